Context: an optimization exercise on an open-source flow, tuned for small area, a short achievable clock period and few clock cycles per item. The choices shown serve that exercise and are no tape-out recipe. Where RTL was checked, it was by simulation tests only, not by an equivalence proof against the original. Runs are listed by start time; runs that overlapped did not see each other's results, and the first one shown may already differ from the original design. Some runs may be left out. An edit can pass the tests and still lose a function that they never use. Only the layout flow was run in runs 5 to 15; the RTL was not checked for function there.

--- flow/run.sh ---
#!/bin/bash
# synth_recipe.tcl (not shown) runs the flow's synth.tcl, then flattens the netlist and writes it again
# the make line also repeats each setting of config.mk as NAME=value (left out here)
make -C /OpenROAD-flow-scripts/flow DESIGN_CONFIG=/design/flow/config.mk WORK_HOME=/design/flow/orfs CLKGATE_MAP_FILE= SYNTH_SCRIPT=/design/flow/synth_recipe.tcl finish
--- flow/config.mk ---
export PLATFORM = sky130hd
export DESIGN_NAME = cache_mem_arbiter
export DESIGN_NICKNAME = cache_mem_arbiter
export VERILOG_FILES = /design/flow/design.v
export SDC_FILE = /design/flow/constraint.sdc
export NUM_CORES = 4
export LEC_CHECK = 0
export CAP_MARGIN = 20
export CORE_AREA = 10 10 450 450
export DIE_AREA = 0 0 460 460
export SLEW_MARGIN = 20
--- flow/constraint.sdc ---
create_clock -name core_clock -period 6.0 [get_ports {clk}]
set_input_delay 1.2000 -clock core_clock [delete_from_list [all_inputs] [get_ports {clk}]]
set_output_delay 1.2000 -clock core_clock [all_outputs]
set_load 0.01 [all_outputs]
--- flow/design.v ---
`default_nettype none
package cache_pkg;
  localparam int LINE_ADDR_LEN_DEF = 3;
  localparam int WORD_BYTES        = 4;
  typedef logic [1:0] state_t;
  localparam state_t IDLE  = 2'd0;
  localparam state_t BURST = 2'd1;
  localparam state_t DONE  = 2'd2;
  typedef logic [0:0] req_id_t;
  localparam req_id_t REQ_I = 1'b0;
  localparam req_id_t REQ_D = 1'b1;
endpackage
`default_nettype wire
`default_nettype none
module rr_arbiter2 (
  input  logic [1:0] req,
  input  cache_pkg::req_id_t last_grant,
  output logic       grant_valid,
  output cache_pkg::req_id_t grant_id
);
  always_comb begin
    grant_valid = |req;
    grant_id    = cache_pkg::REQ_I;
    if (req[cache_pkg::REQ_D] && req[cache_pkg::REQ_I]) begin
      grant_id = ~last_grant;
    end else if (req[cache_pkg::REQ_D]) begin
      grant_id = cache_pkg::REQ_D;
    end
  end
endmodule
`default_nettype wire
`default_nettype none
module cache_mem_arbiter #(
  parameter int LINE_ADDR_LEN = cache_pkg::LINE_ADDR_LEN_DEF,
  parameter int ADDR_W        = 32
) (
  input  logic                           clk,
  input  logic                           rst_n,
  input  logic                           i_req,
  input  logic                           i_we,
  input  logic [ADDR_W-1:0]              i_addr,
  input  logic [32*(1<<LINE_ADDR_LEN)-1:0] i_wline,
  output logic [32*(1<<LINE_ADDR_LEN)-1:0] i_rline,
  output logic                           i_done,
  input  logic                           d_req,
  input  logic                           d_we,
  input  logic [ADDR_W-1:0]              d_addr,
  input  logic [32*(1<<LINE_ADDR_LEN)-1:0] d_wline,
  output logic [32*(1<<LINE_ADDR_LEN)-1:0] d_rline,
  output logic                           d_done,
  output logic                           mem_req,
  output logic                           mem_we,
  output logic [ADDR_W-1:0]              mem_addr,
  output logic [31:0]                    mem_wdata,
  input  logic [31:0]                    mem_rdata,
  input  logic                           mem_ready,
  output logic [31:0]                    i_served_cnt,
  output logic [31:0]                    d_served_cnt
);
  localparam int                       LINE_WORDS = 1 << LINE_ADDR_LEN;
  localparam int                       WORD_SH    = $clog2(cache_pkg::WORD_BYTES);
  localparam int                       OFF_BITS   = LINE_ADDR_LEN + WORD_SH;
  localparam logic [ADDR_W-1:0]        LINE_MASK  = {{(ADDR_W-OFF_BITS){1'b1}}, {OFF_BITS{1'b0}}};
  localparam logic [LINE_ADDR_LEN-1:0] LAST_BEAT  = {LINE_ADDR_LEN{1'b1}};
  cache_pkg::state_t                    r_state, w_state_next;
  cache_pkg::req_id_t                   r_owner, r_last_grant, w_gnt_id;
  logic                      r_we, w_gnt_valid;
  logic [ADDR_W-1:0]         r_line_addr;
  logic [LINE_ADDR_LEN-1:0]  r_beat;
  logic [32*LINE_WORDS-1:0]  r_buf, r_i_rline, r_d_rline;
  logic [31:0]               r_i_served_cnt, r_d_served_cnt;
  logic                      w_last_beat;
  assign w_last_beat  = (r_beat == LAST_BEAT);
  assign i_served_cnt = r_i_served_cnt;
  assign d_served_cnt = r_d_served_cnt;
  rr_arbiter2 u_rr (
    .req         ({d_req, i_req}),
    .last_grant  (r_last_grant),
    .grant_valid (w_gnt_valid),
    .grant_id    (w_gnt_id)
  );
  always_ff @(posedge clk or negedge rst_n) begin
    if (!rst_n) r_state <= cache_pkg::IDLE;
    else        r_state <= w_state_next;
  end
  always_comb begin
    w_state_next = r_state;
    case (r_state)
      cache_pkg::IDLE:    if (w_gnt_valid) w_state_next = cache_pkg::BURST;
      cache_pkg::BURST:   if (mem_ready && w_last_beat) w_state_next = cache_pkg::DONE;
      cache_pkg::DONE:    w_state_next = cache_pkg::IDLE;
      default: w_state_next = cache_pkg::IDLE;
    endcase
  end
  always_ff @(posedge clk or negedge rst_n) begin
    if (!rst_n) begin
      r_owner        <= cache_pkg::REQ_I;
      r_last_grant   <= cache_pkg::REQ_I;
      r_we           <= 1'b0;
      r_line_addr    <= '0;
      r_beat         <= '0;
      r_buf          <= '0;
      r_i_rline      <= '0;
      r_d_rline      <= '0;
      r_i_served_cnt <= '0;
      r_d_served_cnt <= '0;
    end else begin
      case (r_state)
        cache_pkg::IDLE: if (w_gnt_valid) begin
          r_owner     <= w_gnt_id;
          r_we        <= (w_gnt_id == cache_pkg::REQ_D) ? d_we : i_we;
          r_line_addr <= ((w_gnt_id == cache_pkg::REQ_D) ? d_addr : i_addr) & LINE_MASK;
          r_buf       <= (w_gnt_id == cache_pkg::REQ_D) ? d_wline : i_wline;
          r_beat      <= '0;
        end
        cache_pkg::BURST: if (mem_ready) begin
          if (!r_we) r_buf[{r_beat, 5'd0} +: 32] <= mem_rdata;
          if (!w_last_beat) r_beat <= r_beat + 1'b1;
        end
        cache_pkg::DONE: begin
          r_last_grant <= r_owner;
          if (r_owner == cache_pkg::REQ_D) begin
            r_d_served_cnt <= r_d_served_cnt + 32'd1;
            r_d_rline      <= r_buf;
          end else begin
            r_i_served_cnt <= r_i_served_cnt + 32'd1;
            r_i_rline      <= r_buf;
          end
        end
        default: ;
      endcase
    end
  end
  always_comb begin
    mem_req   = 1'b0;
    mem_we    = 1'b0;
    mem_addr  = '0;
    mem_wdata = '0;
    i_done    = 1'b0;
    d_done    = 1'b0;
    i_rline   = r_i_rline;
    d_rline   = r_d_rline;
    case (r_state)
      cache_pkg::BURST: begin
        mem_req   = 1'b1;
        mem_we    = r_we;
        mem_addr  = r_line_addr | {{(ADDR_W-OFF_BITS){1'b0}}, r_beat, {WORD_SH{1'b0}}};
        mem_wdata = r_buf[{r_beat, 5'd0} +: 32];
      end
      cache_pkg::DONE: begin
        if (r_owner == cache_pkg::REQ_D) begin
          d_done  = 1'b1;
          d_rline = r_buf;
        end else begin
          i_done  = 1'b1;
          i_rline = r_buf;
        end
      end
      default: ;
    endcase
  end
endmodule
`default_nettype wire
==> results.txt, run 1 <==
Max Freq 0.193 GHz; Req. time, crit path 4800 ps; CP Class reg2out; Post-CTS Resized 0; Compound-Gate Fraction of Synth Area 10.9%; Max FO, Critical Path 29; Main synth FF type dfrtp_1; worst hold path type reg2reg; GR Layer Usage met1 28.6%; routed vias 36200; CTS root buf clkbuf_16; H-tree depth 3; Async S/R FF share, synth 100%; post-DR wirelength/cell 34.5 µm; Via density 4.93; fin. max-slew vios 0; row count 161; final wirelength 253 mm; Final Cycle Share 86.3%; CTS Sinks 867; #FFs+latches synth 867; synth cell count leaders 959 x nand2_1, 867 x dfrtp_1, 265 x mux2i_1; number of global-route vias before repair 36100; Iter 0 DRT Violations 3848; initial antenna violation count 142; total CTS buffers 103; adder-cell share of the synthesized area 0.254%; largest cells by area after synthesis dfrtp_1 55%, nand2_1 9.1%, mux2_2 7.4%; critical path arrival 3980 ps; ANT nets after route 0; sequential share of the synthesized area 55.0%; CTS tree built; clock tree buffer depth 3; GRT busiest layer met2; CP Launch Type flip-flop; post-route cell area 58700 µm²; Mean Syn Cell Area 11.2 µm²; Die Ht 460 µm; cts hold-fix bufs 0; post-synth top area share 55.0%; first-pass iteration count of the detailed router 8; simple-gate share of the synthesized area 11.5%; Final nets 5309; gate count after technology mapping 3510; Clock Latency Late Sink 750 ps; max_cap viols 0; Fin Clk Skew 36.4 ps; initial core utilization 20.5%; Remaining DRCs 0; Die Wd 460 µm; Core Footprint 193000 µm²; M3 GR Usage 8.96%; Hold Startpoint r_d_rline[152]; largest net degree at the start of global routing 148; post-DP HPWL 200 mm; Total Routing Usage GR 22.7%; area delta synth->final 48.7%; Post-synth EDFFs 0; crit path from r_beat[0]; Final min period 5180 ps; multiplexer share of the synthesized area 17.8%; GRT overflow 0; # Post-CTS Setup Buffers 0; RSZ-0062 raised after global routing no; final setup fails 0; crit end category output pin; measured slew at the worst slew-check pin 1140 ps; top-count cell post-synth nand2_1; status complete, no violations; reg2reg start r_state[1]; share of cells above drive strength 1 13.0%; placed cell areas 55000 µm²; xor and xnor fraction of the mapped netlist area 1.38%; first-pass GRT wire length 332 mm; register clock-pin slew on the reported worst setup and hold paths 60 ps; number of fill cells 19800; Port Buffers 1246; gpl congestion 0.942; Hold Vio Cnt, Final 0; synth warn 2; Distinct cells, synth 56; met2 Usage GRT 34.7%; register area 21700 µm²; Syn Std Cell Area 39500 µm²; Slew headroom 23.5%; Fin Setup TNS 0 ps; full die area 212000 µm²; num ports 1259; cell taking the most area after synthesis dfrtp_1; multi-input combinational cell area 16700 µm²; main combinational cell family by area after synthesis multiplexers
[worst paths after layout]
kind	end	slack [ps]	cells past startpoint
hold reg to reg	r_d_rline[152]	470	2
setup reg to reg	r_buf[5]	1940	6
hold / removal	r_d_rline[152]	470	2
max in group asynchronous	r_i_rline[95]	3810	2
min in group asynchronous	r_d_rline[4]	560	1
setup / recovery	mem_wdata[2]	820	5
[worst max-delay path, cell delays in order, from the launching register on]
cell,delay (ps)
dfrtp_4,770
buf_4,740
mux4_2,510
nand2_1,80
a21oi_1,330
clkdlybuf4s50_1,740
[flip-flops by register name, summed over array words and instances, names as in the netlist]
signal          cells
r_i_rline         256
r_i_served_cnt     32
r_d_served_cnt     32
r_we                1
r_d_rline         256
r_beat              3
r_owner             1
r_line_addr        27
r_buf             256
r_last_grant        1
r_state             2
[metrics by stage]
stage               util [%]  instances  setup WS [ps]  hold slack (ps)
floorplan                  -       3511           3000              442
global placement        28.6       7107           1450              456
detailed placement      28.6       7107           1460              457
CTS                     30.4       7293            620              472
global route            30.5       7323            620              485
finish                  30.5       7341            825              468
[layer usage]
metal | up-vias | share of wire, %
li1 | 14900 | -
met1 | 18600 | 40
met2 | 2250 | 44
met3 | 442 | 12
met4 | 76 | 4.2
met5 | - | 0.19
[logic make-up after synthesis]
kind of cell	Yosys count
AND/OR/NAND/NOR	1110
flip-flops	867
AO/OA/AOI/OAI	590
multiplexers	588
buffers and inverters	284
XOR/XNOR	62
adder cells (fa/ha/maj)	8
other	1
[placed cells by master, fill, tap and decap left out, drive strengths merged, types with 48 or more instances in the layout]
cell type and count:
clkdlybuf4s50 1245, nand2 959, dfrtp 867, mux2i 265, mux2 259, a22o 240
o22ai 224, clkbuf 149, buf 99, mux4 64, a21oi 52, xnor2 51
diode 48
[area by class of cell]
type	count	area share (%)
clock buffer	149	5.15
clock inverter	37	0.925
tap	2526	5.39
multi-input combinational	2360	28.4
antenna	48	0.205
inverter	10	0.0895
sequential	867	37.0
timing repair buffer	1344	22.9
Testbench counts, summed over its fixed seeds: cycles 7,127, lines 640.
Power of run 1 is not shown: the default activity estimate is doubtful for this run.
==> inputs of run 2 (changes only) <==
==> flow/design.v (replaced) <==
`default_nettype none
package cache_pkg;
  localparam int LINE_ADDR_LEN_DEF = 3;
  localparam int WORD_BYTES        = 4;
  typedef logic [1:0] state_t;
  localparam state_t IDLE  = 2'd0;
  localparam state_t BURST = 2'd1;
  localparam state_t DONE  = 2'd2;
  typedef logic [0:0] req_id_t;
  localparam req_id_t REQ_I = 1'b0;
  localparam req_id_t REQ_D = 1'b1;
endpackage
`default_nettype wire
`default_nettype none
module rr_arbiter2 (
  input  logic [1:0] req,
  input  cache_pkg::req_id_t last_grant,
  output logic       grant_valid,
  output cache_pkg::req_id_t grant_id
);
  always_comb begin
    grant_valid = |req;
    grant_id    = cache_pkg::REQ_I;
    if (req[cache_pkg::REQ_D] && req[cache_pkg::REQ_I]) begin
      grant_id = ~last_grant;
    end else if (req[cache_pkg::REQ_D]) begin
      grant_id = cache_pkg::REQ_D;
    end
  end
endmodule
`default_nettype wire
`default_nettype none
module cache_mem_arbiter #(
  parameter int LINE_ADDR_LEN = cache_pkg::LINE_ADDR_LEN_DEF,
  parameter int ADDR_W        = 32
) (
  input  logic                           clk,
  input  logic                           rst_n,
  input  logic                           i_req,
  input  logic                           i_we,
  input  logic [ADDR_W-1:0]              i_addr,
  input  logic [32*(1<<LINE_ADDR_LEN)-1:0] i_wline,
  output logic [32*(1<<LINE_ADDR_LEN)-1:0] i_rline,
  output logic                           i_done,
  input  logic                           d_req,
  input  logic                           d_we,
  input  logic [ADDR_W-1:0]              d_addr,
  input  logic [32*(1<<LINE_ADDR_LEN)-1:0] d_wline,
  output logic [32*(1<<LINE_ADDR_LEN)-1:0] d_rline,
  output logic                           d_done,
  output logic                           mem_req,
  output logic                           mem_we,
  output logic [ADDR_W-1:0]              mem_addr,
  output logic [31:0]                    mem_wdata,
  input  logic [31:0]                    mem_rdata,
  input  logic                           mem_ready,
  output logic [31:0]                    i_served_cnt,
  output logic [31:0]                    d_served_cnt
);
  localparam int                       LINE_WORDS = 1 << LINE_ADDR_LEN;
  localparam int                       WORD_SH    = $clog2(cache_pkg::WORD_BYTES);
  localparam int                       OFF_BITS   = LINE_ADDR_LEN + WORD_SH;
  localparam logic [LINE_ADDR_LEN-1:0] LAST_BEAT  = {LINE_ADDR_LEN{1'b1}};
  logic                      r_act;           
  cache_pkg::req_id_t        r_owner;         
  logic                      r_we;
  logic [LINE_ADDR_LEN-1:0]  r_beat;
  logic [ADDR_W-1:OFF_BITS]  r_line;          
  logic [31:0]               r_wdata;         
  logic                      r_i_busy, r_d_busy;    
  logic                      r_i_done, r_d_done;
  logic [32*LINE_WORDS-1:0]  r_i_rline, r_d_rline;
  logic [31:0]               r_i_served_cnt, r_d_served_cnt;
  logic [32*(LINE_WORDS-1)-1:0] r_buf;
  logic                      w_beat, w_last, w_free, w_gnt_valid;
  cache_pkg::req_id_t        w_gnt_id, w_side_n;
  logic [LINE_ADDR_LEN-1:0]  w_beat_n;
  logic [31:0]               w_word;
  logic [32*LINE_WORDS-1:0]  w_wline_n;
  assign w_beat = r_act & mem_ready;
  assign w_last = w_beat & (r_beat == LAST_BEAT);
  assign w_free = ~r_act | (mem_ready & (r_beat == LAST_BEAT));
  rr_arbiter2 u_rr (
    .req         ({d_req & ~r_d_busy, i_req & ~r_i_busy}),
    .last_grant  (r_owner),
    .grant_valid (w_gnt_valid),
    .grant_id    (w_gnt_id)
  );
  assign w_side_n  = (w_free & w_gnt_valid) ? w_gnt_id : r_owner;
  assign w_beat_n  = (w_free & w_gnt_valid) ? '0 :
                     (w_beat ? r_beat + 1'b1 : r_beat);
  assign w_wline_n = (w_side_n == cache_pkg::REQ_D) ? d_wline : i_wline;
  assign w_word    = r_we ? r_wdata : mem_rdata;
  always_ff @(posedge clk or negedge rst_n) begin
    if (!rst_n) begin
      r_act          <= 1'b0;
      r_owner        <= cache_pkg::REQ_I;
      r_beat         <= '0;
      r_i_busy       <= 1'b0;
      r_d_busy       <= 1'b0;
      r_i_done       <= 1'b0;
      r_d_done       <= 1'b0;
      r_i_rline      <= '0;
      r_d_rline      <= '0;
      r_i_served_cnt <= '0;
      r_d_served_cnt <= '0;
    end else begin
      r_act    <= (w_free & w_gnt_valid) | (r_act & ~w_last);
      r_owner  <= w_side_n;
      r_beat   <= w_beat_n;
      r_i_busy <= (r_i_busy & ~r_i_done) |
                  (w_free & w_gnt_valid & (w_gnt_id == cache_pkg::REQ_I));
      r_d_busy <= (r_d_busy & ~r_d_done) |
                  (w_free & w_gnt_valid & (w_gnt_id == cache_pkg::REQ_D));
      r_i_done <= w_last & (r_owner == cache_pkg::REQ_I);
      r_d_done <= w_last & (r_owner == cache_pkg::REQ_D);
      if (w_last & (r_owner == cache_pkg::REQ_I)) r_i_rline <= {w_word, r_buf};
      if (w_last & (r_owner == cache_pkg::REQ_D)) r_d_rline <= {w_word, r_buf};
      r_i_served_cnt <= r_i_served_cnt + {31'd0, r_i_done};
      r_d_served_cnt <= r_d_served_cnt + {31'd0, r_d_done};
    end
  end
  always_ff @(posedge clk) begin
    if (w_free & w_gnt_valid)
      r_we <= (w_gnt_id == cache_pkg::REQ_D) ? d_we : i_we;
    r_line  <= (w_side_n == cache_pkg::REQ_D) ? d_addr[ADDR_W-1:OFF_BITS] : i_addr[ADDR_W-1:OFF_BITS];
    r_wdata <= w_wline_n[{w_beat_n, 5'd0} +: 32];
    for (int w = 0; w < LINE_WORDS - 1; w++)
      if (mem_ready && r_beat == LINE_ADDR_LEN'(w)) r_buf[32*w +: 32] <= w_word;
  end
  assign mem_req      = r_act;
  assign mem_we       = r_we;
  assign mem_addr     = {r_line, r_beat, {WORD_SH{1'b0}}};
  assign mem_wdata    = r_wdata;
  assign i_done       = r_i_done;
  assign d_done       = r_d_done;
  assign i_rline      = r_i_rline;
  assign d_rline      = r_d_rline;
  assign i_served_cnt = r_i_served_cnt;
  assign d_served_cnt = r_d_served_cnt;
endmodule
`default_nettype wire
==> results.txt, run 2 <==
status complete, no violations; sequential share of the synthesized area 59.4%; clock tree buffer depth 3; reg2reg start r_beat[2]; # Post-CTS Setup Buffers 0; pre-CTS WS 1420 ps; ANT nets after route 0; Final nets 5635; Distinct cells, synth 45; synth cell count leaders 1499 x nand2_1, 585 x dfrtp_1, 225 x edfxtp_1; H-tree depth 3; post-DR wirelength/cell 30.2 µm; first-pass GRT wire length 311 mm; total CTS buffers 97; area delta synth->final 49.7%; Clock Latency Late Sink 740 ps; number of global-route vias before repair 36200; Req. time, crit path 6670 ps; GRT overflow 0; gpl congestion 0.974; WHS Path Cells 2; Final min period 3890 ps; final setup fails 0; Die Ht 460 µm; Via density 4.77; setup slack, reg-to-reg 2260 ps; gate count after technology mapping 3870; Max FO, Critical Path 22; cell taking the most area after synthesis dfrtp_1; synth warn 2; post-synth top area share 38.5%; Fin Setup TNS 0 ps; routed vias 36500; first-pass iteration count of the detailed router 6; worst hold path type reg2reg; largest net degree at the start of global routing 144; Async S/R FF share, synth 67.3%; length in cells of the worst reg-to-reg path 8; Port Buffers 1246; commonest non-fill, non-tap cell in the layout nand2_1; Mean Syn Cell Area 9.81 µm²; Fin Clk Skew 57.5 ps; Post-synth EDFFs 225; row count 161; Total Routing Usage GR 20.8%; full die area 212000 µm²; Hold Startpoint r_buf[36]; Syn Std Cell Area 38000 µm²; #FFs+latches synth 869; crit end category flip-flop; Final Worst Setup Slack 2110 ps; final wirelength 231 mm; max_cap viols 0; Iter 0 DRT Violations 3770; Layout Utilization 29.5%; initial core utilization 19.7%; register clock-pin slew on the reported worst setup and hold paths 60 ps; Hold Crit Endpoint r_i_rline[36]; CP Launch Type input port; post-route cell area 56800 µm²; most frequent cells in the layout 1498 x nand2_1, 1245 x clkdlybuf4s50_1, 584 x dfrtp_1, 225 x edfxtp_1, 132 x o21ai_0; CTS Sinks 869; Max Freq 0.257 GHz; CP Class in2reg; initial antenna violation count 103; fin. max-slew vios 0; Core Footprint 193000 µm²; measured slew at the worst slew-check pin 1160 ps; Hold Vio Cnt, Final 0; top-count cell post-synth nand2_1; post-DP HPWL 181 mm; CTS root buf clkbuf_16; critical path arrival 4560 ps; largest cells by area after synthesis dfrtp_1 39%, edfxtp_1 18%, nand2_1 15%; RSZ-0062 raised after global routing no; Post-CTS Resized 0; Slew headroom 22.6%; Regs by FF count r_d_rline (256), r_i_rline (256), r_buf (224); Final Cycle Share 64.8%; RR Endpoint r_wdata[3]; num ports 1259; Die Wd 460 µm; placed cell areas 53500 µm²; cts hold-fix bufs 0; CTS tree built; Main synth FF type dfrtp_1; Remaining DRCs 0; share of cells above drive strength 1 6.70%
[run 2: cell types whose count changed after synthesis, moves of 197 or more]
cell / delta
a22o_1: -240
nand2_1: +540
mux2_2: -197
mux2i_1: -201
dfrtp_1: -282
edfxtp_1: +225
[run 2: how the worst max path moves through the flow]
stage / startpoint / end / slack, ps
global placement: mem_ready / r_wdata[0] / 1440
detailed placement: mem_ready / r_wdata[0] / 1420
floorplan: mem_ready / r_buf[0] / 2800
global route: r_owner / r_i_rline[173] / 2070
finish: mem_ready / r_wdata[3] / 2110
CTS: mem_ready / r_wdata[0] / 2250
[run 2: critical path, cell delays in order]
cell and delay [ps]:
clkdlybuf4s50_1 760, a21boi_4 200, nor2_4 670, buf_4 350, a221oi_1 100, o221ai_1 740
nand3_1 320, nand4_1 150
[run 2: area by class of cell]
| cell class | instances | area [µm²] |
|---|---|---|
| clock inverters | 43 | 459 |
| inverters | 45 | 191 |
| flip-flops and latches | 869 | 22600 |
| clock buffers | 139 | 2800 |
| fillers | 20100 | 136000 |
| diodes | 46 | 115 |
| well taps | 2526 | 3160 |
| multi-input cells | 2667 | 14200 |
| repair buffers | 1330 | 13300 |
[run 2: cell families after synthesis]
group,after synthesis,synth area share (%)
mux,126,3.53
simple gates,1849,19.9
compound gates,618,11.8
flops,869,59.4
xor+xnor,62,1.45
buf+inv,335,3.55
fa+ha+maj,10,0.329
other cells,1,0.00987
[run 2: stage by stage]
| step | cells | hold slack [ps] |
|---|---|---|
| after floorplan | 3871 | 441 |
| after global placement | 7436 | 450 |
| after global routing | 7657 | 476 |
| after detailed placement | 7437 | 450 |
| after CTS | 7619 | 448 |
| final | 7665 | 451 |
[run 2: routing by layer]
metal / track usage [%] / routed length (µm)
met5: 0 / 108
met4: 12.2 / 13000
met3: 4.38 / 16800
met2: 35.1 / 114000
met1: 24.2 / 87500
Testbench counts for the RTL of run 2, summed over its fixed seeds: cycles 5,821, lines 640.
Power of run 2 is not shown: the default activity estimate is doubtful for this run.
==> inputs of run 3 (changes only) <==
--- a/flow/config.mk
+++ b/flow/config.mk
@@ -6,6 +6,8 @@
 export NUM_CORES = 4
 export LEC_CHECK = 0
+export ABC_CLOCK_PERIOD_IN_PS = 2500
 export CAP_MARGIN = 20
-export CORE_AREA = 10 10 450 450
-export DIE_AREA = 0 0 460 460
+export CORE_AREA = 5 5 295 295
+export DIE_AREA = 0 0 300 300
+export SETUP_SLACK_MARGIN = 3.5
 export SLEW_MARGIN = 20
==> results.txt, run 3 <==
Distinct cells, synth 45; row count 106; Mean Syn Cell Area 9.81 µm²; cell taking the most area after synthesis dfrtp_1; #FFs+latches synth 869; Post-synth EDFFs 225; post-synth top area share 38.5%; Die Ht 300 µm; status stopped before the end; Async S/R FF share, synth 67.3%; Err [ERROR PPL-0024] Number of IO pins (1259) exceeds maximum number of available positions (1082). Increase the die perimeter from 1200.00um to 1712.24um.; synth warn 2; top-count cell post-synth nand2_1; synth cell count leaders 1499 x nand2_1, 585 x dfrtp_1, 225 x edfxtp_1; sequential share of the synthesized area 59.4%; gate count after technology mapping 3870; initial core utilization 45.5%; largest cells by area after synthesis dfrtp_1 39%, edfxtp_1 18%, nand2_1 15%; Main synth FF type dfrtp_1; Die Wd 300 µm; Exit stage I/O pin placement; Syn Std Cell Area 38000 µm²
==> run 3: cell counts after synthesis <==
No cell type changed its count.
==> run 3: cell families after synthesis <==
logic type,after synthesis,share of synthesized area (%)
mux,126,3.53
compound gates,618,11.8
fa+ha+maj,10,0.329
xor+xnor,62,1.45
other cells,1,0.00987
buf+inv,335,3.55
flops,869,59.4
simple gates,1849,19.9
==> inputs of run 4 (changes only) <==
--- a/flow/config.mk
+++ b/flow/config.mk
@@ -8,6 +8,6 @@
 export ABC_CLOCK_PERIOD_IN_PS = 2500
 export CAP_MARGIN = 20
-export CORE_AREA = 5 5 295 295
-export DIE_AREA = 0 0 300 300
+export CORE_AREA = 10 10 450 450
+export DIE_AREA = 0 0 460 460
 export SETUP_SLACK_MARGIN = 3.5
 export SLEW_MARGIN = 20
==> results.txt, run 4 <==
CTS tree built; Via density 4.83; Clock Latency Late Sink 720 ps; Post-synth EDFFs 225; Remaining DRCs 0; Async S/R FF share, synth 67.3%; Max FO, Critical Path 66; initial core utilization 19.7%; Iter 0 DRT Violations 4441; number of global-route vias before repair 38100; Fin Clk Skew 27.1 ps; CP Launch Type input port; simple-gate share of the synthesized area 19.9%; #FFs+latches synth 869; post-DR wirelength/cell 30.7 µm; adder-cell share of the synthesized area 0.329%; RSZ-0062 raised after global routing yes; num ports 1259; share of cells above drive strength 1 31.4%; cell taking the most area after synthesis dfrtp_1; Fin Setup TNS 0 ps; xor and xnor fraction of the mapped netlist area 1.45%; largest net degree at the start of global routing 146; Distinct cells, synth 45; status complete, no violations; CTS Sinks 869; Hold Vio Cnt, Final 0; CP Class in2reg; Core Footprint 193000 µm²; H-tree depth 3; measured slew at the worst slew-check pin 939 ps; sequential share of the synthesized area 59.4%; max_cap viols 0; Final Cycle Share 46.1%; most frequent cells in the layout 1497 x nand2_1, 601 x clkdlybuf4s50_1, 565 x dfrtp_1, 501 x buf_6, 488 x buf_4; Regs by FF count r_d_rline (256), r_i_rline (256), r_buf (224); first-pass iteration count of the detailed router 6; first-pass GRT wire length 328 mm; synth warn 2; Port Buffers 1246; top-count cell post-synth nand2_1; Die Ht 460 µm; final setup fails 0; Compound-Gate Fraction of Synth Area 11.8%; post-DP HPWL 179 mm; Syn Std Cell Area 38000 µm²; post-synth top area share 38.5%; CTS root buf clkbuf_16; full die area 212000 µm²; Req. time, crit path 6650 ps; synth cell count leaders 1499 x nand2_1, 585 x dfrtp_1, 225 x edfxtp_1; Total Routing Usage GR 22.1%; largest cells by area after synthesis dfrtp_1 39%, edfxtp_1 18%, nand2_1 15%; main combinational cell family by area after synthesis simple AND/OR/NAND/NOR gates; clock tree buffer depth 3; Final nets 6150; worst hold path type reg2reg; final wirelength 252 mm; row count 161; commonest non-fill, non-tap cell in the layout nand2_1; fin. max-slew vios 0; gate count after technology mapping 3870; register clock-pin slew on the reported worst setup and hold paths 60 ps; Mean Syn Cell Area 9.81 µm²; Slew headroom 37.4%; gpl congestion 0.957; cts hold-fix bufs 0; multiplexer share of the synthesized area 3.53%; area delta synth->final 66.7%; routed vias 39600; critical path arrival 3410 ps; crit end category flip-flop; Main synth FF type dfrtp_1; Max Freq 0.362 GHz; total CTS buffers 97; ANT nets after route 0; GRT overflow 0; Final min period 2760 ps; initial antenna violation count 122; Die Wd 460 µm
-- run 4: cell counts after synthesis --
Identical to the previous run, type by type.
-- run 4: what timing repair did --
item	in CTS	in global routing
resized for setup	3533	277
endpoints found under the setup margin	1563	843
setup buffers	311	177
pin swaps	59	90
cloned	21	10
-- run 4: logic make-up (layout without fill, tap and decap cells) --
logic type | after synthesis | count (layout)
xor gates and xnor gates | 62 | 62
DFF | 869 | 869
other | 1 | 74
and+or+nand+nor | 1849 | 1854
buffers and inverters | 335 | 2068
muxes | 126 | 126
adders and majority gates | 10 | 10
AOI/OAI and AO/OA | 618 | 618
-- run 4: worst paths after layout --
kind | start | endpoint | slack, ps | depth (start not counted)
setup / recovery | d_req | r_wdata[16] | 3240 | 7
hold / removal | r_buf[37] | r_d_rline[37] | 440 | 2
setup reg to reg | r_beat[0] | r_wdata[13] | 3260 | 13
hold reg to reg | r_buf[37] | r_d_rline[37] | 440 | 2
max in group asynchronous | rst_n | r_d_rline[247] | 4060 | 2
min in group asynchronous | rst_n | r_d_rline[63] | 480 | 1
-- run 4: area by class of cell --
class                           instances  area [µm²]
Antenna cell                           72         180
Clock buffer                          142        2800
Clock inverter                         41         479
Fill cell                           19700      129000
Inverter                               45         293
Multi-Input combinational cell       2672       15600
Sequential cell                       869       22700
Tap cell                             2526        3160
Timing Repair Buffer                 1837       18000
Timing Repair inverter                  3        26.3
-- run 4: worst max-delay path, cell delays in order --
cell and delay (ps):
dlygate4sd2_1 300, nand2b_4 180, buf_6 630, a221oi_1 230
o221ai_1 320, nand3_2 250, nand4_1 160
-- run 4: stage by stage --
step                hold WS (ps)  area (µm²)  std cells  setup slack, ps  utilization [%]
floorplan                    441       38100       3871             3260                -
global placement             447       53500       7433             1190             27.8
detailed placement           452       53500       7433             1210             27.8
CTS                          429       60000       7948             3240             31.2
global route                 469       63300       8187             3240             32.8
finish                       440       63300       8207             3240             32.9
-- run 4: metal layers --
layer,track usage (%),vias up,routed length [µm]
met1,24.5,19600,89300
met3,5.81,659,21600
met5,0,-,262
met2,37.1,2501,122000
met4,14.8,40,19000
li1,-,16800,-
Power of run 4 is not shown: the default activity estimate is doubtful for this run.
==> inputs of run 5 (changes only) <==
--- a/flow/design.v
+++ b/flow/design.v
@@ -68,4 +68,6 @@
   logic [ADDR_W-1:OFF_BITS]  r_line;          
   logic [31:0]               r_wdata;         
+  logic                      r_nxt_valid;
+  cache_pkg::req_id_t        r_nxt_id;
   logic                      r_i_busy, r_d_busy;    
   logic                      r_i_done, r_d_done;
@@ -73,23 +75,28 @@
   logic [31:0]               r_i_served_cnt, r_d_served_cnt;
   logic [32*(LINE_WORDS-1)-1:0] r_buf;
-  logic                      w_beat, w_last, w_free, w_gnt_valid;
-  cache_pkg::req_id_t        w_gnt_id, w_side_n;
-  logic [LINE_ADDR_LEN-1:0]  w_beat_n;
-  logic [31:0]               w_word;
-  logic [32*LINE_WORDS-1:0]  w_wline_n;
-  assign w_beat = r_act & mem_ready;
-  assign w_last = w_beat & (r_beat == LAST_BEAT);
-  assign w_free = ~r_act | (mem_ready & (r_beat == LAST_BEAT));
+  logic                      w_at_last, w_last, w_free, w_gnt;
+  logic                      w_gnt_valid;
+  cache_pkg::req_id_t        w_gnt_id, w_owner_n;
+  logic                      w_i_pend, w_d_pend;
+  logic [31:0]               w_word, w_next_word;
+  logic [32*LINE_WORDS-1:0]  w_nxt_wline, w_own_wline;
+  assign w_at_last = r_act & (r_beat == LAST_BEAT);
+  assign w_last    = w_at_last & mem_ready;
+  assign w_free    = ~r_act | (mem_ready & (r_beat == LAST_BEAT));
+  assign w_gnt     = w_free & r_nxt_valid;
+  assign w_owner_n = w_gnt ? r_nxt_id : r_owner;
+  assign w_i_pend = i_req & ~r_i_busy & ~(w_gnt & (r_nxt_id == cache_pkg::REQ_I));
+  assign w_d_pend = d_req & ~r_d_busy & ~(w_gnt & (r_nxt_id == cache_pkg::REQ_D));
   rr_arbiter2 u_rr (
-    .req         ({d_req & ~r_d_busy, i_req & ~r_i_busy}),
-    .last_grant  (r_owner),
+    .req         ({w_d_pend, w_i_pend}),
+    .last_grant  (w_owner_n),
     .grant_valid (w_gnt_valid),
     .grant_id    (w_gnt_id)
   );
-  assign w_side_n  = (w_free & w_gnt_valid) ? w_gnt_id : r_owner;
-  assign w_beat_n  = (w_free & w_gnt_valid) ? '0 :
-                     (w_beat ? r_beat + 1'b1 : r_beat);
-  assign w_wline_n = (w_side_n == cache_pkg::REQ_D) ? d_wline : i_wline;
-  assign w_word    = r_we ? r_wdata : mem_rdata;
+  assign w_word      = r_we ? r_wdata : mem_rdata;
+  assign w_nxt_wline = (r_nxt_id == cache_pkg::REQ_D) ? d_wline : i_wline;
+  assign w_own_wline = (r_owner == cache_pkg::REQ_D) ? d_wline : i_wline;
+  assign w_next_word = (~r_act | (r_beat == LAST_BEAT)) ? w_nxt_wline[31:0] :
+                       w_own_wline[{r_beat + 1'b1, 5'd0} +: 32];
   always_ff @(posedge clk or negedge rst_n) begin
     if (!rst_n) begin
@@ -97,4 +104,6 @@
       r_owner        <= cache_pkg::REQ_I;
       r_beat         <= '0;
+      r_nxt_valid    <= 1'b0;
+      r_nxt_id       <= cache_pkg::REQ_I;
       r_i_busy       <= 1'b0;
       r_d_busy       <= 1'b0;
@@ -106,13 +115,14 @@
       r_d_served_cnt <= '0;
     end else begin
-      r_act    <= (w_free & w_gnt_valid) | (r_act & ~w_last);
-      r_owner  <= w_side_n;
-      r_beat   <= w_beat_n;
-      r_i_busy <= (r_i_busy & ~r_i_done) |
-                  (w_free & w_gnt_valid & (w_gnt_id == cache_pkg::REQ_I));
-      r_d_busy <= (r_d_busy & ~r_d_done) |
-                  (w_free & w_gnt_valid & (w_gnt_id == cache_pkg::REQ_D));
-      r_i_done <= w_last & (r_owner == cache_pkg::REQ_I);
-      r_d_done <= w_last & (r_owner == cache_pkg::REQ_D);
+      r_act       <= w_gnt | (r_act & ~w_last);
+      r_owner     <= w_owner_n;
+      if (w_gnt)                      r_beat <= '0;
+      else if (r_act & mem_ready)     r_beat <= r_beat + 1'b1;
+      r_nxt_valid <= w_gnt_valid;
+      r_nxt_id    <= w_gnt_id;
+      r_i_busy    <= (r_i_busy & ~r_i_done) | (w_gnt & (r_nxt_id == cache_pkg::REQ_I));
+      r_d_busy    <= (r_d_busy & ~r_d_done) | (w_gnt & (r_nxt_id == cache_pkg::REQ_D));
+      r_i_done    <= w_last & (r_owner == cache_pkg::REQ_I);
+      r_d_done    <= w_last & (r_owner == cache_pkg::REQ_D);
       if (w_last & (r_owner == cache_pkg::REQ_I)) r_i_rline <= {w_word, r_buf};
       if (w_last & (r_owner == cache_pkg::REQ_D)) r_d_rline <= {w_word, r_buf};
@@ -122,8 +132,9 @@
   end
   always_ff @(posedge clk) begin
-    if (w_free & w_gnt_valid)
-      r_we <= (w_gnt_id == cache_pkg::REQ_D) ? d_we : i_we;
-    r_line  <= (w_side_n == cache_pkg::REQ_D) ? d_addr[ADDR_W-1:OFF_BITS] : i_addr[ADDR_W-1:OFF_BITS];
-    r_wdata <= w_wline_n[{w_beat_n, 5'd0} +: 32];
+    if (w_gnt)
+      r_we <= (r_nxt_id == cache_pkg::REQ_D) ? d_we : i_we;
+    r_line <= (w_owner_n == cache_pkg::REQ_D) ? d_addr[ADDR_W-1:OFF_BITS] : i_addr[ADDR_W-1:OFF_BITS];
+    if (~r_act | mem_ready)
+      r_wdata <= w_next_word;
     for (int w = 0; w < LINE_WORDS - 1; w++)
       if (mem_ready && r_beat == LINE_ADDR_LEN'(w)) r_buf[32*w +: 32] <= w_word;
==> flow/flow/run.sh (new file) <==
#!/bin/bash
# The standard layout (standard.sh), except that the port buffers that
# buffer_ports inserts are sky130_fd_sc_hd__buf_2 cells (the resizer still sizes
# them afterwards) instead of the delay cell it picks by default.
set -euo pipefail
export BUFFER_PORTS_ARGS="-buffer_cell sky130_fd_sc_hd__buf_2"
bash standard.sh finish > standard_make.log 2>&1
==> flow/standard.sh (new file) <==
#!/bin/bash
# synth_recipe.tcl (not shown) runs the flow's synth.tcl, then flattens the netlist and writes it again
# the make line also repeats each setting of config.mk as NAME=value (left out here)
make -C /OpenROAD-flow-scripts/flow DESIGN_CONFIG=/design/flow/config.mk WORK_HOME=/design/flow/orfs CLKGATE_MAP_FILE= SYNTH_SCRIPT=/design/flow/synth_recipe.tcl "${@:-finish}"
--- a/flow/config.mk
+++ b/flow/config.mk
@@ -10,4 +10,4 @@
 export CORE_AREA = 10 10 450 450
 export DIE_AREA = 0 0 460 460
-export SETUP_SLACK_MARGIN = 3.5
+export SETUP_SLACK_MARGIN = 3.6
 export SLEW_MARGIN = 20
removed: flow/run.sh
==> results.txt, run 5 <==
crit path buf inv count 2; measured slew at the worst slew-check pin 968 ps; Hold Startpoint r_buf[185]; cts hold-fix bufs 0; Final min period 2730 ps; sequential share of the synthesized area 63.8%; Max FO, Critical Path 5; share of cells above drive strength 1 44.7%; Final nets 5435; largest cells by area after synthesis dfrtp_1 41%, edfxtp_1 21%, nand2_1 15%; top-count cell post-synth nand2_1; Port Buffers 1246; Mean Syn Cell Area 11.5 µm²; register clock-pin slew on the reported worst setup and hold paths 60 ps; worst hold path type reg2reg; reg2reg start r_beat[0]; CTS Sinks 871; Regs by FF count r_d_rline (256), r_i_rline (256), r_buf (224); first-pass iteration count of the detailed router 7; initial core utilization 18.7%; length in cells of the worst reg-to-reg path 9; total CTS buffers 99; max_cap viols 0; CTS root buf clkbuf_16; Post-synth EDFFs 257; gate count after technology mapping 3131; Iter 0 DRT Violations 3596; Worst path max stage delay 450 ps; Die Wd 460 µm; most frequent cells in the layout 1433 x nand2_1, 850 x buf_2, 556 x dfrtp_1, 438 x buf_4, 399 x buf_6; post-DP HPWL 185 mm; full die area 212000 µm²; Slew headroom 35.5%; Main synth FF type dfrtp_1; routed vias 33400; commonest non-fill, non-tap cell in the layout nand2_1; first-pass GRT wire length 302 mm; CP Launch Type flip-flop; Max Freq 0.367 GHz; Core Footprint 193000 µm²; CP Class reg2out; Hold Vio Cnt, Final 0; clock tree buffer depth 3; setup slack, reg-to-reg 3500 ps; cell taking the most area after synthesis dfrtp_1; crit end category output pin; final setup fails 0; fin. max-slew vios 0; RSZ-0062 raised after global routing yes; Crit-path slowest cell edfxtp_1; Async S/R FF share, synth 67.4%; H-tree depth 3; Hold Crit Endpoint r_d_rline[185]; Die Ht 460 µm; number of global-route vias before repair 32300; critical path arrival 1530 ps; RR Endpoint r_wdata[27]; Syn Std Cell Area 36000 µm²; delay-heaviest family, CP flip-flops; GRT overflow 0; gpl congestion 1.04; synth warn 2; post-DR wirelength/cell 31.9 µm; Fin Clk Skew 55.7 ps; Cell Chain, Critical Path buf_12, buf_6; Clock Latency Late Sink 760 ps; Total Routing Usage GR 21.1%; CTS tree built; Remaining DRCs 0; WHS Path Cells 2; Via density 4.42; row count 161; num ports 1259; post-synth top area share 40.8%; Final Cycle Share 45.5%; final wirelength 241 mm; Fin Setup TNS 0 ps; Req. time, crit path 4800 ps; ANT nets after route 0; initial antenna violation count 210; synth cell count leaders 1434 x nand2_1, 587 x dfrtp_1, 257 x edfxtp_1; status complete, no violations; #FFs+latches synth 871; largest net degree at the start of global routing 148; area delta synth->final 55.7%; Distinct cells, synth 46
[run 5: kinds of logic (layout without fill, tap and decap cells)]
kind of cell             count (synthesis)  after routing  synth area share (%)
AO/OA/AOI/OAI                          173            174                  3.16
XOR/XNOR                                60             60                  1.46
adder cells (fa/ha/maj)                 10             10                 0.348
buffers and inverters                  227           1985                  3.01
flip-flops                             871            871                  63.8
multiplexers                           220            220                  10.9
other                                    1            150                0.0104
AND/OR/NAND/NOR                       1569           1570                  17.4
[run 5: stage by stage]
step                      instances  util [%]  hold slack [ps]  cell area (µm²)  worst slack, ps
after floorplan                3132         -              441            36000             3560
after global placement         6765      23.4              449            45100             2310
after detailed placement       6766      23.4              450            45100             2280
after CTS                      7217      27.6              446            53100             3150
after global routing           7524      29.0              455            55900             3210
final                          7566      29.1              428            56000             3270
[run 5: layout make-up]
| cell class | count | area, µm² |
|---|---|---|
| Clock inverter | 43 | 498 |
| Inverter | 44 | 243 |
| Timing Repair Buffer | 1756 | 13500 |
| Fill cell | 19900 | 137000 |
| Multi-Input combinational cell | 2036 | 12400 |
| Tap cell | 2526 | 3160 |
| Sequential cell | 871 | 23000 |
| Timing Repair inverter | 2 | 20.0 |
| Antenna cell | 148 | 370 |
| Clock buffer | 140 | 2740 |
[run 5: how the worst max path moves through the flow]
stage / startpoint / endpoint / slack, ps / depth (start not counted)
2_1_floorplan: mem_ready / r_buf[160] / 3560 / 3
3_3_place_gp: r_beat[0] / r_i_rline[255] / 2310 / 7
3_5_place_dp: r_beat[0] / r_i_rline[241] / 2280 / 7
4_1_cts: r_we / mem_we / 3150 / 2
5_1_grt: r_we / mem_we / 3210 / 2
6_report: r_we / mem_we / 3270 / 2
[run 5: per-layer routing]
metal	up-vias	GRT usage [%]	wire length (µm)
li1	14100	-	-
met1	16700	21.6	79600
met2	1994	35.9	119000
met3	640	7.09	21500
met4	100	15.7	20700
met5	-	0	637
[run 5: timing repair]
item                        CTS  global route
setup buffers               259           190
gates cloned                  9            11
setup endpoints to repair  1489           930
pin swaps                     9            13
gates resized for setup     641           144
[run 5: tightest hold or removal path: stages (launching register included)]
cell	delay, ps
edfxtp_1	340
nand2_1	50
nand2_1	50
Power of run 5 is not shown: the default activity estimate is doubtful for this run.
==> inputs of run 6 (changes only) <==
==> flow/flow/run.sh (replaced) <==
#!/bin/bash
# The standard layout (standard.sh), except that the port buffers that
# buffer_ports inserts are sky130_fd_sc_hd__buf_1 cells (the resizer still sizes
# them afterwards) instead of the delay cell it picks by default.
set -euo pipefail
export BUFFER_PORTS_ARGS="-buffer_cell sky130_fd_sc_hd__buf_1"
bash standard.sh finish > standard_make.log 2>&1
==> results.txt, run 6 <==
status complete, no violations; max_cap viols 0; length in cells of the worst reg-to-reg path 6; Main synth FF type dfrtp_1; Distinct cells, synth 46; Mean Syn Cell Area 11.5 µm²; initial antenna violation count 185; gate count after technology mapping 3131; routed vias 33400; Syn Std Cell Area 36000 µm²; H-tree depth 3; total CTS buffers 99; area delta synth->final 53.7%; Cell Chain, Critical Path buf_12, buf_8; top-count cell post-synth nand2_1; CTS tree built; Post-synth EDFFs 257; Final Cycle Share 44.9%; gpl congestion 0.988; most frequent cells in the layout 1433 x nand2_1, 606 x buf_1, 562 x dfrtp_1, 439 x buf_4, 395 x buf_6; Die Wd 460 µm; clock tree buffer depth 3; cell taking the most area after synthesis dfrtp_1; CP Class reg2out; row count 161; Hold Vio Cnt, Final 0; CTS Sinks 871; final wirelength 242 mm; GRT overflow 0; synth cell count leaders 1434 x nand2_1, 587 x dfrtp_1, 257 x edfxtp_1; met2 Usage GRT 37.3%; sequential share of the synthesized area 63.8%; Final min period 2700 ps; Core Footprint 193000 µm²; Slew headroom 36.1%; RR Endpoint r_buf[75]; largest net degree at the start of global routing 107; Total Routing Usage GR 21.5%; Max FO, Critical Path 4; worst hold path type reg2reg; num ports 1259; post-synth top area share 40.8%; Clock Latency Late Sink 760 ps; CTS root buf clkbuf_16; initial core utilization 18.7%; largest cells by area after synthesis dfrtp_1 41%, edfxtp_1 21%, nand2_1 15%; Regs by FF count r_d_rline (256), r_i_rline (256), r_buf (224); fin. max-slew vios 0; GR Layer Usage met1 22.0%; ANT nets after route 0; Max Freq 0.371 GHz; Final nets 5440; Via density 4.46; Async S/R FF share, synth 67.4%; number of fill cells 19900; register clock-pin slew on the reported worst setup and hold paths 60 ps; measured slew at the worst slew-check pin 957 ps; first-pass GRT wire length 308 mm; Remaining DRCs 0; M3 GR Usage 7.56%; full die area 212000 µm²; RSZ-0062 raised after global routing yes; setup slack, reg-to-reg 3400 ps; post-DR wirelength/cell 32.4 µm; Die Ht 460 µm; CP Launch Type flip-flop; Worst path max stage delay 420 ps; critical path arrival 1500 ps; post-DP HPWL 184 mm; Req. time, crit path 4800 ps; #FFs+latches synth 871; multi-input combinational cell area 12600 µm²; Hold Crit Endpoint r_d_rline[159]; Fin Clk Skew 68.6 ps; WHS Path Cells 2; synth warn 2; Iter 0 DRT Violations 3219; register area 23000 µm²; commonest non-fill, non-tap cell in the layout nand2_1; Hold Startpoint r_buf[159]; Port Buffers 1246; number of global-route vias before repair 32500; first-pass iteration count of the detailed router 7; Fin Setup TNS 0 ps; final setup fails 0; Crit-path slowest cell edfxtp_1; reg2reg start r_we; share of cells above drive strength 1 32.9%; GRT busiest layer met2; cts hold-fix bufs 0; crit end category output pin
## run 6: cell types whose count changed in the layout (fill, tap and decap cells not counted), sizes merged
cell,change
nand4,+1
clkbuf,+75
buf,-70
bufinv,+3
bufbuf,-1
clkinvlp,+3
or2,+1
nand2b,+1
diode,-81
inv,+3
clkinv,-11
nor2b,+1
## run 6: per-layer routing
metal	wire length, µm	vias up
met1	80800	16700
met3	21800	600
li1	-	14000
met4	16600	96
met5	646	-
met2	122000	1972
## run 6: how the worst max path moves through the flow
| stage | from | endpoint | slack, ps | depth (start not counted) |
|---|---|---|---|---|
| 6_report | r_we | mem_we | 3300 | 2 |
| 5_1_grt | r_we | mem_we | 3220 | 2 |
| 4_1_cts | r_we | mem_we | 3180 | 2 |
| 3_5_place_dp | mem_ready | r_i_rline[174] | 2090 | 7 |
| 3_3_place_gp | mem_ready | r_i_rline[77] | 2110 | 7 |
| 2_1_floorplan | mem_ready | r_buf[160] | 3560 | 3 |
## run 6: logic make-up (layout without fill, tap and decap cells)
group	after synthesis	in the layout	share of synthesized area (%)
and+or+nand+nor	1569	1574	17.4
adders and majority gates	10	10	0.348
DFF	871	871	63.8
xor gates and xnor gates	60	60	1.46
buffers and inverters	227	1987	3.01
AOI/OAI and AO/OA	173	174	3.16
other	1	69	0.0104
muxes	220	220	10.9
## run 6: worst max-delay path: cells and delay by family (launching register included)
family / cells / cell delay [ps]
DFF: 1 / 420
buffers and inverters: 2 / 310
## run 6: metrics by stage
step                std cells  hold WS (ps)  worst slack (ps)  instance area [µm²]  utilization, %
floorplan                3132           441              3560                36000               -
global placement         6770           451              2110                43500            22.6
detailed placement       6772           449              2090                43600            22.6
CTS                      7239           424              3180                52600            27.3
global route             7467           480              3220                55300            28.7
finish                   7491           428              3300                55300            28.7
## run 6: what timing repair did
action | CTS | global route
endpoints found under the setup margin | 1470 | 1172
gates resized for setup | 1178 | 297
endpoints found under the hold margin | 0 | 0
cloned | 14 | 4
pin swaps | 8 | 21
setup buffers | 269 | 181
## run 6: area by class of cell
type / count / share of cell area, %
sequential: 871 / 41.6
timing repair buffer: 1756 / 22.9
multi-input combinational: 2040 / 22.8
tap: 2526 / 5.71
clock buffer: 144 / 5.04
clock inverter: 40 / 1.08
inverter: 44 / 0.459
antenna: 67 / 0.303
timing repair inverter: 3 / 0.0520
Power of run 6 is not shown: the default activity estimate is doubtful for this run.
==> inputs of run 7 (changes only) <==
--- a/flow/design.v
+++ b/flow/design.v
@@ -80,5 +80,6 @@
   logic                      w_i_pend, w_d_pend;
   logic [31:0]               w_word, w_next_word;
-  logic [32*LINE_WORDS-1:0]  w_nxt_wline, w_own_wline;
+  logic [LINE_ADDR_LEN-1:0]  w_beat_n;
+  logic [32*LINE_WORDS-1:0]  w_owner_wl;
   assign w_at_last = r_act & (r_beat == LAST_BEAT);
   assign w_last    = w_at_last & mem_ready;
@@ -95,8 +96,7 @@
   );
   assign w_word      = r_we ? r_wdata : mem_rdata;
-  assign w_nxt_wline = (r_nxt_id == cache_pkg::REQ_D) ? d_wline : i_wline;
-  assign w_own_wline = (r_owner == cache_pkg::REQ_D) ? d_wline : i_wline;
-  assign w_next_word = (~r_act | (r_beat == LAST_BEAT)) ? w_nxt_wline[31:0] :
-                       w_own_wline[{r_beat + 1'b1, 5'd0} +: 32];
+  assign w_beat_n    = w_gnt ? '0 : ((r_act & mem_ready) ? r_beat + 1'b1 : r_beat);
+  assign w_owner_wl  = (w_owner_n == cache_pkg::REQ_D) ? d_wline : i_wline;
+  assign w_next_word = w_owner_wl[{w_beat_n, 5'd0} +: 32];
   always_ff @(posedge clk or negedge rst_n) begin
     if (!rst_n) begin
@@ -117,6 +117,5 @@
       r_act       <= w_gnt | (r_act & ~w_last);
       r_owner     <= w_owner_n;
-      if (w_gnt)                      r_beat <= '0;
-      else if (r_act & mem_ready)     r_beat <= r_beat + 1'b1;
+      r_beat      <= w_beat_n;
       r_nxt_valid <= w_gnt_valid;
       r_nxt_id    <= w_gnt_id;
@@ -132,9 +131,7 @@
   end
   always_ff @(posedge clk) begin
-    if (w_gnt)
-      r_we <= (r_nxt_id == cache_pkg::REQ_D) ? d_we : i_we;
-    r_line <= (w_owner_n == cache_pkg::REQ_D) ? d_addr[ADDR_W-1:OFF_BITS] : i_addr[ADDR_W-1:OFF_BITS];
-    if (~r_act | mem_ready)
-      r_wdata <= w_next_word;
+    r_we    <= (w_owner_n == cache_pkg::REQ_D) ? d_we : i_we;
+    r_line  <= (w_owner_n == cache_pkg::REQ_D) ? d_addr[ADDR_W-1:OFF_BITS] : i_addr[ADDR_W-1:OFF_BITS];
+    r_wdata <= w_next_word;
     for (int w = 0; w < LINE_WORDS - 1; w++)
       if (mem_ready && r_beat == LINE_ADDR_LEN'(w)) r_buf[32*w +: 32] <= w_word;
==> flow/flow/run.sh (replaced) <==
#!/bin/bash
# The standard layout (standard.sh), except that the port buffers that
# buffer_ports inserts are sky130_fd_sc_hd__buf_1 cells (the resizer still sizes
# them afterwards) instead of the delay cell it picks by default, and pins may
# sit on neighbouring routing tracks so that they fit on a smaller die.
set -euo pipefail
export BUFFER_PORTS_ARGS="-buffer_cell sky130_fd_sc_hd__buf_1"
export PLACE_PINS_ARGS="-min_distance 1 -min_distance_in_tracks"
bash standard.sh finish > standard_make.log 2>&1
--- a/flow/config.mk
+++ b/flow/config.mk
@@ -8,6 +8,6 @@
 export ABC_CLOCK_PERIOD_IN_PS = 2500
 export CAP_MARGIN = 20
-export CORE_AREA = 10 10 450 450
-export DIE_AREA = 0 0 460 460
+export CORE_AREA = 5 5 295 295
+export DIE_AREA = 0 0 300 300
 export SETUP_SLACK_MARGIN = 3.6
 export SLEW_MARGIN = 20
==> results.txt, run 7 <==
gate count after technology mapping 3732; post-synth top area share 40.2%; Fin Clk Skew 40.2 ps; full die area 90000 µm²; CTS root buf clkbuf_16; #FFs+latches synth 871; sequential share of the synthesized area 61.9%; most frequent cells in the layout 1583 x nand2_1, 683 x buf_1, 577 x dfrtp_1, 352 x buf_4, 340 x buf_6; worst hold path type reg2reg; register clock-pin slew on the reported worst setup and hold paths 60 ps; Mean Syn Cell Area 9.79 µm²; Via density 5.59; Fin Setup TNS 0 ps; Final nets 5873; share of cells above drive strength 1 25.4%; Cell Chain, Critical Path ha_4, ha_4, a21bo_4, and2_4, nor2_8, clkinv_8, buf_16, o2111ai_4, o2111ai_4, a32oi_2; status complete, no violations; Core Footprint 83600 µm²; Max FO, Critical Path 14; area delta synth->final 45.5%; top-count cell post-synth nand2_1; initial core utilization 43.7%; routed vias 36200; Iter 0 DRT Violations 3696; Die Wd 300 µm; Port Buffers 1246; first-pass GRT wire length 254 mm; ANT nets after route 0; Syn Std Cell Area 36500 µm²; crit end category flip-flop; CTS Sinks 871; synth warn 2; Regs by FF count r_d_rline (256), r_i_rline (256), r_buf (224); Remaining DRCs 0; synth cell count leaders 1590 x nand2_1, 587 x dfrtp_1, 224 x edfxtp_1; RSZ-0062 raised after global routing yes; Layout Utilization 63.6%; Worst path max stage delay 420 ps; fin. max-slew vios 0; Slew headroom 28.2%; Max Freq 0.362 GHz; commonest non-fill, non-tap cell in the layout nand2_1; Post-synth EDFFs 224; Final Cycle Share 46.0%; post-DP HPWL 128 mm; largest cells by area after synthesis dfrtp_1 40%, edfxtp_1 18%, nand2_1 16%; first-pass iteration count of the detailed router 6; final setup fails 0; Die Ht 300 µm; cts hold-fix bufs 0; Main synth FF type dfrtp_1; critical path arrival 3270 ps; CTS tree built; measured slew at the worst slew-check pin 1080 ps; Final min period 2760 ps; Async S/R FF share, synth 67.4%; hold slack 443 ps; CP Class reg2reg; cell taking the most area after synthesis dfrtp_1; Req. time, crit path 6510 ps; largest net degree at the start of global routing 193; Hold Vio Cnt, Final 0; initial antenna violation count 103; number of global-route vias before repair 34900; Crit-path slowest cell dfrtp_1; row count 106; max_cap viols 0; CP Launch Type flip-flop; total CTS buffers 87; clock tree buffer depth 3; num ports 1259; final wirelength 188 mm; post-DR wirelength/cell 29.0 µm; GRT overflow 0; Distinct cells, synth 54; H-tree depth 3; gpl congestion 1.04; Total Routing Usage GR 39.2%; Clock Latency Late Sink 650 ps
==> run 7: final timing paths <==
kind,startpoint,endpoint,slack [ps],cells after the start
min in group asynchronous,rst_n,r_d_rline[62],650,1
min,r_buf[1],r_i_rline[1],440,2
max reg2reg,r_beat[1],r_wdata[31],3240,10
max in group asynchronous,rst_n,r_i_served_cnt[25],3920,2
min reg2reg,r_buf[1],r_i_rline[1],440,2
max,r_beat[1],r_wdata[31],3240,10
==> run 7: timing repair <==
item	in CTS	in global routing
pin swaps	54	64
cloned	30	13
setup buffers	187	157
gates resized for setup	1165	282
setup endpoints to repair	1152	819
==> run 7: worst max-delay path: cells and delay by family, from the launching register on <==
kind | cells | cell delay, ps
AOI/OAI and AO/OA | 4 | 1080
and+or+nand+nor | 2 | 440
DFF | 1 | 420
adders and majority gates | 2 | 360
buffers and inverters | 2 | 310
==> run 7: final cells by class <==
type	count	area, µm²
Fill cell	7038	30400
Sequential cell	871	22700
Multi-Input combinational cell	2540	13800
Timing Repair Buffer	1672	11800
Clock buffer	125	2460
Tap cell	1080	1350
Clock inverter	37	457
Inverter	73	345
Antenna cell	82	205
Timing Repair inverter	3	26.3
==> run 7: logic make-up after synthesis <==
group                    Yosys count  share of synthesized area (%)
buffers and inverters            333                           3.84
multiplexers                      84                           2.30
AO/OA/AOI/OAI                    487                           9.37
adder cells (fa/ha/maj)           10                          0.343
other                              1                         0.0103
AND/OR/NAND/NOR                 1886                           20.8
XOR/XNOR                          60                           1.44
flip-flops                       871                           61.9
==> run 7: layer usage <==
metal / vias up / routed length [µm] / GRT usage [%]
met5: - / 369 / 0.974
met4: 48 / 18600 / 31.7
met3: 662 / 20800 / 14.6
met2: 2283 / 84400 / 59.8
met1: 17500 / 64000 / 44.0
li1: 15700 / - / -
==> run 7: through the flow <==
stage               instance area (µm²)  worst slack, ps  instances
global placement                  42300             1450       5849
CTS                               50600             3330       6230
detailed placement                42400             1430       5851
floorplan                         37000             3320       3733
global route                      53100             3260       6451
finish                            53100             3240       6483
Power of run 7 is not shown: the default activity estimate is doubtful for this run.
==> inputs of run 8 (changes only) <==
==> flow/flow/run.sh (replaced) <==
#!/bin/bash
# The standard layout (standard.sh), except that the port buffers that
# buffer_ports inserts are sky130_fd_sc_hd__buf_1 cells (the resizer still sizes
# them afterwards) instead of the delay cell it picks by default.
set -euo pipefail
export BUFFER_PORTS_ARGS="-buffer_cell sky130_fd_sc_hd__buf_1"
bash standard.sh finish > standard_make.log 2>&1
--- a/flow/config.mk
+++ b/flow/config.mk
@@ -8,6 +8,6 @@
 export ABC_CLOCK_PERIOD_IN_PS = 2500
 export CAP_MARGIN = 20
-export CORE_AREA = 5 5 295 295
-export DIE_AREA = 0 0 300 300
+export CORE_AREA = 10 10 450 450
+export DIE_AREA = 0 0 460 460
 export SETUP_SLACK_MARGIN = 3.6
 export SLEW_MARGIN = 20
==> results.txt, run 8 <==
Syn Std Cell Area 36500 µm²; row count 161; first-pass GRT wire length 338 mm; initial antenna violation count 155; gate count after technology mapping 3732; Fin Setup TNS 0 ps; reg2reg start r_beat[1]; synth warn 2; Post-synth EDFFs 224; highest routed metal layer met5; Hold Crit Endpoint r_d_rline[196]; top-count cell post-synth nand2_1; Clock Latency Late Sink 760 ps; largest net degree at the start of global routing 152; largest cells by area after synthesis dfrtp_1 40%, edfxtp_1 18%, nand2_1 16%; Final min period 2820 ps; WHS Path Cells 2; Mean Syn Cell Area 9.79 µm²; setup slack, reg-to-reg 3180 ps; total CTS buffers 97; status complete, no violations; Hold Startpoint r_buf[196]; Die Wd 460 µm; full die area 212000 µm²; share of cells above drive strength 1 31.4%; gpl congestion 1.02; register clock-pin slew on the reported worst setup and hold paths 60 ps; Final nets 6072; RR Endpoint r_wdata[24]; met3 wire length 20.9 mm; CP Launch Type flip-flop; Port Buffers 1246; Hold Vio Cnt, Final 0; initial core utilization 19.0%; cell taking the most area after synthesis dfrtp_1; crit end category flip-flop; most frequent cells in the layout 1528 x nand2_1, 603 x buf_1, 577 x dfrtp_1, 467 x buf_4, 418 x buf_6; post-DP HPWL 191 mm; GRT overflow 0; Routed met1 length 93.0 mm; clock tree buffer depth 3; first-pass iteration count of the detailed router 8; critical path arrival 3470 ps; Fin Clk Skew 71.4 ps; H-tree depth 3; post-DR wirelength/cell 33.3 µm; fin. max-slew vios 0; register area 22800 µm²; CTS root buf clkbuf_16; Final Cycle Share 47.1%; RSZ-0062 raised after global routing yes; Async S/R FF share, synth 67.4%; area delta synth->final 60.9%; Total Routing Usage GR 23.4%; Remaining DRCs 0; Distinct cells, synth 54; max_cap viols 0; worst hold path type reg2reg; Main synth FF type dfrtp_1; number of fill cells 19900; Max FO, Critical Path 7; #FFs+latches synth 871; Req. time, crit path 6640 ps; Max Freq 0.354 GHz; Core Footprint 193000 µm²; commonest non-fill, non-tap cell in the layout nand2_1; Die Ht 460 µm; num ports 1259; measured slew at the worst slew-check pin 1070 ps; Via density 4.75; multi-input combinational cell area 14000 µm²; post-synth top area share 40.2%; Iter 0 DRT Violations 4566; final wirelength 272 mm; Post-Layout Cell Count 8160; ANT nets after route 0; number of global-route vias before repair 37300; Placed Cells 7318; sequential share of the synthesized area 61.9%; CTS Sinks 871; length in cells of the worst reg-to-reg path 11; Regs by FF count r_d_rline (256), r_i_rline (256), r_buf (224); pre-CTS WS 1400 ps; routed vias 38800; CP Class reg2reg; Slew headroom 28.7%; CTS tree built; metal2 WL 132 mm; cts hold-fix bufs 0; Final Worst Setup Slack 3180 ps; final setup fails 0; synth cell count leaders 1590 x nand2_1, 587 x dfrtp_1, 224 x edfxtp_1
## run 8: kinds of logic after synthesis
family,share of synthesized area (%)
muxes,2.30
adders and majority gates,0.343
AOI/OAI and AO/OA,9.37
xor gates and xnor gates,1.44
other,0.0103
buffers and inverters,3.84
DFF,61.9
and+or+nand+nor,20.8
## run 8: timing repair
| item | CTS | global route |
|---|---|---|
| setup endpoints to repair | 1499 | 1038 |
| pin swaps | 82 | 62 |
| setup buffers | 296 | 191 |
| cloned | 42 | 27 |
| resized for setup | 1397 | 405 |
## run 8: layout make-up
type / instances / share of cell area [%]
antenna: 102 / 0.434
clock buffer: 149 / 4.86
clock inverter: 35 / 0.868
inverter: 73 / 0.724
multi-input combinational: 2534 / 23.8
sequential: 871 / 38.7
tap: 2526 / 5.38
timing repair buffer: 1858 / 24.8
timing repair inverter: 12 / 0.385
## run 8: worst max-delay path by stage
stage,startpoint,cells after the start,slack (ps),end
after floorplan,mem_ready,3,3320,r_buf[0]
after global placement,mem_ready,9,1470,r_wdata[11]
after detailed placement,mem_ready,9,1400,r_wdata[11]
after CTS,r_beat[1],2,3270,mem_addr[3]
after global routing,r_beat[1],11,3200,r_wdata[24]
final,r_beat[1],11,3180,r_wdata[24]
## run 8: metrics by stage
stage,cell area [µm²],utilization [%],hold WS (ps)
3_5_place_dp,44400,23.1,451
6_report,58800,30.5,455
3_3_place_gp,44400,23.0,446
5_1_grt,58700,30.5,468
4_1_cts,55100,28.6,442
2_1_floorplan,37000,-,440
## run 8: per-layer routing
metal	up-vias	track usage [%]
met5	-	0
met4	28	19.6
met3	766	5.17
met2	2676	39.2
met1	19200	25.1
li1	16100	-
## run 8: critical path, stage by stage (launching register included)
cell	delay, ps
dfrtp_1	440
ha_4	200
ha_4	160
a21bo_4	250
a21oi_4	190
buf_6	150
nor2_8	50
buf_12	150
buf_16	170
mux2i_4	240
a221o_1	420
a32oi_1	260
Power of run 8 is not shown: the default activity estimate is doubtful for this run.
==> inputs of run 9 (changes only) <==
--- a/flow/design.v
+++ b/flow/design.v
@@ -80,6 +80,5 @@
   logic                      w_i_pend, w_d_pend;
   logic [31:0]               w_word, w_next_word;
-  logic [LINE_ADDR_LEN-1:0]  w_beat_n;
-  logic [32*LINE_WORDS-1:0]  w_owner_wl;
+  logic [32*LINE_WORDS-1:0]  w_nxt_wline, w_own_wline;
   assign w_at_last = r_act & (r_beat == LAST_BEAT);
   assign w_last    = w_at_last & mem_ready;
@@ -96,7 +95,8 @@
   );
   assign w_word      = r_we ? r_wdata : mem_rdata;
-  assign w_beat_n    = w_gnt ? '0 : ((r_act & mem_ready) ? r_beat + 1'b1 : r_beat);
-  assign w_owner_wl  = (w_owner_n == cache_pkg::REQ_D) ? d_wline : i_wline;
-  assign w_next_word = w_owner_wl[{w_beat_n, 5'd0} +: 32];
+  assign w_nxt_wline = (r_nxt_id == cache_pkg::REQ_D) ? d_wline : i_wline;
+  assign w_own_wline = (r_owner == cache_pkg::REQ_D) ? d_wline : i_wline;
+  assign w_next_word = (~r_act | (r_beat == LAST_BEAT)) ? w_nxt_wline[31:0] :
+                       w_own_wline[{r_beat + 1'b1, 5'd0} +: 32];
   always_ff @(posedge clk or negedge rst_n) begin
     if (!rst_n) begin
@@ -117,5 +117,6 @@
       r_act       <= w_gnt | (r_act & ~w_last);
       r_owner     <= w_owner_n;
-      r_beat      <= w_beat_n;
+      if (w_gnt)                      r_beat <= '0;
+      else if (r_act & mem_ready)     r_beat <= r_beat + 1'b1;
       r_nxt_valid <= w_gnt_valid;
       r_nxt_id    <= w_gnt_id;
@@ -131,7 +132,8 @@
   end
   always_ff @(posedge clk) begin
-    r_we    <= (w_owner_n == cache_pkg::REQ_D) ? d_we : i_we;
-    r_line  <= (w_owner_n == cache_pkg::REQ_D) ? d_addr[ADDR_W-1:OFF_BITS] : i_addr[ADDR_W-1:OFF_BITS];
-    r_wdata <= w_next_word;
+    r_we   <= (w_owner_n == cache_pkg::REQ_D) ? d_we : i_we;
+    r_line <= (w_owner_n == cache_pkg::REQ_D) ? d_addr[ADDR_W-1:OFF_BITS] : i_addr[ADDR_W-1:OFF_BITS];
+    if (~r_act | mem_ready)
+      r_wdata <= w_next_word;
     for (int w = 0; w < LINE_WORDS - 1; w++)
       if (mem_ready && r_beat == LINE_ADDR_LEN'(w)) r_buf[32*w +: 32] <= w_word;
==> flow/flow/run.sh (replaced) <==
#!/bin/bash
# The standard layout (standard.sh), except that the port buffers that
# buffer_ports inserts are sky130_fd_sc_hd__buf_1 cells (the resizer still sizes
# them afterwards) instead of the delay cell it picks by default, and pins may
# sit on neighbouring routing tracks so that they fit on a smaller die.
set -euo pipefail
export BUFFER_PORTS_ARGS="-buffer_cell sky130_fd_sc_hd__buf_1"
export PLACE_PINS_ARGS="-min_distance 1 -min_distance_in_tracks"
bash standard.sh finish > standard_make.log 2>&1
--- a/flow/config.mk
+++ b/flow/config.mk
@@ -8,6 +8,6 @@
 export ABC_CLOCK_PERIOD_IN_PS = 2500
 export CAP_MARGIN = 20
-export CORE_AREA = 10 10 450 450
-export DIE_AREA = 0 0 460 460
+export CORE_AREA = 5 5 295 295
+export DIE_AREA = 0 0 300 300
 export SETUP_SLACK_MARGIN = 3.6
 export SLEW_MARGIN = 20
==> results.txt, run 9 <==
RSZ-0062 raised after global routing yes; Core Footprint 83600 µm²; Post-synth EDFFs 256; post-route cell area 50300 µm²; routed vias 32200; Max FO, Critical Path 4; max_cap viols 0; Die Ht 300 µm; Clock Latency Late Sink 650 ps; Fin Clk Skew 36.2 ps; CTS tree built; worst hold path type reg2reg; CP Launch Type flip-flop; final setup fails 0; post-DP HPWL 132 mm; commonest non-fill, non-tap cell in the layout nand2_1; Die Wd 300 µm; row count 106; Port Buffers 1246; ANT nets after route 0; hold slack 441 ps; Max Freq 0.381 GHz; number of fill cells 7015; RR Endpoint r_i_served_cnt[20]; share of cells above drive strength 1 25.1%; cell taking the most area after synthesis dfrtp_1; Mean Syn Cell Area 11.4 µm²; Syn Std Cell Area 35800 µm²; Hold Vio Cnt, Final 0; Iter 0 DRT Violations 3554; sequential share of the synthesized area 64.0%; post-synth top area share 41.0%; register clock-pin slew on the reported worst setup and hold paths 60 ps; Req. time, crit path 4800 ps; Regs by FF count r_d_rline (256), r_i_rline (256), r_buf (224); synth cell count leaders 1432 x nand2_1, 587 x dfrtp_1, 256 x edfxtp_1; area delta synth->final 40.4%; length in cells of the worst reg-to-reg path 7; WHS Path Cells 2; Via density 5.53; H-tree depth 3; Fin Setup TNS 0 ps; first-pass iteration count of the detailed router 22; num ports 1259; synth warn 2; GRT overflow 0; largest net degree at the start of global routing 148; status complete, no violations; #FFs+latches synth 871; largest cells by area after synthesis dfrtp_1 41%, edfxtp_1 21%, nand2_1 15%; full die area 90000 µm²; crit end category output pin; CP Class reg2out; CTS root buf clkbuf_16; first-pass GRT wire length 248 mm; setup slack, reg-to-reg 3600 ps; Async S/R FF share, synth 67.4%; Distinct cells, synth 47; final wirelength 183 mm; number of global-route vias before repair 31400; reg2reg start r_i_done; initial antenna violation count 146; post-DR wirelength/cell 31.5 µm; measured slew at the worst slew-check pin 1030 ps; Layout Utilization 60.2%; initial core utilization 42.9%; placed cell areas 41500 µm²; Final Cycle Share 43.7%; total CTS buffers 90; Final min period 2620 ps; top-count cell post-synth nand2_1; gpl congestion 1.10; Slew headroom 31.6%; most frequent cells in the layout 1428 x nand2_1, 709 x buf_1, 566 x dfrtp_1, 388 x buf_6, 256 x edfxtp_1; Remaining DRCs 0; fin. max-slew vios 0; Hold Crit Endpoint r_i_rline[215]; Total Routing Usage GR 39.2%; Hold Startpoint r_buf[215]; critical path arrival 1420 ps; gate count after technology mapping 3142; clock tree buffer depth 3; CTS Sinks 871; Main synth FF type dfrtp_1; Final nets 5182
-- run 9: changes by cell type in the layout (fill, tap and decap cells not counted), sizes merged, moves of 34 or more --
cell	delta
a32oi	-52
and3	-34
buf	-325
mux4	+128
o21ai	-138
clkbuf	-66
nand3	-151
a22oi	-34
nand2	-160
o2111ai	-52
-- run 9: critical path, cell delays in order (launching register included) --
cell     delay (ps)
dfrtp_4         520
buf_12          160
buf_6           120
-- run 9: worst max path at each step --
stage | from | endpoint | slack, ps
3_3_place_gp | mem_ready | r_i_rline[105] | 2370
2_1_floorplan | mem_ready | r_i_rline[105] | 3580
3_5_place_dp | mem_ready | r_i_rline[114] | 2320
4_1_cts | r_beat[0] | mem_addr[2] | 3340
6_report | r_beat[0] | mem_addr[2] | 3380
5_1_grt | r_beat[0] | mem_addr[2] | 3340
-- run 9: timing repair --
| action | CTS | global route |
|---|---|---|
| setup endpoints to repair | 1188 | 539 |
| pin swaps | 2 | 2 |
| hold buffers | 0 | 0 |
| gates cloned | 14 | 1 |
| resized for setup | 1190 | 147 |
| setup buffers | 143 | 66 |
-- run 9: routing by layer --
metal | vias to the layer above | share of wire [%] | GRT usage, %
met5 | - | 0.24 | 2.11
met4 | 52 | 8.2 | 25.8
met3 | 654 | 13 | 19.1
met2 | 2137 | 42 | 56.0
met1 | 15800 | 36 | 46.9
li1 | 13500 | - | -
-- run 9: metrics by stage --
| step | instances | setup slack, ps |
|---|---|---|
| final | 5815 | 3380 |
| after global routing | 5785 | 3340 |
| after CTS | 5645 | 3340 |
| after detailed placement | 5320 | 2320 |
| after global placement | 5320 | 2370 |
| after floorplan | 3143 | 3580 |
-- run 9: logic make-up (layout without fill, tap and decap cells) --
group | Yosys count | after routing | synth area share (%)
buffers and inverters | 235 | 1721 | 2.73
xor gates and xnor gates | 60 | 60 | 1.47
muxes | 220 | 220 | 10.7
adders and majority gates | 10 | 10 | 0.349
DFF | 871 | 871 | 64.0
AOI/OAI and AO/OA | 173 | 174 | 3.15
and+or+nand+nor | 1572 | 1575 | 17.6
other | 1 | 104 | 0.0105
-- run 9: final cells by class --
class,count,area [µm²],area share [%]
Timing Repair Buffer,1502,10300,20.5
Tap cell,1080,1350,2.69
Clock buffer,119,2530,5.04
Sequential cell,871,23000,45.7
Antenna cell,102,255,0.507
Clock inverter,49,463,0.920
Inverter,49,234,0.465
Multi-Input combinational cell,2041,12100,24.1
Timing Repair inverter,2,17.5,0.0348
Power of run 9 is not shown: the default activity estimate is doubtful for this run.
==> inputs of run 10 (changes only) <==
--- a/flow/design.v
+++ b/flow/design.v
@@ -65,5 +65,6 @@
   cache_pkg::req_id_t        r_owner;         
   logic                      r_we;
-  logic [LINE_ADDR_LEN-1:0]  r_beat;
+  logic [LINE_ADDR_LEN-1:0]  r_beat;          
+  logic [LINE_WORDS-1:0]     r_slot;          
   logic [ADDR_W-1:OFF_BITS]  r_line;          
   logic [31:0]               r_wdata;         
@@ -80,8 +81,8 @@
   logic                      w_i_pend, w_d_pend;
   logic [31:0]               w_word, w_next_word;
-  logic [32*LINE_WORDS-1:0]  w_nxt_wline, w_own_wline;
-  assign w_at_last = r_act & (r_beat == LAST_BEAT);
+  logic [LINE_WORDS-1:0]     w_i_sel, w_d_sel;
+  assign w_at_last = r_act & r_slot[LINE_WORDS-1];
   assign w_last    = w_at_last & mem_ready;
-  assign w_free    = ~r_act | (mem_ready & (r_beat == LAST_BEAT));
+  assign w_free    = ~r_act | w_last;
   assign w_gnt     = w_free & r_nxt_valid;
   assign w_owner_n = w_gnt ? r_nxt_id : r_owner;
@@ -94,9 +95,20 @@
     .grant_id    (w_gnt_id)
   );
-  assign w_word      = r_we ? r_wdata : mem_rdata;
-  assign w_nxt_wline = (r_nxt_id == cache_pkg::REQ_D) ? d_wline : i_wline;
-  assign w_own_wline = (r_owner == cache_pkg::REQ_D) ? d_wline : i_wline;
-  assign w_next_word = (~r_act | (r_beat == LAST_BEAT)) ? w_nxt_wline[31:0] :
-                       w_own_wline[{r_beat + 1'b1, 5'd0} +: 32];
+  assign w_word = r_we ? r_wdata : mem_rdata;
+  always_comb begin
+    for (int w = 0; w < LINE_WORDS; w++) begin
+      if (w == 0) begin
+        w_i_sel[w] = (~r_act | r_slot[LINE_WORDS-1]) & (r_nxt_id == cache_pkg::REQ_I);
+        w_d_sel[w] = (~r_act | r_slot[LINE_WORDS-1]) & (r_nxt_id == cache_pkg::REQ_D);
+      end else begin
+        w_i_sel[w] = r_act & r_slot[w-1] & (r_owner == cache_pkg::REQ_I);
+        w_d_sel[w] = r_act & r_slot[w-1] & (r_owner == cache_pkg::REQ_D);
+      end
+    end
+    w_next_word = '0;
+    for (int w = 0; w < LINE_WORDS; w++)
+      w_next_word = w_next_word | ({32{w_i_sel[w]}} & i_wline[32*w +: 32])
+                                | ({32{w_d_sel[w]}} & d_wline[32*w +: 32]);
+  end
   always_ff @(posedge clk or negedge rst_n) begin
     if (!rst_n) begin
@@ -104,4 +116,6 @@
       r_owner        <= cache_pkg::REQ_I;
       r_beat         <= '0;
+      r_slot         <= '0;
+      r_wdata        <= '0;
       r_nxt_valid    <= 1'b0;
       r_nxt_id       <= cache_pkg::REQ_I;
@@ -117,6 +131,13 @@
       r_act       <= w_gnt | (r_act & ~w_last);
       r_owner     <= w_owner_n;
-      if (w_gnt)                      r_beat <= '0;
-      else if (r_act & mem_ready)     r_beat <= r_beat + 1'b1;
+      if (w_gnt) begin
+        r_beat <= '0;
+        r_slot <= {{(LINE_WORDS-1){1'b0}}, 1'b1};
+      end else if (r_act & mem_ready) begin
+        r_beat <= r_beat + 1'b1;
+        r_slot <= {r_slot[LINE_WORDS-2:0], r_slot[LINE_WORDS-1]};
+      end
+      if (~r_act | mem_ready)
+        r_wdata <= w_next_word;
       r_nxt_valid <= w_gnt_valid;
       r_nxt_id    <= w_gnt_id;
@@ -134,8 +155,6 @@
     r_we   <= (w_owner_n == cache_pkg::REQ_D) ? d_we : i_we;
     r_line <= (w_owner_n == cache_pkg::REQ_D) ? d_addr[ADDR_W-1:OFF_BITS] : i_addr[ADDR_W-1:OFF_BITS];
-    if (~r_act | mem_ready)
-      r_wdata <= w_next_word;
     for (int w = 0; w < LINE_WORDS - 1; w++)
-      if (mem_ready && r_beat == LINE_ADDR_LEN'(w)) r_buf[32*w +: 32] <= w_word;
+      if (mem_ready && r_slot[w]) r_buf[32*w +: 32] <= w_word;
   end
   assign mem_req      = r_act;
==> results.txt, run 10 <==
gpl congestion 1.11; post-synth top area share 44.3%; synth warn 2; ANT nets after route 0; largest cells by area after synthesis dfrtp_1 44%, edfxtp_1 19%, nand2_1 15%; Fin Clk Skew 28.0 ps; routed vias 33400; first-pass iteration count of the detailed router 31; RR Endpoint r_wdata[1]; Regs by FF count r_d_rline (256), r_i_rline (256), r_buf (224); commonest non-fill, non-tap cell in the layout nand2_1; Distinct cells, synth 66; top-count cell post-synth nand2_1; CTS root buf clkbuf_16; initial antenna violation count 96; gate count after technology mapping 3380; fin. max-slew vios 0; post-DP HPWL 124 mm; Final Cycle Share 42.2%; delay-heaviest family, CP flip-flops; H-tree depth 3; first-pass GRT wire length 248 mm; critical path arrival 1330 ps; Post-synth EDFFs 224; crit end category output pin; Die Wd 300 µm; clock tree buffer depth 3; Max Freq 0.394 GHz; worst hold path type reg2reg; reg2reg start r_owner; Clock Latency Late Sink 650 ps; Main synth FF type dfrtp_1; Hold Vio Cnt, Final 0; crit path buf inv count 1; Via density 5.55; #FFs+latches synth 879; area delta synth->final 37.6%; share of cells above drive strength 1 21.3%; CTS tree built; sequential share of the synthesized area 64.9%; largest net degree at the start of global routing 133; Mean Syn Cell Area 10.5 µm²; measured slew at the worst slew-check pin 1080 ps; post-DR wirelength/cell 30.0 µm; Async S/R FF share, synth 71.3%; length in cells of the worst reg-to-reg path 5; crit path from r_wdata[22]; Core Footprint 83600 µm²; Syn Std Cell Area 35400 µm²; num ports 1259; Crit-path slowest cell dfrtp_2; Total Routing Usage GR 38.6%; worst setup path end mem_wdata[22]; Max FO, Critical Path 2; Iter 0 DRT Violations 3281; cell taking the most area after synthesis dfrtp_1; max_cap viols 0; RSZ-0062 raised after global routing yes; number of global-route vias before repair 32700; initial core utilization 42.4%; Cell Chain, Critical Path buf_6; final setup fails 0; CP Class reg2out; status complete, no violations; number of fill cells 7457; Remaining DRCs 0; Final nets 5409; Layout Utilization 58.3%; register clock-pin slew on the reported worst setup and hold paths 60 ps; Die Ht 300 µm; final wirelength 181 mm; critical path depth 1; Req. time, crit path 4800 ps; Port Buffers 1246; setup slack, reg-to-reg 3570 ps; Fin Setup TNS 0 ps; synth cell count leaders 1459 x nand2_1, 627 x dfrtp_1, 224 x edfxtp_1; full die area 90000 µm²; row count 106; Worst path max stage delay 520 ps; GRT overflow 0; cts hold-fix bufs 0; most frequent cells in the layout 1459 x nand2_1, 746 x buf_1, 580 x dfrtp_1, 293 x buf_6, 254 x buf_4; CP Launch Type flip-flop; Slew headroom 28.3%; Final min period 2530 ps; total CTS buffers 90; CTS Sinks 879
-- run 10: changes by cell type in the layout (fill, tap and decap cells not counted), moves of 31 or more --
cell      change
a21oi_1      +43
a22oi_1     +127
buf_1        +37
buf_6        -95
clkbuf_2     +43
edfxtp_1     -32
mux4_2      -128
nand2_1      +31
nand3_1      +38
nor2b_1      -31
-- run 10: cells by family (layout without fill, tap and decap cells) --
kind of cell | after synthesis | count (layout) | synth area share, %
muxes | 118 | 118 | 3.58
and+or+nand+nor | 1655 | 1660 | 18.6
buffers and inverters | 255 | 1735 | 3.26
AOI/OAI and AO/OA | 407 | 407 | 7.96
adders and majority gates | 5 | 5 | 0.177
other | 1 | 74 | 0.0106
xor gates and xnor gates | 60 | 60 | 1.48
DFF | 879 | 879 | 64.9
-- run 10: final cells by class --
cell class / instances / area [µm²] / share of cell area, %
flip-flops and latches: 879 / 23000 / 47.3
multi-input cells: 2252 / 11400 / 23.4
repair buffers: 1514 / 9480 / 19.5
clock buffers: 131 / 2600 / 5.34
well taps: 1080 / 1350 / 2.77
clock inverters: 38 / 424 / 0.870
inverters: 48 / 215 / 0.442
diodes: 72 / 180 / 0.370
repair inverters: 4 / 37.5 / 0.0770
-- run 10: layer usage --
layer	vias up	wire (µm)	track usage (%)
met1	16300	63500	44.4
met4	46	15900	28.7
met3	605	20900	14.7
met2	2104	80300	58.6
met5	-	330	0.487
li1	14300	-	-
-- run 10: worst min path at each step --
stage | startpoint | end | slack, ps | cells after the start
floorplan | r_buf[165] | r_i_rline[165] | 440 | 2
global placement | r_buf[115] | r_d_rline[115] | 450 | 2
detailed placement | r_buf[83] | r_d_rline[83] | 450 | 2
CTS | r_buf[201] | r_i_rline[201] | 450 | 2
global route | r_buf[41] | r_d_rline[41] | 480 | 2
finish | r_buf[47] | r_i_rline[47] | 460 | 2
-- run 10: per-stage QoR --
stage	instances	worst slack [ps]	hold slack, ps	cell area [µm²]
2_1_floorplan	3381	3510	440	35400
3_3_place_gp	5539	1850	448	40900
3_5_place_dp	5539	1820	450	40900
4_1_cts	5872	3450	453	47600
5_1_grt	5993	3460	475	48700
6_report	6018	3470	455	48700
-- run 10: timing repair --
action,in CTS,in global routing
setup buffers,151,74
endpoints found under the setup margin,1260,522
pin swaps,2,0
gates resized for setup,936,174
gates cloned,13,0
hold endpoints to repair,0,0
Power of run 10 is not shown: the default activity estimate is doubtful for this run.
==> inputs of run 11 (changes only) <==
--- a/flow/config.mk
+++ b/flow/config.mk
@@ -9,4 +9,6 @@
 export CAP_MARGIN = 20
 export CORE_AREA = 5 5 295 295
+export CTS_CLUSTER_DIAMETER = 80
+export CTS_CLUSTER_SIZE = 24
 export DIE_AREA = 0 0 300 300
 export SETUP_SLACK_MARGIN = 3.6
==> results.txt, run 11 <==
gpl congestion 1.11; Final nets 5436; number of global-route vias before repair 32300; full die area 90000 µm²; area delta synth->final 36.1%; Slew headroom 30.7%; total CTS buffers 46; Die Ht 300 µm; synth warn 2; Final Cycle Share 41.8%; post-DP HPWL 124 mm; largest net degree at the start of global routing 173; Post-synth EDFFs 224; cts hold-fix bufs 0; max_cap viols 0; Total Routing Usage GR 38.2%; Req. time, crit path 4800 ps; Syn Std Cell Area 35400 µm²; CP Launch Type flip-flop; CP Class reg2out; RSZ-0062 raised after global routing yes; Worst path max stage delay 550 ps; share of cells above drive strength 1 22.4%; Clock Latency Late Sink 630 ps; first-pass GRT wire length 246 mm; GRT overflow 0; crit end category output pin; Max FO, Critical Path 4; Fin Clk Skew 36.0 ps; post-synth top area share 44.3%; Regs by FF count r_d_rline (256), r_i_rline (256), r_buf (224); Async S/R FF share, synth 71.3%; largest cells by area after synthesis dfrtp_1 44%, edfxtp_1 19%, nand2_1 15%; CTS tree built; ANT nets after route 0; synth cell count leaders 1459 x nand2_1, 627 x dfrtp_1, 224 x edfxtp_1; Core Footprint 83600 µm²; Main synth FF type dfrtp_1; Die Wd 300 µm; final setup fails 0; Cell Chain, Critical Path buf_6; post-DR wirelength/cell 30.1 µm; Iter 0 DRT Violations 3724; Distinct cells, synth 66; Port Buffers 1246; commonest non-fill, non-tap cell in the layout nand2_1; top-count cell post-synth nand2_1; Via density 5.53; worst hold path type reg2reg; Final min period 2510 ps; gate count after technology mapping 3380; measured slew at the worst slew-check pin 1040 ps; crit path buf inv count 1; number of fill cells 7538; row count 106; final wirelength 181 mm; initial antenna violation count 97; first-pass iteration count of the detailed router 31; delay-heaviest family, CP flip-flops; status complete, no violations; CTS Sinks 879; cell taking the most area after synthesis dfrtp_1; sequential share of the synthesized area 64.9%; multi-input combinational cell area 11400 µm²; register area 23000 µm²; num ports 1259; Remaining DRCs 0; Crit-path slowest cell dfrtp_4; #FFs+latches synth 879; H-tree depth 2; Max Freq 0.398 GHz; register clock-pin slew on the reported worst setup and hold paths 100 ps; critical path arrival 1310 ps; Mean Syn Cell Area 10.5 µm²; Fin Setup TNS 0 ps; initial core utilization 42.4%; most frequent cells in the layout 1459 x nand2_1, 696 x buf_1, 580 x dfrtp_1, 361 x buf_6, 313 x buf_4; Hold Vio Cnt, Final 0; CTS root buf clkbuf_16; clock tree buffer depth 3; fin. max-slew vios 0; routed vias 33200
run 11: cell counts after synthesis:
No cell type changed its count.
run 11: kinds of logic (layout without fill, tap and decap cells):
family,after synthesis,count (layout),share of synthesized area [%]
AOI/OAI and AO/OA,407,407,7.96
xor gates and xnor gates,60,60,1.48
adders and majority gates,5,5,0.177
buffers and inverters,255,1724,3.26
DFF,879,879,64.9
muxes,118,118,3.58
other,1,73,0.0106
and+or+nand+nor,1655,1659,18.6
run 11: timing repair:
| action | CTS | global route |
|---|---|---|
| endpoints found under the setup margin | 1278 | 820 |
| hold endpoints to repair | 0 | 0 |
| setup buffers | 175 | 121 |
| pin swaps | 3 | 1 |
| gates cloned | 10 | 3 |
| gates resized for setup | 1019 | 242 |
run 11: final cells by class:
type | count | share of cell area, %
tap | 1080 | 2.80
multi-input combinational | 2251 | 23.7
timing repair buffer | 1587 | 21.8
clock buffer | 74 | 2.69
sequential | 879 | 47.8
clock inverter | 12 | 0.319
inverter | 48 | 0.467
antenna | 71 | 0.369
timing repair inverter | 3 | 0.0597
run 11: per-stage QoR:
| step | utilization, % | setup slack (ps) | hold WS, ps | instances | instance area [µm²] |
|---|---|---|---|---|---|
| after floorplan | - | 3510 | 440 | 3381 | 35400 |
| after global placement | 49.0 | 1850 | 448 | 5539 | 40900 |
| after detailed placement | 49.0 | 1820 | 450 | 5539 | 40900 |
| after CTS | 55.6 | 3440 | 466 | 5810 | 46400 |
| after global routing | 57.6 | 3450 | 484 | 5977 | 48100 |
| final | 57.7 | 3490 | 456 | 6005 | 48200 |
run 11: worst paths after layout:
path | end | slack, ps | cells past startpoint | start
setup / recovery | mem_req | 3490 | 1 | r_act
hold / removal | r_d_rline[4] | 460 | 2 | r_buf[4]
setup reg to reg | r_wdata[6] | 3530 | 5 | r_slot[1]
hold reg to reg | r_d_rline[4] | 460 | 2 | r_buf[4]
max in group asynchronous | r_i_served_cnt[12] | 3850 | 2 | rst_n
min in group asynchronous | r_i_rline[78] | 710 | 1 | rst_n
run 11: layer usage:
metal  vias to the layer above  part of all wire [%]  GRT usage [%]
met5                         -                  0.21          0.866
met1                     16300                    36           44.8
li1                      14300                     -              -
met4                        46                   8.8           26.4
met3                       551                    11           14.2
met2                      2075                    44           58.4
Power of run 11 is not shown: the default activity estimate is doubtful for this run.
==> inputs of run 12 (changes only) <==
--- a/flow/config.mk
+++ b/flow/config.mk
@@ -12,4 +12,5 @@
 export CTS_CLUSTER_SIZE = 24
 export DIE_AREA = 0 0 300 300
-export SETUP_SLACK_MARGIN = 3.6
+export SETUP_SLACK_MARGIN = 5
 export SLEW_MARGIN = 20
+export TNS_END_PERCENT = 0
==> results.txt, run 12 <==
status complete, no violations; commonest non-fill, non-tap cell in the layout nand2_1; max_cap viols 0; H-tree depth 2; Async S/R FF share, synth 71.3%; Die Ht 300 µm; Final min period 2600 ps; length in cells of the worst reg-to-reg path 6; final wirelength 167 mm; first-pass iteration count of the detailed router 24; Regs by FF count r_d_rline (256), r_i_rline (256), r_buf (224); CTS tree built; Max FO, Critical Path 3; row count 106; Total Routing Usage GR 35.6%; area delta synth->final 21.1%; Layout Utilization 51.3%; CP Class reg2out; Final nets 5144; number of global-route vias before repair 30700; post-synth top area share 44.3%; Distinct cells, synth 66; setup slack, reg-to-reg 3450 ps; Clock Latency Late Sink 630 ps; synth cell count leaders 1459 x nand2_1, 627 x dfrtp_1, 224 x edfxtp_1; total CTS buffers 46; gpl congestion 1.06; Mean Syn Cell Area 10.5 µm²; cell taking the most area after synthesis dfrtp_1; crit end category output pin; Req. time, crit path 4800 ps; ANT nets after route 0; crit path buf inv count 1; post-DP HPWL 121 mm; Post-synth EDFFs 224; reg2reg start r_slot[7]; metal2 WL 74.5 mm; Core Footprint 83600 µm²; Remaining DRCs 0; most frequent cells in the layout 1459 x nand2_1, 1229 x buf_1, 610 x dfrtp_1, 224 x edfxtp_1, 127 x a22oi_1; register clock-pin slew on the reported worst setup and hold paths 100 ps; CTS root buf clkbuf_16; num ports 1259; Final Cycle Share 43.3%; crit path from r_wdata[1]; post-DR wirelength/cell 29.2 µm; Max Freq 0.385 GHz; initial core utilization 42.4%; Slew headroom 28.7%; final setup fails 0; fin. max-slew vios 0; sequential share of the synthesized area 64.9%; largest net degree at the start of global routing 145; Cell Chain, Critical Path buf_1; highest routed metal layer met5; CTS Sinks 879; Iter 0 DRT Violations 3091; Worst path max stage delay 570 ps; gate count after technology mapping 3380; largest cells by area after synthesis dfrtp_1 44%, edfxtp_1 19%, nand2_1 15%; Syn Std Cell Area 35400 µm²; Fin Setup TNS 0 ps; Crit-path slowest cell dfrtp_1; first-pass GRT wire length 231 mm; clock tree buffer depth 3; routed vias 31200; share of cells above drive strength 1 4.87%; RR Endpoint r_i_rline[86]; Via density 5.47; CP Launch Type flip-flop; #FFs+latches synth 879; Fin Clk Skew 27.6 ps; number of fill cells 8064; Hold Vio Cnt, Final 0; cts hold-fix bufs 0; initial antenna violation count 81; GRT overflow 0; critical path depth 1; RSZ-0062 raised after global routing yes; Port Buffers 1246; full die area 90000 µm²; met3 wire length 17.7 mm; critical path arrival 1400 ps; Die Wd 300 µm; synth warn 2; top-count cell post-synth nand2_1; delay-heaviest family, CP flip-flops; measured slew at the worst slew-check pin 1070 ps; worst setup path end mem_wdata[1]; worst hold path type reg2reg; Main synth FF type dfrtp_1; Routed met1 length 59.5 mm
## run 12: through the flow
stage          hold slack [ps]  cell area (µm²)  std cells  worst slack [ps]
4_1_cts                    467            42700       5638              3400
5_1_grt                    477            42800       5688              3400
6_report                   463            42900       5706              3400
3_5_place_dp               449            40900       5542              2100
3_3_place_gp               447            40900       5542              2160
2_1_floorplan              440            35400       3381              3510
## run 12: how the worst min path moves through the flow
| stage | cells after the start | slack [ps] | to | from |
|---|---|---|---|---|
| after detailed placement | 2 | 450 | r_d_rline[185] | r_buf[185] |
| after CTS | 2 | 470 | r_d_rline[208] | r_buf[208] |
| after global placement | 2 | 450 | r_d_rline[165] | r_buf[165] |
| after floorplan | 2 | 440 | r_i_rline[165] | r_buf[165] |
| after global routing | 2 | 480 | r_d_rline[208] | r_buf[208] |
| final | 2 | 460 | r_d_rline[208] | r_buf[208] |
## run 12: layout make-up
type	count	area [µm²]	area share [%]
Multi-Input combinational cell	2249	11300	26.4
Sequential cell	879	23000	53.6
Clock inverter	12	159	0.370
Clock buffer	71	1290	3.00
Tap cell	1080	1350	3.15
Timing Repair inverter	2	17.5	0.0408
Inverter	48	219	0.510
Timing Repair Buffer	1298	5360	12.5
Antenna cell	67	168	0.391
## run 12: cells by family after synthesis
kind of cell	synth area share [%]
simple gates	18.6
flops	64.9
compound gates	7.96
buf+inv	3.26
mux	3.58
xor+xnor	1.48
fa+ha+maj	0.177
other cells	0.0106
## run 12: repair_timing
action,4_1_cts,5_1_grt
resized for setup,43,17
cloned,7,1
setup buffers,6,0
endpoints found under the setup margin,2369,2370
pin swaps,2,1
## run 12: layer usage
layer  up-vias  track usage [%]
met4        26             25.6
met5         -            0.271
li1      13700                -
met3       448             11.6
met2      1804             54.6
met1     15300             42.4
Power of run 12 is not shown: the default activity estimate is doubtful for this run.
==> inputs of run 13 (changes only) <==
--- a/flow/config.mk
+++ b/flow/config.mk
@@ -12,5 +12,5 @@
 export CTS_CLUSTER_SIZE = 24
 export DIE_AREA = 0 0 300 300
-export SETUP_SLACK_MARGIN = 5
+export SETUP_SLACK_MARGIN = 3.6
 export SLEW_MARGIN = 20
 export TNS_END_PERCENT = 0
==> results.txt, run 13 <==
Main synth FF type dfrtp_1; RR Endpoint r_i_rline[188]; sequential share of the synthesized area 64.9%; Slew headroom 28.1%; Max FO, Critical Path 144; number of fill cells 8083; Worst path max stage delay 460 ps; Mean Syn Cell Area 10.5 µm²; #FFs+latches synth 879; largest cells by area after synthesis dfrtp_1 44%, edfxtp_1 19%, nand2_1 15%; top-count cell post-synth nand2_1; H-tree depth 2; num ports 1259; first-pass GRT wire length 229 mm; final wirelength 167 mm; initial antenna violation count 84; cts hold-fix bufs 0; row count 106; share of cells above drive strength 1 4.82%; most frequent cells in the layout 1458 x nand2_1, 1232 x buf_1, 614 x dfrtp_1, 224 x edfxtp_1, 126 x a22oi_1; number of global-route vias before repair 30800; measured slew at the worst slew-check pin 1080 ps; Regs by FF count r_d_rline (256), r_i_rline (256), r_buf (224); RSZ-0062 raised after global routing yes; CTS root buf clkbuf_16; post-synth top area share 44.3%; Final Cycle Share 45.0%; post-DP HPWL 121 mm; cell taking the most area after synthesis dfrtp_1; Max Freq 0.370 GHz; register clock-pin slew on the reported worst setup and hold paths 100 ps; Post-synth EDFFs 224; final setup fails 0; Crit-path slowest cell buf_6; status complete, no violations; CTS tree built; Fin Clk Skew 36.8 ps; gpl congestion 1.07; Die Wd 300 µm; register area 23000 µm²; Port Buffers 1246; Remaining DRCs 0; multi-input combinational cell area 11300 µm²; WHS Path Cells 2; Die Ht 300 µm; full die area 90000 µm²; ANT nets after route 0; GRT overflow 0; Cell Chain, Critical Path clkbuf_4, nand2b_4, or2_4, clkinv_16, buf_6, nand2_1, nand2_1; largest net degree at the start of global routing 185; Final nets 5144; worst hold path type reg2reg; fin. max-slew vios 0; area delta synth->final 21.4%; routed vias 31500; Core Footprint 83600 µm²; synth cell count leaders 1459 x nand2_1, 627 x dfrtp_1, 224 x edfxtp_1; crit end category flip-flop; reg2reg start r_owner; critical path arrival 3210 ps; Req. time, crit path 6510 ps; setup slack, reg-to-reg 3440 ps; clock tree buffer depth 3; Clock Latency Late Sink 630 ps; CP Launch Type input port; Total Routing Usage GR 35.3%; first-pass iteration count of the detailed router 26; Async S/R FF share, synth 71.3%; Syn Std Cell Area 35400 µm²; Hold Vio Cnt, Final 0; Distinct cells, synth 66; Crit path top cell by count nand2_1; total CTS buffers 46; length in cells of the worst reg-to-reg path 6; worst setup path end r_i_rline[188]; gate count after technology mapping 3380; max_cap viols 0; Via density 5.52; commonest non-fill, non-tap cell in the layout nand2_1; post-DR wirelength/cell 29.3 µm; CP Class in2reg; Fin Setup TNS 0 ps; CTS Sinks 879; Final min period 2700 ps; crit path from mem_ready; synth warn 2; Iter 0 DRT Violations 3225; initial core utilization 42.4%
run 13: worst min path at each step:
stage | startpoint | to | slack (ps)
floorplan | r_buf[165] | r_i_rline[165] | 440
global placement | r_buf[110] | r_d_rline[110] | 450
detailed placement | r_buf[109] | r_d_rline[109] | 450
CTS | r_buf[18] | r_i_rline[18] | 450
global route | r_buf[61] | r_d_rline[61] | 480
finish | r_buf[18] | r_i_rline[18] | 460
run 13: cell families (layout without fill, tap and decap cells):
group | count (synthesis) | count (layout) | synth area share [%]
buffers and inverters | 255 | 1434 | 3.26
DFF | 879 | 879 | 64.9
xor gates and xnor gates | 60 | 60 | 1.48
adders and majority gates | 5 | 5 | 0.177
AOI/OAI and AO/OA | 407 | 407 | 7.96
and+or+nand+nor | 1655 | 1657 | 18.6
muxes | 118 | 118 | 3.58
other | 1 | 66 | 0.0106
run 13: repair_timing:
action                                   CTS  global route
resized for setup                         29            22
endpoints found under the setup margin  1278          1105
gates cloned                               4             4
setup buffers                              1            12
pin swaps                                  2             0
run 13: through the flow:
step	hold WS [ps]	setup WS, ps	area [µm²]	util (%)	std cells
after floorplan	440	3450	35400	-	3381
after global placement	447	1860	40900	48.9	5535
after detailed placement	450	1840	40900	48.9	5535
after CTS	449	3330	42500	50.9	5626
after global routing	482	3390	42900	51.4	5689
final	460	3300	43000	51.4	5706
run 13: cell type report:
| type | instances | area share [%] |
|---|---|---|
| tap | 1080 | 3.14 |
| multi-input combinational | 2249 | 26.4 |
| antenna | 64 | 0.373 |
| timing repair inverter | 1 | 0.0204 |
| clock buffer | 75 | 3.10 |
| inverter | 48 | 0.547 |
| timing repair buffer | 1299 | 12.5 |
| clock inverter | 11 | 0.416 |
| sequential | 879 | 53.5 |
run 13: per-layer routing:
| layer | part of all wire, % | vias up | GRT usage, % |
|---|---|---|---|
| li1 | - | 13700 | - |
| met1 | 36 | 15400 | 42.2 |
| met5 | 0.12 | - | 0 |
| met2 | 45 | 1882 | 54.1 |
| met4 | 8.5 | 32 | 24.7 |
| met3 | 11 | 471 | 11.7 |
run 13: critical path, delay by kind of cell:
kind / cells / cell delay, ps
buffers and inverters: 3 / 950
AND/OR/NAND/NOR: 4 / 670
Power of run 13 is not shown: the default activity estimate is doubtful for this run.
==> inputs of run 14 (changes only) <==
--- a/flow/design.v
+++ b/flow/design.v
@@ -63,6 +63,8 @@
   localparam logic [LINE_ADDR_LEN-1:0] LAST_BEAT  = {LINE_ADDR_LEN{1'b1}};
   logic                      r_act;           
+  logic                      r_idle;          
   cache_pkg::req_id_t        r_owner;         
-  logic                      r_we;
+  logic                      r_we;            
+  logic                      r_rd;            
   logic [LINE_ADDR_LEN-1:0]  r_beat;          
   logic [LINE_WORDS-1:0]     r_slot;          
@@ -72,8 +74,10 @@
   cache_pkg::req_id_t        r_nxt_id;
   logic                      r_i_busy, r_d_busy;    
+  logic                      r_i_fin, r_d_fin;      
   logic                      r_i_done, r_d_done;
   logic [32*LINE_WORDS-1:0]  r_i_rline, r_d_rline;
   logic [31:0]               r_i_served_cnt, r_d_served_cnt;
   logic [32*(LINE_WORDS-1)-1:0] r_buf;
+  logic [31:0]               r_word;
   logic                      w_at_last, w_last, w_free, w_gnt;
   logic                      w_gnt_valid;
@@ -82,7 +86,7 @@
   logic [31:0]               w_word, w_next_word;
   logic [LINE_WORDS-1:0]     w_i_sel, w_d_sel;
-  assign w_at_last = r_act & r_slot[LINE_WORDS-1];
+  assign w_at_last = ~r_idle & r_slot[LINE_WORDS-1];
   assign w_last    = w_at_last & mem_ready;
-  assign w_free    = ~r_act | w_last;
+  assign w_free    = r_idle | w_last;
   assign w_gnt     = w_free & r_nxt_valid;
   assign w_owner_n = w_gnt ? r_nxt_id : r_owner;
@@ -95,13 +99,13 @@
     .grant_id    (w_gnt_id)
   );
-  assign w_word = r_we ? r_wdata : mem_rdata;
+  assign w_word = r_rd ? mem_rdata : r_wdata;
   always_comb begin
     for (int w = 0; w < LINE_WORDS; w++) begin
       if (w == 0) begin
-        w_i_sel[w] = (~r_act | r_slot[LINE_WORDS-1]) & (r_nxt_id == cache_pkg::REQ_I);
-        w_d_sel[w] = (~r_act | r_slot[LINE_WORDS-1]) & (r_nxt_id == cache_pkg::REQ_D);
+        w_i_sel[w] = (r_idle | r_slot[LINE_WORDS-1]) & (r_nxt_id == cache_pkg::REQ_I);
+        w_d_sel[w] = (r_idle | r_slot[LINE_WORDS-1]) & (r_nxt_id == cache_pkg::REQ_D);
       end else begin
-        w_i_sel[w] = r_act & r_slot[w-1] & (r_owner == cache_pkg::REQ_I);
-        w_d_sel[w] = r_act & r_slot[w-1] & (r_owner == cache_pkg::REQ_D);
+        w_i_sel[w] = ~r_idle & r_slot[w-1] & (r_owner == cache_pkg::REQ_I);
+        w_d_sel[w] = ~r_idle & r_slot[w-1] & (r_owner == cache_pkg::REQ_D);
       end
     end
@@ -114,4 +118,5 @@
     if (!rst_n) begin
       r_act          <= 1'b0;
+      r_idle         <= 1'b1;
       r_owner        <= cache_pkg::REQ_I;
       r_beat         <= '0;
@@ -122,4 +127,6 @@
       r_i_busy       <= 1'b0;
       r_d_busy       <= 1'b0;
+      r_i_fin        <= 1'b0;
+      r_d_fin        <= 1'b0;
       r_i_done       <= 1'b0;
       r_d_done       <= 1'b0;
@@ -129,14 +136,15 @@
       r_d_served_cnt <= '0;
     end else begin
-      r_act       <= w_gnt | (r_act & ~w_last);
+      r_act       <= w_gnt | (~r_idle & ~w_last);
+      r_idle      <= ~w_gnt & (r_idle | w_last);
       r_owner     <= w_owner_n;
       if (w_gnt) begin
         r_beat <= '0;
         r_slot <= {{(LINE_WORDS-1){1'b0}}, 1'b1};
-      end else if (r_act & mem_ready) begin
+      end else if (~r_idle & mem_ready) begin
         r_beat <= r_beat + 1'b1;
         r_slot <= {r_slot[LINE_WORDS-2:0], r_slot[LINE_WORDS-1]};
       end
-      if (~r_act | mem_ready)
+      if (r_idle | mem_ready)
         r_wdata <= w_next_word;
       r_nxt_valid <= w_gnt_valid;
@@ -144,8 +152,10 @@
       r_i_busy    <= (r_i_busy & ~r_i_done) | (w_gnt & (r_nxt_id == cache_pkg::REQ_I));
       r_d_busy    <= (r_d_busy & ~r_d_done) | (w_gnt & (r_nxt_id == cache_pkg::REQ_D));
-      r_i_done    <= w_last & (r_owner == cache_pkg::REQ_I);
-      r_d_done    <= w_last & (r_owner == cache_pkg::REQ_D);
-      if (w_last & (r_owner == cache_pkg::REQ_I)) r_i_rline <= {w_word, r_buf};
-      if (w_last & (r_owner == cache_pkg::REQ_D)) r_d_rline <= {w_word, r_buf};
+      r_i_fin     <= w_last & (r_owner == cache_pkg::REQ_I);
+      r_d_fin     <= w_last & (r_owner == cache_pkg::REQ_D);
+      r_i_done    <= r_i_fin;
+      r_d_done    <= r_d_fin;
+      if (r_i_fin) r_i_rline <= {r_word, r_buf};
+      if (r_d_fin) r_d_rline <= {r_word, r_buf};
       r_i_served_cnt <= r_i_served_cnt + {31'd0, r_i_done};
       r_d_served_cnt <= r_d_served_cnt + {31'd0, r_d_done};
@@ -154,5 +164,7 @@
   always_ff @(posedge clk) begin
     r_we   <= (w_owner_n == cache_pkg::REQ_D) ? d_we : i_we;
+    r_rd   <= (w_owner_n == cache_pkg::REQ_D) ? ~d_we : ~i_we;
     r_line <= (w_owner_n == cache_pkg::REQ_D) ? d_addr[ADDR_W-1:OFF_BITS] : i_addr[ADDR_W-1:OFF_BITS];
+    r_word <= w_word;
     for (int w = 0; w < LINE_WORDS - 1; w++)
       if (mem_ready && r_slot[w]) r_buf[32*w +: 32] <= w_word;
--- a/flow/config.mk
+++ b/flow/config.mk
@@ -6,5 +6,5 @@
 export NUM_CORES = 4
 export LEC_CHECK = 0
-export ABC_CLOCK_PERIOD_IN_PS = 2500
+export ABC_AREA = 1
 export CAP_MARGIN = 20
 export CORE_AREA = 5 5 295 295
@@ -12,5 +12,5 @@
 export CTS_CLUSTER_SIZE = 24
 export DIE_AREA = 0 0 300 300
-export SETUP_SLACK_MARGIN = 3.6
+export SETUP_SLACK_MARGIN = 5
 export SLEW_MARGIN = 20
 export TNS_END_PERCENT = 0
==> results.txt, run 14 <==
reg2reg start r_idle; Via density 5.65; total CTS buffers 47; Crit path top cell by count nor2_1; Fin Setup TNS 0 ps; gate count after technology mapping 3198; Post-Layout Cell Count 5567; Worst path max stage delay 820 ps; register clock-pin slew on the reported worst setup and hold paths 100 ps; synth cell count leaders 629 x dfrtp_1, 544 x mux2_2, 431 x nand2_1; worst hold path type reg2reg; Distinct cells, synth 38; routed vias 31400; Max FO, Critical Path 91; sequential share of the synthesized area 62.0%; Max Freq 0.398 GHz; area delta synth->final 21.1%; synth warn 2; Core Footprint 83600 µm²; Fin Clk Skew 39.1 ps; Crit-path slowest cell dfstp_4; top-count cell post-synth dfrtp_1; Syn Std Cell Area 38300 µm²; number of fill cells 7653; gpl congestion 1.02; H-tree depth 2; GRT overflow 0; RR Endpoint r_wdata[22]; commonest non-fill, non-tap cell in the layout buf_1; cts hold-fix bufs 0; initial antenna violation count 86; Cell Chain, Critical Path clkinv_16, buf_16, nand3_4, nor2_1, nor2_2, nand3_1, nor2_1, nor2_1; post-DR wirelength/cell 30.5 µm; Final nets 5001; Regs by FF count r_d_rline (256), r_i_rline (256), r_buf (224); final wirelength 170 mm; first-pass GRT wire length 233 mm; #FFs+latches synth 915; largest net degree at the start of global routing 163; Final min period 2510 ps; post-DP HPWL 127 mm; row count 106; Final Worst Setup Slack 3490 ps; CTS tree built; Final Cycle Share 41.9%; Main synth FF type dfrtp_1; number of global-route vias before repair 30900; Remaining DRCs 0; cell taking the most area after synthesis dfrtp_1; Die Wd 300 µm; max_cap viols 0; Iter 0 DRT Violations 2840; Hold Startpoint r_word[2]; measured slew at the worst slew-check pin 1060 ps; largest cells by area after synthesis dfrtp_1 41%, edfxtp_1 18%, mux2_2 16%; Async S/R FF share, synth 68.9%; length in cells of the worst reg-to-reg path 8; Clock Latency Late Sink 640 ps; first-pass iteration count of the detailed router 6; CTS Sinks 915; WHS Path Cells 1; initial core utilization 45.8%; num ports 1259; Post-synth EDFFs 224; final setup fails 0; CP Launch Type flip-flop; Die Ht 300 µm; full die area 90000 µm²; RSZ-0062 raised after global routing yes; critical path arrival 3030 ps; most frequent cells in the layout 1090 x buf_1, 591 x dfrtp_1, 544 x mux2_2, 421 x nand2_1, 323 x nand4_1; Hold Crit Endpoint r_d_rline[226]; Placed Cells 5361; setup slack, reg-to-reg 3490 ps; ANT nets after route 0; pre-CTS WS 2370 ps; clock tree buffer depth 3; Req. time, crit path 6520 ps; post-synth top area share 41.1%; share of cells above drive strength 1 21.2%; CP Class reg2reg; Slew headroom 29.6%; crit end category flip-flop; CTS root buf clkbuf_16; fin. max-slew vios 0; status complete, no violations; Total Routing Usage GR 36.1%; Hold Vio Cnt, Final 0; Mean Syn Cell Area 12.0 µm²; Port Buffers 1246
## run 14: changes by cell type after synthesis, sizes merged, moves of 30 or more
cell | previous run | this run
a22oi | 127 | 0
clkbuf | 77 | 44
o21ai | 90 | 36
mux2 | 43 | 544
nand3b | 1 | 31
dfxtp | 28 | 61
nor2 | 35 | 314
inv | 46 | 177
nand2 | 1461 | 433
mux2i | 75 | 0
nand4 | 26 | 323
## run 14: how the worst max path moves through the flow
stage | startpoint | endpoint
floorplan | mem_ready | r_line[12]
global placement | mem_ready | r_wdata[28]
detailed placement | mem_ready | r_wdata[28]
CTS | r_wdata[24] | mem_wdata[24]
global route | r_beat[1] | mem_addr[3]
finish | r_idle | r_wdata[22]
## run 14: through the flow
step | utilization (%) | cell area (µm²) | hold WS [ps]
2_1_floorplan | - | 38300 | 406
3_3_place_gp | 52.3 | 43700 | 461
3_5_place_dp | 52.4 | 43700 | 466
4_1_cts | 54.8 | 45800 | 469
5_1_grt | 55.4 | 46300 | 478
6_report | 55.4 | 46300 | 468
## run 14: metal layers
layer	global-route usage [%]	wire length, µm
met1	43.0	61600
met4	27.5	16000
met3	12.2	17500
met2	54.2	74700
met5	0.866	255
## run 14: cells by family (layout without fill, tap and decap cells)
family	count (synthesis)	count (layout)	synth area share, %
other cells	1	69	0.00980
fa+ha+maj	5	5	0.164
buf+inv	373	1594	4.29
simple gates	1208	1208	14.8
xor+xnor	55	55	1.26
flops	915	915	62.0
mux	544	544	16.0
compound gates	97	97	1.46
## run 14: cell type report
type	count	area [µm²]	area share (%)
diodes	67	168	0.362
clock buffers	75	1300	2.81
clock inverters	13	166	0.359
inverters	177	751	1.62
multi-input cells	1911	13100	28.2
flip-flops and latches	915	23800	51.3
well taps	1080	1350	2.92
repair buffers	1320	5660	12.2
repair inverters	9	75.1	0.162
## run 14: repair_timing
item                        CTS  global route
pin swaps                     1             0
gates cloned                  8             2
setup buffers                21            20
resized for setup           195            62
setup endpoints to repair  2408          2409
## run 14: critical path, delay by kind of cell, from the launching register on
kind | cells | cell delay (ps)
buf+inv | 2 | 470
flops | 1 | 820
simple gates | 6 | 1010
Power of run 14 is not shown: the default activity estimate is doubtful for this run.
==> inputs of run 15 (changes only) <==
--- a/flow/config.mk
+++ b/flow/config.mk
@@ -6,5 +6,5 @@
 export NUM_CORES = 4
 export LEC_CHECK = 0
-export ABC_AREA = 1
+export ABC_CLOCK_PERIOD_IN_PS = 2500
 export CAP_MARGIN = 20
 export CORE_AREA = 5 5 295 295
==> results.txt, run 15 <==
final wirelength 148 mm; Syn Std Cell Area 35900 µm²; CTS Sinks 915; Fin Clk Skew 32.3 ps; routed vias 27000; initial core utilization 43.0%; area delta synth->final 22.2%; Via density 5.63; worst hold path type reg2reg; max_cap viols 0; #FFs+latches synth 915; largest cells by area after synthesis dfrtp_1 44%, edfxtp_1 19%, mux2_2 16%; Distinct cells, synth 71; Final nets 4233; measured slew at the worst slew-check pin 1110 ps; Main synth FF type dfrtp_1; Cell Chain, Critical Path buf_1; critical path arrival 1300 ps; CP Class reg2out; Slew headroom 26.1%; Port Buffers 1246; num ports 1259; post-DP HPWL 112 mm; CP Launch Type flip-flop; largest net degree at the start of global routing 187; post-synth top area share 43.8%; Final min period 2500 ps; Total Routing Usage GR 31.7%; clock tree buffer depth 3; Max Freq 0.400 GHz; total CTS buffers 48; Post-synth EDFFs 224; commonest non-fill, non-tap cell in the layout buf_1; fin. max-slew vios 0; gate count after technology mapping 2404; Final Cycle Share 41.7%; H-tree depth 2; Remaining DRCs 0; top-count cell post-synth dfrtp_1; CTS root buf clkbuf_16; Worst path max stage delay 490 ps; Max FO, Critical Path 2; Iter 0 DRT Violations 2350; number of global-route vias before repair 27500; ANT nets after route 0; gpl congestion 1.04; sequential share of the synthesized area 66.0%; multi-input combinational cell area 11600 µm²; Die Ht 300 µm; CTS tree built; Async S/R FF share, synth 68.9%; register area 23800 µm²; register clock-pin slew on the reported worst setup and hold paths 100 ps; crit end category output pin; Hold Vio Cnt, Final 0; Req. time, crit path 4800 ps; most frequent cells in the layout 1163 x buf_1, 575 x dfrtp_1, 521 x mux2_2, 224 x edfxtp_1, 121 x a22oi_1; row count 106; Final Worst Setup Slack 3500 ps; status complete, no violations; RSZ-0062 raised after global routing yes; Mean Syn Cell Area 14.9 µm²; crit path buf inv count 1; final setup fails 0; Fin Setup TNS 0 ps; Core Footprint 83600 µm²; Die Wd 300 µm; full die area 90000 µm²; number of fill cells 7558; post-DR wirelength/cell 30.9 µm; hold slack 475 ps; synth warn 2; cell taking the most area after synthesis dfrtp_1; synth cell count leaders 629 x dfrtp_1, 521 x mux2_2, 224 x edfxtp_1; first-pass GRT wire length 206 mm; share of cells above drive strength 1 22.7%; initial antenna violation count 80; pre-CTS WS 3000 ps; Regs by FF count r_d_rline (256), r_i_rline (256), r_buf (224); cts hold-fix bufs 0; Clock Latency Late Sink 630 ps; delay-heaviest family, CP flip-flops; first-pass iteration count of the detailed router 29; Crit-path slowest cell dfrtp_2; GRT overflow 0
-- run 15: changes by cell type after synthesis, moves of 69 or more --
cell     before  now
nand4_1     323   20
nor2_1      312   45
inv_1       170   17
a22oi_1       0  121
nand2_1     431  107
buf_2       108   39
-- run 15: layout make-up --
cell class / instances / area share [%]
Tap cell: 1080 / 3.08
Sequential cell: 915 / 54.2
Clock buffer: 76 / 3.07
Antenna cell: 62 / 0.353
Inverter: 20 / 0.188
Timing Repair Buffer: 1307 / 12.2
Clock inverter: 13 / 0.513
Multi-Input combinational cell: 1321 / 26.4
-- run 15: worst paths after layout --
check | start | to | slack, ps | depth (start not counted)
setup reg to reg | r_slot[1] | r_wdata[10] | 3520 | 5
max in group asynchronous | rst_n | r_d_rline[81] | 3870 | 3
min in group asynchronous | rst_n | r_i_busy | 690 | 1
setup / recovery | r_wdata[0] | mem_wdata[0] | 3500 | 1
hold reg to reg | r_d_served_cnt[31] | r_d_served_cnt[31] | 470 | 1
hold / removal | r_d_served_cnt[31] | r_d_served_cnt[31] | 470 | 1
-- run 15: repair_timing --
action / CTS / global route
setup endpoints to repair: 2409 / 2411
pin swaps: 1 / 2
resized for setup: 79 / 69
setup buffers: 10 / 12
hold endpoints to repair: 0 / 0
-- run 15: through the flow --
stage	area, µm²	cells	utilization, %
final	43900	4794	52.6
after global routing	43900	4786	52.5
after CTS	43500	4719	52.1
after detailed placement	41700	4620	50.0
after global placement	41700	4620	50.0
after floorplan	36000	2405	-
-- run 15: cell families after synthesis --
kind of cell | share of synthesized area, %
flip-flops | 66.0
multiplexers | 19.2
AO/OA/AOI/OAI | 6.54
AND/OR/NAND/NOR | 4.68
buffers and inverters | 1.94
XOR/XNOR | 1.46
adder cells (fa/ha/maj) | 0.174
other | 0.0104
-- run 15: metal layers --
layer | global-route usage [%] | wire length (µm) | up-vias
met1 | 35.6 | 52400 | 13600
met5 | 0.0541 | 171 | -
li1 | - | - | 11400
met2 | 49.9 | 67800 | 1491
met4 | 24.8 | 14400 | 26
met3 | 10.3 | 13500 | 501
-- run 15: worst reg2reg max path, cell delays in order (launching register included) --
cell      delay, ps
dfrtp_2         930
buf_4           510
a22oi_1         180
nand4_1         230
o21ai_0         230
a221oi_1        310
Power of run 15 is not shown: the default activity estimate is doubtful for this run.
==> inputs of run 16 (changes only) <==
--- a/flow/design.v
+++ b/flow/design.v
@@ -71,4 +71,5 @@
   logic [ADDR_W-1:OFF_BITS]  r_line;          
   logic [31:0]               r_wdata;         
+  logic [LINE_WORDS-1:0]     r_i_sel, r_d_sel;    
   logic                      r_nxt_valid;
   cache_pkg::req_id_t        r_nxt_id;
@@ -85,5 +86,6 @@
   logic                      w_i_pend, w_d_pend;
   logic [31:0]               w_word, w_next_word;
-  logic [LINE_WORDS-1:0]     w_i_sel, w_d_sel;
+  logic [LINE_WORDS-1:0]     w_i_sel, w_d_sel, w_slot_n;
+  logic                      w_idle_n;
   assign w_at_last = ~r_idle & r_slot[LINE_WORDS-1];
   assign w_last    = w_at_last & mem_ready;
@@ -100,18 +102,21 @@
   );
   assign w_word = r_rd ? mem_rdata : r_wdata;
+  assign w_idle_n = ~w_gnt & (r_idle | w_last);
+  assign w_slot_n = w_gnt ? {{(LINE_WORDS-1){1'b0}}, 1'b1} :
+                    ((~r_idle & mem_ready) ? {r_slot[LINE_WORDS-2:0], r_slot[LINE_WORDS-1]} : r_slot);
   always_comb begin
     for (int w = 0; w < LINE_WORDS; w++) begin
       if (w == 0) begin
-        w_i_sel[w] = (r_idle | r_slot[LINE_WORDS-1]) & (r_nxt_id == cache_pkg::REQ_I);
-        w_d_sel[w] = (r_idle | r_slot[LINE_WORDS-1]) & (r_nxt_id == cache_pkg::REQ_D);
+        w_i_sel[w] = (w_idle_n | w_slot_n[LINE_WORDS-1]) & (w_gnt_id == cache_pkg::REQ_I);
+        w_d_sel[w] = (w_idle_n | w_slot_n[LINE_WORDS-1]) & (w_gnt_id == cache_pkg::REQ_D);
       end else begin
-        w_i_sel[w] = ~r_idle & r_slot[w-1] & (r_owner == cache_pkg::REQ_I);
-        w_d_sel[w] = ~r_idle & r_slot[w-1] & (r_owner == cache_pkg::REQ_D);
+        w_i_sel[w] = ~w_idle_n & w_slot_n[w-1] & (w_owner_n == cache_pkg::REQ_I);
+        w_d_sel[w] = ~w_idle_n & w_slot_n[w-1] & (w_owner_n == cache_pkg::REQ_D);
       end
     end
     w_next_word = '0;
     for (int w = 0; w < LINE_WORDS; w++)
-      w_next_word = w_next_word | ({32{w_i_sel[w]}} & i_wline[32*w +: 32])
-                                | ({32{w_d_sel[w]}} & d_wline[32*w +: 32]);
+      w_next_word = w_next_word | ({32{r_i_sel[w]}} & i_wline[32*w +: 32])
+                                | ({32{r_d_sel[w]}} & d_wline[32*w +: 32]);
   end
   always_ff @(posedge clk or negedge rst_n) begin
@@ -122,4 +127,6 @@
       r_beat         <= '0;
       r_slot         <= '0;
+      r_i_sel        <= '0;
+      r_d_sel        <= '0;
       r_wdata        <= '0;
       r_nxt_valid    <= 1'b0;
@@ -137,13 +144,11 @@
     end else begin
       r_act       <= w_gnt | (~r_idle & ~w_last);
-      r_idle      <= ~w_gnt & (r_idle | w_last);
+      r_idle      <= w_idle_n;
       r_owner     <= w_owner_n;
-      if (w_gnt) begin
-        r_beat <= '0;
-        r_slot <= {{(LINE_WORDS-1){1'b0}}, 1'b1};
-      end else if (~r_idle & mem_ready) begin
-        r_beat <= r_beat + 1'b1;
-        r_slot <= {r_slot[LINE_WORDS-2:0], r_slot[LINE_WORDS-1]};
-      end
+      r_slot      <= w_slot_n;
+      r_i_sel     <= w_i_sel;
+      r_d_sel     <= w_d_sel;
+      if (w_gnt)                      r_beat <= '0;
+      else if (~r_idle & mem_ready)   r_beat <= r_beat + 1'b1;
       if (r_idle | mem_ready)
         r_wdata <= w_next_word;
==> flow/flow/run.sh (replaced) <==
#!/bin/bash
# The standard layout (standard.sh) with three changes to how the ports are
# laid out; nothing else in the flow changes:
#  - the port buffers that buffer_ports inserts are sky130_fd_sc_hd__buf_1 cells
#    (the resizer still sizes them afterwards) instead of the delay cell it picks;
#  - pins may sit on neighbouring routing tracks, so that they fit on a smaller die;
#  - the clock pin is placed at the middle of the left edge (flow/io_pre.tcl) and
#    the other pins keep clear of it.
# All tool output goes to standard_make.log and ORFS's own logs under orfs/logs.
set -euo pipefail
export BUFFER_PORTS_ARGS="-buffer_cell sky130_fd_sc_hd__buf_1"
export PRE_IO_PLACEMENT_TCL="$PWD/flow/io_pre.tcl"
# The clock pin sits at the middle of the left edge; keep other pins 6 um away.
half=$(awk '/^export DIE_AREA/ {print ($NF - $(NF-2)) / 2}' config.mk)
export PLACE_PINS_ARGS="-min_distance 1 -min_distance_in_tracks -exclude left:$(awk -v h="$half" 'BEGIN{print h-6 "-" h+6}')"
bash standard.sh finish > standard_make.log 2>&1
==> flow/flow/io_pre.tcl (new file) <==
# Runs before place_pins (ORFS PRE_IO_PLACEMENT hook). Puts the clock pin at the
# middle of the left die edge on met3, on a met3 track; run.sh keeps the other
# pins a few um away from it, since the clock net is routed with wider spacing.
set block [ord::get_db_block]
set dbu [$block getDbUnitsPerMicron]
set die [$block getDieArea]
set mid [expr {($die yMin + $die yMax) / 2.0 / $dbu}]
set y [expr {0.34 + 0.68 * round(($mid - 0.34) / 0.68)}]
place_pin -pin_name clk -layer met3 -location [list 0.4 $y] -pin_size {0.8 0.3}
==> results.txt, run 16 <==
cell taking the most area after synthesis dfrtp_1; row count 106; synth cell count leaders 645 x dfrtp_1, 565 x mux2_2, 224 x edfxtp_1; post-synth top area share 45.2%; simple-gate share of the synthesized area 3.67%; status stopped before the end; Exit stage I/O pin placement; Syn Std Cell Area 35700 µm²; largest cells by area after synthesis dfrtp_1 45%, edfxtp_1 19%, mux2_2 18%; main combinational cell family by area after synthesis multiplexers; adder-cell share of the synthesized area 0.175%; Mean Syn Cell Area 15.8 µm²; xor and xnor fraction of the mapped netlist area 1.52%; top-count cell post-synth dfrtp_1; Main synth FF type dfrtp_1; synth warn 2; multiplexer share of the synthesized area 18.1%; Async S/R FF share, synth 69.4%; Distinct cells, synth 53; gate count after technology mapping 2262; sequential share of the synthesized area 67.5%; Post-synth EDFFs 224; Die Wd 300 µm; initial core utilization 42.8%; Die Ht 300 µm; #FFs+latches synth 931; Compound-Gate Fraction of Synth Area 7.25%; Err Error: io_placement.tcl, 21 invalid bareword "yMin"
## run 16: logic make-up after synthesis
family / Yosys count
mux: 573
flops: 931
other cells: 1
xor+xnor: 62
simple gates: 240
fa+ha+maj: 5
compound gates: 312
buf+inv: 138
Testbench counts for the RTL of run 16, summed over its fixed seeds: cycles 5,894, lines 640.
==> inputs of run 17 (changes only) <==
--- a/flow/config.mk
+++ b/flow/config.mk
@@ -8,8 +8,9 @@
 export ABC_CLOCK_PERIOD_IN_PS = 2500
 export CAP_MARGIN = 20
-export CORE_AREA = 5 5 295 295
+export CORE_AREA = 5 5 260 260
 export CTS_CLUSTER_DIAMETER = 80
 export CTS_CLUSTER_SIZE = 24
-export DIE_AREA = 0 0 300 300
+export DIE_AREA = 0 0 265 265
+export PLACE_DENSITY = 0.72
 export SETUP_SLACK_MARGIN = 5
 export SLEW_MARGIN = 20
==> results.txt, run 17 <==
initial core utilization 55.4%; Err Error: io_placement.tcl, 21 invalid bareword "yMin"; post-synth top area share 45.2%; #FFs+latches synth 931; Main synth FF type dfrtp_1; gate count after technology mapping 2262; row count 93; top-count cell post-synth dfrtp_1; Async S/R FF share, synth 69.4%; Mean Syn Cell Area 15.8 µm²; xor and xnor fraction of the mapped netlist area 1.52%; sequential share of the synthesized area 67.5%; Syn Std Cell Area 35700 µm²; largest cells by area after synthesis dfrtp_1 45%, edfxtp_1 19%, mux2_2 18%; Die Ht 265 µm; status stopped before the end; multiplexer share of the synthesized area 18.1%; main combinational cell family by area after synthesis multiplexers; Distinct cells, synth 53; Post-synth EDFFs 224; cell taking the most area after synthesis dfrtp_1; Exit stage I/O pin placement; synth warn 2; Die Wd 265 µm; simple-gate share of the synthesized area 3.67%; synth cell count leaders 645 x dfrtp_1, 565 x mux2_2, 224 x edfxtp_1; adder-cell share of the synthesized area 0.175%; Compound-Gate Fraction of Synth Area 7.25%
==> run 17: cells by family after synthesis <==
group | Yosys count
AOI/OAI and AO/OA | 312
xor gates and xnor gates | 62
adders and majority gates | 5
buffers and inverters | 138
DFF | 931
muxes | 573
other | 1
and+or+nand+nor | 240
==> inputs of run 18 (changes only) <==
--- a/flow/flow/io_pre.tcl
+++ b/flow/flow/io_pre.tcl
@@ -5,5 +5,5 @@
 set dbu [$block getDbUnitsPerMicron]
 set die [$block getDieArea]
-set mid [expr {($die yMin + $die yMax) / 2.0 / $dbu}]
+set mid [expr {([$die yMin] + [$die yMax]) / 2.0 / $dbu}]
 set y [expr {0.34 + 0.68 * round(($mid - 0.34) / 0.68)}]
 place_pin -pin_name clk -layer met3 -location [list 0.4 $y] -pin_size {0.8 0.3}
--- a/flow/config.mk
+++ b/flow/config.mk
@@ -8,9 +8,8 @@
 export ABC_CLOCK_PERIOD_IN_PS = 2500
 export CAP_MARGIN = 20
-export CORE_AREA = 5 5 260 260
+export CORE_AREA = 5 5 295 295
 export CTS_CLUSTER_DIAMETER = 80
 export CTS_CLUSTER_SIZE = 24
-export DIE_AREA = 0 0 265 265
-export PLACE_DENSITY = 0.72
+export DIE_AREA = 0 0 300 300
 export SETUP_SLACK_MARGIN = 5
 export SLEW_MARGIN = 20
==> results.txt, run 18 <==
status complete, no violations; H-tree depth 2; ANT nets after route 0; cell taking the most area after synthesis dfrtp_1; crit path buf inv count 1; synth cell count leaders 645 x dfrtp_1, 565 x mux2_2, 224 x edfxtp_1; Worst path max stage delay 390 ps; Mean Syn Cell Area 15.8 µm²; full die area 90000 µm²; Regs by FF count r_d_rline (256), r_i_rline (256), r_buf (224); Clock Latency Late Sink 640 ps; setup slack, reg-to-reg 3550 ps; first-pass iteration count of the detailed router 9; CTS tree built; reg2reg start r_i_sel[6]; Port Buffers 1246; clock tree buffer depth 3; worst hold path type reg2reg; Distinct cells, synth 53; RR Endpoint r_wdata[31]; WHS Path Cells 1; CTS Sinks 931; share of cells above drive strength 1 24.1%; Hold Startpoint r_d_served_cnt[31]; Max Freq 0.393 GHz; Final Cycle Share 42.4%; Cell Chain, Critical Path buf_1; critical path arrival 1340 ps; sequential share of the synthesized area 67.5%; num ports 1259; hold slack 481 ps; Via density 5.76; Final min period 2540 ps; RSZ-0062 raised after global routing yes; row count 106; Async S/R FF share, synth 69.4%; commonest non-fill, non-tap cell in the layout buf_1; fin. max-slew vios 0; largest cells by area after synthesis dfrtp_1 45%, edfxtp_1 19%, mux2_2 18%; final setup fails 0; post-DR wirelength/cell 33.3 µm; first-pass GRT wire length 213 mm; CP Launch Type flip-flop; Fin Setup TNS 0 ps; initial core utilization 42.8%; synth warn 2; CTS root buf clkbuf_16; area delta synth->final 22.6%; post-synth top area share 45.2%; routed vias 27100; total CTS buffers 49; Hold Crit Endpoint r_d_served_cnt[31]; max_cap viols 0; register clock-pin slew on the reported worst setup and hold paths 100 ps; #FFs+latches synth 931; Crit-path slowest cell buf_1; Post-synth EDFFs 224; length in cells of the worst reg-to-reg path 4; Req. time, crit path 4800 ps; gpl congestion 1.07; Die Wd 300 µm; post-DP HPWL 118 mm; Iter 0 DRT Violations 2415; Syn Std Cell Area 35700 µm²; number of global-route vias before repair 27300; Core Footprint 83600 µm²; measured slew at the worst slew-check pin 1070 ps; Final nets 4105; crit end category output pin; CP Class reg2out; Fin Clk Skew 55.0 ps; GRT overflow 0; Hold Vio Cnt, Final 0; final wirelength 157 mm; initial antenna violation count 114; Remaining DRCs 0; Slew headroom 28.9%; Die Ht 300 µm; Main synth FF type dfrtp_1; Post-Layout Cell Count 4708; Placed Cells 4492; most frequent cells in the layout 1167 x buf_1, 594 x dfrtp_1, 559 x mux2_2, 224 x edfxtp_1, 96 x a22o_1; Total Routing Usage GR 33.3%; gate count after technology mapping 2262; Max FO, Critical Path 1; top-count cell post-synth dfrtp_1; largest net degree at the start of global routing 154; delay-heaviest family, CP buffers and inverters
## run 18: layout make-up
type / instances / area, µm²
multi-input cells: 1194 / 11000
diodes: 103 / 258
well taps: 1080 / 1350
repair buffers: 1300 / 5330
fillers: 7454 / 39800
clock inverters: 16 / 183
inverters: 9 / 33.8
flip-flops and latches: 931 / 24200
clock buffers: 75 / 1410
## run 18: worst max path at each step
stage	start	cells past startpoint	to
final	r_line[20]	1	mem_addr[20]
after global routing	r_i_served_cnt[10]	1	i_served_cnt[10]
after CTS	r_wdata[14]	1	mem_wdata[14]
after detailed placement	mem_ready	7	r_line[5]
after global placement	mem_ready	6	r_line[27]
after floorplan	mem_ready	5	r_line[14]
## run 18: worst register-to-register path, stage by stage, from the launching register on
cell and delay, ps:
dfrtp_1 750, buf_4 410, a221oi_1 710, and3_1 280, a41oi_1 110
## run 18: timing repair
item / 4_1_cts / 5_1_grt
setup buffers: 14 / 8
endpoints found under the setup margin: 2440 / 2441
hold buffers: 0 / 0
resized for setup: 96 / 46
pin swaps: 0 / 0
## run 18: cells by family after synthesis
family | Yosys count | share of synthesized area (%)
fa+ha+maj | 5 | 0.175
xor+xnor | 62 | 1.52
buf+inv | 138 | 1.78
compound gates | 312 | 7.25
other cells | 1 | 0.0105
mux | 573 | 18.1
simple gates | 240 | 3.67
flops | 931 | 67.5
## run 18: routing by layer
layer	vias to the layer above	share of wire, %	track usage (%)
li1	11100	-	-
met1	13700	34	36.9
met2	1711	44	49.8
met3	619	9.9	11.8
met4	26	12	31.2
met5	-	0.15	1.41
## run 18: stage by stage
stage | util [%] | worst slack, ps | area, µm²
finish | 52.4 | 3460 | 43800
global route | 52.3 | 3480 | 43700
CTS | 51.9 | 3480 | 43400
detailed placement | 49.7 | 2960 | 41600
global placement | 49.7 | 2720 | 41500
floorplan | - | 3780 | 35800
Power of run 18 is not shown: the default activity estimate is doubtful for this run.
==> inputs of run 19 (changes only) <==
--- a/flow/config.mk
+++ b/flow/config.mk
@@ -8,8 +8,9 @@
 export ABC_CLOCK_PERIOD_IN_PS = 2500
 export CAP_MARGIN = 20
-export CORE_AREA = 5 5 295 295
+export CORE_AREA = 5 5 260 260
 export CTS_CLUSTER_DIAMETER = 80
 export CTS_CLUSTER_SIZE = 24
-export DIE_AREA = 0 0 300 300
+export DIE_AREA = 0 0 265 265
+export PLACE_DENSITY = 0.72
 export SETUP_SLACK_MARGIN = 5
 export SLEW_MARGIN = 20
==> results.txt, run 19 <==
worst hold path type reg2reg; post-synth top area share 45.2%; final setup fails 0; Final nets 4104; total CTS buffers 50; measured slew at the worst slew-check pin 1320 ps; Max FO, Critical Path 2; Post-synth EDFFs 224; Die Ht 265 µm; crit path from r_i_rline[198]; Syn Std Cell Area 35700 µm²; largest net degree at the start of global routing 193; Mean Syn Cell Area 15.8 µm²; Final min period 2570 ps; synth warn 2; Port Buffers 1246; Crit-path slowest cell dfrtp_1; H-tree depth 2; status complete, no violations; num ports 1259; Main synth FF type dfrtp_1; routed vias 30400; max_cap viols 0; initial antenna violation count 154; Total Routing Usage GR 51.8%; clock tree buffer depth 3; Cell Chain, Critical Path buf_1; Fin Setup TNS 0 ps; sequential share of the synthesized area 67.5%; share of cells above drive strength 1 27.3%; Req. time, crit path 4800 ps; gate count after technology mapping 2262; row count 93; RR Endpoint r_i_rline[115]; Async S/R FF share, synth 69.4%; ANT nets after route 0; post-DP HPWL 141 mm; post-route cell area 43800 µm²; Iter 0 DRT Violations 4784; CTS root buf clkbuf_16; CTS Sinks 931; reg2reg start r_i_fin; first-pass iteration count of the detailed router 6; placed cell areas 41200 µm²; GRT overflow 0; length in cells of the worst reg-to-reg path 2; gpl congestion 1.20; top-count cell post-synth dfrtp_1; register clock-pin slew on the reported worst setup and hold paths 100 ps; Fin Clk Skew 58.7 ps; CP Launch Type flip-flop; synth cell count leaders 645 x dfrtp_1, 565 x mux2_2, 224 x edfxtp_1; final wirelength 191 mm; Final Cycle Share 42.8%; Worst path max stage delay 440 ps; crit end category output pin; worst setup path end i_rline[198]; crit path buf inv count 1; #FFs+latches synth 931; initial core utilization 55.4%; CP Class reg2out; post-DR wirelength/cell 42.3 µm; Remaining DRCs 0; Via density 6.73; fin. max-slew vios 0; area delta synth->final 22.7%; RSZ-0062 raised after global routing yes; number of global-route vias before repair 30300; Clock Latency Late Sink 680 ps; Slew headroom 12.2%; full die area 70200 µm²; Hold Vio Cnt, Final 0; critical path depth 1; Core Footprint 64500 µm²; Max Freq 0.389 GHz; critical path arrival 1370 ps; largest cells by area after synthesis dfrtp_1 45%, edfxtp_1 19%, mux2_2 18%; Die Wd 265 µm; cts hold-fix bufs 0; commonest non-fill, non-tap cell in the layout buf_1; Distinct cells, synth 53; first-pass GRT wire length 253 mm; most frequent cells in the layout 1021 x buf_1, 617 x dfrtp_1, 559 x mux2_2, 224 x edfxtp_1, 152 x buf_2; cell taking the most area after synthesis dfrtp_1; Regs by FF count r_d_rline (256), r_i_rline (256), r_buf (224); setup slack, reg-to-reg 3520 ps; delay-heaviest family, CP flip-flops; CTS tree built
## run 19: logic make-up (layout without fill, tap and decap cells)
kind of cell	Yosys count	count (layout)	share of synthesized area [%]
AO/OA/AOI/OAI	312	312	7.25
XOR/XNOR	62	62	1.52
adder cells (fa/ha/maj)	5	5	0.175
buffers and inverters	138	1401	1.78
flip-flops	931	931	67.5
multiplexers	573	573	18.1
other	1	133	0.0105
AND/OR/NAND/NOR	240	240	3.67
## run 19: worst min path at each step
| stage | start | to | cells after the start |
|---|---|---|---|
| after global placement | r_word[22] | r_i_rline[246] | 1 |
| after floorplan | r_d_fin | r_d_done | 0 |
| final | r_buf[28] | r_i_rline[28] | 1 |
| after detailed placement | r_d_served_cnt[31] | r_d_served_cnt[31] | 1 |
| after CTS | r_d_served_cnt[31] | r_d_served_cnt[31] | 1 |
| after global routing | r_d_served_cnt[31] | r_d_served_cnt[31] | 1 |
## run 19: through the flow
step	setup WS (ps)	utilization, %	instances	hold WS, ps
floorplan	3780	-	2263	406
global placement	2680	63.9	4264	460
detailed placement	2570	63.9	4264	468
CTS	3490	67.2	4370	492
global route	3370	67.9	4481	500
finish	3430	68.0	4512	494
## run 19: layout make-up
cell class | count | area, µm²
sequential | 931 | 24200
clock buffer | 81 | 1370
clock inverter | 13 | 249
multi-input combinational | 1194 | 11000
tap | 855 | 1070
timing repair buffer | 1298 | 5580
inverter | 9 | 33.8
fill | 4286 | 20600
antenna | 131 | 328
## run 19: repair_timing
item,CTS,global route
endpoints found under the setup margin,2442,2442
setup buffers,12,11
pin swaps,0,0
endpoints found under the hold margin,0,0
gates resized for setup,245,61
## run 19: layer usage
metal	vias to the layer above	GRT usage [%]	routed length (µm)
li1	11100	-	-
met1	15000	56.8	59200
met2	3089	74.4	80400
met3	1087	28.4	30400
met4	58	38.6	20100
met5	-	13.1	965
Power of run 19 is not shown: the default activity estimate is doubtful for this run.
==> inputs of run 20 (changes only) <==
--- a/flow/config.mk
+++ b/flow/config.mk
@@ -8,10 +8,9 @@
 export ABC_CLOCK_PERIOD_IN_PS = 2500
 export CAP_MARGIN = 20
-export CORE_AREA = 5 5 260 260
+export CORE_AREA = 5 5 295 295
 export CTS_CLUSTER_DIAMETER = 80
 export CTS_CLUSTER_SIZE = 24
-export DIE_AREA = 0 0 265 265
-export PLACE_DENSITY = 0.72
+export DIE_AREA = 0 0 300 300
 export SETUP_SLACK_MARGIN = 5
 export SLEW_MARGIN = 20
-export TNS_END_PERCENT = 0
+export TNS_END_PERCENT = 10
==> results.txt, run 20 <==
status complete, no violations; area delta synth->final 33.2%; final wirelength 160 mm; Hold Vio Cnt, Final 0; pre-CTS WS 2950 ps; gate count after technology mapping 2262; Cell Chain, Critical Path buf_6; Layout Utilization 56.9%; crit path buf inv count 1; Die Wd 300 µm; most frequent cells in the layout 843 x buf_1, 599 x dfrtp_1, 558 x mux2_2, 350 x buf_6, 224 x edfxtp_1; Remaining DRCs 0; RSZ-0062 raised after global routing yes; first-pass GRT wire length 216 mm; commonest non-fill, non-tap cell in the layout buf_1; critical path arrival 1330 ps; register clock-pin slew on the reported worst setup and hold paths 90 ps; CP Class reg2out; Final nets 4246; initial antenna violation count 115; Distinct cells, synth 53; initial core utilization 42.8%; Slew headroom 19.3%; share of cells above drive strength 1 36.0%; Main synth FF type dfrtp_1; final setup fails 0; full die area 90000 µm²; H-tree depth 2; delay-heaviest family, CP flip-flops; cell taking the most area after synthesis dfrtp_1; gpl congestion 1.09; synth cell count leaders 645 x dfrtp_1, 565 x mux2_2, 224 x edfxtp_1; number of global-route vias before repair 28000; row count 106; Clock Latency Late Sink 650 ps; Async S/R FF share, synth 69.4%; #FFs+latches synth 931; routed vias 28000; Final min period 2530 ps; Regs by FF count r_d_rline (256), r_i_rline (256), r_buf (224); Die Ht 300 µm; worst hold path type reg2reg; Fin Clk Skew 63.8 ps; first-pass iteration count of the detailed router 7; Iter 0 DRT Violations 2763; total CTS buffers 49; post-DP HPWL 115 mm; measured slew at the worst slew-check pin 1210 ps; Crit-path slowest cell dfrtp_2; synth warn 2; Final Cycle Share 42.2%; Post-synth EDFFs 224; sequential share of the synthesized area 67.5%; max_cap viols 0; largest net degree at the start of global routing 155; Worst path max stage delay 520 ps; GRT overflow 0; Req. time, crit path 4800 ps; CTS Sinks 931; Max FO, Critical Path 2; CTS tree built; Fin Setup TNS 0 ps; hold slack 484 ps; CP Launch Type flip-flop; post-synth top area share 45.2%; crit end category output pin; Mean Syn Cell Area 15.8 µm²; top-count cell post-synth dfrtp_1; Final Worst Setup Slack 3470 ps; Syn Std Cell Area 35700 µm²; CTS root buf clkbuf_16; num ports 1259; Total Routing Usage GR 33.8%; largest cells by area after synthesis dfrtp_1 45%, edfxtp_1 19%, mux2_2 18%; Max Freq 0.395 GHz; clock tree buffer depth 3; post-DR wirelength/cell 33.0 µm; ANT nets after route 0; fin. max-slew vios 0; cts hold-fix bufs 0; Via density 5.79; Core Footprint 83600 µm²; Port Buffers 1246
[run 20: cell counts after synthesis]
No cell type changed its count.
[run 20: layer usage]
metal	up-vias	global-route usage, %	routed length, µm	part of all wire, %
met4	42	31.8	19700	12
met5	-	1.19	312	0.20
met2	1876	49.6	68700	43
met1	14100	37.1	53700	34
li1	11400	-	-	-
met3	671	13.7	17400	11
[run 20: final timing paths]
path | startpoint | endpoint | slack [ps] | depth (start not counted)
setup / recovery | r_wdata[14] | mem_wdata[14] | 3470 | 1
hold / removal | r_i_served_cnt[31] | r_i_served_cnt[31] | 480 | 1
setup reg to reg | r_d_fin | r_d_rline[48] | 3620 | 2
hold reg to reg | r_i_served_cnt[31] | r_i_served_cnt[31] | 480 | 1
max in group asynchronous | rst_n | r_i_rline[111] | 3960 | 3
min in group asynchronous | rst_n | r_i_rline[86] | 680 | 1
[run 20: cells by family (layout without fill, tap and decap cells)]
kind of cell | count (synthesis) | in the layout | share of synthesized area (%)
AO/OA/AOI/OAI | 312 | 312 | 7.25
buffers and inverters | 138 | 1541 | 1.78
other | 1 | 97 | 0.0105
flip-flops | 931 | 931 | 67.5
XOR/XNOR | 62 | 62 | 1.52
AND/OR/NAND/NOR | 240 | 241 | 3.67
multiplexers | 573 | 573 | 18.1
adder cells (fa/ha/maj) | 5 | 5 | 0.175
[run 20: final cells by class]
type                       count  area, µm²
tap                         1080       1350
antenna                       95        238
inverter                       9       33.8
clock buffer                  79       1390
timing repair buffer        1440       9100
multi-input combinational   1195      11100
sequential                   931      24200
clock inverter                13        169
fill                        7103      36000
[run 20: timing repair]
item,4_1_cts,5_1_grt
setup buffers,102,49
cloned,2,5
resized for setup,710,545
pin swaps,2,3
setup endpoints to repair,2441,2443
[run 20: stage by stage]
step                cells  area (µm²)
floorplan            2263       35800
global placement     4496       41600
detailed placement   4497       41600
CTS                  4693       45800
global route         4812       47500
finish               4842       47600
Power of run 20 is not shown: the default activity estimate is doubtful for this run.
==> inputs of run 21 (changes only) <==
--- a/flow/config.mk
+++ b/flow/config.mk
@@ -9,8 +9,8 @@
 export CAP_MARGIN = 20
 export CORE_AREA = 5 5 295 295
-export CTS_CLUSTER_DIAMETER = 80
-export CTS_CLUSTER_SIZE = 24
+export CTS_CLUSTER_DIAMETER = 60
+export CTS_CLUSTER_SIZE = 20
 export DIE_AREA = 0 0 300 300
 export SETUP_SLACK_MARGIN = 5
 export SLEW_MARGIN = 20
-export TNS_END_PERCENT = 10
+export TNS_END_PERCENT = 0
==> results.txt, run 21 <==
cts hold-fix bufs 0; Iter 0 DRT Violations 2539; CP Class reg2out; Distinct cells, synth 53; Syn Std Cell Area 35700 µm²; worst setup path end d_served_cnt[9]; Final min period 2540 ps; #FFs+latches synth 931; final wirelength 156 mm; CTS root buf clkbuf_16; synth warn 2; H-tree depth 3; gate count after technology mapping 2262; area delta synth->final 25.0%; met3 wire length 15.7 mm; Fin Setup TNS 0 ps; crit path from r_d_served_cnt[9]; critical path arrival 1340 ps; post-DR wirelength/cell 33.0 µm; gpl congestion 1.07; GRT overflow 0; sequential share of the synthesized area 67.5%; Crit-path slowest cell dfrtp_2; Via density 5.77; total CTS buffers 75; max_cap viols 0; synth cell count leaders 645 x dfrtp_1, 565 x mux2_2, 224 x edfxtp_1; Hold Vio Cnt, Final 0; number of global-route vias before repair 27600; clock tree buffer depth 3; length in cells of the worst reg-to-reg path 4; Worst path max stage delay 500 ps; Max FO, Critical Path 6; crit end category output pin; share of cells above drive strength 1 23.4%; Port Buffers 1246; row count 106; initial core utilization 42.8%; Die Wd 300 µm; post-DP HPWL 118 mm; top-count cell post-synth dfrtp_1; initial antenna violation count 123; Mean Syn Cell Area 15.8 µm²; Core Footprint 83600 µm²; Slew headroom 28.2%; Regs by FF count r_d_rline (256), r_i_rline (256), r_buf (224); Layout Utilization 53.5%; CP Launch Type flip-flop; post-synth top area share 45.2%; final setup fails 0; Async S/R FF share, synth 69.4%; Total Routing Usage GR 33.2%; Final Cycle Share 42.4%; largest net degree at the start of global routing 154; largest cells by area after synthesis dfrtp_1 45%, edfxtp_1 19%, mux2_2 18%; routed vias 27300; first-pass GRT wire length 212 mm; Cell Chain, Critical Path buf_1; Req. time, crit path 4800 ps; Remaining DRCs 0; metal2 WL 68.8 mm; Max Freq 0.393 GHz; Routed met1 length 52.9 mm; reg2reg start r_i_sel[6]; num ports 1259; RR Endpoint r_wdata[31]; WHS Path Cells 1; Main synth FF type dfrtp_1; highest routed metal layer met5; fin. max-slew vios 0; ANT nets after route 0; delay-heaviest family, CP flip-flops; critical path depth 1; measured slew at the worst slew-check pin 1080 ps; Final nets 4113; most frequent cells in the layout 1206 x buf_1, 610 x dfrtp_1, 559 x mux2_2, 224 x edfxtp_1, 96 x a22o_1; CTS tree built; Clock Latency Late Sink 660 ps; cell taking the most area after synthesis dfrtp_1; Fin Clk Skew 44.8 ps; setup slack, reg-to-reg 3580 ps; register clock-pin slew on the reported worst setup and hold paths 80 ps; crit path buf inv count 1; Die Ht 300 µm; worst hold path type reg2reg; CTS Sinks 931; first-pass iteration count of the detailed router 7; full die area 90000 µm²; status complete, no violations; RSZ-0062 raised after global routing yes; commonest non-fill, non-tap cell in the layout buf_1; Post-synth EDFFs 224
-- run 21: cell counts after synthesis --
Identical to the previous run, type by type.
-- run 21: cell families after synthesis --
family / share of synthesized area, %
adders and majority gates: 0.175
buffers and inverters: 1.78
muxes: 18.1
AOI/OAI and AO/OA: 7.25
xor gates and xnor gates: 1.52
DFF: 67.5
other: 0.0105
and+or+nand+nor: 3.67
-- run 21: layer usage --
layer	track usage, %	vias up
li1	-	11100
met3	13.0	659
met4	32.4	50
met2	49.3	1762
met1	35.9	13700
met5	0.162	-
-- run 21: worst min-delay path by stage --
stage / startpoint / end
6_report: r_d_served_cnt[31] / r_d_served_cnt[31]
5_1_grt: r_word[9] / r_i_rline[233]
4_1_cts: r_d_served_cnt[31] / r_d_served_cnt[31]
3_5_place_dp: r_d_served_cnt[31] / r_d_served_cnt[31]
3_3_place_gp: r_d_served_cnt[31] / r_d_served_cnt[31]
2_1_floorplan: r_d_fin / r_d_done
-- run 21: cell type report --
cell class	instances	area (µm²)
fill	7390	38900
timing repair buffer	1282	5130
antenna	97	243
clock inverter	47	694
multi-input combinational	1194	11000
clock buffer	93	2020
tap	1080	1350
sequential	931	24200
inverter	9	33.8
-- run 21: timing repair --
action	CTS	global route
resized for setup	59	23
endpoints found under the setup margin	2440	2440
hold endpoints to repair	0	0
pin swaps	0	0
setup buffers	1	3
-- run 21: per-stage QoR --
step                cell area (µm²)  std cells  hold WS [ps]  setup WS, ps
floorplan                     35800       2263           406          3780
global placement              41500       4491           457          2720
detailed placement            41600       4492           457          2960
CTS                           44400       4633           476          3440
global route                  44600       4709           494          3420
finish                        44700       4733           477          3460
Power of run 21 is not shown: the default activity estimate is doubtful for this run.
==> inputs of run 22 (changes only) <==
--- a/flow/config.mk
+++ b/flow/config.mk
@@ -6,9 +6,8 @@
 export NUM_CORES = 4
 export LEC_CHECK = 0
-export ABC_CLOCK_PERIOD_IN_PS = 2500
 export CAP_MARGIN = 20
 export CORE_AREA = 5 5 295 295
-export CTS_CLUSTER_DIAMETER = 60
-export CTS_CLUSTER_SIZE = 20
+export CTS_CLUSTER_DIAMETER = 80
+export CTS_CLUSTER_SIZE = 24
 export DIE_AREA = 0 0 300 300
 export SETUP_SLACK_MARGIN = 5
==> results.txt, run 22 <==
status complete, no violations; Hold Vio Cnt, Final 0; Regs by FF count r_d_rline (256), r_i_rline (256), r_buf (224); synth cell count leaders 645 x dfrtp_1, 565 x mux2_2, 224 x edfxtp_1; Hold Startpoint r_d_served_cnt[31]; main combinational cell family by area after synthesis multiplexers; Worst path max stage delay 390 ps; reg2reg start r_i_sel[6]; total CTS buffers 49; Final nets 4105; Max Freq 0.393 GHz; Async S/R FF share, synth 69.4%; Port Buffers 1246; final setup fails 0; synth warn 2; Post-synth EDFFs 224; Final Worst Setup Slack 3460 ps; Fin Setup TNS 0 ps; setup slack, reg-to-reg 3550 ps; first-pass iteration count of the detailed router 9; post-synth top area share 45.2%; sequential share of the synthesized area 67.5%; register clock-pin slew on the reported worst setup and hold paths 100 ps; Main synth FF type dfrtp_1; Cell Chain, Critical Path buf_1; routed vias 27100; critical path arrival 1340 ps; Die Wd 300 µm; Die Ht 300 µm; Final Cycle Share 42.4%; final wirelength 157 mm; length in cells of the worst reg-to-reg path 4; delay-heaviest family, CP buffers and inverters; CTS root buf clkbuf_16; row count 106; Distinct cells, synth 53; Total Routing Usage GR 33.3%; #FFs+latches synth 931; Remaining DRCs 0; cell taking the most area after synthesis dfrtp_1; WHS Path Cells 1; simple-gate share of the synthesized area 3.67%; commonest non-fill, non-tap cell in the layout buf_1; Fin Clk Skew 55.0 ps; placed cell areas 41600 µm²; num ports 1259; largest cells by area after synthesis dfrtp_1 45%, edfxtp_1 19%, mux2_2 18%; CP Launch Type flip-flop; cts hold-fix bufs 0; number of fill cells 7454; post-DR wirelength/cell 33.3 µm; initial core utilization 42.8%; Crit-path slowest cell buf_1; initial antenna violation count 114; Clock Latency Late Sink 640 ps; CP Class reg2out; top-count cell post-synth dfrtp_1; post-DP HPWL 118 mm; first-pass GRT wire length 213 mm; pre-CTS WS 2960 ps; area delta synth->final 22.6%; H-tree depth 2; ANT nets after route 0; gate count after technology mapping 2262; Final min period 2540 ps; Req. time, crit path 4800 ps; number of global-route vias before repair 27300; largest net degree at the start of global routing 154; Mean Syn Cell Area 15.8 µm²; RR Endpoint r_wdata[31]; Via density 5.76; max_cap viols 0; Max FO, Critical Path 1; post-route cell area 43800 µm²; CTS Sinks 931; Core Footprint 83600 µm²; Iter 0 DRT Violations 2415; gpl congestion 1.07; xor and xnor fraction of the mapped netlist area 1.52%; Layout Utilization 52.4%; worst hold path type reg2reg; Syn Std Cell Area 35700 µm²; full die area 90000 µm²; fin. max-slew vios 0; multiplexer share of the synthesized area 18.1%; most frequent cells in the layout 1167 x buf_1, 594 x dfrtp_1, 559 x mux2_2, 224 x edfxtp_1, 96 x a22o_1; Compound-Gate Fraction of Synth Area 7.25%; adder-cell share of the synthesized area 0.175%; GRT overflow 0; Hold Crit Endpoint r_d_served_cnt[31]; Slew headroom 28.9%; share of cells above drive strength 1 24.1%; crit path buf inv count 1; measured slew at the worst slew-check pin 1070 ps; clock tree buffer depth 3; RSZ-0062 raised after global routing yes; crit end category output pin; CTS tree built
## run 22: changes by cell type in the layout (fill, tap and decap cells not counted), sizes merged
cell      before   now
buf         1273  1277
bufinv         5     1
clkbuf       102    98
clkinv        24     5
clkinvlp       5     3
diode         97   103
inv           22    16
## run 22: cell type report
| type | instances | area, µm² | area share (%) |
|---|---|---|---|
| sequential | 931 | 24200 | 55.2 |
| multi-input combinational | 1194 | 11000 | 25.2 |
| timing repair buffer | 1300 | 5330 | 12.2 |
| clock buffer | 75 | 1410 | 3.21 |
| tap | 1080 | 1350 | 3.09 |
| antenna | 103 | 258 | 0.589 |
| clock inverter | 16 | 183 | 0.417 |
| inverter | 9 | 33.8 | 0.0772 |
## run 22: kinds of logic (layout without fill, tap and decap cells)
| family | count (synthesis) | after routing |
|---|---|---|
| AO/OA/AOI/OAI | 312 | 312 |
| adder cells (fa/ha/maj) | 5 | 5 |
| XOR/XNOR | 62 | 62 |
| other | 1 | 105 |
| buffers and inverters | 138 | 1400 |
| multiplexers | 573 | 573 |
| AND/OR/NAND/NOR | 240 | 240 |
| flip-flops | 931 | 931 |
## run 22: timing repair
item,in CTS,in global routing
gates resized for setup,96,46
endpoints found under the hold margin,0,0
setup buffers,14,8
endpoints found under the setup margin,2440,2441
pin swaps,0,0
## run 22: metrics by stage
step / cells / hold slack (ps)
after floorplan: 2263 / 406
after global placement: 4491 / 457
after detailed placement: 4492 / 457
after CTS: 4597 / 478
after global routing: 4677 / 507
final: 4708 / 481
## run 22: worst reg2reg max path, stage by stage, from the launching register on
cell and delay [ps]:
dfrtp_1 750, buf_4 410, a221oi_1 710, and3_1 280
a41oi_1 110
## run 22: worst max-delay path by stage
stage	cells past startpoint	slack [ps]	start	end
after global placement	6	2720	mem_ready	r_line[27]
after floorplan	5	3780	mem_ready	r_line[14]
after CTS	1	3480	r_wdata[14]	mem_wdata[14]
after global routing	1	3480	r_i_served_cnt[10]	i_served_cnt[10]
final	1	3460	r_line[20]	mem_addr[20]
after detailed placement	7	2960	mem_ready	r_line[5]
## run 22: layer usage
metal | part of all wire, % | routed length (µm) | GRT usage [%] | vias up
li1 | - | - | - | 11100
met1 | 34 | 53600 | 36.9 | 13700
met2 | 44 | 68800 | 49.8 | 1711
met3 | 9.9 | 15600 | 11.8 | 619
met4 | 12 | 18500 | 31.2 | 26
met5 | 0.15 | 235 | 1.41 | -
Power of run 22 is not shown: the default activity estimate is doubtful for this run.
==> inputs of run 23 (changes only) <==
--- a/flow/config.mk
+++ b/flow/config.mk
@@ -11,4 +11,5 @@
 export CTS_CLUSTER_SIZE = 24
 export DIE_AREA = 0 0 300 300
+export GPL_ROUTABILITY_DRIVEN = 0
 export SETUP_SLACK_MARGIN = 5
 export SLEW_MARGIN = 20
==> results.txt, run 23 <==
status complete, no violations; CTS root buf clkbuf_16; Syn Std Cell Area 35700 µm²; Max FO, Critical Path 22; most frequent cells in the layout 1208 x buf_1, 614 x dfrtp_1, 559 x mux2_2, 224 x edfxtp_1; Req. time, crit path 6480 ps; commonest non-fill, non-tap cell in the layout buf_1; synth cell count leaders 645 x dfrtp_1, 565 x mux2_2, 224 x edfxtp_1; CP Class reg2reg; Final nets 4093; Clock Latency Late Sink 650 ps; Iter 0 DRT Violations 2522; post-synth top area share 45.2%; row count 106; final setup fails 0; number of global-route vias before repair 27100; Total Routing Usage GR 32.4%; routed vias 27100; Post-synth EDFFs 224; Hold Vio Cnt, Final 0; Async S/R FF share, synth 69.4%; initial core utilization 42.8%; num ports 1259; Fin Setup TNS 0 ps; crit end category flip-flop; Mean Syn Cell Area 15.8 µm²; measured slew at the worst slew-check pin 1320 ps; register clock-pin slew on the reported worst setup and hold paths 100 ps; number of fill cells 7546; top-count cell post-synth dfrtp_1; largest cells by area after synthesis dfrtp_1 45%, edfxtp_1 19%, mux2_2 18%; Distinct cells, synth 53; cell taking the most area after synthesis dfrtp_1; Core Footprint 83600 µm²; final wirelength 153 mm; first-pass GRT wire length 208 mm; Main synth FF type dfrtp_1; sequential share of the synthesized area 67.5%; largest net degree at the start of global routing 160; Final min period 2590 ps; post-DP HPWL 115 mm; GRT overflow 0; critical path arrival 3070 ps; fin. max-slew vios 0; Fin Clk Skew 56.9 ps; max_cap viols 0; #FFs+latches synth 931; CTS Sinks 931; worst hold path type reg2reg; CP Launch Type flip-flop; area delta synth->final 22.0%; Layout Utilization 52.1%; Placed Cells 4495; Remaining DRCs 0; Slew headroom 11.8%; Die Wd 300 µm; Post-Layout Cell Count 4698; ANT nets after route 0; synth warn 2; share of cells above drive strength 1 21.9%; total CTS buffers 49; Max Freq 0.386 GHz; Final Cycle Share 43.2%; H-tree depth 2; post-DR wirelength/cell 32.6 µm; RSZ-0062 raised after global routing yes; Regs by FF count r_d_rline (256), r_i_rline (256), r_buf (224); Via density 5.77; clock tree buffer depth 3; initial antenna violation count 119; first-pass iteration count of the detailed router 6; gate count after technology mapping 2262; CTS tree built; full die area 90000 µm²; Port Buffers 1246; setup slack, reg-to-reg 3410 ps; Die Ht 300 µm
-- run 23: cell counts after synthesis --
No cell type changed its count.
-- run 23: metrics by stage --
step                      hold slack [ps]  area (µm²)  setup WS [ps]
after floorplan                       406       35800           3780
after global placement                458       41600           2360
after detailed placement              459       41600           2360
final                                 481       43600           3410
after CTS                             478       43300           3460
after global routing                  490       43500           3450
-- run 23: area by class of cell --
type	instances	area (µm²)	area share, %
antenna	104	260	0.597
tap	1080	1350	3.10
inverter	9	33.8	0.0775
clock inverter	16	189	0.434
timing repair buffer	1287	5150	11.8
clock buffer	76	1380	3.17
sequential	931	24200	55.5
multi-input combinational	1195	11000	25.4
-- run 23: metal layers --
layer	global-route usage (%)	vias to the layer above	part of all wire [%]
li1	-	11100	-
met1	35.7	13600	34
met2	49.1	1736	44
met3	10.9	639	9.7
met4	30.3	28	12
met5	0.812	-	0.11
-- run 23: kinds of logic after synthesis --
family | Yosys count | synth area share [%]
simple gates | 240 | 3.67
flops | 931 | 67.5
mux | 573 | 18.1
other cells | 1 | 0.0105
xor+xnor | 62 | 1.52
compound gates | 312 | 7.25
buf+inv | 138 | 1.78
fa+ha+maj | 5 | 0.175
-- run 23: critical path: stages (launching register included) --
cell and delay [ps]:
dfrtp_1 660, buf_4 380, a22o_1 230, a221oi_1 930
a41oi_1 210
-- run 23: timing repair --
action	CTS	global route
hold buffers	0	0
endpoints found under the setup margin	2440	2440
setup buffers	5	1
pin swaps	1	0
gates cloned	1	0
resized for setup	60	14
-- run 23: path summary, 6_finish.rpt --
check                                           to  depth (start not counted)               start
worst max-delay path                    r_wdata[9]                          4          r_i_sel[5]
worst min-delay path            r_d_served_cnt[31]                          1  r_d_served_cnt[31]
worst max register to register          r_wdata[9]                          4          r_i_sel[5]
worst min register to register  r_d_served_cnt[31]                          1  r_d_served_cnt[31]
max in group asynchronous           r_d_rline[171]                          2               rst_n
min in group asynchronous           r_d_rline[147]                          1               rst_n
Power of run 23 is not shown: the default activity estimate is doubtful for this run.
==> inputs of run 24 (changes only) <==
--- a/flow/config.mk
+++ b/flow/config.mk
@@ -11,5 +11,5 @@
 export CTS_CLUSTER_SIZE = 24
 export DIE_AREA = 0 0 300 300
-export GPL_ROUTABILITY_DRIVEN = 0
+export PLACE_DENSITY = 0.7
 export SETUP_SLACK_MARGIN = 5
 export SLEW_MARGIN = 20
==> results.txt, run 24 <==
Regs by FF count r_d_rline (256), r_i_rline (256), r_buf (224); cell taking the most area after synthesis dfrtp_1; Iter 0 DRT Violations 2728; Mean Syn Cell Area 15.8 µm²; max_cap viols 0; commonest non-fill, non-tap cell in the layout buf_1; initial antenna violation count 111; post-DP HPWL 117 mm; RR Endpoint r_wdata[31]; post-DR wirelength/cell 32.9 µm; Final nets 4090; Final min period 2600 ps; number of fill cells 7382; post-synth top area share 45.2%; worst hold path type reg2reg; critical path arrival 3050 ps; GRT overflow 0; Port Buffers 1246; share of cells above drive strength 1 22.2%; crit path from r_i_sel[2]; Hold Crit Endpoint r_i_rline[241]; synth warn 2; Fin Clk Skew 28.2 ps; cts hold-fix bufs 0; Max FO, Critical Path 20; setup slack, reg-to-reg 3400 ps; pre-CTS WS 2740 ps; top-count cell post-synth dfrtp_1; ANT nets after route 0; Clock Latency Late Sink 630 ps; Die Ht 300 µm; Syn Std Cell Area 35700 µm²; #FFs+latches synth 931; total CTS buffers 50; Slew headroom 26.7%; Die Wd 300 µm; largest cells by area after synthesis dfrtp_1 45%, edfxtp_1 19%, mux2_2 18%; Final Worst Setup Slack 3400 ps; length in cells of the worst reg-to-reg path 5; num ports 1259; Hold Startpoint r_word[17]; Main synth FF type dfrtp_1; register clock-pin slew on the reported worst setup and hold paths 100 ps; status complete, no violations; Remaining DRCs 0; Distinct cells, synth 53; synth cell count leaders 645 x dfrtp_1, 565 x mux2_2, 224 x edfxtp_1; row count 106; WHS Path Cells 1; sequential share of the synthesized area 67.5%; most frequent cells in the layout 1206 x buf_1, 605 x dfrtp_1, 559 x mux2_2, 224 x edfxtp_1; first-pass GRT wire length 209 mm; CTS Sinks 931; largest net degree at the start of global routing 141; Fin Setup TNS 0 ps; H-tree depth 2; Final Cycle Share 43.4%; routed vias 27400; number of global-route vias before repair 27200; Max Freq 0.384 GHz; Core Footprint 83600 µm²; CP Class reg2reg; Hold Vio Cnt, Final 0; full die area 90000 µm²; measured slew at the worst slew-check pin 1100 ps; Total Routing Usage GR 32.6%; Async S/R FF share, synth 69.4%; reg2reg start r_i_sel[2]; gpl congestion 1.09; first-pass iteration count of the detailed router 9; Post-synth EDFFs 224; Req. time, crit path 6450 ps; initial core utilization 42.8%; Via density 5.86; CTS tree built; final setup fails 0; hold slack 483 ps; final wirelength 154 mm; CTS root buf clkbuf_16; crit end category flip-flop; clock tree buffer depth 3; area delta synth->final 22.0%; CP Launch Type flip-flop; RSZ-0062 raised after global routing yes; gate count after technology mapping 2262; fin. max-slew vios 0
## run 24: cell types whose count changed in the layout (fill, tap and decap cells not counted), sizes merged
cell and change:
clkbuf +23, o21ai -1, diode -20, clkinv -2, buf -20, clkinvlp -1, bufinv -1
## run 24: cell type report
type / count / area (µm²) / share of cell area [%]
clock buffers: 82 / 1520 / 3.48
flip-flops and latches: 931 / 24200 / 55.4
inverters: 9 / 33.8 / 0.0775
repair buffers: 1284 / 5120 / 11.8
multi-input cells: 1194 / 11000 / 25.3
well taps: 1080 / 1350 / 3.10
clock inverters: 12 / 155 / 0.356
diodes: 84 / 210 / 0.482
## run 24: cell families (layout without fill, tap and decap cells)
group | count (synthesis) | count (layout) | share of synthesized area, %
adders and majority gates | 5 | 5 | 0.175
and+or+nand+nor | 240 | 240 | 3.67
xor gates and xnor gates | 62 | 62 | 1.52
other | 1 | 86 | 0.0105
muxes | 573 | 573 | 18.1
AOI/OAI and AO/OA | 312 | 312 | 7.25
DFF | 931 | 931 | 67.5
buffers and inverters | 138 | 1387 | 1.78
## run 24: layer usage
metal	share of wire, %	GRT usage (%)
met5	0.31	1.14
met4	11	29.2
met3	11	13.5
met2	43	47.8
met1	34	36.2
## run 24: worst max-delay path by stage
stage | endpoint | slack, ps | cells past startpoint
3_3_place_gp | r_i_sel[0] | 2790 | 6
2_1_floorplan | r_line[14] | 3780 | 5
4_1_cts | mem_wdata[15] | 3470 | 2
3_5_place_dp | r_line[8] | 2740 | 6
5_1_grt | mem_wdata[11] | 3470 | 1
6_report | r_wdata[31] | 3400 | 5
## run 24: stage by stage
step                      cell area, µm²  std cells  util [%]
after floorplan                    35800       2263         -
after global placement             41600       4494      49.8
after detailed placement           41600       4494      49.8
after CTS                          43300       4591      51.9
after global routing               43500       4656      52.1
final                              43600       4676      52.2
## run 24: worst max-delay path, cell delays in order, from the launching register on
cell and delay [ps]:
dfrtp_1 630, buf_4 360, a22o_1 250, a221oi_1 750
and3_1 290, a41oi_1 110
## run 24: what timing repair did
action	4_1_cts	5_1_grt
pin swaps	0	0
gates resized for setup	38	40
setup buffers	3	1
setup endpoints to repair	2441	2441
Power of run 24 is not shown: the default activity estimate is doubtful for this run.
==> inputs of run 25 (changes only) <==
--- a/flow/design.v
+++ b/flow/design.v
@@ -76,4 +76,5 @@
   logic                      r_i_busy, r_d_busy;    
   logic                      r_i_fin, r_d_fin;      
+  logic                      r_i_keep, r_d_keep;    
   logic                      r_i_done, r_d_done;
   logic [32*LINE_WORDS-1:0]  r_i_rline, r_d_rline;
@@ -136,4 +137,6 @@
       r_i_fin        <= 1'b0;
       r_d_fin        <= 1'b0;
+      r_i_keep       <= 1'b1;
+      r_d_keep       <= 1'b1;
       r_i_done       <= 1'b0;
       r_d_done       <= 1'b0;
@@ -159,8 +162,12 @@
       r_i_fin     <= w_last & (r_owner == cache_pkg::REQ_I);
       r_d_fin     <= w_last & (r_owner == cache_pkg::REQ_D);
+      r_i_keep    <= ~(w_last & (r_owner == cache_pkg::REQ_I));
+      r_d_keep    <= ~(w_last & (r_owner == cache_pkg::REQ_D));
       r_i_done    <= r_i_fin;
       r_d_done    <= r_d_fin;
-      if (r_i_fin) r_i_rline <= {r_word, r_buf};
-      if (r_d_fin) r_d_rline <= {r_word, r_buf};
+      r_i_rline   <= ({(32*LINE_WORDS){r_i_fin}}  & {r_word, r_buf}) |
+                     ({(32*LINE_WORDS){r_i_keep}} & r_i_rline);
+      r_d_rline   <= ({(32*LINE_WORDS){r_d_fin}}  & {r_word, r_buf}) |
+                     ({(32*LINE_WORDS){r_d_keep}} & r_d_rline);
       r_i_served_cnt <= r_i_served_cnt + {31'd0, r_i_done};
       r_d_served_cnt <= r_d_served_cnt + {31'd0, r_d_done};
--- a/flow/config.mk
+++ b/flow/config.mk
@@ -6,4 +6,5 @@
 export NUM_CORES = 4
 export LEC_CHECK = 0
+export ABC_CLOCK_PERIOD_IN_PS = 2500
 export CAP_MARGIN = 20
 export CORE_AREA = 5 5 295 295
@@ -11,5 +12,4 @@
 export CTS_CLUSTER_SIZE = 24
 export DIE_AREA = 0 0 300 300
-export PLACE_DENSITY = 0.7
 export SETUP_SLACK_MARGIN = 5
 export SLEW_MARGIN = 20
==> results.txt, run 25 <==
status complete, no violations; final setup fails 0; final wirelength 175 mm; Final Cycle Share 41.3%; met2 Usage GRT 55.4%; crit end category output pin; CTS tree built; critical path arrival 1280 ps; Async S/R FF share, synth 69.5%; routed vias 29200; Post-synth EDFFs 224; Port Buffers 1246; setup slack, reg-to-reg 3610 ps; largest cells by area after synthesis dfrtp_1 47%, edfxtp_1 19%, a22o_1 15%; Total Routing Usage GR 37.2%; RR Endpoint r_wdata[18]; GR Layer Usage met1 43.6%; delay-heaviest family, CP flip-flops; measured slew at the worst slew-check pin 1190 ps; Via density 6.16; CTS root buf clkbuf_16; synth cell count leaders 645 x dfrtp_1, 608 x a22o_1, 224 x edfxtp_1; reg2reg start r_i_sel[7]; length in cells of the worst reg-to-reg path 5; Fin Setup TNS 0 ps; post-DP HPWL 126 mm; worst hold path type reg2reg; Iter 0 DRT Violations 3656; Die Ht 300 µm; Worst path max stage delay 450 ps; clock tree buffer depth 3; share of cells above drive strength 1 13.9%; crit path buf inv count 1; synth warn 2; Mean Syn Cell Area 14.9 µm²; Clock Latency Late Sink 630 ps; Slew headroom 21.0%; CP Launch Type flip-flop; post-DR wirelength/cell 36.9 µm; Distinct cells, synth 49; area delta synth->final 24.0%; cts hold-fix bufs 0; Core Footprint 83600 µm²; max_cap viols 0; initial antenna violation count 134; Max FO, Critical Path 3; Req. time, crit path 4800 ps; #FFs+latches synth 933; H-tree depth 2; Max Freq 0.403 GHz; sequential share of the synthesized area 69.6%; gpl congestion 1.17; Hold Vio Cnt, Final 0; commonest non-fill, non-tap cell in the layout buf_1; row count 106; post-synth top area share 46.5%; register clock-pin slew on the reported worst setup and hold paths 100 ps; worst setup path end mem_wdata[23]; first-pass iteration count of the detailed router 6; CTS Sinks 933; Final nets 4146; Remaining DRCs 0; Main synth FF type dfrtp_1; Regs by FF count r_d_rline (256), r_i_rline (256), r_buf (224); Fin Clk Skew 32.2 ps; total CTS buffers 49; gate count after technology mapping 2327; critical path depth 1; crit path from r_wdata[23]; CP Class reg2out; first-pass GRT wire length 236 mm; full die area 90000 µm²; GRT overflow 0; number of global-route vias before repair 28200; ANT nets after route 0; most frequent cells in the layout 1031 x buf_1, 608 x a22o_1, 603 x dfrtp_1, 224 x edfxtp_1, 101 x clkbuf_2; GRT busiest layer met2; Die Wd 300 µm; fin. max-slew vios 0; num ports 1259; RSZ-0062 raised after global routing yes; Syn Std Cell Area 34700 µm²; cell taking the most area after synthesis dfrtp_1; initial core utilization 41.5%; largest net degree at the start of global routing 189; M3 GR Usage 15.8%; Cell Chain, Critical Path buf_1; top-count cell post-synth dfrtp_1; Final min period 2480 ps; Crit-path slowest cell dfrtp_1
run 25: cells by family (layout without fill, tap and decap cells):
kind of cell    count (synthesis)  in the layout  share of synthesized area, %
flops                         933            933                          69.6
compound gates                826            826                          20.4
simple gates                  239            239                          3.83
buf+inv                       194           1428                          2.22
mux                            69             69                          2.21
xor+xnor                       60             60                          1.51
fa+ha+maj                       5              5                         0.180
other cells                     1            108                        0.0108
run 25: per-stage QoR:
| step | instances | hold slack, ps | area, µm² | setup slack, ps | util (%) |
|---|---|---|---|---|---|
| after CTS | 4610 | 484 | 42300 | 3510 | 50.6 |
| after global routing | 4719 | 504 | 43000 | 3520 | 51.4 |
| after global placement | 4505 | 456 | 40500 | 3120 | 48.4 |
| final | 4748 | 482 | 43000 | 3520 | 51.5 |
| after floorplan | 2328 | 406 | 34800 | 3830 | - |
| after detailed placement | 4505 | 469 | 40500 | 3080 | 48.4 |
run 25: final cells by class:
| type | count | area [µm²] |
|---|---|---|
| clock buffer | 73 | 1360 |
| timing repair buffer | 1330 | 5770 |
| multi-input combinational | 1201 | 9840 |
| antenna | 106 | 265 |
| sequential | 933 | 24200 |
| fill | 7500 | 40500 |
| clock inverter | 14 | 181 |
| tap | 1080 | 1350 |
| inverter | 11 | 41.3 |
run 25: what timing repair did:
action | in CTS | in global routing
setup endpoints to repair | 2445 | 2447
setup buffers | 18 | 30
resized for setup | 149 | 143
run 25: worst min-delay path by stage:
stage                             startpoint                 end  slack (ps)  depth (start not counted)
after detailed placement  r_i_served_cnt[31]  r_i_served_cnt[31]         470                          1
after global placement    r_d_served_cnt[31]  r_d_served_cnt[31]         460                          1
after CTS                 r_i_served_cnt[31]  r_i_served_cnt[31]         480                          1
after floorplan                      r_d_fin            r_d_done         410                          0
after global routing              r_word[27]      r_i_rline[251]         500                          1
final                     r_i_served_cnt[31]  r_i_served_cnt[31]         480                          1
run 25: metal layers:
| metal | vias up | part of all wire [%] | wire length, µm |
|---|---|---|---|
| li1 | 11700 | - | - |
| met1 | 14800 | 35 | 61300 |
| met2 | 2071 | 44 | 77300 |
| met3 | 622 | 12 | 20300 |
| met4 | 34 | 9.1 | 15900 |
| met5 | - | 0.13 | 222 |
Testbench counts for the RTL of run 25, summed over its fixed seeds: cycles 5,894, lines 640.
Power of run 25 is not shown: the default activity estimate is doubtful for this run.
==> inputs of run 26 (changes only) <==
--- a/flow/config.mk
+++ b/flow/config.mk
@@ -6,10 +6,9 @@
 export NUM_CORES = 4
 export LEC_CHECK = 0
-export ABC_CLOCK_PERIOD_IN_PS = 2500
 export CAP_MARGIN = 20
-export CORE_AREA = 5 5 295 295
+export CORE_AREA = 5 5 315 315
 export CTS_CLUSTER_DIAMETER = 80
 export CTS_CLUSTER_SIZE = 24
-export DIE_AREA = 0 0 300 300
+export DIE_AREA = 0 0 320 320
 export SETUP_SLACK_MARGIN = 5
 export SLEW_MARGIN = 20
==> results.txt, run 26 <==
status complete, no violations; initial core utilization 36.5%; first-pass GRT wire length 230 mm; synth cell count leaders 645 x dfrtp_1, 608 x a22o_1, 224 x edfxtp_1; CTS Sinks 933; worst hold path type reg2reg; Slew headroom 26.0%; CP Launch Type flip-flop; H-tree depth 2; number of global-route vias before repair 28100; crit end category output pin; post-DR wirelength/cell 34.7 µm; largest net degree at the start of global routing 177; post-synth top area share 46.5%; max_cap viols 0; full die area 102000 µm²; routed vias 28400; Post-synth EDFFs 224; Total Routing Usage GR 31.5%; most frequent cells in the layout 1104 x buf_1, 608 x a22o_1, 598 x dfrtp_1, 224 x edfxtp_1, 97 x a221oi_1; area delta synth->final 23.9%; Remaining DRCs 0; sequential share of the synthesized area 69.6%; cts hold-fix bufs 0; crit path buf inv count 1; first-pass iteration count of the detailed router 5; Die Wd 320 µm; final setup fails 0; Max Freq 0.398 GHz; total CTS buffers 51; Fin Setup TNS 0 ps; share of cells above drive strength 1 11.3%; Via density 5.80; Final nets 4123; Async S/R FF share, synth 69.5%; setup slack, reg-to-reg 3640 ps; Mean Syn Cell Area 14.9 µm²; Hold Startpoint r_d_served_cnt[31]; num ports 1259; Hold Crit Endpoint r_d_served_cnt[31]; Distinct cells, synth 49; Req. time, crit path 4800 ps; cell taking the most area after synthesis dfrtp_1; Hold Vio Cnt, Final 0; Regs by FF count r_d_rline (256), r_i_rline (256), r_buf (224); Fin Clk Skew 50.2 ps; GRT overflow 0; #FFs+latches synth 933; initial antenna violation count 109; post-DP HPWL 124 mm; CTS root buf clkbuf_16; delay-heaviest family, CP flip-flops; Clock Latency Late Sink 650 ps; RR Endpoint r_i_rline[83]; Crit-path slowest cell dfrtp_1; Die Ht 320 µm; critical path arrival 1310 ps; GRT busiest layer met2; GR Layer Usage met1 35.0%; Max FO, Critical Path 2; top-count cell post-synth dfrtp_1; Worst path max stage delay 360 ps; Main synth FF type dfrtp_1; critical path depth 1; fin. max-slew vios 0; Final Cycle Share 41.9%; CTS tree built; length in cells of the worst reg-to-reg path 2; CP Class reg2out; Syn Std Cell Area 34700 µm²; Final min period 2510 ps; M3 GR Usage 10.3%; synth warn 2; RSZ-0062 raised after global routing yes; measured slew at the worst slew-check pin 1110 ps; row count 113; final wirelength 170 mm; WHS Path Cells 1; Iter 0 DRT Violations 2977; commonest non-fill, non-tap cell in the layout buf_1; Core Footprint 95200 µm²; gate count after technology mapping 2327; reg2reg start r_i_keep; largest cells by area after synthesis dfrtp_1 47%, edfxtp_1 19%, a22o_1 15%; Port Buffers 1246; ANT nets after route 0; met2 Usage GRT 48.6%; gpl congestion 1.04; Cell Chain, Critical Path buf_1; register clock-pin slew on the reported worst setup and hold paths 90 ps; clock tree buffer depth 3
[run 26: layer usage]
layer  vias up  part of all wire, %
li1      11600                    -
met1     14300                   34
met2      1889                   45
met3       588                  9.5
met4        30                   11
met5         -                 0.12
[run 26: kinds of logic (layout without fill, tap and decap cells)]
logic type               after synthesis  count (layout)  synth area share [%]
AO/OA/AOI/OAI                        826             826                  20.4
multiplexers                          69              69                  2.21
other                                  1              84                0.0108
buffers and inverters                194            1411                  2.22
adder cells (fa/ha/maj)                5               5                 0.180
flip-flops                           933             933                  69.6
XOR/XNOR                              60              60                  1.51
AND/OR/NAND/NOR                      239             239                  3.83
[run 26: timing repair]
action,4_1_cts,5_1_grt
endpoints found under the hold margin,0,0
setup buffers,11,14
endpoints found under the setup margin,2415,2433
gates resized for setup,99,90
[run 26: through the flow]
step / hold slack (ps) / setup WS, ps / util (%) / std cells / area, µm²
3_5_place_dp: 466 / 3020 / 42.7 / 4690 / 40700
2_1_floorplan: 406 / 3830 / - / 2328 / 34800
4_1_cts: 467 / 3460 / 44.7 / 4796 / 42600
5_1_grt: 493 / 3470 / 45.1 / 4866 / 42900
3_3_place_gp: 455 / 3030 / 42.7 / 4690 / 40700
6_report: 474 / 3490 / 45.2 / 4892 / 43000
[run 26: final cells by class]
type	count	area, µm²
Tap cell	1265	1580
Timing Repair Buffer	1305	5400
Clock buffer	79	1410
Sequential cell	933	24200
Antenna cell	82	205
Multi-Input combinational cell	1201	9840
Inverter	11	41.3
Fill cell	8948	52200
Clock inverter	16	270
[run 26: worst max path at each step]
stage | startpoint | slack (ps) | endpoint
3_5_place_dp | mem_ready | 3020 | r_i_sel[0]
2_1_floorplan | mem_ready | 3830 | r_line[14]
3_3_place_gp | mem_ready | 3030 | r_i_sel[0]
6_report | r_i_rline[209] | 3490 | i_rline[209]
5_1_grt | r_i_served_cnt[21] | 3470 | i_served_cnt[21]
4_1_cts | r_wdata[0] | 3460 | mem_wdata[0]
Power of run 26 is not shown: the default activity estimate is doubtful for this run.
==> inputs of run 27 (changes only) <==
--- a/flow/config.mk
+++ b/flow/config.mk
@@ -6,9 +6,11 @@
 export NUM_CORES = 4
 export LEC_CHECK = 0
+export ABC_CLOCK_PERIOD_IN_PS = 2500
 export CAP_MARGIN = 20
-export CORE_AREA = 5 5 315 315
+export CORE_AREA = 5 5 295 295
+export CTS_BUF_LIST = sky130_fd_sc_hd__clkbuf_8 sky130_fd_sc_hd__clkbuf_16
 export CTS_CLUSTER_DIAMETER = 80
 export CTS_CLUSTER_SIZE = 24
-export DIE_AREA = 0 0 320 320
+export DIE_AREA = 0 0 300 300
 export SETUP_SLACK_MARGIN = 5
 export SLEW_MARGIN = 20
==> results.txt, run 27 <==
status complete, no violations; Final Cycle Share 41.5%; Fin Clk Skew 35.3 ps; gate count after technology mapping 2327; ANT nets after route 0; Worst path max stage delay 440 ps; sequential share of the synthesized area 69.6%; Cell Chain, Critical Path buf_1; post-DR wirelength/cell 36.8 µm; Remaining DRCs 0; Slew headroom 22.2%; #FFs+latches synth 933; max_cap viols 0; critical path arrival 1290 ps; full die area 90000 µm²; Hold Vio Cnt, Final 0; Max Freq 0.402 GHz; Iter 0 DRT Violations 3610; row count 106; delay-heaviest family, CP flip-flops; CP Class reg2out; final wirelength 175 mm; Total Routing Usage GR 37.2%; Syn Std Cell Area 34700 µm²; crit path buf inv count 1; Core Footprint 83600 µm²; register area 24200 µm²; final setup fails 0; Max FO, Critical Path 3; Die Wd 300 µm; first-pass iteration count of the detailed router 6; hold slack 483 ps; RSZ-0062 raised after global routing yes; area delta synth->final 24.0%; clock tree buffer depth 3; Final min period 2490 ps; crit end category output pin; Layout Utilization 51.5%; Main synth FF type dfrtp_1; post-synth top area share 46.5%; synth cell count leaders 645 x dfrtp_1, 608 x a22o_1, 224 x edfxtp_1; CTS Sinks 933; largest net degree at the start of global routing 189; total CTS buffers 49; Die Ht 300 µm; most frequent cells in the layout 1031 x buf_1, 608 x a22o_1, 603 x dfrtp_1, 224 x edfxtp_1, 101 x clkbuf_2; num ports 1259; first-pass GRT wire length 236 mm; Distinct cells, synth 49; Port Buffers 1246; Clock Latency Late Sink 630 ps; commonest non-fill, non-tap cell in the layout buf_1; CTS root buf clkbuf_16; fin. max-slew vios 0; Req. time, crit path 4800 ps; Fin Setup TNS 0 ps; Crit-path slowest cell dfrtp_1; number of fill cells 7501; CP Launch Type flip-flop; initial core utilization 41.5%; largest cells by area after synthesis dfrtp_1 47%, edfxtp_1 19%, a22o_1 15%; gpl congestion 1.17; GRT overflow 0; share of cells above drive strength 1 13.9%; measured slew at the worst slew-check pin 1170 ps; Via density 6.16; Final nets 4146; Regs by FF count r_d_rline (256), r_i_rline (256), r_buf (224); worst hold path type reg2reg; initial antenna violation count 134; H-tree depth 2; multi-input combinational cell area 9840 µm²; Async S/R FF share, synth 69.5%; Mean Syn Cell Area 14.9 µm²; routed vias 29300; cell taking the most area after synthesis dfrtp_1; top-count cell post-synth dfrtp_1; Post-synth EDFFs 224; synth warn 2; number of global-route vias before repair 28200; post-DP HPWL 126 mm; register clock-pin slew on the reported worst setup and hold paths 90 ps; CTS tree built
## run 27: worst paths after layout
kind	slack (ps)	from	to	depth (start not counted)
setup / recovery	3510	r_wdata[21]	mem_wdata[21]	1
hold / removal	480	r_i_served_cnt[31]	r_i_served_cnt[31]	1
setup reg to reg	3630	r_i_sel[7]	r_wdata[18]	5
hold reg to reg	480	r_i_served_cnt[31]	r_i_served_cnt[31]	1
max in group asynchronous	3980	rst_n	r_d_rline[194]	2
min in group asynchronous	670	rst_n	r_d_served_cnt[12]	1
## run 27: cells by family after synthesis
logic type	Yosys count	synth area share, %
AO/OA/AOI/OAI	826	20.4
adder cells (fa/ha/maj)	5	0.180
multiplexers	69	2.21
AND/OR/NAND/NOR	239	3.83
flip-flops	933	69.6
buffers and inverters	194	2.22
XOR/XNOR	60	1.51
other	1	0.0108
## run 27: routing by layer
layer,wire length (µm),vias up,part of all wire (%),global-route usage (%)
met5,211,-,0.12,1.08
met4,16200,34,9.3,25.8
met3,20000,638,11,15.8
met2,77100,2095,44,55.4
met1,61100,14800,35,43.6
li1,-,11700,-,-
## run 27: timing repair
item                        CTS  global route
hold buffers                  0             0
setup buffers                18            30
pin swaps                     0             0
setup endpoints to repair  2445          2447
cloned                        0             0
resized for setup           149           143
## run 27: cell type report
class                      count  area share [%]
sequential                   933            56.3
multi-input combinational   1201            22.9
clock buffer                  52            2.97
inverter                      11          0.0959
timing repair buffer        1330            13.4
clock inverter                35           0.604
antenna                      108           0.628
tap                         1080            3.14
## run 27: through the flow
stage	std cells	area, µm²	worst slack (ps)
after floorplan	2328	34800	3830
after global placement	4505	40500	3120
after detailed placement	4505	40500	3080
after CTS	4610	42300	3510
after global routing	4719	43000	3520
final	4750	43100	3510
Power of run 27 is not shown: the default activity estimate is doubtful for this run.
==> inputs of run 28 (changes only) <==
--- a/flow/config.mk
+++ b/flow/config.mk
@@ -9,7 +9,6 @@
 export CAP_MARGIN = 20
 export CORE_AREA = 5 5 295 295
-export CTS_BUF_LIST = sky130_fd_sc_hd__clkbuf_8 sky130_fd_sc_hd__clkbuf_16
-export CTS_CLUSTER_DIAMETER = 80
-export CTS_CLUSTER_SIZE = 24
+export CTS_CLUSTER_DIAMETER = 70
+export CTS_CLUSTER_SIZE = 30
 export DIE_AREA = 0 0 300 300
 export SETUP_SLACK_MARGIN = 5
==> results.txt, run 28 <==
status complete, no violations; number of global-route vias before repair 28200; Mean Syn Cell Area 14.9 µm²; CTS root buf clkbuf_16; share of cells above drive strength 1 11.3%; #FFs+latches synth 933; Crit-path slowest cell dfstp_4; fin. max-slew vios 0; final setup fails 0; Die Wd 300 µm; most frequent cells in the layout 1106 x buf_1, 609 x dfrtp_1, 608 x a22o_1, 224 x edfxtp_1, 129 x buf_2; final wirelength 174 mm; post-DR wirelength/cell 36.9 µm; Final min period 2560 ps; setup slack, reg-to-reg 3440 ps; crit end category flip-flop; Final Worst Setup Slack 3440 ps; critical path arrival 3130 ps; num ports 1259; initial antenna violation count 130; Cell Chain, Critical Path buf_12, a22o_1; CTS tree built; Syn Std Cell Area 34700 µm²; post-synth top area share 46.5%; total CTS buffers 48; Hold Vio Cnt, Final 0; CTS Sinks 933; register clock-pin slew on the reported worst setup and hold paths 110 ps; Worst path max stage delay 1140 ps; Core Footprint 83600 µm²; hold slack 481 ps; Port Buffers 1246; first-pass iteration count of the detailed router 6; Fin Clk Skew 42.6 ps; initial core utilization 41.5%; cts hold-fix bufs 0; GRT overflow 0; Slew headroom 10.1%; sequential share of the synthesized area 69.6%; Distinct cells, synth 49; clock tree buffer depth 3; Max FO, Critical Path 188; largest net degree at the start of global routing 189; commonest non-fill, non-tap cell in the layout buf_1; measured slew at the worst slew-check pin 1350 ps; Post-synth EDFFs 224; Via density 6.15; Die Ht 300 µm; RSZ-0062 raised after global routing yes; Req. time, crit path 6570 ps; synth cell count leaders 645 x dfrtp_1, 608 x a22o_1, 224 x edfxtp_1; first-pass GRT wire length 236 mm; ANT nets after route 0; Layout Utilization 51.4%; row count 106; gate count after technology mapping 2327; Regs by FF count r_d_rline (256), r_i_rline (256), r_buf (224); max_cap viols 0; cell taking the most area after synthesis dfrtp_1; Clock Latency Late Sink 650 ps; largest cells by area after synthesis dfrtp_1 47%, edfxtp_1 19%, a22o_1 15%; worst hold path type reg2reg; Remaining DRCs 0; Fin Setup TNS 0 ps; CP Launch Type flip-flop; Final Cycle Share 42.6%; full die area 90000 µm²; post-DP HPWL 126 mm; Max Freq 0.391 GHz; Total Routing Usage GR 37.2%; area delta synth->final 23.6%; CP Class reg2reg; Final nets 4117; Main synth FF type dfrtp_1; pre-CTS WS 3080 ps; synth warn 2; Iter 0 DRT Violations 3593; gpl congestion 1.17; H-tree depth 2; top-count cell post-synth dfrtp_1; Async S/R FF share, synth 69.5%; routed vias 29000
run 28: cell counts after synthesis:
No cell type changed its count.
run 28: path summary, 6_finish.rpt:
check,from,endpoint,cells past startpoint
min in group asynchronous,rst_n,r_d_served_cnt[11],1
min,r_word[29],r_d_rline[253],1
max in group asynchronous,rst_n,r_d_rline[194],2
max reg2reg,r_d_keep,r_d_rline[167],2
min reg2reg,r_word[29],r_d_rline[253],1
max,r_d_keep,r_d_rline[167],2
run 28: worst max-delay path: cells and delay by family, from the launching register on:
| kind | cells | cell delay, ps |
|---|---|---|
| AO/OA/AOI/OAI | 1 | 280 |
| buffers and inverters | 1 | 550 |
| flip-flops | 1 | 1140 |
run 28: per-layer routing:
layer / vias to the layer above / GRT usage, % / part of all wire [%]
met5: - / 2.22 / 0.20
met4: 32 / 26.6 / 9.1
met3: 613 / 16.6 / 12
met2: 2041 / 55.2 / 44
met1: 14700 / 42.6 / 35
li1: 11600 / - / -
run 28: layout make-up:
cell class | count | area [µm²]
inverters | 11 | 41.3
repair buffers | 1302 | 5420
multi-input cells | 1201 | 9850
flip-flops and latches | 933 | 24200
diodes | 107 | 268
clock inverters | 32 | 507
well taps | 1080 | 1350
fillers | 7480 | 40600
clock buffers | 57 | 1240
run 28: through the flow:
stage                     cells  area (µm²)
after floorplan            2328       34800
final                      4723       42900
after global routing       4694       42800
after CTS                  4616       42600
after global placement     4505       40500
after detailed placement   4505       40500
run 28: kinds of logic (layout without fill, tap and decap cells):
family	after synthesis	count (layout)	share of synthesized area, %
flip-flops	933	933	69.6
AND/OR/NAND/NOR	239	239	3.83
AO/OA/AOI/OAI	826	826	20.4
adder cells (fa/ha/maj)	5	5	0.180
multiplexers	69	69	2.21
buffers and inverters	194	1402	2.22
other	1	109	0.0108
XOR/XNOR	60	60	1.51
run 28: repair_timing:
| action | in CTS | in global routing |
|---|---|---|
| gates resized for setup | 180 | 7 |
| cloned | 0 | 0 |
| setup buffers | 22 | 0 |
| setup endpoints to repair | 2445 | 2447 |
| pin swaps | 0 | 0 |
Power of run 28 is not shown: the default activity estimate is doubtful for this run.

port drivers added, routing unchanged:
Ports are ideal in the flow. The routed layouts listed here were re-timed in OpenROAD. Step 1 sets driving cells, clkbuf_16 on the clock port and buf_2 on the other inputs (assumed; they add their load-dependent delay and slew). Step 2 adds t to the input delays and takes it off the output delays; t is the mean of the earliest and latest rising clock arrival at the registers after step 1. Input paths then give back, and output paths get back, about the clock's delay inside the block. Three values: ideal ports, drivers, drivers and shift; two values: the first two.
run | shift t [ns] | setup WS [ns] | hold WS [ns] | worst data-port slew with drivers (ns)
run 1 | 0.823 | 0.825 / 0.732 / 1.554 | 0.468 / 0.468 / 0.468 | 0.35
run 2 | 0.791 | 2.111 / 2.069 / 1.278 | 0.451 / 0.451 / 0.451 | 0.26
run 4 | 0.795 | 3.235 / 3.253 / 2.458 | 0.440 / 0.440 / 0.440 | 0.37
run 5 | 0.820 | 3.272 / 3.186 / 2.999 | 0.428 / 0.428 / 0.428 | 0.42
run 6 | 0.807 | 3.303 / 3.225 / 2.879 | 0.428 / 0.428 / 0.428 | 0.40
run 7 | 0.702 | 3.239 / 3.163 / 2.461 | 0.443 / 0.443 / 0.443 | 0.26
run 8 | 0.802 | 3.175 / 3.175 / 2.382 | 0.455 / 0.455 / 0.455 | 0.35
run 9 | 0.707 | 3.376 / 3.304 / 3.003 | 0.441 / 0.441 / 0.441 | 0.22
run 10 | 0.704 | 3.465 / 3.396 / 2.940 | 0.455 / 0.455 / 0.455 | 0.23
run 11 | 0.684 | 3.490 / 3.423 / 2.945 | 0.456 / 0.456 / 0.456 | 0.25
run 12 | 0.682 | 3.404 / 3.335 / 2.746 | 0.463 / 0.463 / 0.463 | 0.26
run 13 | 0.682 | 3.299 / 3.315 / 2.633 | 0.460 / 0.460 / 0.460 | 0.26
run 14 | 0.689 | 3.487 / 3.435 / 2.845 | 0.468 / 0.468 / 0.468 | 0.16
run 15 | 0.686 | 3.500 / 3.429 / 2.950 | 0.475 / 0.475 / 0.475 | 0.16
run 18 | 0.666 | 3.458 / 3.408 / 2.813 | 0.481 / 0.481 / 0.481 | 0.30
run 19 | 0.698 | 3.432 / 3.385 / 2.707 | 0.494 / 0.494 / 0.494 | 0.31
run 20 | 0.674 | 3.466 / 3.417 / 3.231 | 0.484 / 0.484 / 0.484 | 0.26
run 21 | 0.688 | 3.455 / 3.406 / 2.834 | 0.477 / 0.477 / 0.477 | 0.22
run 22 | 0.666 | 3.458 / 3.408 / 2.813 | 0.481 / 0.481 / 0.481 | 0.30
run 23 | 0.673 | 3.410 / 3.406 / 2.887 | 0.481 / 0.481 / 0.481 | 0.21
run 24 | 0.663 | 3.396 / 3.396 / 2.934 | 0.483 / 0.483 / 0.483 | 0.29
run 25 | 0.663 | 3.522 / 3.473 / 2.965 | 0.482 / 0.482 / 0.482 | 0.34
run 26 | 0.684 | 3.486 / 3.433 / 3.036 | 0.474 / 0.474 / 0.474 | 0.23
run 27 | 0.663 | 3.510 / 3.461 / 2.933 | 0.483 / 0.483 / 0.483 | 0.35
run 28 | 0.677 | 3.443 / 3.411 / 2.982 | 0.481 / 0.481 / 0.481 | 0.30
After both steps every run listed still meets setup and hold. For run 2, which loses most, drivers alone change the setup slack by -0.042 ns; drivers and shift together by -0.833 ns.
